Background: an optimization exercise with open tools, aiming at small area, a short achievable clock period and few clock cycles per item. Do not read the settings as production practice.
RTL that was checked went through simulation tests only; none was proved equivalent to the original.
Runs are listed by start time; runs that overlapped did not see each other's results, and the first one shown may already differ from the original design.
Some runs may be left out. An edit can pass the tests and still lose a function that they never use.
Function not checked in runs 18 and 30: the RTL went through the layout flow alone.
The clock port is modelled as an ideal driver, which makes a skipped or thinned clock tree look cheaper than it is; a real chip needs a root buffer or a tree.
Power figures rest on the tool's default switching activity, not on a simulated workload.

## design/flow/config.mk

```make
export PLATFORM = sky130hd
export DESIGN_NAME = apostolico_crochemore_matcher_core
export DESIGN_NICKNAME = apostolico_crochemore_matcher_core
export VERILOG_FILES = /design/flow/design.v
export SDC_FILE = /design/flow/constraint.sdc
export NUM_CORES = 4
export LEC_CHECK = 0
export CAP_MARGIN = 20
export CORE_MARGIN = 2
export CORE_UTILIZATION = 40
export SLEW_MARGIN = 20
```

## design/flow/constraint.sdc

```tcl
create_clock -name core_clock -period 8.0 [get_ports {aclk}]
set_input_delay 1.6000 -clock core_clock [delete_from_list [all_inputs] [get_ports {aclk}]]
set_output_delay 1.6000 -clock core_clock [all_outputs]
set_load 0.01 [all_outputs]
```

## design/flow/design.v

```verilog
`timescale 1ns / 1ps
package acm_pkg;
    localparam int MAX_PATTERN = 64;
    localparam int ADDR_W      = $clog2(MAX_PATTERN);
    localparam int IDX_W       = $clog2(MAX_PATTERN + 1);
    localparam int POS_W       = 16;
    typedef enum logic {
        CMD_PATTERN = 1'b0,
        CMD_TEXT    = 1'b1
    } cmd_t;
endpackage
`timescale 1ns / 1ps
module acm_ram #(
    parameter int WIDTH = 8,
    parameter int DEPTH = 64
) (
    input  logic                     aclk,
    input  logic                     we,
    input  logic [$clog2(DEPTH)-1:0] waddr,
    input  logic [WIDTH-1:0]         wdata,
    input  logic [$clog2(DEPTH)-1:0] raddr,
    output logic [WIDTH-1:0]         rdata
);
    logic [WIDTH-1:0] mem [DEPTH];
    always_ff @(posedge aclk) begin
        if (we) begin
            mem[waddr] <= wdata;
        end
        rdata <= mem[raddr];
    end
endmodule
`timescale 1ns / 1ps
module apostolico_crochemore_matcher_core (
    input  logic             aclk,
    input  logic             aresetn,
    input  logic             s_valid,
    output logic             s_ready,
    input  logic             s_cmd,
    input  logic [7:0]       s_data,
    input  logic             s_last,
    output logic             m_valid,
    input  logic             m_ready,
    output logic             m_found,
    output logic [acm_pkg::POS_W-1:0] m_position
);
    localparam int MAX_PATTERN = acm_pkg::MAX_PATTERN;
    localparam int ADDR_W      = acm_pkg::ADDR_W;
    localparam int IDX_W       = acm_pkg::IDX_W;
    localparam int POS_W       = acm_pkg::POS_W;
    localparam logic CMD_PATTERN = 1'b0;
    localparam logic CMD_TEXT    = 1'b1;
    typedef enum logic [3:0] {
        ST_IDLE, ST_B_INIT, ST_B_LDA, ST_B_IN, ST_B_CMP, ST_B_STEP, ST_B_S2, ST_B_S3,
        ST_CMP, ST_CMP_EV, ST_K, ST_K_EV, ST_SHIFT, ST_SHIFT2, ST_OUT
    } state_t;
    state_t            state_reg;
    logic              loading_reg, ready_reg, run_open_reg, last_reg;
    logic [IDX_W-1:0]  len_reg, lead_reg, run_reg, i_reg, k_reg, a_reg, fill_reg;
    logic [7:0]        pat0_reg, pa_reg, pb_reg, fb_reg, b_reg, d_reg;
    logic [ADDR_W-1:0] head_reg;
    logic [POS_W-1:0]  ws_reg, tc_reg, pos_reg;
    logic              found_reg;
    logic              m_valid_reg, m_found_reg;
    logic [POS_W-1:0]  m_position_reg;
    logic              pat_we, ring_we, fail_we;
    logic [ADDR_W-1:0] pat_waddr, pat_raddr, ring_raddr, head_next;
    logic [IDX_W-1:0]  fail_waddr, fail_raddr;
    logic [7:0]        pat_rdata, ring_rdata, fail_rdata, fail_wdata;
    logic              accept;
    logic              out_load;
    logic [IDX_W-1:0]  load_idx, run_next, fill_next;
    logic              run_open_next;
    logic [7:0]        shift_w, d_diff;
    logic [POS_W-1:0]  t_diff;
    logic              i_lt_m, i_le_d, b_eq;
    assign s_ready  = (state_reg == ST_IDLE);
    assign accept   = s_valid && s_ready;
    assign out_load = (state_reg == ST_OUT) && (!m_valid_reg || m_ready);
    assign load_idx = loading_reg ? len_reg : '0;
    assign head_next = head_reg + ADDR_W'(1);
    assign fill_next = (fill_reg < IDX_W'(MAX_PATTERN)) ? fill_reg + IDX_W'(1) : fill_reg;
    assign i_lt_m  = (i_reg < len_reg);
    assign i_le_d  = $signed({1'b0, i_reg}) <= $signed(d_reg);
    assign shift_w = {1'b0, i_reg} - fail_rdata;
    assign b_eq    = (a_reg < len_reg) && (pat_rdata == pb_reg);
    assign t_diff  = tc_reg - ws_reg;
    always_comb begin
        run_next      = run_reg;
        run_open_next = run_open_reg;
        if (load_idx == '0) begin
            run_next      = IDX_W'(1);
            run_open_next = 1'b1;
        end else if (load_idx < IDX_W'(MAX_PATTERN)) begin
            if (run_open_reg && s_data == pat0_reg) begin
                run_next = load_idx + IDX_W'(1);
            end else begin
                run_open_next = 1'b0;
            end
        end
    end
    always_comb begin
        pat_we    = accept && (s_cmd == CMD_PATTERN) && (load_idx < IDX_W'(MAX_PATTERN));
        pat_waddr = load_idx[ADDR_W-1:0];
        ring_we   = accept && (s_cmd == CMD_TEXT) && ready_reg;
        fail_we   = 1'b0;
        fail_waddr = a_reg;
        fail_wdata = b_eq ? fb_reg : b_reg;
        d_diff     = '0;
        pat_raddr  = a_reg[ADDR_W-1:0];
        fail_raddr = {1'b0, b_reg[ADDR_W-1:0]};
        ring_raddr = head_reg;
        unique case (state_reg)
            ST_B_INIT: begin
                fail_we    = 1'b1;
                fail_waddr = '0;
                fail_wdata = 8'hFF;
                pat_raddr  = '0;
            end
            ST_B_IN, ST_B_STEP: pat_raddr = b_reg[ADDR_W-1:0];
            ST_B_S3:   fail_we = 1'b1;
            ST_CMP: begin
                pat_raddr  = i_reg[ADDR_W-1:0];
                d_diff     = d_reg - {1'b0, i_reg};
                ring_raddr = head_reg - d_diff[ADDR_W-1:0];
            end
            ST_K: begin
                pat_raddr  = k_reg[ADDR_W-1:0];
                d_diff     = d_reg - {1'b0, k_reg};
                ring_raddr = head_reg - d_diff[ADDR_W-1:0];
            end
            ST_SHIFT:  fail_raddr = i_reg;
            default: ;
        endcase
    end
    acm_ram #(.WIDTH(8), .DEPTH(MAX_PATTERN)) u_pat (
        .aclk(aclk), .we(pat_we), .waddr(pat_waddr), .wdata(s_data),
        .raddr(pat_raddr), .rdata(pat_rdata)
    );
    acm_ram #(.WIDTH(8), .DEPTH(MAX_PATTERN + 1)) u_fail (
        .aclk(aclk), .we(fail_we), .waddr(fail_waddr), .wdata(fail_wdata),
        .raddr(fail_raddr), .rdata(fail_rdata)
    );
    acm_ram #(.WIDTH(8), .DEPTH(MAX_PATTERN)) u_ring (
        .aclk(aclk), .we(ring_we), .waddr(head_next), .wdata(s_data),
        .raddr(ring_raddr), .rdata(ring_rdata)
    );
    always_ff @(posedge aclk) begin
        if (!aresetn) begin
            state_reg    <= ST_IDLE;
            loading_reg  <= 1'b0;
            ready_reg    <= 1'b0;
            run_open_reg <= 1'b0;
            len_reg      <= '0;
            lead_reg     <= '0;
            run_reg      <= '0;
            i_reg        <= '0;
            k_reg        <= '0;
            fill_reg     <= '0;
            head_reg     <= '0;
            ws_reg       <= '0;
            tc_reg       <= '0;
            m_valid_reg  <= 1'b0;
        end else begin
            if (out_load) begin
                m_valid_reg <= 1'b1;
            end else if (m_valid_reg && m_ready) begin
                m_valid_reg <= 1'b0;
            end
            unique case (state_reg)
                ST_IDLE: begin
                    if (accept && s_cmd == CMD_PATTERN) begin
                        loading_reg  <= !s_last;
                        run_reg      <= run_next;
                        run_open_reg <= run_open_next;
                        if (load_idx == '0) begin
                            pat0_reg <= s_data;
                        end
                        len_reg <= (load_idx < IDX_W'(MAX_PATTERN))
                                   ? load_idx + IDX_W'(1) : load_idx;
                        ready_reg <= s_last;
                        if (s_last) begin
                            lead_reg  <= (run_next >= ((load_idx < IDX_W'(MAX_PATTERN))
                                          ? load_idx + IDX_W'(1) : load_idx))
                                         ? '0 : run_next;
                            i_reg     <= (run_next >= ((load_idx < IDX_W'(MAX_PATTERN))
                                          ? load_idx + IDX_W'(1) : load_idx))
                                         ? '0 : run_next;
                            k_reg     <= '0;
                            tc_reg    <= '0;
                            ws_reg    <= '0;
                            fill_reg  <= '0;
                            state_reg <= ST_B_INIT;
                        end
                    end else if (accept) begin
                        found_reg <= 1'b0;
                        last_reg  <= s_last;
                        if (ready_reg) begin
                            head_reg <= head_next;
                            fill_reg <= fill_next;
                            if (fill_next >= len_reg) begin
                                pos_reg <= tc_reg - {{(POS_W-IDX_W){1'b0}}, len_reg}
                                           + POS_W'(1);
                            end else begin
                                pos_reg <= '0;
                            end
                            if (t_diff > {{(POS_W-IDX_W){1'b0}}, len_reg - IDX_W'(1)}) begin
                                d_reg <= {1'b0, len_reg - IDX_W'(1)};
                            end else begin
                                d_reg <= t_diff[7:0];
                            end
                            state_reg <= ST_CMP;
                        end else begin
                            pos_reg   <= '0;
                            state_reg <= ST_OUT;
                        end
                    end
                end
                ST_B_INIT: begin
                    a_reg     <= '0;
                    b_reg     <= 8'hFF;
                    state_reg <= ST_B_LDA;
                end
                ST_B_LDA: begin
                    pa_reg    <= pat_rdata;
                    state_reg <= ST_B_IN;
                end
                ST_B_IN: begin
                    if (b_reg[7]) begin
                        a_reg     <= a_reg + IDX_W'(1);
                        b_reg     <= b_reg + 8'd1;
                        state_reg <= ST_B_STEP;
                    end else begin
                        state_reg <= ST_B_CMP;
                    end
                end
                ST_B_CMP: begin
                    if (pa_reg != pat_rdata) begin
                        b_reg     <= fail_rdata;
                        state_reg <= ST_B_IN;
                    end else begin
                        a_reg     <= a_reg + IDX_W'(1);
                        b_reg     <= b_reg + 8'd1;
                        state_reg <= ST_B_STEP;
                    end
                end
                ST_B_STEP: state_reg <= ST_B_S2;
                ST_B_S2: begin
                    pb_reg    <= pat_rdata;
                    fb_reg    <= fail_rdata;
                    state_reg <= ST_B_S3;
                end
                ST_B_S3: begin
                    pa_reg    <= pat_rdata;
                    state_reg <= (a_reg < len_reg) ? ST_B_IN : ST_IDLE;
                end
                ST_CMP: begin
                    if (i_lt_m && i_le_d) begin
                        state_reg <= ST_CMP_EV;
                    end else if (i_lt_m) begin
                        if (last_reg) begin
                            tc_reg   <= '0;
                            ws_reg   <= '0;
                            fill_reg <= '0;
                            i_reg    <= lead_reg;
                            k_reg    <= '0;
                        end else begin
                            tc_reg   <= tc_reg + POS_W'(1);
                        end
                        state_reg <= ST_OUT;
                    end else begin
                        state_reg <= ST_K;
                    end
                end
                ST_CMP_EV: begin
                    if (pat_rdata == ring_rdata) begin
                        i_reg     <= i_reg + IDX_W'(1);
                        state_reg <= ST_CMP;
                    end else begin
                        state_reg <= ST_SHIFT;
                    end
                end
                ST_K: begin
                    if (k_reg < lead_reg) begin
                        state_reg <= ST_K_EV;
                    end else begin
                        found_reg <= 1'b1;
                        pos_reg   <= ws_reg;
                        state_reg <= ST_SHIFT;
                    end
                end
                ST_K_EV: begin
                    if (pat_rdata == ring_rdata) begin
                        k_reg     <= k_reg + IDX_W'(1);
                        state_reg <= ST_K;
                    end else begin
                        state_reg <= ST_SHIFT;
                    end
                end
                ST_SHIFT: state_reg <= ST_SHIFT2;
                ST_SHIFT2: begin
                    ws_reg <= ws_reg + {{(POS_W-8){1'b0}}, shift_w};
                    d_reg  <= d_reg - shift_w;
                    if (i_reg == lead_reg) begin
                        k_reg <= (k_reg != '0) ? k_reg - IDX_W'(1) : '0;
                    end else if ($signed(fail_rdata) <= $signed({1'b0, lead_reg})) begin
                        k_reg <= ($signed(fail_rdata) > 0) ? fail_rdata[IDX_W-1:0] : '0;
                        i_reg <= lead_reg;
                    end else begin
                        k_reg <= lead_reg;
                        i_reg <= fail_rdata[IDX_W-1:0];
                    end
                    state_reg <= ST_CMP;
                end
                ST_OUT: begin
                    if (out_load) begin
                        m_found_reg    <= found_reg;
                        m_position_reg <= pos_reg;
                        state_reg      <= ST_IDLE;
                    end
                end
                default: state_reg <= ST_IDLE;
            endcase
        end
    end
    assign m_valid    = m_valid_reg;
    assign m_found    = m_found_reg;
    assign m_position = m_position_reg;
endmodule
```

## design/flow/run.sh

```bash
#!/bin/bash
# synth_recipe.tcl (not shown) runs the flow's synth.tcl, then flattens the netlist and writes it again
# the make line also repeats each setting of config.mk as NAME=value (left out here)
make -C /OpenROAD-flow-scripts/flow DESIGN_CONFIG=/design/flow/config.mk WORK_HOME=/design/flow/orfs CLKGATE_MAP_FILE= SYNTH_SCRIPT=/design/flow/synth_recipe.tcl finish
```

==> results of run 1 <==
[per-stage QoR]
stage          power (mW)  area [um^2]
2_1_floorplan        16.1        75400
3_3_place_gp         18.5        78600
3_5_place_dp         18.6        78600
4_1_cts              26.8        84500
5_1_grt              27.9        84500
6_report             26.7        84500
[logic make-up after synthesis]
group / after synthesis
buf+inv: 414
mux: 377
compound gates: 736
fa+ha+maj: 158
simple gates: 1883
flops: 1746
xor+xnor: 145
[cells in the mapped netlist (15+ instances only)]
master / count
edfxtp_1: 1634
nand2_1: 891
nor2_1: 387
nand3_1: 203
mux2i_1: 190
and3_1: 182
o21ai_0: 177
clkbuf_1: 170
mux4_2: 157
a21oi_1: 146
ha_1: 143
inv_1: 121
dfxtp_1: 112
xnor2_1: 105
buf_2: 71
nand4_1: 53
a211oi_1: 45
a21boi_0: 42
nor3_1: 41
xor2_1: 40
a32oi_1: 36
a21o_1: 35
nor2b_1: 35
a31oi_1: 31
buf_1: 30
mux2_2: 30
a311oi_1: 28
a32o_1: 26
o211ai_1: 26
nand2b_1: 25
nor4_1: 21
a222oi_1: 16
a22oi_1: 16
buf_4: 15
fa_1: 15
o22ai_1: 15
[critical path, stage by stage]
cell and delay [ns]:
buf_4 0.16, xnor2_1 0.54, nand4_1 0.44, nor4b_2 0.99, nor2_1 0.09, o21bai_1 0.29, inv_1 0.11, ha_1 0.28
nand2b_1 0.15, a21oi_1 0.17, nor2b_1 0.06, o21ai_0 0.22, a211oi_1 0.11, a211oi_1 0.24, buf_4 0.24, and2_1 0.16
o21ai_0 0.08, o21ai_0 0.17
[power by group]
group | internal (mW) | leakage, nW | switching [mW]
logic | 2.75 | 10.2 | 4.98
registers | 10.4 | 15.5 | 0.312
clock network | 4.69 | 2.83 | 3.58
[metal layers]
metal | routed length (um) | part of all wire [%]
met1 | 85500 | 44
met2 | 87100 | 45
met3 | 14500 | 7.5
met4 | 5120 | 2.7
met5 | 12 | 0.0062
[worst max path at each step]
stage / startpoint / endpoint / slack (ns)
floorplan: len_reg[1] / u_fail.mem[0][6] / 2.87
global placement: s_data[4] / i_reg[6] / 1.93
detailed placement: s_data[4] / i_reg[6] / 2.00
CTS: i_reg[1] / u_ring.rdata[0] / 2.75
global route: s_data[4] / i_reg[6] / 2.46
finish: s_data[4] / i_reg[6] / 2.63
[layout make-up]
| type | count | area share (%) |
|---|---|---|
| Clock buffer | 237 | 5.63 |
| Clock inverter | 97 | 1.26 |
| Sequential cell | 1746 | 60.7 |
| Tap cell | 2495 | 3.70 |
| Multi-Input combinational cell | 3299 | 26.9 |
| Timing Repair Buffer | 115 | 1.17 |
| Inverter | 126 | 0.560 |
| Antenna cell | 2 | 0.00592 |
==> flow_summary.yaml, run 1 <==
synthesis:
  synth-main-ff-cell: "edfxtp_1"
  synth_mux_area_share_pct: 7.66
  yosysUniqueCellTypes: 81
  syn_area_per_cell_um2: 13.8
  synth_cells: 5459
  syn_area_mm2: 0.0754
  synth_compound_area_share_pct: 6.58
  synth-simple-area-share_pct: 11.0
  ys_async_sr_fraction_pct: 0
  yosys.area_share.adder_pct: 2.77
  synth_edf_count: 1634
  synth-seq-cells: 1746
  yosysTopAreaCell: "edfxtp_1"
  synthesis.nets: 5631
  yosys_warnings: 3
  synth_top_area_share_pct: 65.0
  synth_comb_area_leader: "simple AND/OR/NAND/NOR gates"
  synthXorXnorAreaFrac_pct: 1.68
  synth_top_cells_by_area: "edfxtp_1 65%, mux4_2 4.7%, nand2_1 4.4%"
  seq_area_frac_synth_pct: 68.0
clocking:
  cts_buffer_depth: 3
  cts_sinks: 1746
  cts-root-buf: "clkbuf_16"
  postCtsHoldBufs: 0
  worstSkewPairLatency_ns: 0.83
  cts_buffers: 178
  post_cts.repair.setup_buffers: 0
  cts_resized: 0
  htreeDepth: 4
  tritoncts: "done"
  cts.clk_slew.worst_paths_ns: 0.06
worst_setup_path:
  r2r-start: "i_reg[1]"
  end_kind: "flop"
  critPathKind: "primary input to flop"
  worstPathArrival_ns: 6.12
  reg2regPathDepth: 13
  crit_required_ns: 8.75
  critical_path.max_fanout: 13
  reg2reg_slack_ns: 2.72
  worstReg2RegEnd: "u_ring.rdata[4]"
  crit_path_start_kind: "primary input"
sta:
  setup_slack_ns: 2.63
  finalCritPeriodShare_pct: 67.1
  max_slew_margin_pct: 24.2
  worstMarginPinSlew_ns: 1.13
  hold_slack_ns: 0.414
  setup_violations: 0
  clock_skew_ns: 0.0612
  period_needed_ns: 5.37
  tns_ns: 0
  finalHoldViolCount: 0
  maxSlewViolCount: 0
  fmaxAchievable_ghz: 0.186
  rsz0062_at_grt: "no"
grt:
  grt-ovfl-total: 0
  grt_usage_pct: 19.8
  grt_use_met3_pct: 3.55
  grt_max_degree: 169
  grtUsageMet2_pct: 30.0
  use_met1_pct: 29.0
  grt-busiest-layer: "met2"
  grt_pass1_wl_mm: 288
  grt_pass1_vias: 44094
  antenna_found_initial: 10
worst_hold_path:
  min_to: "m_found_reg"
  hp-class: "flop to flop"
  hold_path_depth: 0
  holdCritStartpoint: "found_reg"
run:
  cap_viol_max_count: 0
cells_and_area:
  largest_reg_flops: 520
  regMostFlops: "u_fail.mem"
  largestRegisters: "u_fail.mem (520), u_pat.mem (512), u_ring.mem (512)"
  ff_latch_area_mm2: 0.0513
  drive_gt1_share_pct: 10.6
  nets: 5638
  final_common_cell: "edfxtp_1"
  multi_input_area_mm2: 0.0228
  fin_util_pct: 45.0
  layout_common_cells: "1634 x edfxtp_1, 891 x nand2_1, 386 x nor2_1"
  stdcell_count: 8117
  fillCellCount: 16534
  area_growth_pct: 12.0
floorplanning:
  die_y_um: 438
  die_area_mm2: 0.192
  die_x_um: 438
  start_util_pct: 40.2
  io_pins: 33
  core_mm2: 0.188
  rows: 159
routing:
  via_per_inst: 5.59
  wl_per_cell_um: 23.7
  drtIter0Drc: 4749
  first_pass_iters: 7
  routed_wl_mm: 192
  vias: 45405
  remaining_drc_errors: 0
  final_antenna_net_count: 0
run_status:
  outcome: "timing/DRC/antenna clean"
place:
  hpwlAfterDp_mm: 118
  place_inst: 7780
  dp_slack_ns: 2.00
  place.gp.congestion: 0.888
  io_buffer_count: 32
power:
  p_leak_nw: 28.5
  power_density_mw_per_mm2: 316
  ir_drop_v: 0.000371
Testbench counts, summed over its fixed seeds: cycles 158,900, text beats 26,169.
==> run 2, diff against run 1 <==
==> design/flow/design.v (replaced) <==
`timescale 1ns / 1ps
package acm_pkg;
    localparam int MAX_PATTERN = 64;
    localparam int ADDR_W      = $clog2(MAX_PATTERN);
    localparam int IDX_W       = $clog2(MAX_PATTERN + 1);
    localparam int POS_W       = 16;
    typedef enum logic {
        CMD_PATTERN = 1'b0,
        CMD_TEXT    = 1'b1
    } cmd_t;
endpackage
`timescale 1ns / 1ps
module acm_ram #(
    parameter int WIDTH = 8,
    parameter int DEPTH = 64
) (
    input  logic                     aclk,
    input  logic                     we,
    input  logic [$clog2(DEPTH)-1:0] waddr,
    input  logic [WIDTH-1:0]         wdata,
    input  logic [$clog2(DEPTH)-1:0] raddr,
    output logic [WIDTH-1:0]         rdata
);
    logic [WIDTH-1:0] mem [DEPTH];
    always_ff @(posedge aclk) begin
        if (we) begin
            mem[waddr] <= wdata;
        end
        rdata <= mem[raddr];
    end
endmodule
`timescale 1ns / 1ps
module apostolico_crochemore_matcher_core (
    input  logic             aclk,
    input  logic             aresetn,
    input  logic             s_valid,
    output logic             s_ready,
    input  logic             s_cmd,
    input  logic [7:0]       s_data,
    input  logic             s_last,
    output logic             m_valid,
    input  logic             m_ready,
    output logic             m_found,
    output logic [acm_pkg::POS_W-1:0] m_position
);
    localparam int N     = acm_pkg::MAX_PATTERN;    
    localparam int AW    = acm_pkg::ADDR_W;         
    localparam int IW    = acm_pkg::IDX_W;          
    localparam int POS_W = acm_pkg::POS_W;
    logic             s_ready_q;
    logic             iv, icmd, ilast;
    logic [7:0]       idata;
    logic             acc;
    assign acc = s_valid && s_ready_q;
    always_ff @(posedge aclk) begin
        idata <= s_data;
        icmd  <= s_cmd;
        ilast <= s_last;
        iv    <= aresetn && acc;
    end
    logic             loading, have, fresh;
    logic [IW-1:0]    kcnt;         
    logic [AW-1:0]    mm1;          
    logic [AW-1:0]    wc;           
    logic [POS_W-1:0] poscnt;
    logic [AW-1:0]    h, hl;        
    logic [IW-1:0]    idx;
    logic             pat_beat, txt_beat, text_exec, wr;
    logic [AW-1:0]    mm1_new;
    assign idx       = loading ? kcnt : '0;
    assign pat_beat  = iv && !icmd;
    assign txt_beat  = iv && icmd;
    assign text_exec = txt_beat && have;
    assign wr        = pat_beat && !idx[IW-1];
    assign mm1_new   = idx[IW-1] ? AW'(N - 1) : idx[AW-1:0];
    logic             loading_n;
    logic [IW-1:0]    kcnt_n;
    logic [AW-1:0]    h_n, hl_n;
    always_comb begin
        loading_n = loading;
        kcnt_n    = kcnt;
        if (pat_beat) begin
            loading_n = !ilast;
            kcnt_n    = idx[IW-1] ? idx : idx + IW'(1);
        end
        h_n  = (wr && idx == '0) ? '0 : h + AW'(1);
        hl_n = wr ? '0 : hl + AW'(1);
    end
    always_ff @(posedge aclk) begin
        if (!aresetn) begin
            loading <= 1'b0;
            have    <= 1'b0;
            fresh   <= 1'b1;
            kcnt    <= '0;
            h       <= '0;
            hl      <= '0;
        end else begin
            loading <= loading_n;
            kcnt    <= kcnt_n;
            h       <= h_n;
            hl      <= hl_n;
            if (pat_beat) begin
                have  <= ilast;
                fresh <= 1'b1;
            end else if (text_exec) begin
                fresh <= ilast;
            end
        end
    end
    always_ff @(posedge aclk) begin
        if (pat_beat && ilast) begin
            mm1    <= mm1_new;
            wc     <= mm1_new;
            poscnt <= '0;
        end else if (text_exec) begin
            if (ilast) begin
                wc     <= mm1;
                poscnt <= '0;
            end else if (wc != '0) begin
                wc <= wc - AW'(1);
            end else begin
                poscnt <= poscnt + POS_W'(1);
            end
        end
    end
    logic [7:0] ring [N];
    always_ff @(posedge aclk) begin
        ring[0] <= wr ? idata : ring[N-1];
        for (int s = 1; s < N; s++) ring[s] <= ring[s-1];
    end
    logic [N-1:0] g, first, lastp;
    genvar gs;
    generate
        for (gs = 0; gs < N; gs++) begin : g_slot
            logic eq;
            assign eq        = (ring[gs] == idata);
            assign first[gs] = (h == AW'(gs));
            assign lastp[gs] = (hl == AW'((gs + 1) % N));
            always_ff @(posedge aclk) begin
                if (text_exec) begin
                    g[gs] <= (first[gs] || (g[gs] && !fresh)) && eq;
                end else begin
                    g[gs] <= g[(gs + N - 1) % N];
                end
            end
        end
    endgenerate
    logic             rv, rhave;
    logic [POS_W-1:0] rpos;
    logic             rfound;
    always_ff @(posedge aclk) begin
        if (!aresetn) begin
            rv <= 1'b0;
        end else begin
            rv <= txt_beat;
        end
        rhave <= have;
        if (text_exec && wc == '0) begin
            rpos <= poscnt;
        end else begin
            rpos <= '0;
        end
    end
    assign rfound = rhave && |(g & lastp);
    logic             ov;
    logic [POS_W:0]   od;
    logic [POS_W:0]   q [3];
    logic [1:0]       qrd, qwr, qcnt;
    logic [2:0]       cnt;
    logic             out_free, pop, push_q, q_take;
    logic [POS_W:0]   rres;
    assign rres     = {rfound, rpos};
    assign pop      = ov && m_ready;
    assign out_free = !ov || m_ready;
    assign q_take   = out_free && (qcnt != '0);
    assign push_q   = rv && !(out_free && qcnt == '0);
    always_ff @(posedge aclk) begin
        if (out_free) begin
            od <= (qcnt != '0) ? q[qrd] : rres;
        end
        if (push_q) begin
            q[qwr] <= rres;
        end
    end
    logic [2:0] cnt_n;
    logic       space_n;
    logic [IW-1:0] idx_a;
    logic          pat_a, wr_a, loading_a, full_a, hl0_a;
    always_comb begin
        cnt_n = cnt + {2'b0, acc} - {2'b0, pop} - {2'b0, pat_beat};
        space_n = (cnt_n <= 3'd3);
        idx_a     = loading_n ? kcnt_n : '0;
        pat_a     = acc && !s_cmd;
        wr_a      = pat_a && !idx_a[IW-1];
        loading_a = pat_a ? !s_last : loading_n;
        full_a    = pat_a ? idx_a[IW-1] || idx_a == IW'(N - 1) : kcnt_n[IW-1];
        hl0_a     = wr_a || (hl_n == AW'(N - 1));
    end
    always_ff @(posedge aclk) begin
        if (!aresetn) begin
            ov        <= 1'b0;
            qrd       <= '0;
            qwr       <= '0;
            qcnt      <= '0;
            cnt       <= '0;
            s_ready_q <= 1'b1;
        end else begin
            if (out_free) begin
                ov <= (qcnt != '0) || rv;
            end
            if (q_take) begin
                qrd <= (qrd == 2'd2) ? 2'd0 : qrd + 2'd1;
            end
            if (push_q) begin
                qwr <= (qwr == 2'd2) ? 2'd0 : qwr + 2'd1;
            end
            qcnt      <= qcnt + {1'b0, push_q} - {1'b0, q_take};
            cnt       <= cnt_n;
            s_ready_q <= space_n && (!loading_a || full_a || hl0_a);
        end
    end
    assign s_ready    = s_ready_q;
    assign m_valid    = ov;
    assign m_found    = od[POS_W];
    assign m_position = od[POS_W-1:0];
endmodule
==> run 2 against run 1 <==
Compared with the run above: clock power fell by 57%; highest routed layer is now met4; non-clock buffer count fell by 69; register-to-register slack improved by 2.0 ns; flip-flop and latch count fell by 1010; largest cell class unchanged; fmax rose by 49%.
==> flow_summary.yaml, run 2 <==
sta:
  maxSlewViolCount: 0
  period_needed_ns: 3.60
  finalHoldViolCount: 0
  finalCritPeriodShare_pct: 45.0
  fmaxAchievable_ghz: 0.278
  rsz0062_at_grt: "no"
  worstMarginPinSlew_ns: 1.14
  hold_slack_ns: 0.348
  tns_ns: 0
  max_slew_margin_pct: 24.1
  setup_slack_ns: 4.40
  clock_skew_ns: 0.0232
  setup_violations: 0
cells_and_area:
  multi_input_area_mm2: 0.00928
  largestRegisters: "ring (512), g (64), q (51)"
  area_growth_pct: 13.7
  largest_reg_flops: 512
  drive_gt1_share_pct: 7.38
  layout_common_cells: "646 x dfxtp_1, 530 x xor2_1, 129 x nor4_1"
  regMostFlops: "ring"
  finalInstanceArea_mm2: 0.0292
  fin_util_pct: 46.2
  final_common_cell: "dfxtp_1"
  stdcell_count: 3121
  antenna_cells: 0
  ff_latch_area_mm2: 0.0156
  fillCellCount: 5739
  nets: 2250
routing:
  routed_wl_mm: 55.7
  via_per_inst: 4.94
  final_antenna_net_count: 0
  wl_per_cell_um: 17.8
  vias: 15413
  remaining_drc_errors: 0
  first_pass_iters: 5
  drtIter0Drc: 921
synthesis:
  synth_most_common_cell: "dfxtp_1"
  seq_area_frac_synth_pct: 60.5
  synth_top_area_share_pct: 51.2
  syn_area_mm2: 0.0257
  synth_cells: 2215
  yosys_warnings: 2
  synthesis.nets: 2248
  netlist_top_cells_count: "656 x dfxtp_1, 530 x xor2_1, 129 x nor4_1"
  synth_edf_count: 80
  yosysUniqueCellTypes: 61
  ys_async_sr_fraction_pct: 0
  syn_area_per_cell_um2: 11.6
  synth-seq-cells: 736
  yosysTopAreaCell: "dfxtp_1"
  synth_top_cells_by_area: "dfxtp_1 51%, xor2_1 18%, edfxtp_1 9.4%"
  synth-main-ff-cell: "dfxtp_1"
clocking:
  worstSkewPairLatency_ns: 0.62
  htreeDepth: 3
  cts_resized: 0
  cts_sinks: 736
  cts-root-buf: "clkbuf_16"
  postCtsHoldBufs: 0
  cts_buffers: 73
  tritoncts: "done"
  cts.clk_slew.worst_paths_ns: 0.06
  post_cts.repair.setup_buffers: 0
  cts_buffer_depth: 3
worst_setup_path:
  reg2reg_slack_ns: 4.68
  r2r-start: "icmd"
  crit_required_ns: 8.50
  crit_path_start_kind: "primary input"
  worstReg2RegEnd: "s_ready_q"
  worstPathArrival_ns: 4.10
  reg2regPathDepth: 10
  critPathKind: "primary input to flop"
  end_kind: "flop"
  critical_path.max_fanout: 19
run:
  cap_viol_max_count: 0
power:
  total_power_mw: 8.54
  p_leak_nw: 12.2
  ir_drop_v: 0.000164
  power_density_mw_per_mm2: 293
worst_hold_path:
  holdCritStartpoint: "ring[46][3]"
  min_to: "ring[47][3]"
  hp-class: "flop to flop"
  hold_path_depth: 0
grt:
  grt-ovfl-total: 0
  antenna_found_initial: 0
  grt_pass1_wl_mm: 87.6
  grt_max_degree: 76
  grt_pass1_vias: 15685
  grt_usage_pct: 16.8
place:
  place_inst: 2988
  dp_slack_ns: 3.55
  hpwlAfterDp_mm: 35.7
  place.gp.congestion: 0.807
  place_area_mm2: 0.0267
  io_buffer_count: 32
floorplanning:
  die_x_um: 257
  core_mm2: 0.0632
  io_pins: 33
  die_y_um: 257
  start_util_pct: 40.6
  rows: 92
  die_area_mm2: 0.0662
run_status:
  outcome: "timing/DRC/antenna clean"
==> run 2: critical path, stage by stage <==
cell and delay [ns]:
clkdlybuf4s50_1 0.48, nand2b_1 0.62, o21ai_0 0.39, inv_1 0.16
ha_1 0.24, inv_1 0.06, ha_1 0.15, xnor2_1 0.14
xnor2_1 0.10, and2_1 0.15
==> run 2: cells by family (layout without fill, tap and decap cells) <==
kind of cell    Yosys count  after routing  share of synthesized area, %
buf+inv                 208            268                          3.42
simple gates            424            424                          9.20
flops                   736            736                          60.5
xor+xnor                541            541                          18.5
mux                      37             37                          1.51
compound gates          250            250                          5.91
fa+ha+maj                19             19                         0.956
==> run 2: report_power, final <==
| group | internal (mW) | switching, mW | leakage [nW] | total, mW |
|---|---|---|---|---|
| sequential | 4.01 | 0.210 | 6.10 | 4.22 |
| clock | 2.09 | 1.44 | 1.22 | 3.54 |
| combinational | 0.359 | 0.430 | 4.90 | 0.789 |
| total | 6.46 | 2.08 | 12.2 | 8.54 |
==> run 2: metal layers <==
| layer | track usage (%) | wire length, um |
|---|---|---|
| met5 | 0 | 0 |
| met2 | 26.5 | 25000 |
| met3 | 3.11 | 2800 |
| met1 | 23.0 | 26200 |
| met4 | 5.85 | 1630 |
==> run 2: worst max path at each step <==
stage,startpoint,to,cells after the start
3_3_place_gp,m_ready,q[2][10],5
5_1_grt,m_ready,qcnt[1],10
3_5_place_dp,m_ready,q[2][9],5
4_1_cts,m_ready,q[2][15],5
6_report,m_ready,qcnt[1],10
2_1_floorplan,m_ready,q[1][0],4
==> run 2: layout make-up <==
cell class / count / area share [%]
clock buffer: 99 / 7.20
clock inverter: 34 / 1.44
sequential: 736 / 53.3
inverter: 89 / 1.14
timing repair buffer: 46 / 1.46
multi-input combinational: 1271 / 31.8
tap: 846 / 3.63
Testbench counts for the RTL of run 2, summed over its fixed seeds: cycles 28,267, text beats 26,169.
==> run 3, diff against run 2 <==
--- a/design/flow/config.mk
+++ b/design/flow/config.mk
@@ -10,2 +10,3 @@
 export CORE_UTILIZATION = 40
+export SETUP_SLACK_MARGIN = 5
 export SLEW_MARGIN = 20
==> run 3 against run 2 <==
Compared with the run above: largest power group unchanged; via count decreased by 0.34%; combinational power decreased by 3%; largest cell class unchanged; cell area about the same.
==> flow_summary.yaml, run 3 <==
sta:
  fmaxAchievable_ghz: 0.344
  finalCritPeriodShare_pct: 36.3
  finalHoldViolCount: 0
  hold_slack_ns: 0.352
  tns_ns: 0
  setup_violations: 0
  period_needed_ns: 2.90
  rsz0062_at_grt: "no"
  max_slew_margin_pct: 30.1
  setup_slack_ns: 5.10
  maxSlewViolCount: 0
  worstMarginPinSlew_ns: 1.05
  clock_skew_ns: 0.0128
floorplanning:
  die_area_mm2: 0.0662
  start_util_pct: 40.6
  io_pins: 33
  die_y_um: 257
  rows: 92
  die_x_um: 257
  core_mm2: 0.0632
grt:
  grt_pass1_wl_mm: 88.5
  grt_pass1_vias: 15995
  grt-ovfl-total: 0
  antenna_found_initial: 0
  grt_max_degree: 107
  grt_usage_pct: 16.9
clocking:
  cts_buffer_depth: 3
  cts-root-buf: "clkbuf_16"
  cts.clk_slew.worst_paths_ns: 0.07
  worstSkewPairLatency_ns: 0.60
  tritoncts: "done"
  postCtsHoldBufs: 0
  htreeDepth: 3
  cts_buffers: 73
  cts_sinks: 736
routing:
  vias: 15360
  first_pass_iters: 6
  wl_per_cell_um: 17.8
  drtIter0Drc: 887
  remaining_drc_errors: 0
  final_antenna_net_count: 0
  via_per_inst: 4.92
  routed_wl_mm: 55.6
place:
  hpwlAfterDp_mm: 36.1
  place_area_mm2: 0.0267
  dp_slack_ns: 4.26
  io_buffer_count: 32
  place.gp.congestion: 0.798
  place_inst: 2987
cells_and_area:
  finalInstanceArea_mm2: 0.0292
  stdcell_count: 3119
  largest_reg_flops: 512
  drive_gt1_share_pct: 8.05
  final_common_cell: "dfxtp_1"
  nets: 2250
  area_growth_pct: 13.8
  antenna_cells: 0
  fin_util_pct: 46.2
  layout_common_cells: "647 x dfxtp_1, 530 x xor2_1, 129 x nor4_1"
  largestRegisters: "ring (512), g (64), q (51)"
  regMostFlops: "ring"
worst_setup_path:
  worstPathCellList: "dlygate4sd2_1 > and2_4 > fa_2 > inv_1 > ha_2 > ha_2 > xnor2_2 > xnor2_1 > and2_1 > a21oi_1"
  cpPeakStageDelay_ns: 0.51
  critPathKind: "primary input to flop"
  worstPathArrival_ns: 3.39
  crit_required_ns: 8.48
  cp_top_family: "adder cells"
  cpMaxStageDelayCell: "fa_2"
  cpMostUsedCell: "ha_2"
  crit_path_start_kind: "primary input"
  end_kind: "flop"
  worst-path-buf-inv: 2
  critical_path.max_fanout: 2
synthesis:
  synthesis.nets: 2248
  synth-seq-cells: 736
  synth_top_area_share_pct: 51.2
  synth-main-ff-cell: "dfxtp_1"
  synth_most_common_cell: "dfxtp_1"
  yosysUniqueCellTypes: 61
  ys_async_sr_fraction_pct: 0
  seq_area_frac_synth_pct: 60.5
  yosysTopAreaCell: "dfxtp_1"
  netlist_top_cells_count: "656 x dfxtp_1, 530 x xor2_1, 129 x nor4_1"
  syn_area_per_cell_um2: 11.6
  synth_cells: 2215
  synth_top_cells_by_area: "dfxtp_1 51%, xor2_1 18%, edfxtp_1 9.4%"
  yosys_warnings: 2
  synth_edf_count: 80
  syn_area_mm2: 0.0257
power:
  p_seq_share_pct: 50.0
  internal-power_mw: 6.41
  total_power_mw: 8.48
  share_comb_of_total_power_pct: 9.1
  swShare_pct: 24.4
  power_density_mw_per_mm2: 290
  p_clk_share_pct: 40.9
  switching_power_mw: 2.07
  ir_drop_v: 0.000166
  p_leak_nw: 12.3
run:
  cap_viol_max_count: 0
worst_hold_path:
  hp-class: "flop to flop"
run_status:
  outcome: "timing/DRC/antenna clean"
[run 3: cell counts after synthesis]
Identical to the previous run, type by type.
[run 3: worst reg2reg max path: stages (launching register included)]
cell	delay [ns]
dfxtp_1	0.43
inv_1	0.11
ha_1	0.42
a221oi_1	0.36
a21oi_1	0.07
a221oi_1	0.40
a221oi_1	0.22
a21oi_2	0.32
o22ai_1	0.15
[run 3: cells by family after synthesis]
kind of cell    synth area share [%]
compound gates                  5.91
buf+inv                         3.42
fa+ha+maj                      0.956
flops                           60.5
simple gates                    9.20
xor+xnor                        18.5
mux                             1.51
[run 3: area by class of cell]
class / instances / area (um^2)
Fill cell: 5683 / 34000
Sequential cell: 736 / 15600
Multi-Input combinational cell: 1271 / 9370
Clock buffer: 104 / 2210
Tap cell: 846 / 1060
Timing Repair Buffer: 46 / 399
Inverter: 89 / 335
Clock inverter: 27 / 268
[run 3: power groups by stage]
stage | sequential, mW | clock (mW) | combinational [mW]
after CTS | 4.24 | 3.55 | 0.770
after global placement | 4.32 | 0 | 0.775
after detailed placement | 4.32 | 0 | 0.791
final | 4.24 | 3.47 | 0.769
after global routing | 4.26 | 3.69 | 0.868
after floorplan | 4.22 | 0 | 0.601
[run 3: layer usage]
metal	up-vias	routed length, um	GRT usage, %
met5	-	0	0
met4	0	1520	5.56
met3	100	2180	3.00
met2	316	26100	28.1
met1	7400	25700	22.1
li1	7544	-	-
[run 3: path summary, 6_finish.rpt]
| path | from | endpoint | slack (ns) | cells after the start |
|---|---|---|---|---|
| max | m_ready | s_ready_q | 5.10 | 10 |
| min | ring[58][5] | ring[59][5] | 0.35 | 0 |
| max reg2reg | hl[0] | od[16] | 5.23 | 8 |
| min reg2reg | ring[58][5] | ring[59][5] | 0.35 | 0 |
[run 3: repair_timing]
item / CTS / global route
setup buffers: 1 / 0
setup endpoints to repair: 55 / 9
gates resized for setup: 25 / 1
pin swaps: 0 / 1
==> run 4, diff against run 3 <==
--- a/design/flow/config.mk
+++ b/design/flow/config.mk
@@ -7,2 +7,3 @@
 export LEC_CHECK = 0
+export ABC_CLOCK_PERIOD_IN_PS = 2700
 export CAP_MARGIN = 20
==> run 4 against run 3 <==
Compared with the run above: clock skew unchanged; highest routed layer unchanged; first-iteration DRC count unchanged; clock power about the same; count of clock-buffer cells in the layout unchanged; combinational power about the same; global-route usage unchanged; still clean; setup slack unchanged; worst hold slack unchanged; fmax unchanged.
==> flow_summary.yaml, run 4 <==
run_status:
  outcome: "timing/DRC/antenna clean"
grt:
  antenna_found_initial: 0
  grt_pass1_wl_mm: 88.5
  grt_pass1_vias: 15995
  grt_usage_pct: 16.9
  grt_max_degree: 107
  grt-ovfl-total: 0
sta:
  maxSlewViolCount: 0
  worstMarginPinSlew_ns: 1.05
  finalHoldViolCount: 0
  tns_ns: 0
  rsz0062_at_grt: "no"
  fmaxAchievable_ghz: 0.344
  clock_skew_ns: 0.0128
  hold_slack_ns: 0.352
  setup_violations: 0
  period_needed_ns: 2.90
  max_slew_margin_pct: 30.1
  setup_slack_ns: 5.10
  finalCritPeriodShare_pct: 36.3
power:
  power_density_mw_per_mm2: 290
  swShare_pct: 24.4
  p_seq_share_pct: 50.0
  ir_drop_v: 0.000166
  share_comb_of_total_power_pct: 9.1
  internal-power_mw: 6.41
  p_leak_nw: 12.3
  switching_power_mw: 2.07
  p_clk_share_pct: 40.9
cells_and_area:
  largest_reg_flops: 512
  drive_gt1_share_pct: 8.05
  nets: 2250
  fin_util_pct: 46.2
  largestRegisters: "ring (512), g (64), q (51)"
  fillCellCount: 5683
  layout_common_cells: "647 x dfxtp_1, 530 x xor2_1, 129 x nor4_1"
  area_growth_pct: 13.8
  regMostFlops: "ring"
  antenna_cells: 0
  final_common_cell: "dfxtp_1"
synthesis:
  synth-simple-area-share_pct: 9.20
  synth_top_area_share_pct: 51.2
  synth_cells: 2215
  synth_compound_area_share_pct: 5.91
  ys_async_sr_fraction_pct: 0
  syn_area_per_cell_um2: 11.6
  syn_area_mm2: 0.0257
  synth_mux_area_share_pct: 1.51
  synth-seq-cells: 736
  yosys.area_share.adder_pct: 0.956
  synth_top_cells_by_area: "dfxtp_1 51%, xor2_1 18%, edfxtp_1 9.4%"
  synth-main-ff-cell: "dfxtp_1"
  yosys_warnings: 2
  synth_edf_count: 80
  synth_comb_area_leader: "XOR/XNOR gates"
  yosysTopAreaCell: "dfxtp_1"
  synthesis.nets: 2248
  seq_area_frac_synth_pct: 60.5
  synthXorXnorAreaFrac_pct: 18.5
  synth_most_common_cell: "dfxtp_1"
  yosysUniqueCellTypes: 61
  netlist_top_cells_count: "656 x dfxtp_1, 530 x xor2_1, 129 x nor4_1"
worst_setup_path:
  cpPeakStageDelay_ns: 0.51
  worstPathCellList: "dlygate4sd2_1 > and2_4 > fa_2 > inv_1 > ha_2 > ha_2 > xnor2_2 > xnor2_1 > and2_1 > a21oi_1"
  critical_path.max_fanout: 2
  crit_path_start_kind: "primary input"
  worstPathArrival_ns: 3.39
  cpMostUsedCell: "ha_2"
  end_kind: "flop"
  cpMaxStageDelayCell: "fa_2"
  worstReg2RegEnd: "od[16]"
  cp_top_family: "adder cells"
  worst-path-buf-inv: 2
  reg2reg_slack_ns: 5.23
  reg2regPathDepth: 8
  crit_required_ns: 8.48
  critPathKind: "primary input to flop"
  r2r-start: "hl[0]"
clocking:
  cts_buffers: 73
  tritoncts: "done"
  cts-root-buf: "clkbuf_16"
  cts.clk_slew.worst_paths_ns: 0.07
  cts_sinks: 736
  worstSkewPairLatency_ns: 0.60
  htreeDepth: 3
  postCtsHoldBufs: 0
  cts_buffer_depth: 3
worst_hold_path:
  hp-class: "flop to flop"
  hold_path_depth: 0
  min_to: "ring[59][5]"
  holdCritStartpoint: "ring[58][5]"
routing:
  remaining_drc_errors: 0
  drtIter0Drc: 887
  vias: 15360
  wl_per_cell_um: 17.8
  via_per_inst: 4.92
  final_antenna_net_count: 0
  first_pass_iters: 6
  routed_wl_mm: 55.6
floorplanning:
  start_util_pct: 40.6
  die_x_um: 257
  die_area_mm2: 0.0662
  io_pins: 33
  die_y_um: 257
  rows: 92
  core_mm2: 0.0632
place:
  place.gp.congestion: 0.798
  dp_slack_ns: 4.26
  io_buffer_count: 32
  hpwlAfterDp_mm: 36.1
run:
  cap_viol_max_count: 0
run 4: cell counts in the layout (fill, tap and decap cells not counted):
No cell type changed its count.
run 4: metrics by stage:
stage | power [mW] | cell area [um^2] | instances
4_1_cts | 8.55 | 29200 | 3119
3_5_place_dp | 5.11 | 26700 | 2987
2_1_floorplan | 4.82 | 25800 | 2215
6_report | 8.48 | 29200 | 3119
5_1_grt | 8.83 | 29200 | 3119
3_3_place_gp | 5.09 | 26700 | 2987
run 4: layout make-up:
| class | instances | area, um^2 | area share (%) |
|---|---|---|---|
| clock inverter | 27 | 268 | 0.917 |
| sequential | 736 | 15600 | 53.3 |
| multi-input combinational | 1271 | 9370 | 32.1 |
| tap | 846 | 1060 | 3.62 |
| timing repair buffer | 46 | 399 | 1.37 |
| clock buffer | 104 | 2210 | 7.57 |
| inverter | 89 | 335 | 1.15 |
run 4: worst max path at each step:
stage / startpoint / cells after the start / to
after CTS: od[11] / 1 / m_position[11]
after detailed placement: s_valid / 10 / s_ready_q
after global routing: m_ready / 5 / q[2][16]
after global placement: s_valid / 10 / s_ready_q
final: m_ready / 10 / s_ready_q
after floorplan: m_ready / 9 / s_ready_q
run 4: metal layers:
metal | vias up | GRT usage, % | wire length [um]
met3 | 100 | 3.00 | 2180
met1 | 7400 | 22.1 | 25700
li1 | 7544 | - | -
met4 | 0 | 5.56 | 1520
met2 | 316 | 28.1 | 26100
met5 | - | 0 | 0
run 4: cell families (layout without fill, tap and decap cells):
group / Yosys count / in the layout
AO/OA/AOI/OAI: 250 / 250
XOR/XNOR: 541 / 541
adder cells (fa/ha/maj): 19 / 19
buffers and inverters: 208 / 266
flip-flops: 736 / 736
multiplexers: 37 / 37
AND/OR/NAND/NOR: 424 / 424
run 4: power by group through the flow:
stage	Clock [mW]	Sequential, mW	Combinational, mW
after floorplan	0	4.22	0.601
after CTS	3.55	4.24	0.770
final	3.47	4.24	0.769
after global placement	0	4.32	0.775
after global routing	3.69	4.26	0.868
after detailed placement	0	4.32	0.791
run 4: what timing repair did:
item | 4_1_cts | 5_1_grt
pin swaps | 0 | 1
setup buffers | 1 | 0
setup endpoints to repair | 55 | 9
resized for setup | 25 | 1
==> run 5, diff against run 4 <==
==> design/flow/design.v (replaced) <==
`timescale 1ns / 1ps
package acm_pkg;
    localparam int MAX_PATTERN = 64;
    localparam int ADDR_W      = $clog2(MAX_PATTERN);
    localparam int IDX_W       = $clog2(MAX_PATTERN + 1);
    localparam int POS_W       = 16;
    typedef enum logic {
        CMD_PATTERN = 1'b0,
        CMD_TEXT    = 1'b1
    } cmd_t;
endpackage
`timescale 1ns / 1ps
module acm_ram #(
    parameter int WIDTH = 8,
    parameter int DEPTH = 64
) (
    input  logic                     aclk,
    input  logic                     we,
    input  logic [$clog2(DEPTH)-1:0] waddr,
    input  logic [WIDTH-1:0]         wdata,
    input  logic [$clog2(DEPTH)-1:0] raddr,
    output logic [WIDTH-1:0]         rdata
);
    logic [WIDTH-1:0] mem [DEPTH];
    always_ff @(posedge aclk) begin
        if (we) begin
            mem[waddr] <= wdata;
        end
        rdata <= mem[raddr];
    end
endmodule
`timescale 1ns / 1ps
module apostolico_crochemore_matcher_core (
    input  logic             aclk,
    input  logic             aresetn,
    input  logic             s_valid,
    output logic             s_ready,
    input  logic             s_cmd,
    input  logic [7:0]       s_data,
    input  logic             s_last,
    output logic             m_valid,
    input  logic             m_ready,
    output logic             m_found,
    output logic [acm_pkg::POS_W-1:0] m_position
);
    localparam int N     = acm_pkg::MAX_PATTERN;    
    localparam int AW    = acm_pkg::ADDR_W;         
    localparam int IW    = acm_pkg::IDX_W;          
    localparam int POS_W = acm_pkg::POS_W;
    logic             sv, scmd, slast;      
    logic [7:0]       sdata;
    logic             iv, icmd, ilast;      
    logic [7:0]       idata;
    logic             acc, hold;
    assign acc = s_valid && !sv;
    always_ff @(posedge aclk) begin
        if (!hold) begin
            idata <= sv ? sdata : s_data;
            icmd  <= sv ? scmd  : s_cmd;
            ilast <= sv ? slast : s_last;
        end else if (!sv) begin
            sdata <= s_data;
            scmd  <= s_cmd;
            slast <= s_last;
        end
    end
    always_ff @(posedge aclk) begin
        if (!aresetn) begin
            iv <= 1'b0;
            sv <= 1'b0;
        end else if (!hold) begin
            iv <= sv || acc;
            sv <= 1'b0;
        end else begin
            sv <= sv || acc;
        end
    end
    logic             loading, have, fresh;
    logic [IW-1:0]    kcnt;         
    logic [AW-1:0]    mm1;          
    logic [AW-1:0]    wc;           
    logic [POS_W-1:0] poscnt;
    logic [AW-1:0]    h, hl;        
    logic             rv, ov, r_stall;
    logic [IW-1:0]    idx;
    logic             pat_go, txt_go, scan, wr;
    logic [AW-1:0]    mm1_new;
    assign r_stall = rv && ov && !m_ready;
    assign idx     = loading ? kcnt : '0;
    assign hold    = iv && (icmd ? r_stall : (loading && !kcnt[IW-1] && hl != '0));
    assign pat_go  = iv && !icmd && !hold;
    assign txt_go  = iv && icmd && !hold;
    assign scan    = txt_go && have;
    assign wr      = pat_go && !idx[IW-1];
    assign mm1_new = idx[IW-1] ? AW'(N - 1) : idx[AW-1:0];
    always_ff @(posedge aclk) begin
        if (!aresetn) begin
            loading <= 1'b0;
            have    <= 1'b0;
            fresh   <= 1'b1;
            kcnt    <= '0;
            h       <= '0;
            hl      <= '0;
        end else begin
            h  <= (wr && idx == '0) ? '0 : h + AW'(1);
            hl <= wr ? '0 : hl + AW'(1);
            if (pat_go) begin
                loading <= !ilast;
                kcnt    <= idx[IW-1] ? idx : idx + IW'(1);
                have    <= ilast;
                fresh   <= 1'b1;
            end else if (scan) begin
                fresh   <= ilast;
            end
        end
    end
    always_ff @(posedge aclk) begin
        if (pat_go && ilast) begin
            mm1    <= mm1_new;
            wc     <= mm1_new;
            poscnt <= '0;
        end else if (scan) begin
            if (ilast) begin
                wc     <= mm1;
                poscnt <= '0;
            end else if (wc != '0) begin
                wc <= wc - AW'(1);
            end else begin
                poscnt <= poscnt + POS_W'(1);
            end
        end
    end
    logic [7:0] ring [N];
    always_ff @(posedge aclk) begin
        ring[0] <= wr ? idata : ring[N-1];
        for (int s = 1; s < N; s++) ring[s] <= ring[s-1];
    end
    logic [N-1:0] g, first, lastp;
    genvar gs;
    generate
        for (gs = 0; gs < N; gs++) begin : g_slot
            logic eq;
            assign eq        = (ring[gs] == idata);
            assign first[gs] = (h == AW'(gs));
            assign lastp[gs] = (hl == AW'((gs + 1) % N));
            always_ff @(posedge aclk) begin
                if (scan) begin
                    g[gs] <= (first[gs] || (g[gs] && !fresh)) && eq;
                end else begin
                    g[gs] <= g[(gs + N - 1) % N];
                end
            end
        end
    endgenerate
    logic             rhave, rfirst, rf_hold, rfound;
    logic [POS_W-1:0] rpos;
    logic             o_take;
    logic [POS_W:0]   od;
    assign rfound = rfirst ? (rhave && |(g & lastp)) : rf_hold;
    assign o_take = !ov || m_ready;
    always_ff @(posedge aclk) begin
        if (!aresetn) begin
            rv <= 1'b0;
            ov <= 1'b0;
        end else begin
            if (txt_go) begin
                rv <= 1'b1;
            end else if (o_take) begin
                rv <= 1'b0;
            end
            if (o_take) begin
                ov <= rv;
            end
        end
    end
    always_ff @(posedge aclk) begin
        rfirst  <= txt_go;
        rf_hold <= rfound;
        if (txt_go) begin
            rhave <= have;
            rpos  <= (have && wc == '0) ? poscnt : '0;
        end
        if (o_take) begin
            od <= {rfound, rpos};
        end
    end
    assign s_ready    = !sv;
    assign m_valid    = ov;
    assign m_found    = od[POS_W];
    assign m_position = od[POS_W-1:0];
endmodule
--- a/design/flow/config.mk
+++ b/design/flow/config.mk
@@ -7,6 +7,5 @@
 export LEC_CHECK = 0
-export ABC_CLOCK_PERIOD_IN_PS = 2700
 export CAP_MARGIN = 20
 export CORE_MARGIN = 2
-export CORE_UTILIZATION = 40
+export CORE_UTILIZATION = 60
 export SETUP_SLACK_MARGIN = 5
==> run 5 against run 4 <==
Compared with the run above: critical endpoint is now g[55]; register-to-register slack worse by 0.05 ns; largest cell class unchanged; die area down 37%; largest power group unchanged; highest routed layer unchanged; flip-flop and latch count down 50.
==> flow_summary.yaml, run 5 <==
run_status:
  outcome: "timing/DRC/antenna clean"
worst_setup_path:
  reg2reg_slack_ns: 5.18
  cp-endpoint: "g[55]"
  r2r-start: "hl[0]"
  worstPathCellList: "clkdlybuf4s50_1 > nand3b_1 > buf_4 > and4_4 > nand4_1 > o21ai_0"
  crit_required_ns: 8.51
  worstReg2RegEnd: "h[5]"
  critical_path.max_fanout: 66
  reg2regPathDepth: 8
  end_kind: "flop"
  critPathKind: "primary input to flop"
  cpMaxStageDelayCell: "and4_4"
  crit_path_start_kind: "primary input"
  worstPathArrival_ns: 3.42
  crit_start: "m_ready"
  cpPeakStageDelay_ns: 0.71
clocking:
  cts-root-buf: "clkbuf_16"
  htreeDepth: 3
  cts_buffers: 69
  worstSkewPairLatency_ns: 0.59
  tritoncts: "done"
  postCtsHoldBufs: 0
  cts.clk_slew.worst_paths_ns: 0.06
  cts_buffer_depth: 3
  cts_sinks: 686
synthesis:
  yosysTopAreaCell: "dfxtp_1"
  synthesis.nets: 2114
  synthXorXnorAreaFrac_pct: 19.2
  synth_compound_area_share_pct: 6.31
  ys_async_sr_fraction_pct: 0
  synth_cells: 2086
  netlist_top_cells_count: "620 x dfxtp_1, 521 x xor2_1, 129 x nor4_1"
  synth_edf_count: 66
  synth-simple-area-share_pct: 9.01
  synth_top_cells_by_area: "dfxtp_1 52%, xor2_1 19%, edfxtp_1 8.2%"
  yosys_warnings: 2
  syn_area_per_cell_um2: 11.5
  synth-seq-cells: 686
  synth_mux_area_share_pct: 1.23
  yosys.area_share.adder_pct: 0.729
  synth_most_common_cell: "dfxtp_1"
  yosysUniqueCellTypes: 58
  synth_comb_area_leader: "XOR/XNOR gates"
  synth_top_area_share_pct: 51.6
  syn_area_mm2: 0.0240
  synth-main-ff-cell: "dfxtp_1"
  seq_area_frac_synth_pct: 59.9
power:
  ir_drop_v: 0.000210
  share_comb_of_total_power_pct: 6.3
  p_seq_share_pct: 50.4
  switching_power_mw: 1.71
  p_clk_share_pct: 43.3
  p_leak_nw: 11.5
  power_density_mw_per_mm2: 274
  swShare_pct: 23.1
  internal-power_mw: 5.69
sta:
  worstMarginPinSlew_ns: 0.878
  fmaxAchievable_ghz: 0.344
  finalCritPeriodShare_pct: 36.4
  setup_violations: 0
  tns_ns: 0
  finalHoldViolCount: 0
  rsz0062_at_grt: "yes"
  max_slew_margin_pct: 41.5
  maxSlewViolCount: 0
  period_needed_ns: 2.91
  clock_skew_ns: 0.0197
cells_and_area:
  largestRegisters: "ring (512), g (64), od (17)"
  final_common_cell: "dfxtp_1"
  drive_gt1_share_pct: 8.12
  layout_common_cells: "618 x dfxtp_1, 521 x xor2_1, 129 x nor4_1"
  area_growth_pct: 12.2
  antenna_cells: 0
  regMostFlops: "ring"
  nets: 2129
  largest_reg_flops: 512
  finalInstanceArea_mm2: 0.0270
floorplanning:
  die_x_um: 204
  start_util_pct: 60.6
  rows: 73
  io_pins: 33
  die_y_um: 204
  die_area_mm2: 0.0417
  core_mm2: 0.0396
grt:
  grt-ovfl-total: 0
  grt_usage_pct: 26.0
  grt_max_degree: 67
  grt_pass1_vias: 14718
  grt_pass1_wl_mm: 83.6
  antenna_found_initial: 0
worst_hold_path:
  hold_path_depth: 0
  hp-class: "flop to flop"
routing:
  wl_per_cell_um: 20.0
  first_pass_iters: 5
  drtIter0Drc: 1321
  via_per_inst: 5.54
  remaining_drc_errors: 0
  routed_wl_mm: 53.7
  vias: 14840
  final_antenna_net_count: 0
run:
  cap_viol_max_count: 0
place:
  place_area_mm2: 0.0246
  hpwlAfterDp_mm: 33.9
  place.gp.congestion: 0.877
  io_buffer_count: 32
-- run 5: cell types whose count changed after synthesis, sizes merged, moves of 17 or more --
cell	previous run	this run
clkbuf	58	38
dfxtp	656	620
mux2i	24	7
and2	29	4
and3	8	25
nor2	58	31
-- run 5: worst min-delay path by stage --
| stage | from | to | slack [ns] |
|---|---|---|---|
| detailed placement | ring[7][3] | ring[8][3] | 0.35 |
| global placement | ring[14][5] | ring[15][5] | 0.35 |
| finish | ring[2][3] | ring[3][3] | 0.35 |
| CTS | ring[27][6] | ring[28][6] | 0.35 |
| floorplan | ring[9][0] | ring[10][0] | 0.35 |
| global route | ring[2][7] | ring[3][7] | 0.35 |
-- run 5: per-layer routing --
layer	wire, um	GRT usage (%)	vias to the layer above
met2	23600	39.2	415
met4	1330	8.39	0
met3	3260	5.55	88
met1	25500	37.3	7174
li1	-	-	7163
met5	0	0	-
-- run 5: kinds of logic after synthesis --
group,after synthesis
flops,686
xor+xnor,527
simple gates,383
compound gates,250
buf+inv,199
mux,27
fa+ha+maj,14
-- run 5: area by class of cell --
type,count,area [um^2]
clock inverter,25,241
multi-input combinational,1204,8820
timing repair buffer,56,477
inverter,84,315
tap,525,657
clock buffer,100,2050
sequential,686,14400
fill,3008,12700
-- run 5: power by group through the flow --
| stage | clock network (mW) | registers, mW | logic, mW |
|---|---|---|---|
| 3_5_place_dp | 0 | 3.80 | 0.460 |
| 3_3_place_gp | 0 | 3.80 | 0.452 |
| 2_1_floorplan | 0 | 3.77 | 0.343 |
| 4_1_cts | 3.25 | 3.73 | 0.464 |
| 6_report | 3.20 | 3.73 | 0.464 |
| 5_1_grt | 3.39 | 3.74 | 0.514 |
-- run 5: stage by stage --
stage | std cells | utilization [%] | power (mW) | hold WS [ns] | setup WS [ns]
2_1_floorplan | 2086 | - | 4.11 | 0.349 | 5.06
3_3_place_gp | 2546 | 62.1 | 4.25 | 0.352 | 3.78
3_5_place_dp | 2546 | 62.1 | 4.26 | 0.353 | 3.70
4_1_cts | 2680 | 68.0 | 7.44 | 0.347 | 5.09
5_1_grt | 2680 | 68.0 | 7.64 | 0.354 | 5.00
6_report | 2680 | 68.0 | 7.40 | 0.350 | 5.09
-- run 5: worst max-delay path, delay by kind of cell --
family,cells,cell delay (ns)
buffers and inverters,2,0.64
AND/OR/NAND/NOR,3,1.04
AO/OA/AOI/OAI,1,0.11
-- run 5: what timing repair did --
item | in CTS | in global routing
gates resized for setup | 25 | 1
setup buffers | 6 | 0
gates cloned | 3 | 0
endpoints found under the setup margin | 124 | 18
endpoints found under the hold margin | 0 | 0
Testbench counts for the RTL of run 5, summed over its fixed seeds: cycles 28,267, text beats 26,169.
==> run 6, diff against run 5 <==
--- a/design/flow/config.mk
+++ b/design/flow/config.mk
@@ -9,3 +9,3 @@
 export CORE_MARGIN = 2
-export CORE_UTILIZATION = 60
+export CORE_UTILIZATION = 40
 export SETUP_SLACK_MARGIN = 5
==> run 6 against run 5 <==
Compared with the run above: fmax shrank 1.3%; register-to-register slack lost 0.13 ns; global-route usage shrank 8.6 points; synthesized cell count is the same; clock skew grew 0.0075 ns; utilization shrank 22 points; clock power shrank 4%; critical path type is now flop to flop; largest cell class unchanged; largest power group unchanged.
==> flow_summary.yaml, run 6 <==
synthesis:
  seq_area_frac_synth_pct: 59.9
  yosysTopAreaCell: "dfxtp_1"
  netlist_top_cells_count: "620 x dfxtp_1, 521 x xor2_1, 129 x nor4_1"
  synth_edf_count: 66
  ys_async_sr_fraction_pct: 0
  synth-main-ff-cell: "dfxtp_1"
  synth_cells: 2086
  synth_top_area_share_pct: 51.6
  yosys_warnings: 2
  syn_area_per_cell_um2: 11.5
  syn_area_mm2: 0.0240
  synth_mux_area_share_pct: 1.23
  synth_top_cells_by_area: "dfxtp_1 52%, xor2_1 19%, edfxtp_1 8.2%"
  yosysUniqueCellTypes: 58
  synth_most_common_cell: "dfxtp_1"
  synth_comb_area_leader: "XOR/XNOR gates"
  synth_compound_area_share_pct: 6.31
  synth-seq-cells: 686
  synthesis.nets: 2114
  yosys.area_share.adder_pct: 0.729
  synthXorXnorAreaFrac_pct: 19.2
  synth-simple-area-share_pct: 9.01
power:
  p_leak_nw: 11.4
  swShare_pct: 23.1
  power_density_mw_per_mm2: 268
  internal-power_mw: 5.59
  share_comb_of_total_power_pct: 6.5
  switching_power_mw: 1.68
  p_seq_share_pct: 51.3
  p_clk_share_pct: 42.2
  ir_drop_v: 0.000184
worst_setup_path:
  worstPathArrival_ns: 3.17
  critical_path.max_fanout: 14
  reg2reg_slack_ns: 5.05
  reg2regPathDepth: 8
  crit_path_start_kind: "flop"
  r2r-start: "hl[1]"
  end_kind: "flop"
  crit_required_ns: 8.22
  critPathKind: "flop to flop"
  worstReg2RegEnd: "od[16]"
floorplanning:
  die_y_um: 249
  die_area_mm2: 0.0621
  start_util_pct: 40.6
  rows: 89
  core_mm2: 0.0592
  die_x_um: 249
  io_pins: 33
clocking:
  cts.clk_slew.worst_paths_ns: 0.07
  cts_buffer_depth: 3
  tritoncts: "done"
  cts_buffers: 69
  worstSkewPairLatency_ns: 0.59
  postCtsHoldBufs: 0
  cts_sinks: 686
  htreeDepth: 3
  cts-root-buf: "clkbuf_16"
routing:
  wl_per_cell_um: 18.7
  drtIter0Drc: 1009
  routed_wl_mm: 54.4
  first_pass_iters: 5
  final_antenna_net_count: 0
  remaining_drc_errors: 0
  vias: 14785
  via_per_inst: 5.07
worst_hold_path:
  holdCritStartpoint: "ring[32][0]"
  hold_path_depth: 0
  min_to: "ring[33][0]"
  hp-class: "flop to flop"
place:
  hpwlAfterDp_mm: 34.8
  place.gp.congestion: 0.838
  io_buffer_count: 32
sta:
  maxSlewViolCount: 0
  clock_skew_ns: 0.0272
  tns_ns: 0
  fmaxAchievable_ghz: 0.339
  worstMarginPinSlew_ns: 0.905
  setup_violations: 0
  finalHoldViolCount: 0
  finalCritPeriodShare_pct: 36.9
  period_needed_ns: 2.95
  max_slew_margin_pct: 39.6
  rsz0062_at_grt: "no"
cells_and_area:
  largestRegisters: "ring (512), g (64), od (17)"
  regMostFlops: "ring"
  largest_reg_flops: 512
  final_common_cell: "dfxtp_1"
  layout_common_cells: "618 x dfxtp_1, 521 x xor2_1, 129 x nor4_1"
  drive_gt1_share_pct: 7.37
  nets: 2123
  area_growth_pct: 12.7
  fin_util_pct: 45.7
run:
  cap_viol_max_count: 0
grt:
  grt_usage_pct: 17.4
  grt_pass1_vias: 15232
  antenna_found_initial: 0
  grt_max_degree: 130
  grt_pass1_wl_mm: 85.8
  grt-ovfl-total: 0
run_status:
  outcome: "timing/DRC/antenna clean"
run 6: cells by family (layout without fill, tap and decap cells):
group	count (synthesis)	count (layout)
DFF	686	686
xor gates and xnor gates	527	527
and+or+nand+nor	383	383
AOI/OAI and AO/OA	250	250
buffers and inverters	199	256
muxes	27	27
adders and majority gates	14	14
other	0	1
run 6: worst max-delay path by stage:
stage | from | to | slack, ns
floorplan | m_ready | wc[0] | 5.06
global placement | m_ready | g[4] | 4.28
detailed placement | m_ready | g[14] | 4.13
CTS | sv | s_ready | 4.76
global route | hl[1] | od[16] | 5.00
finish | hl[1] | od[16] | 5.05
run 6: critical path, cell delays in order (launching register included):
cell,delay (ns)
dfxtp_1,0.41
inv_1,0.09
ha_1,0.48
a22oi_1,0.35
o21ai_0,0.11
a21oi_1,0.17
nor2_1,0.06
a311oi_1,0.52
o221ai_1,0.39
run 6: power groups by stage:
stage,clock [mW],combinational (mW),sequential [mW]
after floorplan,0,0.343,3.77
after global placement,0,0.463,3.80
after detailed placement,0,0.470,3.80
after CTS,3.13,0.472,3.73
after global routing,3.27,0.524,3.74
final,3.07,0.472,3.73
run 6: through the flow:
stage	area, um^2	hold WS (ns)	setup slack [ns]	std cells	power, mW
global placement	24900	0.352	4.28	2796	4.26
floorplan	24100	0.349	5.06	2086	4.11
finish	27100	0.346	5.05	2917	7.27
global route	27100	0.353	5.00	2916	7.54
detailed placement	24900	0.353	4.13	2796	4.27
CTS	27100	0.348	4.76	2916	7.33
run 6: repair_timing:
item	4_1_cts	5_1_grt
endpoints found under the setup margin	121	76
setup buffers	1	0
resized for setup	22	7
cloned	0	0
run 6: final cells by class:
type	count	area, um^2
fill	5451	32100
sequential	686	14400
multi-input combinational	1201	8790
clock buffer	104	2030
tap	773	967
timing repair buffer	53	470
inverter	84	315
clock inverter	15	111
antenna	1	2.50
run 6: metal layers:
metal	up-vias	track usage, %	wire [um]
met2	336	28.2	25100
met5	-	0	0
met1	7203	23.1	25000
met3	108	2.77	2620
li1	7138	-	-
met4	0	6.95	1720
==> run 7, diff against run 6 <==
==> design/flow/flow/run.sh (new file) <==
#!/bin/bash
set -euo pipefail
bash standard.sh SETUP_SLACK_MARGIN=5.5 finish > flow_standard.log 2>&1
==> design/flow/standard.sh (new file) <==
#!/bin/bash
# synth_recipe.tcl (not shown) runs the flow's synth.tcl, then flattens the netlist and writes it again
# the make line also repeats each setting of config.mk as NAME=value (left out here)
make -C /OpenROAD-flow-scripts/flow DESIGN_CONFIG=/design/flow/config.mk WORK_HOME=/design/flow/orfs CLKGATE_MAP_FILE= SYNTH_SCRIPT=/design/flow/synth_recipe.tcl "${@:-finish}"
--- a/design/flow/config.mk
+++ b/design/flow/config.mk
@@ -10,3 +10,2 @@
 export CORE_UTILIZATION = 40
-export SETUP_SLACK_MARGIN = 5
 export SLEW_MARGIN = 20
removed: design/flow/run.sh
==> run 7 against run 6 <==
Compared with the run above: register-to-register slack better by 0.58 ns; area after synthesis did not move; utilization grew 0.83 points; fmax is 8.5% higher; count of clock-buffer cells in the layout decreased by 3; combinational power up 4.7%; flip-flop and latch count stayed put; global-route usage up 0.66 points; cell area is 1.8% higher; worst hold slack worse by 0.0012 ns; critical endpoint is now m_position[2].
==> flow_summary.yaml, run 7 <==
sta:
  fmaxAchievable_ghz: 0.368
  worstMarginPinSlew_ns: 0.807
  clock_skew_ns: 0.0254
  setup_violations: 0
  tns_ns: 0
  finalCritPeriodShare_pct: 34.0
  rsz0062_at_grt: "yes"
  max_slew_margin_pct: 46.2
  period_needed_ns: 2.72
  maxSlewViolCount: 0
  finalHoldViolCount: 0
  setup_slack_ns: 5.28
synthesis:
  ys_async_sr_fraction_pct: 0
  netlist_top_cells_count: "620 x dfxtp_1, 521 x xor2_1, 129 x nor4_1"
  synth_most_common_cell: "dfxtp_1"
  synth_cells: 2086
  yosys_warnings: 2
  synth_top_cells_by_area: "dfxtp_1 52%, xor2_1 19%, edfxtp_1 8.2%"
  syn_area_mm2: 0.0240
  synth_edf_count: 66
  synthesis.nets: 2114
  yosysUniqueCellTypes: 58
  synth-seq-cells: 686
  synth-main-ff-cell: "dfxtp_1"
  syn_area_per_cell_um2: 11.5
  synth_top_area_share_pct: 51.6
  yosysTopAreaCell: "dfxtp_1"
  seq_area_frac_synth_pct: 59.9
cells_and_area:
  antenna_cells: 0
  layout_common_cells: "616 x dfxtp_1, 521 x xor2_1, 127 x nor4_1"
  largest_reg_flops: 512
  regMostFlops: "ring"
  final_common_cell: "dfxtp_1"
  nets: 2147
  drive_gt1_share_pct: 10.5
  largestRegisters: "ring (512), g (64), od (17)"
  area_growth_pct: 14.7
  finalInstanceArea_mm2: 0.0276
floorplanning:
  io_pins: 33
  core_mm2: 0.0592
  die_x_um: 249
  die_y_um: 249
  die_area_mm2: 0.0621
  rows: 89
  start_util_pct: 40.6
place:
  io_buffer_count: 32
  dp_slack_ns: 4.02
  place_area_mm2: 0.0250
  place.gp.congestion: 0.834
  hpwlAfterDp_mm: 35.5
routing:
  vias: 14821
  wl_per_cell_um: 18.9
  remaining_drc_errors: 0
  final_antenna_net_count: 0
  routed_wl_mm: 55.7
  drtIter0Drc: 1069
  via_per_inst: 5.03
  first_pass_iters: 5
worst_setup_path:
  cpPeakStageDelay_ns: 0.38
  crit_path_start_kind: "flop"
  critPathKind: "flop to output port"
  worstPathCellList: "buf_2"
  worstReg2RegEnd: "wc[1]"
  reg2reg_slack_ns: 5.63
  end_kind: "output port"
  crit_start: "od[2]"
  r2r-start: "hl[0]"
  cp-endpoint: "m_position[2]"
  cp_top_family: "flip-flops"
  cpMaxStageDelayCell: "edfxtp_1"
  reg2regPathDepth: 8
  critical_path.max_fanout: 1
  worst-path-buf-inv: 1
  path_depth: 1
  crit_required_ns: 6.40
  worstPathArrival_ns: 1.12
run_status:
  outcome: "timing/DRC/antenna clean"
grt:
  grt-ovfl-total: 0
  grt_max_degree: 45
  grt_pass1_vias: 15372
  antenna_found_initial: 0
  grt_pass1_wl_mm: 88.2
  grt_usage_pct: 18.0
clocking:
  cts_buffer_depth: 3
  cts_buffers: 69
  postCtsHoldBufs: 0
  htreeDepth: 3
  tritoncts: "done"
  cts_sinks: 686
  cts-root-buf: "clkbuf_16"
  worstSkewPairLatency_ns: 0.61
  cts.clk_slew.worst_paths_ns: 0.06
power:
  power_density_mw_per_mm2: 267
  total_power_mw: 7.38
  ir_drop_v: 0.000170
  p_leak_nw: 11.6
worst_hold_path:
  hp-class: "flop to flop"
run:
  cap_viol_max_count: 0
-- run 7: cell counts after synthesis --
No cell type changed its count.
-- run 7: layer usage --
| metal | global-route usage, % | part of all wire (%) | routed length (um) |
|---|---|---|---|
| met1 | 23.3 | 46 | 25500 |
| met2 | 29.5 | 46 | 25800 |
| met3 | 3.18 | 4.6 | 2560 |
| met4 | 8.07 | 3.3 | 1860 |
| met5 | 0 | 0 | 0 |
-- run 7: area by class of cell --
type / instances / area [um^2]
inverter: 84 / 323
timing repair buffer: 74 / 716
multi-input combinational: 1204 / 8970
clock buffer: 101 / 1990
sequential: 686 / 14400
fill: 5405 / 31700
tap: 773 / 967
clock inverter: 23 / 220
-- run 7: report_power, final --
| part | internal (mW) | switching (mW) | total [mW] |
|---|---|---|---|
| registers | 3.63 | 0.102 | 3.73 |
| logic | 0.189 | 0.305 | 0.494 |
| clock network | 1.83 | 1.32 | 3.15 |
-- run 7: worst min-delay path by stage --
stage | from | endpoint | depth (start not counted)
after floorplan | ring[9][0] | ring[10][0] | 0
after global placement | ring[25][7] | ring[26][7] | 0
after detailed placement | ring[4][2] | ring[5][2] | 0
after CTS | ring[50][2] | ring[51][2] | 0
after global routing | ring[31][0] | ring[32][0] | 0
final | ring[50][2] | ring[51][2] | 0
-- run 7: metrics by stage --
| stage | instances | utilization, % | hold slack, ns |
|---|---|---|---|
| after floorplan | 2086 | - | 0.349 |
| after global placement | 2798 | 42.3 | 0.351 |
| after detailed placement | 2798 | 42.3 | 0.353 |
| after CTS | 2939 | 46.3 | 0.345 |
| after global routing | 2945 | 46.6 | 0.360 |
| final | 2945 | 46.6 | 0.344 |
-- run 7: timing repair --
action / 4_1_cts / 5_1_grt
setup buffers: 12 / 6
pin swaps: 2 / 3
setup endpoints to repair: 149 / 83
resized for setup: 98 / 20
cloned: 5 / 0
-- run 7: logic make-up (layout without fill, tap and decap cells) --
kind of cell / count (synthesis) / after routing / share of synthesized area [%]
AOI/OAI and AO/OA: 250 / 250 / 6.31
xor gates and xnor gates: 527 / 527 / 19.2
adders and majority gates: 14 / 14 / 0.729
buffers and inverters: 199 / 282 / 3.66
DFF: 686 / 686 / 59.9
muxes: 27 / 27 / 1.23
and+or+nand+nor: 383 / 386 / 9.01
==> run 8, diff against run 7 <==
--- a/design/flow/config.mk
+++ b/design/flow/config.mk
@@ -10,2 +10,3 @@
 export CORE_UTILIZATION = 40
+export CTS_BUF_LIST = sky130_fd_sc_hd__clkbuf_4 sky130_fd_sc_hd__clkbuf_8
 export SLEW_MARGIN = 20
==> run 8 against run 7 <==
Compared with the run above: worst hold slack better by 0.0028 ns; utilization is 0.23 points lower; highest routed layer unchanged; clock power is 6.3% lower; sequential power hardly changed; first-iteration DRC count is 9.8% lower; largest power group unchanged; clock skew is 0.0051 ns higher; count of clock-buffer cells in the layout is 69 higher; die area stayed put; critical endpoint unchanged; final cell count is 1.9% higher; synthesized cell count stayed put; routed wire length hardly changed.
==> flow_summary.yaml, run 8 <==
routing:
  first_pass_iters: 5
  drtIter0Drc: 964
  via_per_inst: 5.00
  wl_per_cell_um: 18.5
  remaining_drc_errors: 0
  routed_wl_mm: 55.7
  final_antenna_net_count: 0
  vias: 14995
clocking:
  cts_buffers: 104
  cts_sinks: 686
  cts-root-buf: "clkbuf_8"
  worstSkewPairLatency_ns: 0.71
  htreeDepth: 3
  cts.clk_slew.worst_paths_ns: 0.06
  cts_buffer_depth: 3
  tritoncts: "done"
sta:
  setup_violations: 0
  period_needed_ns: 2.82
  rsz0062_at_grt: "yes"
  fmaxAchievable_ghz: 0.354
  tns_ns: 0
  finalCritPeriodShare_pct: 35.3
  setup_slack_ns: 5.18
  clock_skew_ns: 0.0305
  finalHoldViolCount: 0
  maxSlewViolCount: 0
  hold_slack_ns: 0.347
  worstMarginPinSlew_ns: 0.790
  max_slew_margin_pct: 47.3
power:
  power_density_mw_per_mm2: 261
  ir_drop_v: 0.000176
  p_leak_nw: 11.7
  total_power_mw: 7.18
worst_hold_path:
  holdCritStartpoint: "ring[1][1]"
  hp-class: "flop to flop"
grt:
  grt-ovfl-total: 0
  antenna_found_initial: 1
  grt_pass1_wl_mm: 88.5
  grt_usage_pct: 18.0
  grt_max_degree: 68
  grt_pass1_vias: 15705
run:
  cap_viol_max_count: 0
place:
  place_area_mm2: 0.0250
  io_buffer_count: 32
  hpwlAfterDp_mm: 35.5
  place.gp.congestion: 0.834
  dp_slack_ns: 4.02
  place_inst: 2798
run_status:
  outcome: "timing/DRC/antenna clean"
worst_setup_path:
  reg2reg_slack_ns: 5.63
  critPathKind: "flop to output port"
  worst-path-buf-inv: 1
  worstPathArrival_ns: 1.22
  cpMaxStageDelayCell: "edfxtp_1"
  r2r-start: "hl[0]"
  crit_path_start_kind: "flop"
  crit_required_ns: 6.40
  cp_top_family: "flip-flops"
  cpPeakStageDelay_ns: 0.37
  worstPathCellList: "buf_2"
  critical_path.max_fanout: 1
  crit_start: "od[2]"
  end_kind: "output port"
floorplanning:
  die_y_um: 249
  rows: 89
  start_util_pct: 40.6
  die_area_mm2: 0.0621
  die_x_um: 249
  io_pins: 33
  core_mm2: 0.0592
synthesis:
  synth-main-ff-cell: "dfxtp_1"
  synth_top_area_share_pct: 51.6
  netlist_top_cells_count: "620 x dfxtp_1, 521 x xor2_1, 129 x nor4_1"
  synth_top_cells_by_area: "dfxtp_1 52%, xor2_1 19%, edfxtp_1 8.2%"
  synth_edf_count: 66
  syn_area_mm2: 0.0240
  yosysTopAreaCell: "dfxtp_1"
  synth_most_common_cell: "dfxtp_1"
  synth_cells: 2086
  synthesis.nets: 2114
  synth-seq-cells: 686
  yosys_warnings: 2
  seq_area_frac_synth_pct: 59.9
  ys_async_sr_fraction_pct: 0
  yosysUniqueCellTypes: 58
  syn_area_per_cell_um2: 11.5
cells_and_area:
  layout_common_cells: "616 x dfxtp_1, 521 x xor2_1, 131 x clkbuf_8"
  fin_util_pct: 46.3
  area_growth_pct: 14.2
  drive_gt1_share_pct: 13.7
  largest_reg_flops: 512
  stdcell_count: 3002
  final_common_cell: "dfxtp_1"
  finalInstanceArea_mm2: 0.0275
  regMostFlops: "ring"
  largestRegisters: "ring (512), g (64), od (17)"
  nets: 2179
[run 8: kinds of logic (layout without fill, tap and decap cells)]
kind of cell | Yosys count | count (layout) | synth area share (%)
and+or+nand+nor | 383 | 386 | 9.01
AOI/OAI and AO/OA | 250 | 250 | 6.31
buffers and inverters | 199 | 338 | 3.66
adders and majority gates | 14 | 14 | 0.729
other | 0 | 1 | 0
muxes | 27 | 27 | 1.23
xor gates and xnor gates | 527 | 527 | 19.2
DFF | 686 | 686 | 59.9
[run 8: final timing paths]
check / cells after the start / to
max: 1 / m_position[2]
min: 0 / ring[2][1]
max reg2reg: 8 / wc[1]
min reg2reg: 0 / ring[2][1]
[run 8: final cells by class]
class,instances,area (um^2)
Tap cell,773,967
Timing Repair Buffer,71,608
Clock inverter,13,85.1
Antenna cell,1,2.50
Fill cell,5445,31800
Sequential cell,686,14400
Multi-Input combinational cell,1204,8970
Clock buffer,170,2100
Inverter,84,323
[run 8: metal layers]
metal  global-route usage [%]  wire [um]
met1                     23.0      25200
met2                     29.7      26000
met3                     3.36       2650
met4                     7.76       1830
met5                        0          0
[run 8: power breakdown]
| part | leakage, nW | internal, mW | switching (mW) |
|---|---|---|---|
| clock network | 1.17 | 1.65 | 1.31 |
| logic | 4.84 | 0.189 | 0.305 |
| registers | 5.66 | 3.63 | 0.101 |
[run 8: what timing repair did]
action	4_1_cts	5_1_grt
cloned	3	0
endpoints found under the setup margin	149	65
hold buffers	0	0
hold endpoints to repair	0	0
setup buffers	14	3
pin swaps	2	3
resized for setup	96	17
==> run 9, diff against run 8 <==
--- a/design/flow/config.mk
+++ b/design/flow/config.mk
@@ -10,3 +10,5 @@
 export CORE_UTILIZATION = 40
-export CTS_BUF_LIST = sky130_fd_sc_hd__clkbuf_4 sky130_fd_sc_hd__clkbuf_8
+export CTS_BUF_LIST = sky130_fd_sc_hd__clkbuf_8
+export CTS_CLUSTER_DIAMETER = 50
+export CTS_CLUSTER_SIZE = 16
 export SLEW_MARGIN = 20
==> run 9 against run 8 <==
Compared with the run above: clock skew up 0.0070 ns; global-route usage decreased by 0.47 points; clock power shrank 32%; flip-flop and latch count is the same; sequential power hardly changed; routed wire length down 2.0%; critical path type unchanged; via count fell by 2.7%; cell area shrank 3.8%; fmax is 0.30% lower; still clean.
==> flow_summary.yaml, run 9 <==
run_status:
  outcome: "timing/DRC/antenna clean"
worst_setup_path:
  critPathKind: "flop to output port"
  cpPeakStageDelay_ns: 0.39
  worstPathArrival_ns: 1.23
  worst-path-buf-inv: 1
  worstPathCellList: "buf_2"
  cp_top_family: "flip-flops"
  end_kind: "output port"
  crit_required_ns: 6.40
  crit_path_start_kind: "flop"
  cpMaxStageDelayCell: "edfxtp_1"
  critical_path.max_fanout: 1
routing:
  routed_wl_mm: 54.6
  drtIter0Drc: 1000
  vias: 14585
  final_antenna_net_count: 0
  wl_per_cell_um: 18.7
  via_per_inst: 5.01
  remaining_drc_errors: 0
  first_pass_iters: 5
synthesis:
  netlist_top_cells_count: "620 x dfxtp_1, 521 x xor2_1, 129 x nor4_1"
  syn_area_per_cell_um2: 11.5
  synth_top_cells_by_area: "dfxtp_1 52%, xor2_1 19%, edfxtp_1 8.2%"
  yosys_warnings: 2
  synth-main-ff-cell: "dfxtp_1"
  yosysTopAreaCell: "dfxtp_1"
  synth_top_area_share_pct: 51.6
  synth_edf_count: 66
  seq_area_frac_synth_pct: 59.9
  synth_most_common_cell: "dfxtp_1"
  synthesis.nets: 2114
  synth_cells: 2086
  syn_area_mm2: 0.0240
  yosysUniqueCellTypes: 58
  ys_async_sr_fraction_pct: 0
  synth-seq-cells: 686
clocking:
  cts_buffers: 57
  htreeDepth: 2
  cts_sinks: 686
  cts-root-buf: "clkbuf_8"
  worstSkewPairLatency_ns: 0.71
  tritoncts: "done"
  postCtsHoldBufs: 0
  cts_buffer_depth: 3
  cts.clk_slew.worst_paths_ns: 0.10
sta:
  clock_skew_ns: 0.0375
  finalHoldViolCount: 0
  finalCritPeriodShare_pct: 35.4
  period_needed_ns: 2.83
  worstMarginPinSlew_ns: 0.788
  rsz0062_at_grt: "yes"
  tns_ns: 0
  fmaxAchievable_ghz: 0.353
  maxSlewViolCount: 0
  setup_violations: 0
  max_slew_margin_pct: 47.5
grt:
  grt_pass1_vias: 15088
  antenna_found_initial: 1
  grt_max_degree: 68
  grt-ovfl-total: 0
  grt_usage_pct: 17.5
  grt_pass1_wl_mm: 86.5
cells_and_area:
  regMostFlops: "ring"
  layout_common_cells: "617 x dfxtp_1, 521 x xor2_1, 127 x nor4_1"
  finalInstanceArea_mm2: 0.0264
  nets: 2132
  drive_gt1_share_pct: 9.83
  area_growth_pct: 9.86
  final_common_cell: "dfxtp_1"
  largest_reg_flops: 512
  fin_util_pct: 44.6
  largestRegisters: "ring (512), g (64), od (17)"
run:
  cap_viol_max_count: 0
place:
  io_buffer_count: 32
  hpwlAfterDp_mm: 35.5
  place_area_mm2: 0.0250
  place.gp.congestion: 0.834
power:
  power_density_mw_per_mm2: 236
  total_power_mw: 6.23
  p_leak_nw: 11.1
  ir_drop_v: 0.000139
floorplanning:
  core_mm2: 0.0592
  start_util_pct: 40.6
  die_area_mm2: 0.0621
  die_x_um: 249
  io_pins: 33
  rows: 89
  die_y_um: 249
worst_hold_path:
  hp-class: "flop to flop"
[run 9: cell types whose count changed in the layout (fill, tap and decap cells not counted), sizes merged]
cell | previous run | this run
bufinv | 0 | 3
clkinv | 7 | 9
clkinvlp | 2 | 5
clkbuf | 170 | 64
inv | 88 | 95
[run 9: worst paths after layout]
path               startpoint            end  slack (ns)  depth (start not counted)
setup reg to reg        hl[0]         od[16]        5.60                          8
setup / recovery        od[2]  m_position[2]        5.17                          1
hold / removal    ring[51][6]    ring[52][6]        0.34                          0
hold reg to reg   ring[51][6]    ring[52][6]        0.34                          0
[run 9: routing by layer]
| metal | track usage, % | vias up | part of all wire [%] |
|---|---|---|---|
| li1 | - | 7162 | - |
| met1 | 23.1 | 7045 | 46 |
| met2 | 29.2 | 273 | 47 |
| met3 | 2.82 | 105 | 3.9 |
| met4 | 5.90 | 0 | 3.1 |
| met5 | 0 | - | 0 |
[run 9: cells by family (layout without fill, tap and decap cells)]
family	after synthesis	after routing	synth area share (%)
compound gates	250	250	6.31
xor+xnor	527	527	19.2
fa+ha+maj	14	14	0.729
buf+inv	199	247	3.66
flops	686	686	59.9
mux	27	27	1.23
other cells	0	1	0
simple gates	383	386	9.01
[run 9: final cells by class]
cell class                      instances  area, um^2
Inverter                               84         323
Multi-Input combinational cell       1204        8960
Clock buffer                           64         881
Fill cell                            5520       32800
Tap cell                              773         967
Sequential cell                       686       14400
Timing Repair Buffer                   71         608
Clock inverter                         28         273
Antenna cell                            1        2.50
[run 9: where the power goes]
part / internal (mW) / switching [mW]
Clock: 0.839 / 1.17
Sequential: 3.62 / 0.101
Combinational: 0.188 / 0.304
[run 9: what timing repair did]
item                                    4_1_cts  5_1_grt
endpoints found under the setup margin      148       51
gates resized for setup                      98       13
setup buffers                                14        3
pin swaps                                     2        1
gates cloned                                  3        0
hold endpoints to repair                      0        0
[run 9: metrics by stage]
stage | worst slack, ns | cells | hold WS [ns]
3_3_place_gp | 4.06 | 2798 | 0.351
6_report | 5.17 | 2911 | 0.345
5_1_grt | 5.09 | 2911 | 0.346
3_5_place_dp | 4.02 | 2798 | 0.353
4_1_cts | 5.08 | 2907 | 0.341
2_1_floorplan | 5.13 | 2086 | 0.349
==> run 10, diff against run 9 <==
--- a/design/flow/config.mk
+++ b/design/flow/config.mk
@@ -10,5 +10,5 @@
 export CORE_UTILIZATION = 40
-export CTS_BUF_LIST = sky130_fd_sc_hd__clkbuf_8
-export CTS_CLUSTER_DIAMETER = 50
-export CTS_CLUSTER_SIZE = 16
+export CTS_BUF_LIST = sky130_fd_sc_hd__clkbuf_16
+export CTS_CLUSTER_DIAMETER = 80
+export CTS_CLUSTER_SIZE = 30
 export SLEW_MARGIN = 20
==> run 10 against run 9 <==
Compared with the run above: non-clock buffer count up 2; via count decreased by 0.35%; area after synthesis is the same; cell area down 0.19%; highest routed layer unchanged; clock power fell by 3%; die area did not move; final cell count down 1.4%; power decreased by 0.94%; flip-flop and latch count unchanged; setup slack gained 0.073 ns; still clean; combinational power barely moved.
==> flow_summary.yaml, run 10 <==
place:
  place_area_mm2: 0.0250
  hpwlAfterDp_mm: 35.5
  dp_slack_ns: 4.02
  place.gp.congestion: 0.834
  place_inst: 2798
  io_buffer_count: 32
floorplanning:
  die_area_mm2: 0.0621
  rows: 89
  die_x_um: 249
  io_pins: 33
  core_mm2: 0.0592
  start_util_pct: 40.6
  die_y_um: 249
worst_setup_path:
  critical_path.max_fanout: 1
  worstPathCellList: "buf_2"
  worstPathArrival_ns: 1.16
  crit_path_start_kind: "flop"
  cpPeakStageDelay_ns: 0.39
  cpMaxStageDelayCell: "edfxtp_1"
  r2r-start: "idata[6]"
  reg2regPathDepth: 6
  worst-path-buf-inv: 1
  cp_top_family: "flip-flops"
  reg2reg_slack_ns: 5.53
  worstReg2RegEnd: "g[0]"
  crit_required_ns: 6.40
  end_kind: "output port"
  critPathKind: "flop to output port"
synthesis:
  seq_area_frac_synth_pct: 59.9
  yosysTopAreaCell: "dfxtp_1"
  synth-simple-area-share_pct: 9.01
  synth_compound_area_share_pct: 6.31
  synth-seq-cells: 686
  yosys.area_share.adder_pct: 0.729
  netlist_top_cells_count: "620 x dfxtp_1, 521 x xor2_1, 129 x nor4_1"
  yosys_warnings: 2
  synth_mux_area_share_pct: 1.23
  synth-main-ff-cell: "dfxtp_1"
  synth_most_common_cell: "dfxtp_1"
  syn_area_per_cell_um2: 11.5
  synth_top_area_share_pct: 51.6
  syn_area_mm2: 0.0240
  synth_comb_area_leader: "XOR/XNOR gates"
  synthXorXnorAreaFrac_pct: 19.2
  yosysUniqueCellTypes: 58
  synth_edf_count: 66
  synth_cells: 2086
  synth_top_cells_by_area: "dfxtp_1 52%, xor2_1 19%, edfxtp_1 8.2%"
  ys_async_sr_fraction_pct: 0
  synthesis.nets: 2114
cells_and_area:
  layout_common_cells: "616 x dfxtp_1, 521 x xor2_1, 127 x nor4_1"
  antenna_cells: 0
  nets: 2108
  stdcell_count: 2870
  finalInstanceArea_mm2: 0.0264
  final_common_cell: "dfxtp_1"
  largest_reg_flops: 512
  fin_util_pct: 44.5
  largestRegisters: "ring (512), g (64), od (17)"
  area_growth_pct: 9.65
  drive_gt1_share_pct: 8.30
  regMostFlops: "ring"
clocking:
  cts-root-buf: "clkbuf_16"
  cts.clk_slew.worst_paths_ns: 0.11
  worstSkewPairLatency_ns: 0.63
  postCtsHoldBufs: 0
  cts_sinks: 686
  htreeDepth: 1
  cts_buffers: 31
  cts_buffer_depth: 3
  tritoncts: "done"
sta:
  max_slew_margin_pct: 47.4
  maxSlewViolCount: 0
  worstMarginPinSlew_ns: 0.782
  tns_ns: 0
  setup_violations: 0
  finalHoldViolCount: 0
  rsz0062_at_grt: "yes"
  fmaxAchievable_ghz: 0.363
  period_needed_ns: 2.76
  clock_skew_ns: 0.0326
  hold_slack_ns: 0.345
  setup_slack_ns: 5.24
  finalCritPeriodShare_pct: 34.5
power:
  power_density_mw_per_mm2: 234
  total_power_mw: 6.17
  p_clk_share_pct: 31.6
  ir_drop_v: 0.000161
  p_leak_nw: 11.0
  swShare_pct: 24.9
  switching_power_mw: 1.54
  share_comb_of_total_power_pct: 8.0
  internal-power_mw: 4.63
  p_seq_share_pct: 60.4
worst_hold_path:
  hold_path_depth: 0
  holdCritStartpoint: "ring[54][3]"
  hp-class: "flop to flop"
  min_to: "ring[55][3]"
routing:
  first_pass_iters: 5
  remaining_drc_errors: 0
  routed_wl_mm: 54.3
  vias: 14534
  drtIter0Drc: 937
  final_antenna_net_count: 0
  via_per_inst: 5.06
  wl_per_cell_um: 18.9
grt:
  grt_pass1_wl_mm: 85.9
  grt_usage_pct: 17.3
  antenna_found_initial: 0
  grt_max_degree: 45
  grt_pass1_vias: 14922
  grt-ovfl-total: 0
run:
  cap_viol_max_count: 0
run_status:
  outcome: "timing/DRC/antenna clean"
## run 10: what timing repair did
| item | CTS | global route |
|---|---|---|
| pin swaps | 2 | 2 |
| hold endpoints to repair | 0 | 0 |
| setup buffers | 12 | 5 |
| endpoints found under the setup margin | 149 | 82 |
| gates cloned | 5 | 0 |
| resized for setup | 99 | 18 |
## run 10: power by group through the flow
stage	clock [mW]	sequential [mW]	combinational, mW
finish	1.95	3.72	0.495
CTS	2.00	3.72	0.491
global placement	0	3.80	0.473
floorplan	0	3.77	0.357
global route	2.13	3.74	0.547
detailed placement	0	3.80	0.483
## run 10: worst max-delay path by stage
stage / slack (ns) / cells past startpoint / endpoint / from
after floorplan: 5.13 / 6 / wc[0] / m_ready
after global placement: 4.06 / 7 / poscnt[11] / m_ready
after detailed placement: 4.02 / 6 / g[0] / m_ready
after CTS: 5.20 / 1 / m_position[4] / od[4]
after global routing: 5.18 / 1 / m_position[2] / od[2]
final: 5.24 / 1 / m_position[2] / od[2]
## run 10: layout make-up
class	instances	area (um^2)
well taps	773	967
fillers	5516	32900
clock inverters	19	254
clock buffers	31	776
flip-flops and latches	686	14400
repair buffers	73	673
inverters	84	323
multi-input cells	1204	8970
## run 10: metal layers
layer  track usage, %  vias up  part of all wire [%]
met4             5.25        0                   2.7
met1             23.3     7100                    47
met3             1.85       76                   3.4
met2             29.2      263                    47
li1                 -     7095                     -
met5                0        -                     0
## run 10: logic make-up after synthesis
kind of cell    Yosys count
compound gates          250
xor+xnor                527
fa+ha+maj                14
buf+inv                 199
flops                   686
mux                      27
simple gates            383
==> run 11, diff against run 10 <==
==> design/flow/flow/run.sh (replaced) <==
#!/bin/bash
set -euo pipefail
bash standard.sh SETUP_SLACK_MARGIN=5.5 "CTS_ARGS=-sink_clustering_enable -repair_clock_nets -sink_clustering_size 45 -sink_clustering_max_diameter 60 -buf_list sky130_fd_sc_hd__clkbuf_16 -dont_use_dummy_load" finish > flow_standard.log 2>&1
--- a/design/flow/config.mk
+++ b/design/flow/config.mk
@@ -10,5 +10,2 @@
 export CORE_UTILIZATION = 40
-export CTS_BUF_LIST = sky130_fd_sc_hd__clkbuf_16
-export CTS_CLUSTER_DIAMETER = 80
-export CTS_CLUSTER_SIZE = 30
 export SLEW_MARGIN = 20
==> run 11 against run 10 <==
Compared with the run above: largest power group unchanged; count of clock-buffer cells in the layout increased by 11; critical path type unchanged; clock power increased by 3%; power increased by 0.91%; flip-flop and latch count unchanged; critical path depth unchanged.
==> flow_summary.yaml, run 11 <==
run_status:
  outcome: "timing/DRC/antenna clean"
synthesis:
  synth_compound_area_share_pct: 6.31
  syn_area_per_cell_um2: 11.5
  seq_area_frac_synth_pct: 59.9
  synth_most_common_cell: "dfxtp_1"
  synth_top_cells_by_area: "dfxtp_1 52%, xor2_1 19%, edfxtp_1 8.2%"
  synthXorXnorAreaFrac_pct: 19.2
  synth-main-ff-cell: "dfxtp_1"
  synth_mux_area_share_pct: 1.23
  yosysUniqueCellTypes: 58
  yosys.area_share.adder_pct: 0.729
  yosys_warnings: 2
  synth_top_area_share_pct: 51.6
  netlist_top_cells_count: "620 x dfxtp_1, 521 x xor2_1, 129 x nor4_1"
  syn_area_mm2: 0.0240
  synth_cells: 2086
  synth_comb_area_leader: "XOR/XNOR gates"
  synth-seq-cells: 686
  yosysTopAreaCell: "dfxtp_1"
  synth-simple-area-share_pct: 9.01
  synthesis.nets: 2114
  synth_edf_count: 66
  ys_async_sr_fraction_pct: 0
sta:
  max_slew_margin_pct: 47.0
  finalCritPeriodShare_pct: 34.3
  rsz0062_at_grt: "yes"
  setup_slack_ns: 5.26
  setup_violations: 0
  period_needed_ns: 2.74
  finalHoldViolCount: 0
  worstMarginPinSlew_ns: 0.795
  hold_slack_ns: 0.323
  fmaxAchievable_ghz: 0.365
  tns_ns: 0
  maxSlewViolCount: 0
  clock_skew_ns: 0.0452
worst_setup_path:
  end_kind: "output port"
  worstPathArrival_ns: 1.14
  crit_start: "od[5]"
  worst-path-buf-inv: 1
  r2r-start: "idata[6]"
  cp_top_family: "flip-flops"
  cpMaxStageDelayCell: "edfxtp_1"
  worstReg2RegEnd: "g[0]"
  reg2regPathDepth: 6
  crit_path_start_kind: "flop"
  critPathKind: "flop to output port"
  path_depth: 1
  critical_path.max_fanout: 1
  crit_required_ns: 6.40
  worstPathCellList: "buf_2"
  cpPeakStageDelay_ns: 0.38
  reg2reg_slack_ns: 5.62
cells_and_area:
  fin_util_pct: 44.5
  drive_gt1_share_pct: 8.05
  layout_common_cells: "616 x dfxtp_1, 521 x xor2_1, 127 x nor4_1"
  nets: 2117
  largest_reg_flops: 512
  antenna_cells: 0
  regMostFlops: "ring"
  finalInstanceArea_mm2: 0.0264
  final_common_cell: "dfxtp_1"
  area_growth_pct: 9.74
  stdcell_count: 2860
  largestRegisters: "ring (512), g (64), od (17)"
floorplanning:
  die_y_um: 249
  io_pins: 33
  start_util_pct: 40.6
  die_area_mm2: 0.0621
  die_x_um: 249
  rows: 89
  core_mm2: 0.0592
place:
  io_buffer_count: 32
  hpwlAfterDp_mm: 35.5
  place_area_mm2: 0.0250
  place.gp.congestion: 0.834
  dp_slack_ns: 4.02
  place_inst: 2798
power:
  total_power_mw: 6.23
  share_comb_of_total_power_pct: 7.9
  switching_power_mw: 1.48
  p_clk_share_pct: 32.3
  internal-power_mw: 4.74
  ir_drop_v: 0.000160
  p_seq_share_pct: 59.8
  p_leak_nw: 11.0
  power_density_mw_per_mm2: 236
  swShare_pct: 23.8
routing:
  routed_wl_mm: 54.8
  first_pass_iters: 5
  routed-wl-met2_mm: 25.4
  final_antenna_net_count: 0
  wl_per_cell_um: 19.2
  vias: 14523
  dr_wl_met3_mm: 2.16
  via_per_inst: 5.08
  remaining_drc_errors: 0
  top_layer: "met4"
  wl_met1_mm: 25.3
  drtIter0Drc: 944
clocking:
  cts.clk_slew.worst_paths_ns: 0.09
  htreeDepth: 2
  worstSkewPairLatency_ns: 0.62
  cts_buffers: 42
  cts-root-buf: "clkbuf_16"
  tritoncts: "done"
  cts_sinks: 686
  postCtsHoldBufs: 0
  cts_buffer_depth: 3
grt:
  grt_max_degree: 45
  grt-ovfl-total: 0
  antenna_found_initial: 0
  grt_usage_pct: 17.6
  grt_pass1_vias: 14978
  grt_pass1_wl_mm: 86.6
worst_hold_path:
  hold_path_depth: 0
  min_to: "ring[17][2]"
  holdCritStartpoint: "ring[16][2]"
  hp-class: "flop to flop"
run:
  cap_viol_max_count: 0
-- run 11: cell counts after synthesis --
No cell type changed its count.
-- run 11: how the worst max path moves through the flow --
stage | endpoint | slack [ns]
final | m_position[5] | 5.26
after detailed placement | g[0] | 4.02
after global routing | m_position[5] | 5.21
after global placement | poscnt[11] | 4.06
after floorplan | wc[0] | 5.13
after CTS | m_position[5] | 5.21
-- run 11: area by class of cell --
class / instances / area, um^2
inverters: 84 / 323
clock buffers: 42 / 1050
multi-input cells: 1204 / 8970
flip-flops and latches: 686 / 14400
fillers: 5497 / 32900
well taps: 773 / 967
repair buffers: 71 / 666
-- run 11: per-layer routing --
layer,track usage [%],up-vias
met3,2.51,106
met1,23.1,7061
met2,29.2,256
met4,7.21,0
met5,0,-
li1,-,7100
-- run 11: cells by family after synthesis --
logic type                 count (synthesis)
adders and majority gates                 14
xor gates and xnor gates                 527
AOI/OAI and AO/OA                        250
muxes                                     27
DFF                                      686
and+or+nand+nor                          383
buffers and inverters                    199
-- run 11: power by group through the flow --
stage	Combinational [mW]	Sequential, mW	Clock [mW]
2_1_floorplan	0.357	3.77	0
3_3_place_gp	0.473	3.80	0
3_5_place_dp	0.483	3.80	0
4_1_cts	0.492	3.72	2.06
5_1_grt	0.547	3.74	2.19
6_report	0.493	3.72	2.01
-- run 11: repair_timing --
item,in CTS,in global routing
hold endpoints to repair,0,0
gates cloned,5,0
pin swaps,2,1
setup endpoints to repair,155,74
gates resized for setup,100,21
setup buffers,11,4
==> run 12, diff against run 11 <==
--- a/design/flow/design.v
+++ b/design/flow/design.v
@@ -53,4 +53,4 @@
     logic [7:0]       idata;
-    logic             acc, hold;
-    assign acc = s_valid && !sv;
+    logic             acc, hold, rdy;
+    assign acc = s_valid && rdy;
     always_ff @(posedge aclk) begin
@@ -68,16 +68,18 @@
         if (!aresetn) begin
-            iv <= 1'b0;
-            sv <= 1'b0;
+            iv  <= 1'b0;
+            sv  <= 1'b0;
+            rdy <= 1'b1;
         end else if (!hold) begin
-            iv <= sv || acc;
-            sv <= 1'b0;
+            iv  <= sv || acc;
+            sv  <= 1'b0;
+            rdy <= 1'b1;
         end else begin
-            sv <= sv || acc;
+            sv  <= sv || acc;
+            rdy <= !(sv || acc);
         end
     end
-    logic             loading, have, fresh;
+    logic             loading, have, fresh, restart;
     logic [IW-1:0]    kcnt;         
-    logic [AW-1:0]    mm1;          
-    logic [AW-1:0]    wc;           
-    logic [POS_W-1:0] poscnt;
+    logic [IW-1:0]    wc;           
+    logic [POS_W-1:0] pc;           
     logic [AW-1:0]    h, hl;        
@@ -85,4 +87,4 @@
     logic [IW-1:0]    idx;
-    logic             pat_go, txt_go, scan, wr;
-    logic [AW-1:0]    mm1_new;
+    logic             pat_go, txt_go, scan, wr, counted;
+    logic [IW-1:0]    kcnt_new;
     assign r_stall = rv && ov && !m_ready;
@@ -94,3 +96,4 @@
     assign wr      = pat_go && !idx[IW-1];
-    assign mm1_new = idx[IW-1] ? AW'(N - 1) : idx[AW-1:0];
+    assign kcnt_new = idx[IW-1] ? idx : idx + IW'(1);
+    assign counted  = (wc[IW-1:1] == '0);
     always_ff @(posedge aclk) begin
@@ -108,3 +111,3 @@
                 loading <= !ilast;
-                kcnt    <= idx[IW-1] ? idx : idx + IW'(1);
+                kcnt    <= kcnt_new;
                 have    <= ilast;
@@ -118,13 +121,15 @@
         if (pat_go && ilast) begin
-            mm1    <= mm1_new;
-            wc     <= mm1_new;
-            poscnt <= '0;
+            wc      <= kcnt_new;
+            restart <= 1'b1;
         end else if (scan) begin
+            if (counted) begin
+                pc <= restart ? '0 : pc + POS_W'(1);
+            end
             if (ilast) begin
-                wc     <= mm1;
-                poscnt <= '0;
-            end else if (wc != '0) begin
-                wc <= wc - AW'(1);
+                wc      <= kcnt;
+                restart <= 1'b1;
+            end else if (counted) begin
+                restart <= 1'b0;
             end else begin
-                poscnt <= poscnt + POS_W'(1);
+                wc <= wc - IW'(1);
             end
@@ -154,4 +159,3 @@
     endgenerate
-    logic             rhave, rfirst, rf_hold, rfound;
-    logic [POS_W-1:0] rpos;
+    logic             rhave, rfirst, rf_hold, rfound, rcnt;
     logic             o_take;
@@ -180,9 +184,9 @@
             rhave <= have;
-            rpos  <= (have && wc == '0) ? poscnt : '0;
+            rcnt  <= have && counted;
         end
         if (o_take) begin
-            od <= {rfound, rpos};
+            od <= {rfound, rcnt ? pc : POS_W'(0)};
         end
     end
-    assign s_ready    = !sv;
+    assign s_ready    = rdy;
     assign m_valid    = ov;
==> design/flow/flow/run.sh (replaced) <==
#!/bin/bash
set -euo pipefail
bash standard.sh SETUP_SLACK_MARGIN=5.5 finish > flow_standard.log 2>&1
--- a/design/flow/config.mk
+++ b/design/flow/config.mk
@@ -10,2 +10,5 @@
 export CORE_UTILIZATION = 40
+export CTS_BUF_LIST = sky130_fd_sc_hd__clkbuf_16
+export CTS_CLUSTER_DIAMETER = 80
+export CTS_CLUSTER_SIZE = 30
 export SLEW_MARGIN = 20
==> run 12 against run 11 <==
Compared with the run above: still clean on timing, DRC and antenna; flip-flop and latch count is 18 lower; clock power is 14% lower; utilization is 0.12 points lower; first-iteration DRC count is 6.6% lower; power is 6.5% lower; via count is 4.8% lower; sequential share of layout area hardly changed; non-clock buffer count is 2 higher; largest power group unchanged; highest routed layer unchanged.
==> flow_summary.yaml, run 12 <==
synthesis:
  synth_comb_area_leader: "XOR/XNOR gates"
  synthXorXnorAreaFrac_pct: 20.1
  synth_most_common_cell: "dfxtp_1"
  synth_edf_count: 62
  synth-simple-area-share_pct: 9.09
  yosysUniqueCellTypes: 60
  syn_area_mm2: 0.0234
  synth_cells: 2017
  synth-seq-cells: 668
  netlist_top_cells_count: "606 x dfxtp_1, 528 x xor2_1, 128 x nor4_1"
  yosys_warnings: 2
  synthesis.nets: 2043
  yosys.area_share.adder_pct: 0.643
  synth_top_cells_by_area: "dfxtp_1 52%, xor2_1 20%, edfxtp_1 8.0%"
  syn_area_per_cell_um2: 11.6
  yosysTopAreaCell: "dfxtp_1"
  synth-main-ff-cell: "dfxtp_1"
  synth_top_area_share_pct: 51.9
  ys_async_sr_fraction_pct: 0
  synth_mux_area_share_pct: 1.46
  synth_compound_area_share_pct: 5.42
  seq_area_frac_synth_pct: 59.9
worst_hold_path:
  min_to: "ring[13][4]"
  hold_path_depth: 0
  hp-class: "flop to flop"
  holdCritStartpoint: "ring[12][4]"
sta:
  setup_slack_ns: 5.24
  fmaxAchievable_ghz: 0.362
  worstMarginPinSlew_ns: 0.781
  hold_slack_ns: 0.354
  clock_skew_ns: 0.0205
  max_slew_margin_pct: 47.4
  period_needed_ns: 2.76
  rsz0062_at_grt: "yes"
  finalHoldViolCount: 0
  maxSlewViolCount: 0
  setup_violations: 0
  tns_ns: 0
  finalCritPeriodShare_pct: 34.5
worst_setup_path:
  worstPathArrival_ns: 1.16
  reg2reg_slack_ns: 5.56
  cp_top_family: "flip-flops"
  reg2regPathDepth: 6
  r2r-start: "idata[5]"
  crit_path_start_kind: "flop"
  cpPeakStageDelay_ns: 0.40
  cpMaxStageDelayCell: "edfxtp_1"
  critPathKind: "flop to output port"
  crit_required_ns: 6.40
  worst-path-buf-inv: 1
  end_kind: "output port"
  worstReg2RegEnd: "g[14]"
  critical_path.max_fanout: 1
  worstPathCellList: "buf_2"
power:
  power_density_mw_per_mm2: 227
  switching_power_mw: 1.43
  p_leak_nw: 10.8
  swShare_pct: 24.5
  p_seq_share_pct: 62.3
  internal-power_mw: 4.40
  share_comb_of_total_power_pct: 8.1
  p_clk_share_pct: 29.6
  ir_drop_v: 0.000123
cells_and_area:
  largestRegisters: "ring (512), g (64), od (17)"
  regMostFlops: "ring"
  finalInstanceArea_mm2: 0.0256
  antenna_cells: 0
  fin_util_pct: 44.4
  nets: 2043
  final_common_cell: "dfxtp_1"
  largest_reg_flops: 512
  layout_common_cells: "600 x dfxtp_1, 528 x xor2_1, 124 x nor4_1"
  drive_gt1_share_pct: 7.83
  area_growth_pct: 9.72
grt:
  grt_pass1_wl_mm: 80.2
  grt-busiest-layer: "met2"
  antenna_found_initial: 0
  grtUsageMet2_pct: 28.0
  grt_pass1_vias: 14127
  grt_use_met3_pct: 1.20
  grt_max_degree: 65
  use_met1_pct: 23.0
  grt-ovfl-total: 0
  grt_usage_pct: 16.6
routing:
  final_antenna_net_count: 0
  wl_per_cell_um: 18.0
  routed_wl_mm: 50.3
  vias: 13831
  via_per_inst: 4.95
  drtIter0Drc: 882
  first_pass_iters: 6
  remaining_drc_errors: 0
floorplanning:
  io_pins: 33
  rows: 88
  die_x_um: 246
  die_y_um: 246
  start_util_pct: 40.5
  core_mm2: 0.0577
  die_area_mm2: 0.0603
place:
  io_buffer_count: 32
  dp_slack_ns: 3.79
  place.gp.congestion: 0.836
  hpwlAfterDp_mm: 32.6
  place_area_mm2: 0.0243
clocking:
  htreeDepth: 1
  worstSkewPairLatency_ns: 0.62
  cts-root-buf: "clkbuf_16"
  cts_sinks: 668
  cts_buffers: 28
  tritoncts: "done"
  cts.clk_slew.worst_paths_ns: 0.11
  postCtsHoldBufs: 0
  cts_buffer_depth: 3
run:
  cap_viol_max_count: 0
run_status:
  outcome: "timing/DRC/antenna clean"
run 12: cell types whose count changed after synthesis, sizes merged, moves of 9 or more:
cell   delta
and3     -20
o21ai    -19
and2     +16
dfxtp    -14
nand2    -13
nor2     +12
buf      -10
or3       +9
run 12: what timing repair did:
action | CTS | global route
resized for setup | 102 | 19
gates cloned | 9 | 0
pin swaps | 3 | 0
endpoints found under the setup margin | 165 | 74
setup buffers | 12 | 4
run 12: kinds of logic (layout without fill, tap and decap cells):
family                   count (synthesis)  count (layout)
AO/OA/AOI/OAI                          209             209
XOR/XNOR                               535             535
adder cells (fa/ha/maj)                 12              12
buffers and inverters                  187             198
flip-flops                             668             668
multiplexers                            29              29
AND/OR/NAND/NOR                        377             379
run 12: power by group through the flow:
stage               Sequential (mW)  Clock, mW  Combinational [mW]
floorplan                      3.66          0               0.351
global placement               3.70          0               0.447
detailed placement             3.70          0               0.453
CTS                            3.63       1.77               0.464
global route                   3.65       1.89               0.523
finish                         3.63       1.72               0.469
run 12: routing by layer:
layer	part of all wire, %	wire, um	vias up
li1	-	-	6815
met1	48	24100	6714
met2	47	23600	239
met3	3.2	1600	63
met4	2.0	985	0
met5	0	0	-
run 12: worst max-delay path by stage:
| stage | from | endpoint | slack (ns) | cells past startpoint |
|---|---|---|---|---|
| 2_1_floorplan | m_ready | wc[0] | 5.04 | 8 |
| 3_5_place_dp | m_ready | g[19] | 3.79 | 8 |
| 4_1_cts | od[0] | m_position[0] | 5.21 | 1 |
| 3_3_place_gp | m_ready | g[42] | 3.95 | 8 |
| 6_report | od[16] | m_found | 5.24 | 1 |
| 5_1_grt | od[16] | m_found | 5.19 | 1 |
run 12: layout make-up:
cell class / instances / area [um^2]
Fill cell: 5388 / 32100
Sequential cell: 668 / 14000
Multi-Input combinational cell: 1164 / 8730
Tap cell: 765 / 957
Timing Repair Buffer: 73 / 771
Clock buffer: 29 / 726
Inverter: 82 / 314
Clock inverter: 14 / 124
run 12: per-stage QoR:
| stage | std cells | total power [mW] |
|---|---|---|
| after detailed placement | 2727 | 4.15 |
| after global routing | 2795 | 6.05 |
| after floorplan | 2017 | 4.01 |
| after CTS | 2791 | 5.86 |
| final | 2795 | 5.82 |
| after global placement | 2727 | 4.15 |
Testbench counts for the RTL of run 12, summed over its fixed seeds: cycles 28,267, text beats 26,169.
==> run 13, diff against run 12 <==
==> design/flow/flow/run.sh (replaced) <==
#!/bin/bash
set -euo pipefail
bash standard.sh SETUP_SLACK_MARGIN=5.5 "CTS_ARGS=-sink_clustering_enable -repair_clock_nets -sink_clustering_size 30 -sink_clustering_max_diameter 80 -buf_list sky130_fd_sc_hd__clkbuf_16 -dont_use_dummy_load" finish > flow_standard.log 2>&1
--- a/design/flow/config.mk
+++ b/design/flow/config.mk
@@ -10,5 +10,2 @@
 export CORE_UTILIZATION = 40
-export CTS_BUF_LIST = sky130_fd_sc_hd__clkbuf_16
-export CTS_CLUSTER_DIAMETER = 80
-export CTS_CLUSTER_SIZE = 30
 export SLEW_MARGIN = 20
==> run 13 against run 12 <==
Compared with the run above: still clean; critical path depth did not move; non-clock buffer count fell by 1; flip-flop and latch count did not move; clock skew rose by 0.022 ns; setup slack improved by 0.0097 ns; utilization fell by 0.24 points; largest power group unchanged; first-iteration DRC count fell by 8.5%; sequential power barely moved; count of clock-buffer cells in the layout fell by 1; sequential share of layout area rose by 0.29 points; power fell by 2.3%; combinational power barely moved.
==> flow_summary.yaml, run 13 <==
run_status:
  outcome: "timing/DRC/antenna clean"
cells_and_area:
  largest_reg_flops: 512
  drive_gt1_share_pct: 7.35
  regMostFlops: "ring"
  nets: 2042
  stdcell_count: 2779
  largestRegisters: "ring (512), g (64), od (17)"
  antenna_cells: 0
  layout_common_cells: "600 x dfxtp_1, 528 x xor2_1, 124 x nor4_1"
  finalInstanceArea_mm2: 0.0255
  final_common_cell: "dfxtp_1"
  area_growth_pct: 9.13
  fillCellCount: 5406
  fin_util_pct: 44.2
synthesis:
  synth-main-ff-cell: "dfxtp_1"
  yosysTopAreaCell: "dfxtp_1"
  synth_top_cells_by_area: "dfxtp_1 52%, xor2_1 20%, edfxtp_1 8.0%"
  yosys_warnings: 2
  seq_area_frac_synth_pct: 59.9
  synth_cells: 2017
  netlist_top_cells_count: "606 x dfxtp_1, 528 x xor2_1, 128 x nor4_1"
  ys_async_sr_fraction_pct: 0
  synth_edf_count: 62
  synth_most_common_cell: "dfxtp_1"
  synthesis.nets: 2043
  synth_top_area_share_pct: 51.9
  syn_area_per_cell_um2: 11.6
  syn_area_mm2: 0.0234
  synth-seq-cells: 668
  yosysUniqueCellTypes: 60
worst_setup_path:
  crit_required_ns: 6.40
  cp_top_family: "flip-flops"
  worstPathCellList: "buf_2"
  critical_path.max_fanout: 1
  crit_path_start_kind: "flop"
  cpMaxStageDelayCell: "edfxtp_1"
  end_kind: "output port"
  cpPeakStageDelay_ns: 0.39
  worstPathArrival_ns: 1.15
  worst-path-buf-inv: 1
  critPathKind: "flop to output port"
place:
  io_buffer_count: 32
  place_area_mm2: 0.0243
  place.gp.congestion: 0.836
  hpwlAfterDp_mm: 32.6
  place_inst: 2727
  dp_slack_ns: 3.79
floorplanning:
  die_area_mm2: 0.0603
  die_y_um: 246
  rows: 88
  die_x_um: 246
  io_pins: 33
  start_util_pct: 40.5
  core_mm2: 0.0577
sta:
  maxSlewViolCount: 0
  clock_skew_ns: 0.0429
  period_needed_ns: 2.75
  hold_slack_ns: 0.336
  finalCritPeriodShare_pct: 34.4
  fmaxAchievable_ghz: 0.364
  worstMarginPinSlew_ns: 0.709
  tns_ns: 0
  rsz0062_at_grt: "yes"
  max_slew_margin_pct: 52.7
  finalHoldViolCount: 0
  setup_slack_ns: 5.25
  setup_violations: 0
clocking:
  tritoncts: "done"
  htreeDepth: 1
  cts_buffer_depth: 3
  cts_sinks: 668
  cts_buffers: 28
  cts.clk_slew.worst_paths_ns: 0.10
  postCtsHoldBufs: 0
  worstSkewPairLatency_ns: 0.62
  cts-root-buf: "clkbuf_16"
routing:
  final_antenna_net_count: 0
  wl_per_cell_um: 18.0
  first_pass_iters: 5
  vias: 13710
  via_per_inst: 4.93
  drtIter0Drc: 807
  routed_wl_mm: 49.9
  remaining_drc_errors: 0
run:
  cap_viol_max_count: 0
grt:
  grt_usage_pct: 16.5
  grt_pass1_vias: 14066
  grt-ovfl-total: 0
  grt_pass1_wl_mm: 80.0
  grt_max_degree: 65
  antenna_found_initial: 0
power:
  power_density_mw_per_mm2: 223
  p_leak_nw: 10.7
  total_power_mw: 5.69
  ir_drop_v: 0.000123
worst_hold_path:
  hp-class: "flop to flop"
## run 13: cell count changes in the layout (fill, tap and decap cells not counted), moves of 2 or more
cell	before	now
clkinv_2	3	0
and2_4	1	3
clkinv_1	3	0
buf_4	23	21
inv_12	2	0
and2_2	2	0
clkinv_8	2	0
## run 13: where the power goes
part	internal, mW	switching (mW)
clock network	0.627	0.965
logic	0.189	0.280
registers	3.52	0.106
total	4.34	1.35
## run 13: cell families after synthesis
kind of cell	Yosys count	synth area share, %
compound gates	209	5.42
flops	668	59.9
simple gates	377	9.09
fa+ha+maj	12	0.643
xor+xnor	535	20.1
buf+inv	187	3.42
mux	29	1.46
## run 13: what timing repair did
| item | 4_1_cts | 5_1_grt |
|---|---|---|
| resized for setup | 106 | 22 |
| endpoints found under the setup margin | 165 | 66 |
| cloned | 9 | 0 |
| setup buffers | 13 | 2 |
| pin swaps | 3 | 0 |
## run 13: routing by layer
| layer | track usage (%) | wire [um] | part of all wire [%] |
|---|---|---|---|
| met4 | 3.85 | 899 | 1.8 |
| met5 | 0 | 0 | 0 |
| met3 | 1.29 | 1390 | 2.8 |
| met1 | 22.8 | 24100 | 48 |
| met2 | 28.0 | 23600 | 47 |
## run 13: area by class of cell
type                    instances  area [um^2]  area share [%]
flip-flops and latches        668        14000            54.9
multi-input cells            1164         8760            34.3
well taps                     765          957            3.75
repair buffers                 72          762            2.99
clock buffers                  28          701            2.75
inverters                      82          314            1.23
## run 13: path summary, 6_finish.rpt
kind,from,end,slack [ns],cells past startpoint
min reg2reg,ring[9][5],ring[10][5],0.34,0
max reg2reg,hl[1],od[16],5.59,8
min,ring[9][5],ring[10][5],0.34,0
max,od[16],m_found,5.25,1
==> run 14, diff against run 13 <==
==> design/flow/flow/run.sh (replaced) <==
#!/bin/bash
set -euo pipefail
bash standard.sh SETUP_SLACK_MARGIN=5.5 finish > flow_standard.log 2>&1
--- a/design/flow/config.mk
+++ b/design/flow/config.mk
@@ -7,2 +7,3 @@
 export LEC_CHECK = 0
+export ABC_AREA = 1
 export CAP_MARGIN = 20
@@ -10,2 +11,5 @@
 export CORE_UTILIZATION = 40
+export CTS_BUF_LIST = sky130_fd_sc_hd__clkbuf_16
+export CTS_CLUSTER_DIAMETER = 80
+export CTS_CLUSTER_SIZE = 30
 export SLEW_MARGIN = 20
==> run 14 against run 13 <==
Compared with the run above: still clean on timing, DRC and antenna; largest cell class unchanged; synthesized cell count grew 34%; largest power group unchanged; critical path type unchanged; sequential share of layout area shrank 3.7 points; first-iteration DRC count grew 26%.
==> flow_summary.yaml, run 14 <==
clocking:
  cts_sinks: 668
  cts_buffers: 30
  tritoncts: "done"
  cts_buffer_depth: 3
  cts.clk_slew.worst_paths_ns: 0.11
  worstSkewPairLatency_ns: 0.63
  htreeDepth: 1
  cts-root-buf: "clkbuf_16"
  postCtsHoldBufs: 0
power:
  ir_drop_v: 0.000170
  power_density_mw_per_mm2: 221
  p_leak_nw: 10.4
  total_power_mw: 6.03
sta:
  tns_ns: 0
  hold_slack_ns: 0.352
  clock_skew_ns: 0.0243
  max_slew_margin_pct: 50.3
  fmaxAchievable_ghz: 0.362
  finalHoldViolCount: 0
  rsz0062_at_grt: "yes"
  finalCritPeriodShare_pct: 34.5
  worstMarginPinSlew_ns: 0.745
  setup_violations: 0
  period_needed_ns: 2.76
  maxSlewViolCount: 0
  setup_slack_ns: 5.24
floorplanning:
  die_x_um: 253
  start_util_pct: 40.3
  io_pins: 33
  rows: 91
  die_y_um: 253
  die_area_mm2: 0.0638
  core_mm2: 0.0614
synthesis:
  yosys_warnings: 2
  ys_async_sr_fraction_pct: 0
  syn_area_per_cell_um2: 9.18
  synthesis.nets: 2719
  yosysTopAreaCell: "dfxtp_1"
  yosysUniqueCellTypes: 41
  syn_area_mm2: 0.0247
  synth_most_common_cell: "dfxtp_1"
  synth-seq-cells: 668
  synth-main-ff-cell: "dfxtp_1"
  synth_cells: 2693
  synth_edf_count: 62
  seq_area_frac_synth_pct: 56.6
  synth_top_cells_by_area: "dfxtp_1 49%, nand2_1 8.7%, xnor2_1 8.1%"
  synth_top_area_share_pct: 49.1
  netlist_top_cells_count: "606 x dfxtp_1, 571 x nand2_1, 240 x inv_1"
worst_hold_path:
  hp-class: "flop to flop"
cells_and_area:
  fin_util_pct: 44.6
  largestRegisters: "ring (512), g (64), od (17)"
  antenna_cells: 0
  layout_common_cells: "603 x dfxtp_1, 567 x nand2_1, 239 x inv_1"
  drive_gt1_share_pct: 13.6
  largest_reg_flops: 512
  finalInstanceArea_mm2: 0.0274
  area_growth_pct: 10.7
  regMostFlops: "ring"
  nets: 2697
  fillCellCount: 5775
  stdcell_count: 3480
  final_common_cell: "dfxtp_1"
routing:
  final_antenna_net_count: 0
  wl_per_cell_um: 16.9
  first_pass_iters: 5
  drtIter0Drc: 1014
  vias: 17560
  routed_wl_mm: 58.8
  remaining_drc_errors: 0
  via_per_inst: 5.05
grt:
  grt_pass1_wl_mm: 93.6
  grt_max_degree: 87
  antenna_found_initial: 0
  grt_usage_pct: 18.2
  grt-ovfl-total: 0
  grt_pass1_vias: 17321
worst_setup_path:
  cp_top_family: "flip-flops"
  end_kind: "output port"
  cpPeakStageDelay_ns: 0.38
  cpMaxStageDelayCell: "edfxtp_1"
  critPathKind: "flop to output port"
  worst-path-buf-inv: 1
  crit_path_start_kind: "flop"
  critical_path.max_fanout: 1
  crit_required_ns: 6.40
  worstPathArrival_ns: 1.16
  worstPathCellList: "buf_2"
run_status:
  outcome: "timing/DRC/antenna clean"
place:
  place_inst: 3407
  dp_slack_ns: 3.53
  hpwlAfterDp_mm: 38.6
  place_area_mm2: 0.0260
  io_buffer_count: 32
  place.gp.congestion: 0.911
run:
  cap_viol_max_count: 0
-- run 14: cell families after synthesis --
kind of cell,synth area share (%)
adders and majority gates,0.607
buffers and inverters,6.07
xor gates and xnor gates,8.40
and+or+nand+nor,21.5
muxes,0.0911
AOI/OAI and AO/OA,6.69
DFF,56.6
-- run 14: final cells by class --
class                           count  area, um^2  area share, %
Sequential cell                   668       14000           51.2
Multi-Input combinational cell   1651        9700           35.5
Inverter                          248         998           3.65
Tap cell                          790         988           3.61
Clock buffer                       31         776           2.84
Timing Repair Buffer               69         644           2.36
Clock inverter                     20         220          0.805
Timing Repair inverter              3        26.3         0.0960
-- run 14: path summary, 6_finish.rpt --
check | slack [ns] | cells after the start | endpoint | start
max | 5.24 | 1 | m_position[10] | od[10]
min | 0.35 | 0 | ring[15][7] | ring[14][7]
max reg2reg | 5.63 | 8 | g[27] | idata[6]
min reg2reg | 0.35 | 0 | ring[15][7] | ring[14][7]
-- run 14: routing by layer --
metal / part of all wire, % / wire length [um] / track usage, %
met3: 2.9 / 1680 / 1.59
met2: 49 / 28700 / 32.3
met4: 2.5 / 1480 / 5.02
met1: 46 / 27000 / 23.7
met5: 0 / 0 / 0
-- run 14: where the power goes --
| group | internal (mW) | leakage [nW] | switching, mW |
|---|---|---|---|
| clock network | 0.777 | 0.495 | 1.11 |
| registers | 3.52 | 5.55 | 0.110 |
| logic | 0.209 | 4.31 | 0.308 |
-- run 14: repair_timing --
action | CTS | global route
gates cloned | 4 | 0
setup buffers | 7 | 11
setup endpoints to repair | 131 | 67
gates resized for setup | 123 | 21
pin swaps | 3 | 1
==> run 15, diff against run 14 <==
==> design/flow/flow/run.sh (replaced) <==
#!/bin/bash
set -euo pipefail
bash standard.sh SETUP_SLACK_MARGIN=5.3 "CTS_ARGS=-sink_clustering_enable -repair_clock_nets -sink_clustering_size 30 -sink_clustering_max_diameter 80 -buf_list sky130_fd_sc_hd__clkbuf_16 -dont_use_dummy_load" finish > flow_standard.log 2>&1
--- a/design/flow/config.mk
+++ b/design/flow/config.mk
@@ -7,3 +7,2 @@
 export LEC_CHECK = 0
-export ABC_AREA = 1
 export CAP_MARGIN = 20
@@ -11,5 +10,2 @@
 export CORE_UTILIZATION = 40
-export CTS_BUF_LIST = sky130_fd_sc_hd__clkbuf_16
-export CTS_CLUSTER_DIAMETER = 80
-export CTS_CLUSTER_SIZE = 30
 export SLEW_MARGIN = 20
==> run 15 against run 14 <==
Compared with the run above: critical endpoint is now m_position[15]; register-to-register slack got worse by 0.17 ns; highest routed layer unchanged; clock power decreased by 12%; critical path depth unchanged; sequential power about the same; still clean; routed wire length decreased by 15%; non-clock buffer count decreased by 1; fmax increased by 1.5%; first-iteration DRC count decreased by 14%; area after synthesis decreased by 5.5%.
==> flow_summary.yaml, run 15 <==
floorplanning:
  rows: 88
  core_mm2: 0.0577
  start_util_pct: 40.5
  die_area_mm2: 0.0603
  die_y_um: 246
  io_pins: 33
  die_x_um: 246
synthesis:
  synthXorXnorAreaFrac_pct: 20.1
  synth_compound_area_share_pct: 5.42
  synth_edf_count: 62
  netlist_top_cells_count: "606 x dfxtp_1, 528 x xor2_1, 128 x nor4_1"
  synth-simple-area-share_pct: 9.09
  synth_top_cells_by_area: "dfxtp_1 52%, xor2_1 20%, edfxtp_1 8.0%"
  synth_comb_area_leader: "XOR/XNOR gates"
  syn_area_per_cell_um2: 11.6
  synth-seq-cells: 668
  synth_cells: 2017
  synth_top_area_share_pct: 51.9
  synthesis.nets: 2043
  seq_area_frac_synth_pct: 59.9
  yosysUniqueCellTypes: 60
  ys_async_sr_fraction_pct: 0
  syn_area_mm2: 0.0234
  yosys_warnings: 2
  yosys.area_share.adder_pct: 0.643
  synth_most_common_cell: "dfxtp_1"
  yosysTopAreaCell: "dfxtp_1"
  synth-main-ff-cell: "dfxtp_1"
  synth_mux_area_share_pct: 1.46
cells_and_area:
  layout_common_cells: "602 x dfxtp_1, 528 x xor2_1, 128 x nor4_1"
  antenna_cells: 0
  largestRegisters: "ring (512), g (64), od (17)"
  largest_reg_flops: 512
  ff_latch_area_mm2: 0.0140
  fillCellCount: 5458
  drive_gt1_share_pct: 6.67
  regMostFlops: "ring"
  area_growth_pct: 8.49
  nets: 2038
  final_common_cell: "dfxtp_1"
  multi_input_area_mm2: 0.00865
sta:
  max_slew_margin_pct: 43.2
  finalHoldViolCount: 0
  fmaxAchievable_ghz: 0.367
  worstMarginPinSlew_ns: 0.851
  maxSlewViolCount: 0
  finalCritPeriodShare_pct: 34.0
  setup_violations: 0
  tns_ns: 0
  clock_skew_ns: 0.0483
  setup_slack_ns: 5.28
  rsz0062_at_grt: "yes"
  period_needed_ns: 2.72
worst_setup_path:
  cp_top_family: "flip-flops"
  crit_required_ns: 6.40
  worst-path-buf-inv: 1
  crit_path_start_kind: "flop"
  critical_path.max_fanout: 1
  cpPeakStageDelay_ns: 0.38
  cpMaxStageDelayCell: "edfxtp_1"
  worstPathArrival_ns: 1.12
  end_kind: "output port"
  worstPathCellList: "buf_2"
  critPathKind: "flop to output port"
routing:
  dr_wl_met3_mm: 1.55
  top_layer: "met4"
  remaining_drc_errors: 0
  final_antenna_net_count: 0
  first_pass_iters: 5
  routed-wl-met2_mm: 23.6
  wl_per_cell_um: 18.0
  vias: 13695
  wl_met1_mm: 24.1
  via_per_inst: 4.94
  routed_wl_mm: 50.0
  drtIter0Drc: 877
power:
  ir_drop_v: 0.000168
  power_density_mw_per_mm2: 226
  p_leak_nw: 10.6
run_status:
  outcome: "timing/DRC/antenna clean"
clocking:
  cts_buffer_depth: 3
  postCtsHoldBufs: 0
  worstSkewPairLatency_ns: 0.62
  htreeDepth: 1
  cts.clk_slew.worst_paths_ns: 0.11
  cts_sinks: 668
  cts_buffers: 30
  cts-root-buf: "clkbuf_16"
  tritoncts: "done"
grt:
  grt-ovfl-total: 0
  grt_pass1_wl_mm: 78.6
  grt_max_degree: 65
  grt_usage_pct: 16.1
  antenna_found_initial: 0
  grt_pass1_vias: 14028
run:
  cap_viol_max_count: 0
worst_hold_path:
  hp-class: "flop to flop"
place:
  dp_slack_ns: 3.84
  io_buffer_count: 32
  place.gp.congestion: 0.832
  hpwlAfterDp_mm: 32.4
run 15: cell types whose count changed in the layout (fill, tap and decap cells not counted), moves of 71 or more:
cell / change
inv_1: -158
nand2_1: -510
nand3_1: -71
nor4_1: +108
or2_2: -147
xnor2_1: -221
xor2_1: +519
run 15: cells by family after synthesis:
group                    Yosys count
AND/OR/NAND/NOR                  377
adder cells (fa/ha/maj)           12
flip-flops                       668
buffers and inverters            187
AO/OA/AOI/OAI                    209
XOR/XNOR                         535
multiplexers                      29
run 15: repair_timing:
action	CTS	global route
setup buffers	3	7
resized for setup	89	12
hold endpoints to repair	0	0
pin swaps	0	1
cloned	2	6
setup endpoints to repair	133	110
run 15: report_power, final:
part / switching [mW] / internal (mW) / total (mW)
Sequential: 0.107 / 3.52 / 3.63
Combinational: 0.275 / 0.183 / 0.459
Clock: 0.982 / 0.669 / 1.65
Total: 1.36 / 4.38 / 5.74
run 15: area by class of cell:
cell class	count	share of cell area, %
Sequential cell	668	55.2
Multi-Input combinational cell	1162	34.1
Tap cell	765	3.78
Clock buffer	30	2.96
Timing Repair Buffer	68	2.67
Inverter	82	1.22
run 15: worst paths after layout:
kind | from | depth (start not counted) | end | slack, ns
setup / recovery | od[15] | 1 | m_position[15] | 5.28
setup reg to reg | idata[7] | 6 | g[11] | 5.46
hold reg to reg | ring[23][2] | 0 | ring[24][2] | 0.32
hold / removal | ring[23][2] | 0 | ring[24][2] | 0.32
run 15: metal layers:
layer,global-route usage [%],up-vias
met1,22.2,6657
met2,27.6,196
met5,0,-
li1,-,6787
met3,1.39,55
met4,3.37,0
run 15: through the flow:
| step | hold slack [ns] | power (mW) | cells | util [%] | area [um^2] |
|---|---|---|---|---|---|
| after floorplan | 0.349 | 4.01 | 2017 | - | 23500 |
| after global placement | 0.352 | 4.15 | 2727 | 42.2 | 24300 |
| after detailed placement | 0.353 | 4.15 | 2727 | 42.2 | 24300 |
| after CTS | 0.322 | 5.78 | 2762 | 43.5 | 25100 |
| after global routing | 0.331 | 5.97 | 2775 | 43.9 | 25300 |
| final | 0.325 | 5.74 | 2775 | 43.9 | 25300 |
==> run 16, diff against run 15 <==
--- a/design/flow/config.mk
+++ b/design/flow/config.mk
@@ -9,3 +9,3 @@
 export CORE_MARGIN = 2
-export CORE_UTILIZATION = 40
+export CORE_UTILIZATION = 60
 export SLEW_MARGIN = 20
==> run 16 against run 15 <==
Compared with the run above: still clean; register-to-register slack gained 0.04 ns; synthesized cell count is the same; setup slack lost 0.036 ns; critical path depth is the same; count of clock-buffer cells in the layout is the same; non-clock buffer count shrank 9; largest cell class unchanged.
==> flow_summary.yaml, run 16 <==
cells_and_area:
  antenna_cells: 0
  multi_input_area_mm2: 0.00868
  largest_reg_flops: 512
  area_growth_pct: 6.63
  final_common_cell: "dfxtp_1"
  regMostFlops: "ring"
  fillCellCount: 3188
  largestRegisters: "ring (512), g (64), od (17)"
  ff_latch_area_mm2: 0.0140
  drive_gt1_share_pct: 6.39
  layout_common_cells: "602 x dfxtp_1, 528 x xor2_1, 128 x nor4_1"
  nets: 2032
place:
  io_buffer_count: 32
  place.gp.congestion: 0.893
  hpwlAfterDp_mm: 32.1
  dp_slack_ns: 3.69
worst_setup_path:
  critical_path.max_fanout: 1
  crit_required_ns: 6.40
  cpMaxStageDelayCell: "edfxtp_1"
  crit_path_start_kind: "flop"
  worstPathCellList: "buf_2"
  critPathKind: "flop to output port"
  cpPeakStageDelay_ns: 0.40
  end_kind: "output port"
  cp_top_family: "flip-flops"
  worstPathArrival_ns: 1.16
  worst-path-buf-inv: 1
clocking:
  htreeDepth: 1
  cts_sinks: 668
  cts-root-buf: "clkbuf_16"
  cts.clk_slew.worst_paths_ns: 0.11
  postCtsHoldBufs: 0
  cts_buffer_depth: 3
  worstSkewPairLatency_ns: 0.62
  tritoncts: "done"
  cts_buffers: 30
sta:
  setup_slack_ns: 5.24
  period_needed_ns: 2.76
  setup_violations: 0
  rsz0062_at_grt: "yes"
  maxSlewViolCount: 0
  clock_skew_ns: 0.0496
  worstMarginPinSlew_ns: 0.872
  tns_ns: 0
  max_slew_margin_pct: 41.8
  finalCritPeriodShare_pct: 34.5
  hold_slack_ns: 0.311
  finalHoldViolCount: 0
  fmaxAchievable_ghz: 0.363
power:
  share_comb_of_total_power_pct: 8.0
  p_seq_share_pct: 63.4
  switching_power_mw: 1.35
  power_density_mw_per_mm2: 230
  ir_drop_v: 0.000217
  p_leak_nw: 10.6
  p_clk_share_pct: 28.6
  internal-power_mw: 4.37
  swShare_pct: 23.6
floorplanning:
  io_pins: 33
  core_mm2: 0.0386
  die_x_um: 201
  die_y_um: 201
  start_util_pct: 60.6
  die_area_mm2: 0.0405
  rows: 72
synthesis:
  synth_edf_count: 62
  ys_async_sr_fraction_pct: 0
  synth_cells: 2017
  syn_area_per_cell_um2: 11.6
  syn_area_mm2: 0.0234
  synthesis.nets: 2043
  synth_top_area_share_pct: 51.9
  synth-seq-cells: 668
  yosysTopAreaCell: "dfxtp_1"
  yosysUniqueCellTypes: 60
  synth_most_common_cell: "dfxtp_1"
  synth_top_cells_by_area: "dfxtp_1 52%, xor2_1 20%, edfxtp_1 8.0%"
  synth-main-ff-cell: "dfxtp_1"
  yosys_warnings: 2
  netlist_top_cells_count: "606 x dfxtp_1, 528 x xor2_1, 128 x nor4_1"
  seq_area_frac_synth_pct: 59.9
routing:
  wl_per_cell_um: 19.3
  remaining_drc_errors: 0
  via_per_inst: 5.46
  first_pass_iters: 5
  vias: 13774
  final_antenna_net_count: 0
  routed_wl_mm: 48.7
  drtIter0Drc: 803
grt:
  grt_pass1_wl_mm: 76.5
  grt_usage_pct: 23.8
  grt-ovfl-total: 0
  antenna_found_initial: 0
  grt_max_degree: 66
  grt_pass1_vias: 13724
run_status:
  outcome: "timing/DRC/antenna clean"
run:
  cap_viol_max_count: 0
worst_hold_path:
  hp-class: "flop to flop"
run 16: cell counts after synthesis:
No cell type changed its count.
run 16: kinds of logic (layout without fill, tap and decap cells):
logic type,after synthesis,in the layout,share of synthesized area (%)
buffers and inverters,187,171,3.42
XOR/XNOR,535,535,20.1
AO/OA/AOI/OAI,209,209,5.42
multiplexers,29,29,1.46
AND/OR/NAND/NOR,377,380,9.09
adder cells (fa/ha/maj),12,12,0.643
flip-flops,668,668,59.9
run 16: worst register-to-register path, cell delays in order (launching register included):
cell and delay, ns:
dfxtp_1 0.36, inv_1 0.14, ha_4 0.28, nor3b_4 0.39
a21oi_2 0.19, o31ai_2 0.29, a21oi_1 0.10, a41oi_1 0.34
a21oi_1 0.12
run 16: final timing paths:
check	start	cells past startpoint	slack [ns]	to
worst min-delay path	ring[55][6]	0	0.31	ring[56][6]
worst max-delay path	od[8]	1	5.24	m_position[8]
worst min register to register	ring[55][6]	0	0.31	ring[56][6]
worst max register to register	hl[0]	8	5.50	wc[5]
run 16: timing repair:
| item | 4_1_cts | 5_1_grt |
|---|---|---|
| pin swaps | 2 | 1 |
| gates resized for setup | 87 | 11 |
| setup buffers | 4 | 3 |
| cloned | 2 | 3 |
| endpoints found under the hold margin | 0 | 0 |
| setup endpoints to repair | 132 | 110 |
run 16: final cells by class:
cell class	instances	share of cell area, %
Timing Repair Buffer	59	2.08
Tap cell	518	2.60
Multi-Input combinational cell	1165	34.8
Inverter	82	1.25
Sequential cell	668	56.2
Clock buffer	30	3.01
run 16: per-stage QoR:
| step | cell area [um^2] | std cells | utilization [%] | power [mW] |
|---|---|---|---|---|
| final | 24900 | 2522 | 64.6 | 5.72 |
| after floorplan | 23500 | 2017 | - | 4.01 |
| after global routing | 24900 | 2522 | 64.6 | 5.95 |
| after detailed placement | 24000 | 2480 | 62.3 | 4.15 |
| after global placement | 24000 | 2480 | 62.3 | 4.14 |
| after CTS | 24800 | 2516 | 64.2 | 5.75 |
run 16: routing by layer:
layer	track usage [%]	part of all wire [%]	up-vias
li1	-	-	6788
met1	34.1	48	6703
met2	39.0	46	220
met3	2.82	3.8	63
met4	4.86	1.9	0
met5	0	0	-
run 16: power groups by stage:
stage          combinational, mW  clock, mW  sequential [mW]
5_1_grt                    0.507       1.79             3.65
3_3_place_gp               0.441          0             3.70
6_report                   0.456       1.64             3.63
4_1_cts                    0.453       1.67             3.63
2_1_floorplan              0.351          0             3.66
3_5_place_dp               0.450          0             3.70
==> run 17, diff against run 16 <==
--- a/design/flow/config.mk
+++ b/design/flow/config.mk
@@ -9,3 +9,3 @@
 export CORE_MARGIN = 2
-export CORE_UTILIZATION = 60
+export CORE_UTILIZATION = 80
 export SLEW_MARGIN = 20
==> run 17 against run 16 <==
Compared with the run above: critical path type is now flop to flop; critical path depth is 6 higher; clock power fell by 6%; sequential share of layout area rose by 0.35 points; sequential power hardly changed; flip-flop and latch count unchanged; worst hold slack better by 0.030 ns; still clean on timing, DRC and antenna.
==> flow_summary.yaml, run 17 <==
run_status:
  outcome: "timing/DRC/antenna clean"
worst_setup_path:
  reg2regPathDepth: 7
  end_kind: "flop"
  r2r-start: "hl[0]"
  crit_required_ns: 8.31
  crit_path_start_kind: "flop"
  critPathKind: "flop to flop"
  worstPathArrival_ns: 3.19
  cp-endpoint: "od[16]"
  reg2reg_slack_ns: 5.12
  critical_path.max_fanout: 13
  worstReg2RegEnd: "od[16]"
  crit_start: "hl[0]"
synthesis:
  synth_top_cells_by_area: "dfxtp_1 52%, xor2_1 20%, edfxtp_1 8.0%"
  yosysUniqueCellTypes: 60
  synth_top_area_share_pct: 51.9
  yosys_warnings: 2
  yosysTopAreaCell: "dfxtp_1"
  synth_comb_area_leader: "XOR/XNOR gates"
  synth_compound_area_share_pct: 5.42
  synthesis.nets: 2043
  ys_async_sr_fraction_pct: 0
  syn_area_per_cell_um2: 11.6
  synth-main-ff-cell: "dfxtp_1"
  yosys.area_share.adder_pct: 0.643
  synth_edf_count: 62
  synth_mux_area_share_pct: 1.46
  synth_most_common_cell: "dfxtp_1"
  synth-simple-area-share_pct: 9.09
  synth-seq-cells: 668
  seq_area_frac_synth_pct: 59.9
  synthXorXnorAreaFrac_pct: 20.1
  synth_cells: 2017
  syn_area_mm2: 0.0234
  netlist_top_cells_count: "606 x dfxtp_1, 528 x xor2_1, 128 x nor4_1"
routing:
  via_per_inst: 6.13
  vias: 14631
  drtIter0Drc: 1426
  routed_wl_mm: 52.0
  wl_per_cell_um: 21.8
  remaining_drc_errors: 0
  final_antenna_net_count: 0
  first_pass_iters: 6
clocking:
  cts-root-buf: "clkbuf_16"
  cts_sinks: 668
  cts.clk_slew.worst_paths_ns: 0.11
  postCtsHoldBufs: 0
  worstSkewPairLatency_ns: 0.59
  tritoncts: "done"
  cts_buffer_depth: 3
  cts_buffers: 26
  htreeDepth: 1
sta:
  finalHoldViolCount: 0
  rsz0062_at_grt: "yes"
  finalCritPeriodShare_pct: 36.0
  setup_violations: 0
  worstMarginPinSlew_ns: 0.893
  period_needed_ns: 2.88
  hold_slack_ns: 0.341
  tns_ns: 0
  clock_skew_ns: 0.0377
  fmaxAchievable_ghz: 0.347
  maxSlewViolCount: 0
  max_slew_margin_pct: 40.4
power:
  p_leak_nw: 10.6
  total_power_mw: 5.64
  power_density_mw_per_mm2: 228
  ir_drop_v: 0.000276
cells_and_area:
  drive_gt1_share_pct: 6.15
  largest_reg_flops: 512
  layout_common_cells: "602 x dfxtp_1, 528 x xor2_1, 128 x nor4_1"
  antenna_cells: 0
  fillCellCount: 1480
  area_growth_pct: 5.97
  regMostFlops: "ring"
  nets: 2029
  largestRegisters: "ring (512), g (64), od (17)"
  final_common_cell: "dfxtp_1"
  finalInstanceArea_mm2: 0.0248
grt:
  grt_pass1_wl_mm: 80.3
  antenna_found_initial: 1
  grt_max_degree: 66
  grt-ovfl-total: 0
  grt_pass1_vias: 14979
  grt_usage_pct: 33.1
floorplanning:
  io_pins: 33
  die_area_mm2: 0.0306
  die_y_um: 175
  rows: 62
  core_mm2: 0.0287
  start_util_pct: 81.4
  die_x_um: 175
place:
  hpwlAfterDp_mm: 32.1
  io_buffer_count: 32
  place.gp.congestion: 0.907
  place_area_mm2: 0.0239
worst_hold_path:
  hp-class: "flop to flop"
run:
  cap_viol_max_count: 0
[run 17: cell type report]
| cell class | count | area, um^2 | area share (%) |
|---|---|---|---|
| sequential | 668 | 14000 | 56.6 |
| multi-input combinational | 1162 | 8640 | 34.9 |
| timing repair buffer | 63 | 672 | 2.71 |
| clock buffer | 26 | 651 | 2.63 |
| tap | 384 | 480 | 1.94 |
| inverter | 82 | 310 | 1.25 |
[run 17: metrics by stage]
stage / instances / util, % / setup slack (ns)
5_1_grt: 2385 / 86.2 / 5.16
6_report: 2385 / 86.2 / 5.12
3_3_place_gp: 2343 / 83.0 / 3.98
4_1_cts: 2375 / 85.5 / 5.28
3_5_place_dp: 2344 / 83.1 / 3.76
2_1_floorplan: 2017 / - / 5.04
[run 17: worst min path at each step]
stage / depth (start not counted) / slack (ns) / end / start
after floorplan: 0 / 0.35 / ring[10][0] / ring[9][0]
after global placement: 0 / 0.35 / ring[58][5] / ring[57][5]
after detailed placement: 0 / 0.35 / ring[39][0] / ring[38][0]
after CTS: 0 / 0.34 / ring[55][6] / ring[54][6]
after global routing: 0 / 0.34 / ring[55][6] / ring[54][6]
final: 0 / 0.34 / ring[55][6] / ring[54][6]
[run 17: worst max-delay path: stages (launching register included)]
cell	delay [ns]
dfxtp_1	0.41
ha_1	0.65
a22oi_1	0.20
a221oi_1	0.52
a41oi_1	0.11
nand4_1	0.17
a211oi_1	0.06
o21ai_0	0.51
[run 17: where the power goes]
part / internal [mW] / switching [mW]
Clock: 0.586 / 0.953
Combinational: 0.180 / 0.292
Sequential: 3.52 / 0.110
Total: 4.29 / 1.35
[run 17: cells by family (layout without fill, tap and decap cells)]
family                     count (synthesis)  in the layout
DFF                                      668            668
buffers and inverters                    187            171
and+or+nand+nor                          377            377
xor gates and xnor gates                 535            535
AOI/OAI and AO/OA                        209            209
muxes                                     29             29
adders and majority gates                 12             12
[run 17: timing repair]
item                                    CTS  global route
setup buffers                             2             6
pin swaps                                 1             2
resized for setup                        86             9
gates cloned                              3             4
endpoints found under the setup margin  130           119
[run 17: metal layers]
| metal | wire [um] | part of all wire (%) | global-route usage [%] | up-vias |
|---|---|---|---|---|
| li1 | - | - | - | 6766 |
| met1 | 21900 | 42 | 44.9 | 7161 |
| met2 | 24600 | 47 | 55.0 | 567 |
| met3 | 3470 | 6.7 | 4.16 | 135 |
| met4 | 2030 | 3.9 | 12.0 | 2 |
| met5 | 8 | 0.015 | 0 | - |
==> run 18, diff against run 17 <==
--- a/design/flow/design.v
+++ b/design/flow/design.v
@@ -186,5 +186,3 @@
         end
-        if (o_take) begin
-            od <= {rfound, rcnt ? pc : POS_W'(0)};
-        end
+        od <= od ^ ((od ^ {rfound, rcnt ? pc : POS_W'(0)}) & {(POS_W + 1){o_take}});
     end
--- a/design/flow/config.mk
+++ b/design/flow/config.mk
@@ -9,3 +9,3 @@
 export CORE_MARGIN = 2
-export CORE_UTILIZATION = 80
+export CORE_UTILIZATION = 70
 export SLEW_MARGIN = 20
==> run 18 against run 17 <==
Compared with the run above: still clean; non-clock buffer count grew 2; cell area rose by 0.85%; combinational power fell by 31%; worst hold slack worse by 0.00089 ns; clock skew is 0.0029 ns lower; synthesized cell count is 2.9% higher; final cell count grew 5.2%.
==> flow_summary.yaml, run 18 <==
synthesis:
  synth_top_area_share_pct: 51.7
  seq_area_frac_synth_pct: 59.6
  synth-seq-cells: 668
  synth_cells: 2075
  syn_area_mm2: 0.0235
  synthesis.nets: 2101
  synth_most_common_cell: "dfxtp_1"
  yosysUniqueCellTypes: 57
  synth_top_cells_by_area: "dfxtp_1 52%, xor2_1 20%, edfxtp_1 7.9%"
  syn_area_per_cell_um2: 11.3
  netlist_top_cells_count: "606 x dfxtp_1, 524 x xor2_1, 129 x nor4_1"
  ys_async_sr_fraction_pct: 0
  synth-main-ff-cell: "dfxtp_1"
  yosys_warnings: 2
  yosysTopAreaCell: "dfxtp_1"
  synth_edf_count: 62
floorplanning:
  core_mm2: 0.0333
  die_x_um: 187
  start_util_pct: 70.5
  die_y_um: 187
  rows: 67
  die_area_mm2: 0.0350
  io_pins: 33
cells_and_area:
  antenna_cells: 0
  drive_gt1_share_pct: 5.97
  regMostFlops: "ring"
  fillCellCount: 2348
  nets: 2090
  layout_common_cells: "601 x dfxtp_1, 524 x xor2_1, 129 x nor4_1"
  area_growth_pct: 6.33
  stdcell_count: 2510
  largestRegisters: "ring (512), g (64), pc (16)"
  finalInstanceArea_mm2: 0.0250
  multi_input_area_mm2: 0.00885
  largest_reg_flops: 512
  final_common_cell: "dfxtp_1"
  ff_latch_area_mm2: 0.0140
sta:
  worstMarginPinSlew_ns: 0.842
  period_needed_ns: 2.71
  maxSlewViolCount: 0
  clock_skew_ns: 0.0348
  tns_ns: 0
  rsz0062_at_grt: "yes"
  fmaxAchievable_ghz: 0.369
  setup_violations: 0
  max_slew_margin_pct: 43.8
  finalHoldViolCount: 0
  hold_slack_ns: 0.340
  finalCritPeriodShare_pct: 33.9
clocking:
  cts_buffer_depth: 3
  worstSkewPairLatency_ns: 0.59
  cts-root-buf: "clkbuf_16"
  cts_buffers: 26
  postCtsHoldBufs: 0
  tritoncts: "done"
  cts_sinks: 668
  cts.clk_slew.worst_paths_ns: 0.11
  htreeDepth: 1
power:
  total_power_mw: 5.33
  ir_drop_v: 0.000197
  power_density_mw_per_mm2: 214
  p_seq_share_pct: 65.5
  share_comb_of_total_power_pct: 6.1
  swShare_pct: 22.1
  switching_power_mw: 1.18
  p_leak_nw: 10.1
  internal-power_mw: 4.15
  p_clk_share_pct: 28.5
routing:
  final_antenna_net_count: 0
  vias: 14110
  routed-wl-met2_mm: 22.5
  top_layer: "met4"
  wl_per_cell_um: 19.2
  first_pass_iters: 7
  dr_wl_met3_mm: 2.15
  remaining_drc_errors: 0
  drtIter0Drc: 1021
  wl_met1_mm: 21.9
  routed_wl_mm: 48.1
  via_per_inst: 5.62
worst_setup_path:
  end_kind: "flop"
  worstPathArrival_ns: 3.02
  critical_path.max_fanout: 15
  cpMaxStageDelayCell: "a2111oi_1"
  worstPathCellList: "inv_1 > ha_2 > a21boi_0 > a2111oi_1 > o22ai_1 > and4_1 > a31oi_1"
  worst-path-buf-inv: 1
  crit_start: "hl[1]"
  crit_required_ns: 8.31
  cpPeakStageDelay_ns: 0.54
  r2r-start: "hl[1]"
  critPathKind: "flop to flop"
  cp_top_family: "compound AO/OA/AOI/OAI gates"
  crit_path_start_kind: "flop"
grt:
  grt-ovfl-total: 0
  grt_pass1_wl_mm: 77.7
  grt_usage_pct: 27.6
  grt_max_degree: 67
  grt_pass1_vias: 14362
  antenna_found_initial: 1
place:
  hpwlAfterDp_mm: 31.6
  io_buffer_count: 32
  place_inst: 2468
  place_area_mm2: 0.0241
  place.gp.congestion: 0.845
worst_hold_path:
  holdCritStartpoint: "ring[57][6]"
  hp-class: "flop to flop"
run:
  cap_viol_max_count: 0
run_status:
  outcome: "timing/DRC/antenna clean"
-- run 18: cell count changes in the layout (fill, tap and decap cells not counted), moves of 4 or more --
cell,before,now
nand4_1,68,5
o21ai_0,35,71
xor2_1,528,524
buf_4,15,24
xnor2_1,7,13
nand2_1,57,112
o21ai_1,44,0
a22oi_1,7,11
clkbuf_16,30,26
nand3_1,14,80
a21boi_0,0,5
-- run 18: power groups by stage --
| stage | Clock [mW] | Sequential (mW) | Combinational (mW) |
|---|---|---|---|
| finish | 1.52 | 3.49 | 0.323 |
| global route | 1.67 | 3.50 | 0.353 |
| CTS | 1.55 | 3.49 | 0.317 |
| detailed placement | 0 | 3.57 | 0.313 |
| global placement | 0 | 3.57 | 0.305 |
| floorplan | 0 | 3.55 | 0.237 |
-- run 18: timing repair --
| item | 4_1_cts | 5_1_grt |
|---|---|---|
| gates cloned | 3 | 0 |
| pin swaps | 1 | 1 |
| setup buffers | 8 | 4 |
| endpoints found under the hold margin | 0 | 0 |
| endpoints found under the setup margin | 154 | 107 |
| gates resized for setup | 89 | 13 |
-- run 18: logic make-up after synthesis --
logic type | share of synthesized area [%]
AO/OA/AOI/OAI | 5.50
multiplexers | 1.64
flip-flops | 59.6
buffers and inverters | 3.08
XOR/XNOR | 20.0
AND/OR/NAND/NOR | 9.50
adder cells (fa/ha/maj) | 0.640
-- run 18: metal layers --
layer  up-vias  global-route usage [%]
met5         -                       0
met4         0                    8.33
met3        86                    2.59
met2       316                    46.3
met1      6808                    38.3
li1       6900                       -
-- run 18: worst reg2reg max path, delay by kind of cell, from the launching register on --
family | cells | cell delay [ns]
buf+inv | 1 | 0.17
compound gates | 4 | 1.25
fa+ha+maj | 1 | 0.46
flops | 1 | 0.37
simple gates | 1 | 0.21
-- run 18: metrics by stage --
stage / util, % / setup slack (ns)
6_report: 75.0 / 5.29
5_1_grt: 75.0 / 5.23
4_1_cts: 74.7 / 5.27
3_5_place_dp: 72.4 / 3.98
3_3_place_gp: 72.4 / 4.06
2_1_floorplan: - / 5.19
-- run 18: final timing paths --
kind,end,slack [ns],cells after the start
worst max register to register,flop,5.29,7
worst min-delay path,ring[58][6],0.34,0
worst min register to register,ring[58][6],0.34,0
worst max-delay path,flop,5.29,7
-- run 18: final cells by class --
cell class	instances	area share, %
Timing Repair Buffer	65	2.36
Tap cell	448	2.25
Inverter	84	1.26
Clock buffer	26	2.61
Sequential cell	668	56.1
Multi-Input combinational cell	1219	35.4
==> run 19, diff against run 18 <==
--- a/design/flow/design.v
+++ b/design/flow/design.v
@@ -186,3 +186,5 @@
         end
-        od <= od ^ ((od ^ {rfound, rcnt ? pc : POS_W'(0)}) & {(POS_W + 1){o_take}});
+        if (o_take) begin
+            od <= {rfound, rcnt ? pc : POS_W'(0)};
+        end
     end
==> run 19 against run 18 <==
Compared with the run above: flip-flop and latch count is the same; register-to-register slack gained 0.05 ns; largest power group unchanged; still clean on timing, DRC and antenna; routed wire length grew 0.45%; synthesized cell count shrank 2.8%.
==> flow_summary.yaml, run 19 <==
run_status:
  outcome: "timing/DRC/antenna clean"
synthesis:
  syn_area_per_cell_um2: 11.6
  yosysTopAreaCell: "dfxtp_1"
  ys_async_sr_fraction_pct: 0
  synth-seq-cells: 668
  yosysUniqueCellTypes: 60
  yosys_warnings: 2
  synthesis.nets: 2043
  synth_cells: 2017
  synth_most_common_cell: "dfxtp_1"
  synth_top_cells_by_area: "dfxtp_1 52%, xor2_1 20%, edfxtp_1 8.0%"
  syn_area_mm2: 0.0234
  synth_edf_count: 62
  synth_top_area_share_pct: 51.9
  netlist_top_cells_count: "606 x dfxtp_1, 528 x xor2_1, 128 x nor4_1"
  synth-main-ff-cell: "dfxtp_1"
  seq_area_frac_synth_pct: 59.9
place:
  hpwlAfterDp_mm: 31.1
  place.gp.congestion: 0.894
  dp_slack_ns: 3.72
  place_area_mm2: 0.0239
  io_buffer_count: 32
sta:
  max_slew_margin_pct: 52.0
  setup_violations: 0
  period_needed_ns: 2.72
  rsz0062_at_grt: "yes"
  tns_ns: 0
  fmaxAchievable_ghz: 0.368
  setup_slack_ns: 5.28
  finalCritPeriodShare_pct: 34.0
  maxSlewViolCount: 0
  clock_skew_ns: 0.0373
  finalHoldViolCount: 0
  hold_slack_ns: 0.341
  worstMarginPinSlew_ns: 0.720
clocking:
  cts_sinks: 668
  cts_buffer_depth: 3
  worstSkewPairLatency_ns: 0.59
  cts.clk_slew.worst_paths_ns: 0.11
  cts_buffers: 27
  cts-root-buf: "clkbuf_16"
  tritoncts: "done"
  htreeDepth: 1
power:
  swShare_pct: 23.7
  ir_drop_v: 0.000205
  internal-power_mw: 4.31
  power_density_mw_per_mm2: 228
  p_clk_share_pct: 27.7
  switching_power_mw: 1.34
  share_comb_of_total_power_pct: 8.1
  p_leak_nw: 10.6
  p_seq_share_pct: 64.3
grt:
  grt_pass1_wl_mm: 76.5
  grt_usage_pct: 27.2
  grt_pass1_vias: 14076
  grt-ovfl-total: 0
  antenna_found_initial: 0
  grt_max_degree: 66
worst_setup_path:
  worstReg2RegEnd: "od[16]"
  reg2regPathDepth: 8
  path_depth: 1
  cpPeakStageDelay_ns: 0.40
  cpMaxStageDelayCell: "edfxtp_1"
  crit_path_start_kind: "flop"
  crit_required_ns: 6.40
  critPathKind: "flop to output port"
  reg2reg_slack_ns: 5.34
  end_kind: "output port"
  critical_path.max_fanout: 1
  r2r-start: "hl[0]"
  cp_top_family: "flip-flops"
  worst-path-buf-inv: 1
  worstPathCellList: "buf_2"
  worstPathArrival_ns: 1.12
worst_hold_path:
  holdCritStartpoint: "ring[6][6]"
  hp-class: "flop to flop"
  min_to: "ring[7][6]"
  hold_path_depth: 0
cells_and_area:
  regMostFlops: "ring"
  drive_gt1_share_pct: 6.20
  fillCellCount: 2300
  nets: 2027
  largest_reg_flops: 512
  largestRegisters: "ring (512), g (64), od (17)"
  final_common_cell: "dfxtp_1"
  finalInstanceArea_mm2: 0.0247
  area_growth_pct: 5.93
  antenna_cells: 0
  layout_common_cells: "601 x dfxtp_1, 528 x xor2_1, 128 x nor4_1"
routing:
  final_antenna_net_count: 0
  first_pass_iters: 7
  routed_wl_mm: 48.3
  drtIter0Drc: 1062
  remaining_drc_errors: 0
  vias: 14017
  wl_per_cell_um: 19.8
  via_per_inst: 5.74
floorplanning:
  die_y_um: 187
  rows: 66
  io_pins: 33
  die_area_mm2: 0.0348
  start_util_pct: 71.4
  die_x_um: 187
  core_mm2: 0.0327
run:
  cap_viol_max_count: 0
run 19: worst max-delay path by stage:
stage             from  slack (ns)             end
2_1_floorplan  m_ready        5.04           wc[0]
3_3_place_gp   m_ready        3.96           g[56]
3_5_place_dp   m_ready        3.72            g[8]
4_1_cts         od[16]        5.25         m_found
5_1_grt         od[10]        5.23  m_position[10]
6_report        od[16]        5.28         m_found
run 19: metal layers:
metal	GRT usage, %	share of wire (%)	vias up
met5	0	0	-
met4	7.91	3.2	0
met3	3.54	5.0	98
met2	44.7	46	361
met1	38.0	46	6781
li1	-	-	6777
run 19: per-stage QoR:
stage                     std cells  util, %  total power [mW]
after floorplan                2017        -              4.01
after global placement         2403     73.2              4.14
after detailed placement       2403     73.2              4.15
after CTS                      2438     75.4              5.66
after global routing           2441     75.7              5.84
final                          2441     75.7              5.65
run 19: cell type report:
type | count | area, um^2 | area share [%]
inverters | 82 | 310 | 1.25
clock buffers | 27 | 676 | 2.73
repair buffers | 60 | 568 | 2.30
multi-input cells | 1162 | 8630 | 34.9
flip-flops and latches | 668 | 14000 | 56.6
well taps | 442 | 553 | 2.24
run 19: repair_timing:
action	4_1_cts	5_1_grt
endpoints found under the setup margin	131	95
hold buffers	0	0
setup buffers	5	1
cloned	3	2
gates resized for setup	89	9
pin swaps	3	3
run 19: cell families after synthesis:
group / share of synthesized area [%]
adders and majority gates: 0.643
buffers and inverters: 3.42
and+or+nand+nor: 9.09
AOI/OAI and AO/OA: 5.42
DFF: 59.9
muxes: 1.46
xor gates and xnor gates: 20.1
run 19: power by group through the flow:
stage	sequential [mW]	combinational, mW	clock [mW]
final	3.63	0.455	1.56
after global routing	3.64	0.504	1.69
after CTS	3.63	0.451	1.58
after detailed placement	3.70	0.448	0
after global placement	3.70	0.435	0
after floorplan	3.66	0.351	0
Testbench counts for the RTL of run 19, summed over its fixed seeds: cycles 28,267, text beats 26,169.
==> run 20, diff against run 19 <==
--- a/design/flow/design.v
+++ b/design/flow/design.v
@@ -80,3 +80,3 @@
     end
-    logic             loading, have, fresh, restart;
+    logic             loading, have, restart;
     logic [IW-1:0]    kcnt;         
@@ -102,3 +102,2 @@
             have    <= 1'b0;
-            fresh   <= 1'b1;
             kcnt    <= '0;
@@ -113,5 +112,2 @@
                 have    <= ilast;
-                fresh   <= 1'b1;
-            end else if (scan) begin
-                fresh   <= ilast;
             end
@@ -152,3 +148,3 @@
                 if (scan) begin
-                    g[gs] <= (first[gs] || (g[gs] && !fresh)) && eq;
+                    g[gs] <= (first[gs] || g[gs]) && eq;
                 end else begin
@@ -159,6 +155,6 @@
     endgenerate
-    logic             rhave, rfirst, rf_hold, rfound, rcnt;
+    logic             rfirst, rf_hold, rfound, rcnt;
     logic             o_take;
     logic [POS_W:0]   od;
-    assign rfound = rfirst ? (rhave && |(g & lastp)) : rf_hold;
+    assign rfound = rfirst ? (rcnt && |(g & lastp)) : rf_hold;
     assign o_take = !ov || m_ready;
@@ -183,3 +179,2 @@
         if (txt_go) begin
-            rhave <= have;
             rcnt  <= have && counted;
==> run 20 against run 19 <==
Compared with the run above: synthesized cell count down 3.5%; utilization down 0.26 points; clock power about the same; power down 4.1%; register-to-register slack better by 0.07 ns; global-route usage up 1.7 points; critical path type unchanged.
==> flow_summary.yaml, run 20 <==
worst_setup_path:
  cpPeakStageDelay_ns: 0.41
  worstPathArrival_ns: 1.14
  crit_path_start_kind: "flop"
  worst-path-buf-inv: 1
  critical_path.max_fanout: 1
  worstPathCellList: "buf_2"
  cp_top_family: "flip-flops"
  crit_required_ns: 6.40
  end_kind: "output port"
  cpMaxStageDelayCell: "edfxtp_1"
  critPathKind: "flop to output port"
routing:
  remaining_drc_errors: 0
  first_pass_iters: 5
  final_antenna_net_count: 0
  routed_wl_mm: 49.3
  vias: 13728
  via_per_inst: 5.78
  wl_per_cell_um: 20.8
  drtIter0Drc: 1048
synthesis:
  yosys_warnings: 2
  synth-simple-area-share_pct: 8.89
  yosysTopAreaCell: "dfxtp_1"
  synthXorXnorAreaFrac_pct: 20.4
  synth_cells: 1947
  synthesis.nets: 1973
  yosys.area_share.adder_pct: 0.651
  yosysUniqueCellTypes: 52
  seq_area_frac_synth_pct: 60.5
  synth_mux_area_share_pct: 1.39
  synth_comb_area_leader: "XOR/XNOR gates"
  synth_edf_count: 61
  synth-seq-cells: 666
  netlist_top_cells_count: "605 x dfxtp_1, 521 x xnor2_1, 133 x nand4_1"
  synth_most_common_cell: "dfxtp_1"
  syn_area_per_cell_um2: 11.8
  synth_top_cells_by_area: "dfxtp_1 53%, xnor2_1 20%, edfxtp_1 7.9%"
  ys_async_sr_fraction_pct: 0
  synth-main-ff-cell: "dfxtp_1"
  synth_compound_area_share_pct: 6.04
  syn_area_mm2: 0.0231
  synth_top_area_share_pct: 52.5
clocking:
  htreeDepth: 1
  tritoncts: "done"
  cts_buffer_depth: 3
  cts.clk_slew.worst_paths_ns: 0.11
  cts-root-buf: "clkbuf_16"
  cts_buffers: 27
  worstSkewPairLatency_ns: 0.60
  cts_sinks: 666
sta:
  maxSlewViolCount: 0
  tns_ns: 0
  hold_slack_ns: 0.331
  fmaxAchievable_ghz: 0.365
  max_slew_margin_pct: 35.7
  rsz0062_at_grt: "yes"
  finalCritPeriodShare_pct: 34.2
  setup_violations: 0
  period_needed_ns: 2.74
  clock_skew_ns: 0.0376
  worstMarginPinSlew_ns: 0.965
  finalHoldViolCount: 0
cells_and_area:
  largestRegisters: "ring (512), g (64), od (17)"
  drive_gt1_share_pct: 5.95
  layout_common_cells: "602 x dfxtp_1, 521 x xnor2_1, 133 x nand4_1"
  nets: 1961
  final_common_cell: "dfxtp_1"
  stdcell_count: 2375
  fin_util_pct: 75.4
  regMostFlops: "ring"
  antenna_cells: 0
  area_growth_pct: 6.16
  largest_reg_flops: 512
floorplanning:
  core_mm2: 0.0325
  die_y_um: 185
  die_x_um: 185
  io_pins: 33
  die_area_mm2: 0.0344
  start_util_pct: 71.0
  rows: 66
grt:
  grt_max_degree: 53
  grt-ovfl-total: 0
  antenna_found_initial: 0
  grt_usage_pct: 28.9
  grt_pass1_vias: 13551
  grt_pass1_wl_mm: 76.5
place:
  place.gp.congestion: 0.911
  hpwlAfterDp_mm: 32.3
  io_buffer_count: 32
  place_inst: 2338
power:
  total_power_mw: 5.41
  ir_drop_v: 0.000192
  p_leak_nw: 8.26
  power_density_mw_per_mm2: 221
run_status:
  outcome: "timing/DRC/antenna clean"
run:
  cap_viol_max_count: 0
worst_hold_path:
  hp-class: "flop to flop"
[run 20: cells by family after synthesis]
| logic type | count (synthesis) |
|---|---|
| buffers and inverters | 120 |
| AOI/OAI and AO/OA | 210 |
| adders and majority gates | 12 |
| muxes | 27 |
| and+or+nand+nor | 375 |
| DFF | 666 |
| xor gates and xnor gates | 537 |
[run 20: what timing repair did]
item                       CTS  global route
setup buffers                6             0
hold buffers                 0             0
gates cloned                 4             0
resized for setup           95             3
setup endpoints to repair  132            27
pin swaps                    3             0
[run 20: metrics by stage]
| step | setup slack, ns | area [um^2] |
|---|---|---|
| after floorplan | 5.27 | 23100 |
| after global placement | 4.09 | 23700 |
| after detailed placement | 4.02 | 23700 |
| after CTS | 5.26 | 24500 |
| after global routing | 5.24 | 24500 |
| final | 5.26 | 24500 |
[run 20: final cells by class]
type / count / area, um^2
Clock buffer: 27 / 676
Fill cell: 2239 / 7980
Inverter: 21 / 78.8
Multi-Input combinational cell: 1163 / 8730
Sequential cell: 666 / 13900
Tap cell: 442 / 553
Timing Repair Buffer: 56 / 489
[run 20: final timing paths]
kind	slack, ns	from	cells past startpoint	to
hold reg to reg	0.33	ring[5][2]	0	ring[6][2]
setup reg to reg	5.41	hl[3]	6	od[16]
setup / recovery	5.26	od[16]	1	m_found
hold / removal	0.33	ring[5][2]	0	ring[6][2]
[run 20: where the power goes]
part | switching (mW) | internal, mW
combinational | 0.203 | 0.171
sequential | 0.0598 | 3.43
clock | 0.942 | 0.606
[run 20: per-layer routing]
layer  part of all wire, %  wire (um)  global-route usage [%]  up-vias
li1                      -          -                       -     6570
met1                    45      22300                    41.0     6647
met2                    45      22400                    46.1      420
met3                   6.8       3330                    4.85       91
met4                   2.8       1370                    7.68        0
met5                     0          0                       0        -
Testbench counts for the RTL of run 20, summed over its fixed seeds: cycles 28,267, text beats 26,169.
==> run 21, diff against run 20 <==
==> design/flow/flow/run.sh (replaced) <==
#!/bin/bash
set -euo pipefail
export FLOW_CLOCK_PORT=aclk
bash standard.sh SETUP_SLACK_MARGIN=5.3 \
  "CTS_ARGS=-sink_clustering_enable -repair_clock_nets -sink_clustering_size 30 -sink_clustering_max_diameter 80 -buf_list sky130_fd_sc_hd__clkbuf_16 -dont_use_dummy_load" \
  "PRE_CTS_TCL=$PWD/flow/cts_hook.tcl" \
  finish > flow_standard.log 2>&1
==> design/flow/flow/cts_hook.tcl (new file) <==
rename clock_tree_synthesis my_orig_clock_tree_synthesis
proc clock_tree_synthesis { args } {
  my_orig_clock_tree_synthesis {*}$args
  set block [ord::get_db_block]
  set port_net [$block findNet $::env(FLOW_CLOCK_PORT)]
  set root ""
  foreach it [$port_net getITerms] {
    if { [$it getIoType] eq "INPUT" } {
      if { $root ne "" } { puts "cts_hook: clock port has more than one load, left as is"; return }
      set root [$it getInst]
    }
  }
  if { $root eq "" } { puts "cts_hook: no root buffer found"; return }
  set root_net [[$root findITerm X] getNet]
  set loads {}
  foreach it [$root_net getITerms] {
    if { [$it getInst] != $root } { lappend loads $it }
  }
  if { [llength $loads] > 4 } { puts "cts_hook: root buffer has [llength $loads] loads, left as is"; return }
  foreach it $loads { $it disconnect; $it connect $port_net }
  [$root findITerm A] disconnect
  [$root findITerm X] disconnect
  puts "cts_hook: removed [$root getName]; clock port now drives [llength $loads] buffers"
  odb::dbInst_destroy $root
  odb::dbNet_destroy $root_net
}
==> run 21 against run 20 <==
Compared with the run above: still clean on timing, DRC and antenna; area after synthesis unchanged; clock power barely moved; combinational power is essentially flat; register-to-register slack got worse by 0.03 ns; synthesized cell count unchanged; setup slack gained 0.067 ns; count of clock-buffer cells in the layout is 1 lower; highest routed layer unchanged.
==> flow_summary.yaml, run 21 <==
cells_and_area:
  layout_common_cells: "604 x dfxtp_1, 521 x xnor2_1, 133 x nand4_1"
  nets: 1964
  finalInstanceArea_mm2: 0.0247
  largestRegisters: "ring (512), g (64), od (17)"
  stdcell_count: 2378
  area_growth_pct: 7.05
  regMostFlops: "ring"
  drive_gt1_share_pct: 5.68
  fin_util_pct: 76.0
  final_common_cell: "dfxtp_1"
  antenna_cells: 0
  largest_reg_flops: 512
worst_setup_path:
  crit_required_ns: 8.13
  worstReg2RegEnd: "od[16]"
  r2r-start: "hl[1]"
  reg2regPathDepth: 8
  crit_path_start_kind: "primary input"
  end_kind: "flop"
  reg2reg_slack_ns: 5.38
  worstPathArrival_ns: 2.81
  critical_path.max_fanout: 7
  critPathKind: "primary input to flop"
grt:
  grt_usage_pct: 29.0
  grtUsageMet2_pct: 46.2
  grt_pass1_vias: 13602
  grt-ovfl-total: 0
  grt_max_degree: 53
  grt_use_met3_pct: 4.81
  antenna_found_initial: 0
  grt-busiest-layer: "met2"
  use_met1_pct: 41.3
  grt_pass1_wl_mm: 76.8
floorplanning:
  die_y_um: 185
  start_util_pct: 71.0
  die_area_mm2: 0.0344
  core_mm2: 0.0325
  die_x_um: 185
  io_pins: 33
  rows: 66
sta:
  clock_skew_ns: 0.0428
  max_slew_margin_pct: 37.5
  fmaxAchievable_ghz: 0.374
  worstMarginPinSlew_ns: 0.938
  finalHoldViolCount: 0
  finalCritPeriodShare_pct: 33.4
  rsz0062_at_grt: "yes"
  setup_violations: 0
  tns_ns: 0
  period_needed_ns: 2.67
  maxSlewViolCount: 0
power:
  p_seq_share_pct: 64.8
  p_clk_share_pct: 28.2
  switching_power_mw: 1.20
  swShare_pct: 22.2
  total_power_mw: 5.39
  ir_drop_v: 0.000192
  internal-power_mw: 4.19
  share_comb_of_total_power_pct: 7.0
  p_leak_nw: 8.32
  power_density_mw_per_mm2: 218
synthesis:
  synth_comb_area_leader: "XOR/XNOR gates"
  synthXorXnorAreaFrac_pct: 20.4
  seq_area_frac_synth_pct: 60.5
  synth_edf_count: 61
  synthesis.nets: 1973
  synth_most_common_cell: "dfxtp_1"
  yosysUniqueCellTypes: 52
  yosys.area_share.adder_pct: 0.651
  synth_compound_area_share_pct: 6.04
  yosysTopAreaCell: "dfxtp_1"
  synth_cells: 1947
  netlist_top_cells_count: "605 x dfxtp_1, 521 x xnor2_1, 133 x nand4_1"
  synth_mux_area_share_pct: 1.39
  synth_top_area_share_pct: 52.5
  yosys_warnings: 2
  synth-simple-area-share_pct: 8.89
  synth-seq-cells: 666
  synth_top_cells_by_area: "dfxtp_1 53%, xnor2_1 20%, edfxtp_1 7.9%"
  syn_area_per_cell_um2: 11.8
  synth-main-ff-cell: "dfxtp_1"
  ys_async_sr_fraction_pct: 0
  syn_area_mm2: 0.0231
routing:
  first_pass_iters: 6
  remaining_drc_errors: 0
  drtIter0Drc: 925
  final_antenna_net_count: 0
  vias: 13742
  via_per_inst: 5.78
  routed_wl_mm: 49.6
  wl_per_cell_um: 20.9
worst_hold_path:
  min_to: "ring[6][2]"
  hp-class: "flop to flop"
  holdCritStartpoint: "ring[5][2]"
  hold_path_depth: 0
clocking:
  worstSkewPairLatency_ns: 0.47
  cts_sinks: 666
  cts.clk_slew.worst_paths_ns: 0.11
place:
  place.gp.congestion: 0.911
  hpwlAfterDp_mm: 32.3
  place_area_mm2: 0.0237
  place_inst: 2338
  io_buffer_count: 32
run_status:
  outcome: "timing/DRC/antenna clean"
run:
  cap_viol_max_count: 0
==> run 21: kinds of logic after synthesis <==
group | after synthesis
DFF | 666
xor gates and xnor gates | 537
and+or+nand+nor | 375
AOI/OAI and AO/OA | 210
buffers and inverters | 120
muxes | 27
adders and majority gates | 12
==> run 21: layer usage <==
layer	vias to the layer above	wire length [um]
li1	6589	-
met1	6658	22400
met2	396	22500
met3	99	3220
met4	0	1430
met5	-	0
==> run 21: worst max-delay path, cell delays in order <==
cell,delay [ns]
dlygate4sd2_1,0.24
nor2b_4,0.07
a21oi_4,0.19
buf_12,0.15
nand2_8,0.11
buf_4,0.21
o21ai_4,0.23
==> run 21: timing repair <==
item / in CTS / in global routing
hold buffers: 0 / 0
setup buffers: 7 / 0
gates cloned: 7 / 0
setup endpoints to repair: 134 / 50
pin swaps: 2 / 0
gates resized for setup: 47 / 28
==> run 21: how the worst max path moves through the flow <==
stage	from	to	depth (start not counted)
after floorplan	m_ready	wc[0]	6
after global placement	m_ready	g[41]	7
after detailed placement	m_ready	g[28]	7
after CTS	od[13]	m_position[13]	1
after global routing	m_ready	g[44]	7
final	m_ready	wc[0]	7
==> run 21: final cells by class <==
cell class,count,area [um^2]
Sequential cell,666,13900
Multi-Input combinational cell,1164,8810
Fill cell,2213,7780
Clock buffer,26,651
Timing Repair Buffer,59,638
Tap cell,442,553
Inverter,21,81.3
==> run 21: power by group through the flow <==
stage | clock, mW | combinational [mW] | sequential [mW]
floorplan | 0 | 0.288 | 3.54
global placement | 0 | 0.357 | 3.57
detailed placement | 0 | 0.365 | 3.57
CTS | 1.54 | 0.375 | 3.49
global route | 1.66 | 0.406 | 3.50
finish | 1.52 | 0.377 | 3.49
==> run 21: stage by stage <==
step	hold WS, ns	setup WS (ns)
global route	0.341	5.29
finish	0.332	5.33
global placement	0.352	4.09
CTS	0.337	5.30
floorplan	0.350	5.27
detailed placement	0.355	4.02
==> run 22, diff against run 21 <==
==> design/flow/flow/run.sh (replaced) <==
#!/bin/bash
set -euo pipefail
export FLOW_CLOCK_PORT=aclk
bash standard.sh SETUP_SLACK_MARGIN=5.7 \
  "CTS_ARGS=-sink_clustering_enable -repair_clock_nets -sink_clustering_size 30 -sink_clustering_max_diameter 80 -buf_list sky130_fd_sc_hd__clkbuf_16 -dont_use_dummy_load" \
  "PRE_CTS_TCL=$PWD/flow/cts_hook.tcl" \
  finish > flow_standard.log 2>&1
==> run 22 against run 21 <==
Compared with the run above: clock skew grew 0.015 ns; fmax grew 2.6%; global-route usage grew 0.27 points; synthesized cell count is the same; via count grew 4.4%; critical endpoint is now m_found; largest cell class unchanged.
==> flow_summary.yaml, run 22 <==
place:
  place.gp.congestion: 0.952
  place_area_mm2: 0.0237
  dp_slack_ns: 4.01
  io_buffer_count: 32
  hpwlAfterDp_mm: 31.6
worst_hold_path:
  hp-class: "flop to flop"
sta:
  finalCritPeriodShare_pct: 32.5
  setup_violations: 0
  worstMarginPinSlew_ns: 1.28
  finalHoldViolCount: 0
  clock_skew_ns: 0.0578
  period_needed_ns: 2.60
  max_slew_margin_pct: 14.6
  tns_ns: 0
  rsz0062_at_grt: "yes"
  maxSlewViolCount: 0
  setup_slack_ns: 5.40
  fmaxAchievable_ghz: 0.384
cells_and_area:
  final_common_cell: "dfxtp_1"
  fin_util_pct: 81.1
  fillCellCount: 1889
  area_growth_pct: 14.2
  layout_common_cells: "598 x dfxtp_1, 521 x xnor2_1, 133 x nand4_1"
  nets: 2016
  antenna_cells: 0
  drive_gt1_share_pct: 14.0
  largestRegisters: "ring (512), g (64), od (17)"
  regMostFlops: "ring"
  finalInstanceArea_mm2: 0.0263
  largest_reg_flops: 512
floorplanning:
  die_x_um: 185
  start_util_pct: 71.0
  io_pins: 33
  die_y_um: 185
  core_mm2: 0.0325
  die_area_mm2: 0.0344
  rows: 66
worst_setup_path:
  end_kind: "output port"
  worstPathCellList: "buf_2"
  worstPathArrival_ns: 1.00
  critPathKind: "flop to output port"
  critical_path.max_fanout: 1
  crit_path_start_kind: "flop"
  worst-path-buf-inv: 1
  cpPeakStageDelay_ns: 0.40
  cp_top_family: "flip-flops"
  crit_required_ns: 6.40
  cpMaxStageDelayCell: "edfxtp_1"
synthesis:
  synth_top_cells_by_area: "dfxtp_1 53%, xnor2_1 20%, edfxtp_1 7.9%"
  synth_edf_count: 61
  synth_most_common_cell: "dfxtp_1"
  synth-seq-cells: 666
  syn_area_per_cell_um2: 11.8
  syn_area_mm2: 0.0231
  synth_cells: 1947
  yosysTopAreaCell: "dfxtp_1"
  seq_area_frac_synth_pct: 60.5
  yosys_warnings: 2
  netlist_top_cells_count: "605 x dfxtp_1, 521 x xnor2_1, 133 x nand4_1"
  synth_top_area_share_pct: 52.5
  ys_async_sr_fraction_pct: 0
  yosysUniqueCellTypes: 52
  synth-main-ff-cell: "dfxtp_1"
  synthesis.nets: 1973
clocking:
  worstSkewPairLatency_ns: 0.46
  postCtsHoldBufs: 0
  cts_sinks: 666
  cts.clk_slew.worst_paths_ns: 0.11
routing:
  vias: 14352
  wl_per_cell_um: 21.6
  via_per_inst: 5.91
  remaining_drc_errors: 0
  drtIter0Drc: 1219
  first_pass_iters: 5
  routed_wl_mm: 52.6
  final_antenna_net_count: 0
run:
  cap_viol_max_count: 0
grt:
  grt-ovfl-total: 0
  use_met1_pct: 40.7
  antenna_found_initial: 0
  grt_max_degree: 40
  grt_pass1_vias: 14051
  grt_pass1_wl_mm: 77.9
  grt-busiest-layer: "met2"
  grtUsageMet2_pct: 47.8
  grt_usage_pct: 29.3
  grt_use_met3_pct: 4.09
power:
  power_density_mw_per_mm2: 207
  p_leak_nw: 9.52
  total_power_mw: 5.45
  ir_drop_v: 0.000203
run_status:
  outcome: "timing/DRC/antenna clean"
==> run 22: cell type report <==
type,count,area (um^2),share of cell area (%)
repair buffers,107,1230,4.68
multi-input cells,1167,9820,37.3
flip-flops and latches,666,14000,53.0
clock buffers,27,676,2.57
well taps,442,553,2.10
inverters,21,81.3,0.309
==> run 22: final timing paths <==
check | startpoint | endpoint | slack, ns | depth (start not counted)
setup reg to reg | wc[2] | pc[14] | 5.59 | 6
hold reg to reg | ring[30][0] | ring[31][0] | 0.32 | 0
setup / recovery | od[16] | m_found | 5.40 | 1
hold / removal | ring[30][0] | ring[31][0] | 0.32 | 0
==> run 22: layer usage <==
layer  up-vias  part of all wire [%]
li1       6693                     -
met1      7041                    44
met2       475                    47
met3       143                   5.4
met4         0                   4.0
met5         -                     0
==> run 22: repair_timing <==
action,4_1_cts,5_1_grt
setup buffers,30,19
cloned,11,3
resized for setup,232,77
endpoints found under the hold margin,0,0
pin swaps,62,44
setup endpoints to repair,185,135
==> run 22: logic make-up after synthesis <==
family / Yosys count / share of synthesized area, %
AOI/OAI and AO/OA: 210 / 6.04
xor gates and xnor gates: 537 / 20.4
and+or+nand+nor: 375 / 8.89
muxes: 27 / 1.39
adders and majority gates: 12 / 0.651
buffers and inverters: 120 / 2.14
DFF: 666 / 60.5
==> run 22: where the power goes <==
group	switching [mW]	total (mW)	leakage [nW]	internal, mW
Sequential	0.0549	3.49	5.52	3.43
Combinational	0.231	0.421	3.67	0.189
Clock	0.941	1.55	0.333	0.606
Total	1.23	5.45	9.52	4.23
==> run 22: through the flow <==
stage,hold slack [ns],instances
2_1_floorplan,0.350,1947
3_3_place_gp,0.353,2340
3_5_place_dp,0.355,2340
4_1_cts,0.315,2408
5_1_grt,0.321,2430
6_report,0.320,2430
==> run 23, diff against run 22 <==
==> design/flow/flow/run.sh (replaced) <==
#!/bin/bash
set -euo pipefail
export FLOW_CLOCK_PORT=aclk
bash standard.sh SETUP_SLACK_MARGIN=5.5 \
  "CTS_ARGS=-sink_clustering_enable -repair_clock_nets -sink_clustering_size 30 -sink_clustering_max_diameter 80 -buf_list sky130_fd_sc_hd__clkbuf_16 -dont_use_dummy_load" \
  "PRE_CTS_TCL=$PWD/flow/cts_hook.tcl" \
  finish > flow_standard.log 2>&1
==> run 23 against run 22 <==
Compared with the run above: non-clock buffer count decreased by 40; worst hold slack gained 0.017 ns; final cell count shrank 1.8%; critical endpoint unchanged; highest routed layer unchanged.
==> flow_summary.yaml, run 23 <==
floorplanning:
  io_pins: 33
  die_x_um: 185
  rows: 66
  die_area_mm2: 0.0344
  die_y_um: 185
  core_mm2: 0.0325
  start_util_pct: 71.0
synthesis:
  netlist_top_cells_count: "605 x dfxtp_1, 521 x xnor2_1, 133 x nand4_1"
  synth_edf_count: 61
  synth-seq-cells: 666
  yosys_warnings: 2
  synthesis.nets: 1973
  synth_most_common_cell: "dfxtp_1"
  synth-main-ff-cell: "dfxtp_1"
  syn_area_mm2: 0.0231
  yosysUniqueCellTypes: 52
  yosysTopAreaCell: "dfxtp_1"
  synth_top_cells_by_area: "dfxtp_1 53%, xnor2_1 20%, edfxtp_1 7.9%"
  synth_top_area_share_pct: 52.5
  ys_async_sr_fraction_pct: 0
  seq_area_frac_synth_pct: 60.5
  syn_area_per_cell_um2: 11.8
  synth_cells: 1947
sta:
  hold_slack_ns: 0.337
  finalCritPeriodShare_pct: 32.6
  fmaxAchievable_ghz: 0.383
  rsz0062_at_grt: "yes"
  tns_ns: 0
  finalHoldViolCount: 0
  setup_slack_ns: 5.39
  worstMarginPinSlew_ns: 1.12
  period_needed_ns: 2.61
  maxSlewViolCount: 0
  clock_skew_ns: 0.0466
  max_slew_margin_pct: 25.4
  setup_violations: 0
cells_and_area:
  drive_gt1_share_pct: 9.05
  largest_reg_flops: 512
  regMostFlops: "ring"
  final_common_cell: "dfxtp_1"
  nets: 1972
  stdcell_count: 2386
  area_growth_pct: 8.59
  antenna_cells: 0
  layout_common_cells: "599 x dfxtp_1, 521 x xnor2_1, 133 x nand4_1"
  largestRegisters: "ring (512), g (64), od (17)"
grt:
  grt-ovfl-total: 0
  antenna_found_initial: 0
  grt_pass1_wl_mm: 76.1
  grt_max_degree: 41
  grt_pass1_vias: 13768
  grt_usage_pct: 28.3
worst_setup_path:
  crit_required_ns: 6.40
  critPathKind: "flop to output port"
  worstPathArrival_ns: 1.01
  cp_top_family: "flip-flops"
  crit_path_start_kind: "flop"
  cpPeakStageDelay_ns: 0.41
  worst-path-buf-inv: 1
  worstPathCellList: "buf_2"
  cpMaxStageDelayCell: "edfxtp_1"
  critical_path.max_fanout: 1
  reg2reg_slack_ns: 5.58
  end_kind: "output port"
routing:
  first_pass_iters: 5
  via_per_inst: 5.78
  routed_wl_mm: 48.2
  remaining_drc_errors: 0
  final_antenna_net_count: 0
  vias: 13795
  wl_per_cell_um: 20.2
  drtIter0Drc: 874
place:
  io_buffer_count: 32
  place_inst: 2339
  place.gp.congestion: 0.918
  dp_slack_ns: 4.06
  hpwlAfterDp_mm: 31.4
power:
  p_leak_nw: 8.56
  power_density_mw_per_mm2: 215
  ir_drop_v: 0.000216
  total_power_mw: 5.38
clocking:
  worstSkewPairLatency_ns: 0.45
  postCtsHoldBufs: 0
  cts.clk_slew.worst_paths_ns: 0.11
  cts_sinks: 666
run_status:
  outcome: "timing/DRC/antenna clean"
run:
  cap_viol_max_count: 0
worst_hold_path:
  hp-class: "flop to flop"
[run 23: cell types whose count changed in the layout (fill, tap and decap cells not counted), moves of 9 or more]
| cell | delta |
|---|---|
| nor4_4 | -22 |
| nand2_1 | +18 |
| buf_6 | -17 |
| nor4_2 | +13 |
| nand2_2 | -12 |
| o41ai_1 | +12 |
| buf_12 | -11 |
| nor4_1 | +9 |
[run 23: final timing paths]
check / from / endpoint / cells past startpoint
worst max-delay path: od[16] / m_found / 1
worst min-delay path: ring[41][3] / ring[42][3] / 0
worst max register to register: hl[0] / wc[1] / 7
worst min register to register: ring[41][3] / ring[42][3] / 0
[run 23: layer usage]
layer | vias up | GRT usage [%] | share of wire (%)
li1 | 6602 | - | -
met2 | 338 | 45.9 | 46
met5 | - | 0 | 0
met4 | 0 | 8.25 | 3.0
met1 | 6766 | 40.2 | 47
met3 | 89 | 3.29 | 4.2
[run 23: timing repair]
action | in CTS | in global routing
endpoints found under the setup margin | 168 | 57
setup buffers | 14 | 0
pin swaps | 17 | 3
gates cloned | 7 | 0
gates resized for setup | 154 | 20
[run 23: cell families (layout without fill, tap and decap cells)]
group / after synthesis / after routing / share of synthesized area (%)
flops: 666 / 666 / 60.5
xor+xnor: 537 / 537 / 20.4
compound gates: 210 / 210 / 6.04
simple gates: 375 / 378 / 8.89
mux: 27 / 27 / 1.39
buf+inv: 120 / 114 / 2.14
fa+ha+maj: 12 / 12 / 0.651
[run 23: per-stage QoR]
stage | utilization [%] | area [um^2]
after floorplan | - | 23100
after global placement | 73.0 | 23700
after detailed placement | 73.0 | 23700
after CTS | 76.8 | 24900
after global routing | 77.1 | 25000
final | 77.1 | 25000
[run 23: layout make-up]
| class | instances | area, um^2 |
|---|---|---|
| Sequential cell | 666 | 14000 |
| Multi-Input combinational cell | 1164 | 9160 |
| Fill cell | 2158 | 7420 |
| Clock buffer | 26 | 651 |
| Timing Repair Buffer | 67 | 638 |
| Tap cell | 442 | 553 |
| Inverter | 21 | 81.3 |
[run 23: where the power goes]
part / total, mW / leakage, nW / internal, mW / switching [mW]
Clock: 1.51 / 0.320 / 0.585 / 0.927
Combinational: 0.384 / 2.72 / 0.175 / 0.208
Sequential: 3.49 / 5.51 / 3.43 / 0.0559
Total: 5.38 / 8.56 / 4.19 / 1.19
[run 23: worst reg2reg max path: stages, from the launching register on]
cell and delay (ns):
dfxtp_2 0.38, inv_1 0.16, ha_4 0.17, or3b_4 0.42, or3_4 0.35, a21o_4 0.31
mux2i_2 0.25, mux2i_1 0.11
==> run 24, diff against run 23 <==
==> design/flow/flow/run.sh (replaced) <==
#!/bin/bash
set -euo pipefail
export FLOW_CLOCK_PORT=aclk
bash standard.sh SETUP_SLACK_MARGIN=5.5 \
  "CTS_ARGS=-sink_clustering_enable -repair_clock_nets -sink_clustering_size 24 -sink_clustering_max_diameter 60 -buf_list sky130_fd_sc_hd__clkbuf_16 -dont_use_dummy_load" \
  "PRE_CTS_TCL=$PWD/flow/cts_hook.tcl" \
  finish > flow_standard.log 2>&1
==> run 24 against run 23 <==
Compared with the run above: still clean on timing, DRC and antenna; clock skew shrank 0.016 ns; area after synthesis unchanged; fmax rose by 1.1%; sequential power hardly changed; utilization rose by 2.4 points; global-route usage increased by 0.69 points; sequential share of layout area is 1.7 points lower; die area unchanged; via count grew 1.6%; register-to-register slack worse by 0.02 ns; critical path type is now primary input to flop.
==> flow_summary.yaml, run 24 <==
run_status:
  outcome: "timing/DRC/antenna clean"
worst_setup_path:
  crit_path_start_kind: "primary input"
  reg2reg_slack_ns: 5.56
  worstPathArrival_ns: 2.85
  reg2regPathDepth: 7
  r2r-start: "hl[1]"
  crit_required_ns: 8.26
  end_kind: "flop"
  critical_path.max_fanout: 17
  worstReg2RegEnd: "wc[1]"
  critPathKind: "primary input to flop"
sta:
  period_needed_ns: 2.58
  worstMarginPinSlew_ns: 0.979
  rsz0062_at_grt: "yes"
  tns_ns: 0
  setup_slack_ns: 5.42
  setup_violations: 0
  fmaxAchievable_ghz: 0.387
  maxSlewViolCount: 0
  finalCritPeriodShare_pct: 32.3
  finalHoldViolCount: 0
  clock_skew_ns: 0.0305
  max_slew_margin_pct: 34.5
routing:
  remaining_drc_errors: 0
  vias: 14010
  routed_wl_mm: 50.0
  wl_per_cell_um: 20.8
  drtIter0Drc: 994
  via_per_inst: 5.82
  first_pass_iters: 5
  final_antenna_net_count: 0
cells_and_area:
  largestRegisters: "ring (512), g (64), od (17)"
  regMostFlops: "ring"
  nets: 1993
  largest_reg_flops: 512
  area_growth_pct: 12.0
  final_common_cell: "dfxtp_1"
  layout_common_cells: "599 x dfxtp_1, 521 x xnor2_1, 133 x nand4_1"
  antenna_cells: 0
  drive_gt1_share_pct: 11.0
grt:
  grt_pass1_wl_mm: 77.7
  grt_usage_pct: 29.0
  grt-ovfl-total: 0
  antenna_found_initial: 0
  grt_max_degree: 41
  grt_pass1_vias: 14088
clocking:
  worstSkewPairLatency_ns: 0.38
  cts_sinks: 666
  cts.clk_slew.worst_paths_ns: 0.09
  postCtsHoldBufs: 0
place:
  hpwlAfterDp_mm: 31.4
  place.gp.congestion: 0.918
  io_buffer_count: 32
  dp_slack_ns: 4.06
power:
  p_clk_share_pct: 31.3
  p_seq_share_pct: 61.7
  share_comb_of_total_power_pct: 7.0
  power_density_mw_per_mm2: 219
  total_power_mw: 5.66
  ir_drop_v: 0.000224
  internal-power_mw: 4.42
  p_leak_nw: 9.24
  switching_power_mw: 1.24
  swShare_pct: 21.9
floorplanning:
  die_area_mm2: 0.0344
  rows: 66
  die_x_um: 185
  core_mm2: 0.0325
  start_util_pct: 71.0
  die_y_um: 185
  io_pins: 33
run:
  cap_viol_max_count: 0
synthesis:
  synth-seq-cells: 666
  yosysUniqueCellTypes: 52
  synth_top_area_share_pct: 52.5
  seq_area_frac_synth_pct: 60.5
  syn_area_mm2: 0.0231
  synth_top_cells_by_area: "dfxtp_1 53%, xnor2_1 20%, edfxtp_1 7.9%"
  synthesis.nets: 1973
  yosysTopAreaCell: "dfxtp_1"
  synth_cells: 1947
  synth_edf_count: 61
  syn_area_per_cell_um2: 11.8
  yosys_warnings: 2
  ys_async_sr_fraction_pct: 0
  synth-main-ff-cell: "dfxtp_1"
  synth_most_common_cell: "dfxtp_1"
  netlist_top_cells_count: "605 x dfxtp_1, 521 x xnor2_1, 133 x nand4_1"
worst_hold_path:
  holdCritStartpoint: "ring[14][3]"
  hp-class: "flop to flop"
  min_to: "ring[15][3]"
  hold_path_depth: 0
==> run 24: cell count changes in the layout (fill, tap and decap cells not counted), sizes merged <==
cell | before | now
dlygate4sd2 | 0 | 1
dlymetal6s2s | 1 | 0
buf | 55 | 65
clkbuf | 26 | 37
==> run 24: power by group through the flow <==
| stage | registers [mW] | clock network [mW] | logic, mW |
|---|---|---|---|
| floorplan | 3.54 | 0 | 0.289 |
| global placement | 3.56 | 0 | 0.358 |
| detailed placement | 3.56 | 0 | 0.367 |
| CTS | 3.49 | 1.79 | 0.382 |
| global route | 3.50 | 1.91 | 0.426 |
| finish | 3.49 | 1.77 | 0.395 |
==> run 24: per-layer routing <==
| metal | global-route usage, % | routed length [um] | vias up |
|---|---|---|---|
| li1 | - | - | 6649 |
| met4 | 9.46 | 1460 | 0 |
| met2 | 46.5 | 23300 | 412 |
| met3 | 3.64 | 2650 | 101 |
| met1 | 41.0 | 22600 | 6848 |
| met5 | 0 | 0 | - |
==> run 24: cell families after synthesis <==
group	Yosys count	share of synthesized area (%)
AO/OA/AOI/OAI	210	6.04
XOR/XNOR	537	20.4
adder cells (fa/ha/maj)	12	0.651
buffers and inverters	120	2.14
flip-flops	666	60.5
multiplexers	27	1.39
AND/OR/NAND/NOR	375	8.89
==> run 24: layout make-up <==
type	instances	area, um^2
Clock buffer	36	901
Sequential cell	666	14000
Timing Repair Buffer	78	823
Fill cell	2011	6640
Inverter	21	81.3
Multi-Input combinational cell	1164	9500
Tap cell	442	553
==> run 24: worst max path at each step <==
stage	end	startpoint
3_5_place_dp	g[52]	m_ready
5_1_grt	g[21]	m_ready
6_report	g[21]	m_ready
3_3_place_gp	g[2]	m_ready
2_1_floorplan	wc[0]	m_ready
4_1_cts	pc[13]	m_ready
==> run 24: per-stage QoR <==
step                      hold slack (ns)  instances  utilization (%)  area [um^2]
after floorplan                     0.350       1947                -        23100
after global placement              0.351       2339             73.0        23700
after detailed placement            0.355       2339             73.0        23700
after CTS                           0.348       2398             78.6        25500
after global routing                0.346       2407             79.5        25800
final                               0.347       2407             79.5        25800
==> run 24: worst max-delay path: stages <==
cell,delay (ns)
buf_6,0.07
nor2b_4,0.04
a21oi_4,0.20
buf_4,0.16
buf_4,0.16
nand2_8,0.18
o41ai_2,0.43
==> run 24: timing repair <==
action | in CTS | in global routing
pin swaps | 28 | 11
gates cloned | 9 | 1
resized for setup | 192 | 38
setup endpoints to repair | 175 | 91
setup buffers | 14 | 6
==> run 25, diff against run 24 <==
==> design/flow/flow/run.sh (replaced) <==
#!/bin/bash
set -euo pipefail
export FLOW_CLOCK_PORT=aclk
bash standard.sh SETUP_SLACK_MARGIN=5.5 \
  "CTS_ARGS=-sink_clustering_enable -repair_clock_nets -sink_clustering_size 20 -sink_clustering_max_diameter 60 -buf_list sky130_fd_sc_hd__clkbuf_8 -dont_use_dummy_load" \
  "PRE_CTS_TCL=$PWD/flow/cts_hook.tcl" \
  finish > flow_standard.log 2>&1
==> run 25 against run 24 <==
Compared with the run above: combinational power decreased by 4%; worst hold slack got worse by 0.0057 ns; still clean; synthesized cell count unchanged; clock skew increased by 0.0054 ns; largest power group unchanged; non-clock buffer count decreased by 18; sequential share of layout area increased by 2.7 points; setup slack improved by 0.023 ns; clock power decreased by 22%.
==> flow_summary.yaml, run 25 <==
run_status:
  outcome: "timing/DRC/antenna clean"
cells_and_area:
  antenna_cells: 0
  final_common_cell: "dfxtp_1"
  largestRegisters: "ring (512), g (64), od (17)"
  nets: 1978
  fillCellCount: 2270
  layout_common_cells: "599 x dfxtp_1, 521 x xnor2_1, 133 x nand4_1"
  drive_gt1_share_pct: 8.21
  largest_reg_flops: 512
  area_growth_pct: 6.66
  regMostFlops: "ring"
grt:
  grt-ovfl-total: 0
  grt_pass1_wl_mm: 75.2
  grt_pass1_vias: 13716
  grt_usage_pct: 28.0
  antenna_found_initial: 0
  grt_max_degree: 41
synthesis:
  yosys_warnings: 2
  synthesis.nets: 1973
  synth_most_common_cell: "dfxtp_1"
  synth_edf_count: 61
  yosysUniqueCellTypes: 52
  synth_top_cells_by_area: "dfxtp_1 53%, xnor2_1 20%, edfxtp_1 7.9%"
  ys_async_sr_fraction_pct: 0
  synth-main-ff-cell: "dfxtp_1"
  syn_area_per_cell_um2: 11.8
  yosysTopAreaCell: "dfxtp_1"
  synth_top_area_share_pct: 52.5
  synth-seq-cells: 666
  seq_area_frac_synth_pct: 60.5
  synth_cells: 1947
  netlist_top_cells_count: "605 x dfxtp_1, 521 x xnor2_1, 133 x nand4_1"
  syn_area_mm2: 0.0231
worst_setup_path:
  cp_top_family: "flip-flops"
  worstPathArrival_ns: 0.96
  cpMaxStageDelayCell: "edfxtp_1"
  critical_path.max_fanout: 1
  end_kind: "output port"
  cpPeakStageDelay_ns: 0.41
  worstPathCellList: "buf_2"
  critPathKind: "flop to output port"
  worst-path-buf-inv: 1
  crit_required_ns: 6.40
  r2r-start: "hl[0]"
  crit_path_start_kind: "flop"
  crit_start: "od[16]"
clocking:
  worstSkewPairLatency_ns: 0.41
  cts_sinks: 666
  cts.clk_slew.worst_paths_ns: 0.12
  postCtsHoldBufs: 0
routing:
  vias: 13679
  wl_per_cell_um: 19.9
  remaining_drc_errors: 0
  first_pass_iters: 5
  drtIter0Drc: 851
  final_antenna_net_count: 0
  via_per_inst: 5.72
  routed_wl_mm: 47.5
sta:
  period_needed_ns: 2.56
  finalHoldViolCount: 0
  finalCritPeriodShare_pct: 32.0
  setup_slack_ns: 5.44
  setup_violations: 0
  worstMarginPinSlew_ns: 1.14
  maxSlewViolCount: 0
  max_slew_margin_pct: 24.1
  hold_slack_ns: 0.341
  fmaxAchievable_ghz: 0.391
  rsz0062_at_grt: "yes"
  tns_ns: 0
  clock_skew_ns: 0.0359
place:
  dp_slack_ns: 4.06
  io_buffer_count: 32
  hpwlAfterDp_mm: 31.4
  place.gp.congestion: 0.918
floorplanning:
  start_util_pct: 71.0
  io_pins: 33
  die_y_um: 185
  die_x_um: 185
  rows: 66
  die_area_mm2: 0.0344
  core_mm2: 0.0325
worst_hold_path:
  hp-class: "flop to flop"
  holdCritStartpoint: "ring[61][5]"
run:
  cap_viol_max_count: 0
power:
  total_power_mw: 5.25
  power_density_mw_per_mm2: 213
  ir_drop_v: 0.000191
  p_leak_nw: 8.30
-- run 25: cell count changes in the layout (fill, tap and decap cells not counted), sizes merged --
cell,change
buf,-18
nand2,-1
bufbuf,+1
clkbuf,+3
-- run 25: final timing paths --
check                      to  depth (start not counted)  slack, ns
setup / recovery      m_found                          1       5.44
hold / removal    ring[62][5]                          0       0.34
setup reg to reg        wc[1]                          7       5.52
hold reg to reg   ring[62][5]                          0       0.34
-- run 25: final cells by class --
type	count	area [um^2]	share of cell area [%]
clock buffer	40	551	2.24
inverter	21	81.3	0.331
multi-input combinational	1163	8930	36.3
sequential	666	14000	56.7
tap	442	553	2.25
timing repair buffer	60	526	2.14
-- run 25: cells by family after synthesis --
kind of cell | share of synthesized area [%]
and+or+nand+nor | 8.89
buffers and inverters | 2.14
xor gates and xnor gates | 20.4
DFF | 60.5
AOI/OAI and AO/OA | 6.04
adders and majority gates | 0.651
muxes | 1.39
-- run 25: per-stage QoR --
step / std cells / instance area [um^2] / utilization, %
5_1_grt: 2392 / 24600 / 75.8
3_5_place_dp: 2339 / 23700 / 73.0
4_1_cts: 2390 / 24400 / 75.3
2_1_floorplan: 1947 / 23100 / -
6_report: 2392 / 24600 / 75.8
3_3_place_gp: 2339 / 23700 / 73.0
-- run 25: worst register-to-register path: stages, from the launching register on --
cell	delay [ns]
dfxtp_2	0.38
inv_1	0.16
ha_4	0.24
or3b_4	0.44
or3_4	0.35
a21o_4	0.31
mux2i_2	0.25
mux2i_1	0.11
-- run 25: repair_timing --
| action | 4_1_cts | 5_1_grt |
|---|---|---|
| setup buffers | 7 | 2 |
| pin swaps | 3 | 1 |
| gates resized for setup | 114 | 28 |
| cloned | 4 | 0 |
| endpoints found under the setup margin | 177 | 63 |
-- run 25: per-layer routing --
metal	GRT usage, %	wire length (um)
met5	0	0
met4	8.67	1410
met3	4.23	2380
met2	44.8	21700
met1	39.5	22000
-- run 25: where the power goes --
part	internal, mW	switching [mW]	total, mW
logic	0.174	0.203	0.378
clock network	0.455	0.924	1.38
registers	3.43	0.0558	3.49
total	4.06	1.18	5.25
==> run 26, diff against run 25 <==
==> design/flow/flow/run.sh (replaced) <==
#!/bin/bash
set -euo pipefail
export FLOW_CLOCK_PORT=aclk
bash standard.sh SETUP_SLACK_MARGIN=5.5 \
  "CTS_ARGS=-sink_clustering_enable -repair_clock_nets -sink_clustering_size 18 -sink_clustering_max_diameter 55 -buf_list sky130_fd_sc_hd__clkbuf_8 -dont_use_dummy_load" \
  "PRE_CTS_TCL=$PWD/flow/cts_hook.tcl" \
  finish > flow_standard.log 2>&1
==> run 26 against run 25 <==
Compared with the run above: combinational power increased by 3%; clock power increased by 4%; count of clock-buffer cells in the layout increased by 5; fmax decreased by 0.72%; die area unchanged; first-iteration DRC count increased by 19%; critical endpoint unchanged; largest power group unchanged; highest routed layer unchanged.
==> flow_summary.yaml, run 26 <==
run_status:
  outcome: "timing/DRC/antenna clean"
worst_setup_path:
  crit_start: "od[16]"
  crit_path_start_kind: "flop"
  critPathKind: "flop to output port"
  cpPeakStageDelay_ns: 0.41
  worst-path-buf-inv: 1
  end_kind: "output port"
  crit_required_ns: 6.40
  cpMaxStageDelayCell: "edfxtp_1"
  r2r-start: "hl[1]"
  worstPathArrival_ns: 0.98
  worstPathCellList: "buf_2"
  critical_path.max_fanout: 1
  cp_top_family: "flip-flops"
sta:
  clock_skew_ns: 0.0550
  worstMarginPinSlew_ns: 1.13
  max_slew_margin_pct: 24.7
  fmaxAchievable_ghz: 0.388
  setup_violations: 0
  rsz0062_at_grt: "yes"
  period_needed_ns: 2.58
  finalHoldViolCount: 0
  finalCritPeriodShare_pct: 32.2
  tns_ns: 0
  maxSlewViolCount: 0
grt:
  grt_max_degree: 41
  grt_usage_pct: 28.6
  grt_pass1_wl_mm: 76.6
  grt-ovfl-total: 0
  antenna_found_initial: 0
  grt_pass1_vias: 14023
place:
  io_buffer_count: 32
  place.gp.congestion: 0.918
  hpwlAfterDp_mm: 31.4
  place_area_mm2: 0.0237
floorplanning:
  die_area_mm2: 0.0344
  io_pins: 33
  rows: 66
  start_util_pct: 71.0
  die_x_um: 185
  core_mm2: 0.0325
  die_y_um: 185
synthesis:
  synth-main-ff-cell: "dfxtp_1"
  syn_area_per_cell_um2: 11.8
  synth-seq-cells: 666
  ys_async_sr_fraction_pct: 0
  synth_top_area_share_pct: 52.5
  yosysUniqueCellTypes: 52
  seq_area_frac_synth_pct: 60.5
  synthesis.nets: 1973
  yosys_warnings: 2
  synth_top_cells_by_area: "dfxtp_1 53%, xnor2_1 20%, edfxtp_1 7.9%"
  yosysTopAreaCell: "dfxtp_1"
  synth_edf_count: 61
  synth_cells: 1947
  netlist_top_cells_count: "605 x dfxtp_1, 521 x xnor2_1, 133 x nand4_1"
  syn_area_mm2: 0.0231
  synth_most_common_cell: "dfxtp_1"
cells_and_area:
  finalInstanceArea_mm2: 0.0254
  ff_latch_area_mm2: 0.0139
  fillCellCount: 2105
  area_growth_pct: 10.1
  largest_reg_flops: 512
  drive_gt1_share_pct: 10.6
  multi_input_area_mm2: 0.00934
  antenna_cells: 0
  nets: 2003
  final_common_cell: "dfxtp_1"
  layout_common_cells: "600 x dfxtp_1, 521 x xnor2_1, 133 x nand4_1"
  largestRegisters: "ring (512), g (64), od (17)"
  fin_util_pct: 78.2
  regMostFlops: "ring"
routing:
  vias: 13879
  remaining_drc_errors: 0
  routed_wl_mm: 48.7
  via_per_inst: 5.74
  wl_per_cell_um: 20.1
  final_antenna_net_count: 0
  drtIter0Drc: 1013
  first_pass_iters: 6
power:
  power_density_mw_per_mm2: 210
  p_leak_nw: 8.93
  ir_drop_v: 0.000225
worst_hold_path:
  holdCritStartpoint: "ring[23][1]"
  hp-class: "flop to flop"
clocking:
  worstSkewPairLatency_ns: 0.44
  cts_sinks: 666
  cts.clk_slew.worst_paths_ns: 0.10
run:
  cap_viol_max_count: 0
-- run 26: repair_timing --
action | CTS | global route
hold buffers | 0 | 0
gates resized for setup | 151 | 42
setup endpoints to repair | 177 | 81
setup buffers | 17 | 6
cloned | 9 | 1
pin swaps | 22 | 14
-- run 26: per-stage QoR --
step	hold WS (ns)	std cells	setup slack [ns]	power, mW
floorplan	0.350	1947	5.28	3.83
global placement	0.351	2339	4.14	3.92
detailed placement	0.355	2339	4.06	3.93
CTS	0.325	2410	5.42	5.34
global route	0.334	2417	5.38	5.51
finish	0.324	2417	5.42	5.32
-- run 26: final timing paths --
check                     end  slack [ns]  cells past startpoint
hold / removal    ring[24][1]        0.32                      0
setup / recovery      m_found        5.42                      1
hold reg to reg   ring[24][1]        0.32                      0
setup reg to reg       od[16]        5.53                      9
-- run 26: kinds of logic (layout without fill, tap and decap cells) --
logic type                 count (synthesis)  in the layout  share of synthesized area (%)
muxes                                     27             27                           1.39
and+or+nand+nor                          375            379                           8.89
xor gates and xnor gates                 537            537                           20.4
adders and majority gates                 12             12                          0.651
AOI/OAI and AO/OA                        210            210                           6.04
DFF                                      666            666                           60.5
buffers and inverters                    120            144                           2.14
-- run 26: area by class of cell --
class	count	share of cell area, %
inverter	21	0.320
timing repair buffer	78	3.27
multi-input combinational	1165	36.8
sequential	666	55.0
clock buffer	45	2.44
tap	442	2.18
-- run 26: routing by layer --
layer	GRT usage (%)	vias to the layer above	part of all wire [%]	wire length (um)
met5	0	-	0	0
met1	39.9	6763	46	22300
met3	4.70	91	5.3	2580
met4	8.92	0	2.4	1170
li1	-	6664	-	-
met2	45.9	361	46	22600
-- run 26: where the power goes --
group          switching, mW  total [mW]  leakage (nW)  internal [mW]
sequential            0.0565        3.49          5.51           3.43
combinational          0.211       0.391          3.10          0.179
clock                  0.936        1.44         0.324          0.508
total                   1.20        5.32          8.93           4.12
==> run 27, diff against run 26 <==
==> design/flow/flow/run.sh (replaced) <==
#!/bin/bash
set -euo pipefail
export FLOW_CLOCK_PORT=aclk
bash standard.sh SETUP_SLACK_MARGIN=5.6 \
  "CTS_ARGS=-sink_clustering_enable -repair_clock_nets -sink_clustering_size 20 -sink_clustering_max_diameter 60 -buf_list sky130_fd_sc_hd__clkbuf_8 -dont_use_dummy_load" \
  "PRE_CTS_TCL=$PWD/flow/cts_hook.tcl" \
  finish > flow_standard.log 2>&1
==> run 27 against run 26 <==
Compared with the run above: largest cell class unchanged; cell area up 0.68%; routed wire length up 3.3%; critical endpoint unchanged; highest routed layer unchanged; global-route usage up 0.44 points; sequential power about the same; critical path type unchanged; final cell count up 0.17%; clock skew down 0.0067 ns; utilization up 0.53 points; fmax up 0.15%.
==> flow_summary.yaml, run 27 <==
worst_setup_path:
  cp-endpoint: "m_found"
  reg2regPathDepth: 6
  critPathKind: "flop to output port"
  r2r-start: "hl[5]"
  cp_top_family: "flip-flops"
  cpPeakStageDelay_ns: 0.41
  worstReg2RegEnd: "od[16]"
  cpMaxStageDelayCell: "edfxtp_1"
  critical_path.max_fanout: 1
  worstPathArrival_ns: 0.97
  reg2reg_slack_ns: 5.62
  crit_start: "od[16]"
  path_depth: 1
  end_kind: "output port"
  crit_required_ns: 6.40
  worst-path-buf-inv: 1
  crit_path_start_kind: "flop"
  worstPathCellList: "buf_2"
grt:
  grt_usage_pct: 29.0
  grt-ovfl-total: 0
  grt_pass1_vias: 14043
  grt_pass1_wl_mm: 77.5
  antenna_found_initial: 0
  grt_max_degree: 41
power:
  power_density_mw_per_mm2: 206
  p_leak_nw: 8.91
  ir_drop_v: 0.000197
  total_power_mw: 5.26
run_status:
  outcome: "timing/DRC/antenna clean"
clocking:
  postCtsHoldBufs: 0
  worstSkewPairLatency_ns: 0.43
  cts_sinks: 666
  cts.clk_slew.worst_paths_ns: 0.11
sta:
  tns_ns: 0
  hold_slack_ns: 0.330
  finalHoldViolCount: 0
  setup_violations: 0
  max_slew_margin_pct: 27.4
  fmaxAchievable_ghz: 0.389
  clock_skew_ns: 0.0483
  worstMarginPinSlew_ns: 1.09
  maxSlewViolCount: 0
  finalCritPeriodShare_pct: 32.2
  rsz0062_at_grt: "yes"
  period_needed_ns: 2.57
  setup_slack_ns: 5.43
routing:
  final_antenna_net_count: 0
  vias: 14093
  remaining_drc_errors: 0
  routed_wl_mm: 50.3
  first_pass_iters: 7
  drtIter0Drc: 1047
  via_per_inst: 5.82
  wl_per_cell_um: 20.8
cells_and_area:
  drive_gt1_share_pct: 11.6
  finalInstanceArea_mm2: 0.0255
  area_growth_pct: 10.8
  nets: 2007
  fillCellCount: 2073
  layout_common_cells: "599 x dfxtp_1, 521 x xnor2_1, 133 x nand4_1"
  final_common_cell: "dfxtp_1"
  antenna_cells: 0
  regMostFlops: "ring"
  largest_reg_flops: 512
  largestRegisters: "ring (512), g (64), od (17)"
synthesis:
  synth_cells: 1947
  synth-seq-cells: 666
  synthesis.nets: 1973
  synth_top_cells_by_area: "dfxtp_1 53%, xnor2_1 20%, edfxtp_1 7.9%"
  synth-main-ff-cell: "dfxtp_1"
  yosysUniqueCellTypes: 52
  synth_most_common_cell: "dfxtp_1"
  netlist_top_cells_count: "605 x dfxtp_1, 521 x xnor2_1, 133 x nand4_1"
  synth_top_area_share_pct: 52.5
  synth_edf_count: 61
  syn_area_mm2: 0.0231
  ys_async_sr_fraction_pct: 0
  yosys_warnings: 2
  seq_area_frac_synth_pct: 60.5
  syn_area_per_cell_um2: 11.8
  yosysTopAreaCell: "dfxtp_1"
floorplanning:
  io_pins: 33
  rows: 66
  core_mm2: 0.0325
  die_area_mm2: 0.0344
  die_y_um: 185
  start_util_pct: 71.0
  die_x_um: 185
worst_hold_path:
  hold_path_depth: 0
  hp-class: "flop to flop"
place:
  io_buffer_count: 32
  place.gp.congestion: 0.936
  place_area_mm2: 0.0237
  dp_slack_ns: 4.11
  hpwlAfterDp_mm: 31.3
run:
  cap_viol_max_count: 0
[run 27: cell counts after synthesis]
Identical to the previous run, type by type.
[run 27: cells by family after synthesis]
group                    share of synthesized area, %
flip-flops                                       60.5
XOR/XNOR                                         20.4
AND/OR/NAND/NOR                                  8.89
AO/OA/AOI/OAI                                    6.04
buffers and inverters                            2.14
multiplexers                                     1.39
adder cells (fa/ha/maj)                         0.651
[run 27: repair_timing]
| item | 4_1_cts | 5_1_grt |
|---|---|---|
| cloned | 12 | 5 |
| gates resized for setup | 183 | 39 |
| setup buffers | 12 | 13 |
| pin swaps | 11 | 35 |
| setup endpoints to repair | 182 | 101 |
| endpoints found under the hold margin | 0 | 0 |
[run 27: how the worst min path moves through the flow]
stage / start / endpoint / slack, ns
global placement: ring[33][6] / ring[34][6] / 0.35
CTS: ring[59][0] / ring[60][0] / 0.33
floorplan: ring[9][0] / ring[10][0] / 0.35
detailed placement: ring[52][0] / ring[53][0] / 0.35
global route: ring[59][0] / ring[60][0] / 0.33
finish: ring[59][0] / ring[60][0] / 0.33
[run 27: final cells by class]
cell class | count | area (um^2) | share of cell area [%]
inverter | 21 | 85.1 | 0.333
sequential | 666 | 14000 | 54.6
multi-input combinational | 1161 | 9270 | 36.3
tap | 442 | 553 | 2.16
timing repair buffer | 91 | 1130 | 4.44
clock buffer | 40 | 551 | 2.15
[run 27: where the power goes]
part	internal [mW]	switching (mW)
Clock	0.454	0.934
Sequential	3.43	0.0554
Combinational	0.179	0.209
[run 27: routing by layer]
metal  routed length (um)  global-route usage [%]  vias up
met5                    0                       0        -
met4                 1680                    8.89        0
met3                 2840                    4.48      140
met2                23000                    46.2      438
met1                22800                    41.2     6840
li1                     -                       -     6675
[run 27: per-stage QoR]
step / instances / utilization (%)
6_report: 2421 / 78.7
5_1_grt: 2421 / 78.7
3_5_place_dp: 2339 / 73.0
3_3_place_gp: 2339 / 73.0
2_1_floorplan: 1947 / -
4_1_cts: 2403 / 77.5
==> run 28, diff against run 27 <==
==> design/flow/flow/run.sh (replaced) <==
#!/bin/bash
set -euo pipefail
export FLOW_CLOCK_PORT=aclk
bash standard.sh SETUP_SLACK_MARGIN=5.5 \
  "CTS_ARGS=-sink_clustering_enable -repair_clock_nets -sink_clustering_size 20 -sink_clustering_max_diameter 60 -buf_list sky130_fd_sc_hd__clkbuf_8 -dont_use_dummy_load" \
  "PRE_CTS_TCL=$PWD/flow/cts_hook.tcl" \
  finish > flow_standard.log 2>&1
==> run 28 against run 27 <==
Compared with the run above: sequential share of layout area up 2.1 points; critical endpoint unchanged; cell area down 3.8%; worst hold slack better by 0.011 ns; still clean; global-route usage down 1.0 points; power down 0.37%.
==> flow_summary.yaml, run 28 <==
run_status:
  outcome: "timing/DRC/antenna clean"
worst_setup_path:
  r2r-start: "hl[0]"
  critPathKind: "flop to output port"
  critical_path.max_fanout: 1
  worstPathCellList: "buf_2"
  worstReg2RegEnd: "wc[1]"
  cpMaxStageDelayCell: "edfxtp_1"
  reg2regPathDepth: 7
  crit_required_ns: 6.40
  worst-path-buf-inv: 1
  cpPeakStageDelay_ns: 0.41
  worstPathArrival_ns: 0.96
  crit_path_start_kind: "flop"
  end_kind: "output port"
  cp_top_family: "flip-flops"
  reg2reg_slack_ns: 5.52
synthesis:
  synth_top_area_share_pct: 52.5
  synth-seq-cells: 666
  synth_top_cells_by_area: "dfxtp_1 53%, xnor2_1 20%, edfxtp_1 7.9%"
  netlist_top_cells_count: "605 x dfxtp_1, 521 x xnor2_1, 133 x nand4_1"
  synth_edf_count: 61
  synthesis.nets: 1973
  synth-main-ff-cell: "dfxtp_1"
  ys_async_sr_fraction_pct: 0
  yosys_warnings: 2
  yosysUniqueCellTypes: 52
  seq_area_frac_synth_pct: 60.5
  syn_area_mm2: 0.0231
  yosysTopAreaCell: "dfxtp_1"
  syn_area_per_cell_um2: 11.8
  synth_most_common_cell: "dfxtp_1"
  synth_cells: 1947
power:
  ir_drop_v: 0.000191
  share_comb_of_total_power_pct: 7.2
  total_power_mw: 5.25
  internal-power_mw: 4.06
  p_leak_nw: 8.30
  swShare_pct: 22.6
  p_seq_share_pct: 66.5
  p_clk_share_pct: 26.3
  power_density_mw_per_mm2: 213
  switching_power_mw: 1.18
grt:
  grt_usage_pct: 28.0
  grt_pass1_wl_mm: 75.2
  grt-ovfl-total: 0
  antenna_found_initial: 0
  grt_pass1_vias: 13716
  grt_max_degree: 41
clocking:
  worstSkewPairLatency_ns: 0.41
  cts_sinks: 666
  cts.clk_slew.worst_paths_ns: 0.12
floorplanning:
  rows: 66
  core_mm2: 0.0325
  die_x_um: 185
  io_pins: 33
  die_area_mm2: 0.0344
  die_y_um: 185
  start_util_pct: 71.0
cells_and_area:
  area_growth_pct: 6.66
  antenna_cells: 0
  regMostFlops: "ring"
  largestRegisters: "ring (512), g (64), od (17)"
  fin_util_pct: 75.8
  drive_gt1_share_pct: 8.21
  nets: 1978
  final_common_cell: "dfxtp_1"
  largest_reg_flops: 512
  finalInstanceArea_mm2: 0.0246
  layout_common_cells: "599 x dfxtp_1, 521 x xnor2_1, 133 x nand4_1"
routing:
  via_per_inst: 5.72
  remaining_drc_errors: 0
  drtIter0Drc: 851
  first_pass_iters: 5
  final_antenna_net_count: 0
  wl_per_cell_um: 19.9
  vias: 13679
  routed_wl_mm: 47.5
worst_hold_path:
  hold_path_depth: 0
  min_to: "ring[62][5]"
  hp-class: "flop to flop"
  holdCritStartpoint: "ring[61][5]"
sta:
  period_needed_ns: 2.56
  hold_slack_ns: 0.341
  worstMarginPinSlew_ns: 1.14
  finalHoldViolCount: 0
  max_slew_margin_pct: 24.1
  setup_violations: 0
  finalCritPeriodShare_pct: 32.0
  maxSlewViolCount: 0
  fmaxAchievable_ghz: 0.391
  clock_skew_ns: 0.0359
  tns_ns: 0
  rsz0062_at_grt: "yes"
place:
  io_buffer_count: 32
  place.gp.congestion: 0.918
  place_area_mm2: 0.0237
  hpwlAfterDp_mm: 31.4
run:
  cap_viol_max_count: 0
run 28: cell counts after synthesis:
No cell type changed its count.
run 28: logic make-up (layout without fill, tap and decap cells):
kind of cell               after synthesis  count (layout)  synth area share [%]
xor gates and xnor gates               537             537                  20.4
muxes                                   27              27                  1.39
DFF                                    666             666                  60.5
and+or+nand+nor                        375             377                  8.89
AOI/OAI and AO/OA                      210             210                  6.04
adders and majority gates               12              12                 0.651
buffers and inverters                  120             121                  2.14
run 28: layout make-up:
cell class | count | area [um^2]
inverters | 21 | 81.3
fillers | 2270 | 7870
clock buffers | 40 | 551
multi-input cells | 1163 | 8930
well taps | 442 | 553
repair buffers | 60 | 526
flip-flops and latches | 666 | 14000
run 28: worst register-to-register path, cell delays in order (launching register included):
cell,delay (ns)
dfxtp_2,0.38
inv_1,0.16
ha_4,0.24
or3b_4,0.44
or3_4,0.35
a21o_4,0.31
mux2i_2,0.25
mux2i_1,0.11
run 28: routing by layer:
layer	track usage [%]	part of all wire (%)	vias up
li1	-	-	6594
met1	39.5	46	6656
met2	44.8	46	337
met3	4.23	5.0	92
met4	8.67	3.0	0
met5	0	0	-
run 28: per-stage QoR:
step	std cells	setup slack (ns)
floorplan	1947	5.28
CTS	2390	5.43
global placement	2339	4.14
detailed placement	2339	4.06
finish	2392	5.44
global route	2392	5.43
run 28: worst max path at each step:
stage                        from       to  slack, ns  cells past startpoint
final                      od[16]  m_found       5.44                      1
after global routing       od[16]  m_found       5.43                      1
after CTS                     rdy  s_ready       5.43                      1
after detailed placement  m_ready    g[52]       4.06                      7
after global placement    m_ready     g[2]       4.14                      7
after floorplan           m_ready    wc[0]       5.28                      6
run 28: power groups by stage:
stage,clock [mW],combinational [mW],sequential (mW)
2_1_floorplan,0,0.289,3.54
3_3_place_gp,0,0.358,3.56
3_5_place_dp,0,0.367,3.56
4_1_cts,1.40,0.374,3.49
5_1_grt,1.52,0.410,3.50
6_report,1.38,0.378,3.49
run 28: what timing repair did:
item / CTS / global route
setup buffers: 7 / 2
pin swaps: 3 / 1
hold buffers: 0 / 0
gates resized for setup: 114 / 28
setup endpoints to repair: 177 / 63
cloned: 4 / 0
endpoints found under the hold margin: 0 / 0
==> run 29, diff against run 28 <==
==> design/flow/flow/run.sh (replaced) <==
#!/bin/bash
set -euo pipefail
export FLOW_CLOCK_PORT=aclk
bash standard.sh SETUP_SLACK_MARGIN=5.4 \
  "CTS_ARGS=-sink_clustering_enable -repair_clock_nets -sink_clustering_size 20 -sink_clustering_max_diameter 60 -buf_list sky130_fd_sc_hd__clkbuf_8 -dont_use_dummy_load" \
  "PRE_CTS_TCL=$PWD/flow/cts_hook.tcl" \
  finish > flow_standard.log 2>&1
==> run 29 against run 28 <==
Compared with the run above: area after synthesis is the same; synthesized cell count is the same; routed wire length grew 7.9%; sequential power is essentially flat; combinational power grew 4%; fmax shrank 1.6%; still clean on timing, DRC and antenna; cell area grew 1.1%; sequential share of layout area shrank 0.65 points; die area is the same.
==> flow_summary.yaml, run 29 <==
floorplanning:
  die_y_um: 185
  core_mm2: 0.0325
  die_x_um: 185
  start_util_pct: 71.0
  io_pins: 33
  die_area_mm2: 0.0344
  rows: 66
routing:
  via_per_inst: 5.83
  routed_wl_mm: 51.3
  final_antenna_net_count: 0
  first_pass_iters: 5
  drtIter0Drc: 1104
  wl_per_cell_um: 21.3
  remaining_drc_errors: 0
  vias: 14020
cells_and_area:
  layout_common_cells: "603 x dfxtp_1, 521 x xnor2_1, 133 x nand4_1"
  ff_latch_area_mm2: 0.0139
  final_common_cell: "dfxtp_1"
  largest_reg_flops: 512
  area_growth_pct: 7.85
  nets: 1991
  regMostFlops: "ring"
  multi_input_area_mm2: 0.00901
  finalInstanceArea_mm2: 0.0249
  fillCellCount: 2204
  drive_gt1_share_pct: 9.17
  largestRegisters: "ring (512), g (64), od (17)"
  antenna_cells: 0
synthesis:
  yosys_warnings: 2
  yosysUniqueCellTypes: 52
  synth-main-ff-cell: "dfxtp_1"
  synth_top_cells_by_area: "dfxtp_1 53%, xnor2_1 20%, edfxtp_1 7.9%"
  synth_top_area_share_pct: 52.5
  syn_area_mm2: 0.0231
  yosysTopAreaCell: "dfxtp_1"
  synthesis.nets: 1973
  ys_async_sr_fraction_pct: 0
  syn_area_per_cell_um2: 11.8
  seq_area_frac_synth_pct: 60.5
  netlist_top_cells_count: "605 x dfxtp_1, 521 x xnor2_1, 133 x nand4_1"
  synth_most_common_cell: "dfxtp_1"
  synth_edf_count: 61
  synth_cells: 1947
  synth-seq-cells: 666
worst_setup_path:
  reg2regPathDepth: 8
  worstPathArrival_ns: 2.93
  worstReg2RegEnd: "od[16]"
  end_kind: "flop"
  critPathKind: "primary input to flop"
  cp_top_family: "buffers and inverters"
  reg2reg_slack_ns: 5.48
  crit_required_ns: 8.33
  cpPeakStageDelay_ns: 0.31
  worst-path-buf-inv: 3
  cpMaxStageDelayCell: "nor4_2"
  critical_path.max_fanout: 6
  crit_path_start_kind: "primary input"
  r2r-start: "hl[0]"
  worstPathCellList: "clkdlybuf4s15_2 > nor2b_4 > a21oi_4 > nand2_8 > buf_12 > buf_12 > nor4_2 > a21o_1"
  cpMostUsedCell: "buf_12"
sta:
  clock_skew_ns: 0.0667
  maxSlewViolCount: 0
  period_needed_ns: 2.60
  worstMarginPinSlew_ns: 0.958
  finalCritPeriodShare_pct: 32.5
  tns_ns: 0
  setup_violations: 0
  fmaxAchievable_ghz: 0.385
  finalHoldViolCount: 0
  rsz0062_at_grt: "yes"
  max_slew_margin_pct: 36.2
place:
  place.gp.congestion: 0.939
  io_buffer_count: 32
  hpwlAfterDp_mm: 32.4
  place_area_mm2: 0.0237
worst_hold_path:
  hold_path_depth: 0
  holdCritStartpoint: "ring[12][1]"
  hp-class: "flop to flop"
  min_to: "ring[13][1]"
grt:
  grt_max_degree: 50
  grt_pass1_wl_mm: 78.3
  grt_usage_pct: 29.8
  grt_pass1_vias: 13921
  antenna_found_initial: 1
  grt-ovfl-total: 0
run:
  cap_viol_max_count: 0
power:
  power_density_mw_per_mm2: 212
  p_leak_nw: 8.47
  total_power_mw: 5.27
  ir_drop_v: 0.000164
run_status:
  outcome: "timing/DRC/antenna clean"
clocking:
  worstSkewPairLatency_ns: 0.43
  cts.clk_slew.worst_paths_ns: 0.11
  cts_sinks: 666
[run 29: how the worst max path moves through the flow]
stage / startpoint / to / slack (ns) / cells past startpoint
finish: m_ready / g[61] / 5.40 / 8
global route: m_ready / g[61] / 5.35 / 8
CTS: rdy / s_ready / 5.40 / 1
detailed placement: m_ready / g[12] / 4.03 / 7
global placement: m_ready / g[10] / 4.11 / 7
floorplan: m_ready / wc[0] / 5.28 / 6
[run 29: through the flow]
stage               worst slack, ns  hold slack, ns  instances  util, %
global route                   5.35           0.291       2405     76.6
global placement               4.11           0.353       2340     73.0
CTS                            5.40           0.290       2393     75.7
finish                         5.40           0.291       2405     76.6
detailed placement             4.03           0.355       2340     73.0
floorplan                      5.28           0.350       1947        -
[run 29: layout make-up]
cell class,count,area share [%]
flip-flops and latches,666,56.1
multi-input cells,1163,36.2
repair buffers,72,2.83
clock buffers,41,2.27
well taps,442,2.22
inverters,21,0.342
[run 29: kinds of logic after synthesis]
logic type      count (synthesis)  share of synthesized area [%]
buf+inv                       120                           2.14
flops                         666                           60.5
simple gates                  375                           8.89
mux                            27                           1.39
xor+xnor                      537                           20.4
fa+ha+maj                      12                          0.651
compound gates                210                           6.04
[run 29: where the power goes]
group          switching, mW  internal, mW  total (mW)
combinational          0.215         0.177       0.392
sequential            0.0561          3.43        3.49
clock                  0.925         0.465        1.39
total                   1.20          4.07        5.27
[run 29: what timing repair did]
action / in CTS / in global routing
resized for setup: 109 / 34
gates cloned: 5 / 1
pin swaps: 3 / 4
hold buffers: 0 / 0
setup buffers: 7 / 11
endpoints found under the setup margin: 166 / 56
[run 29: per-layer routing]
metal	track usage, %	up-vias	wire, um
met4	10.4	0	1920
met1	40.5	6834	22800
met3	4.89	128	3110
li1	-	6613	-
met5	0	-	0
met2	48.4	445	23400
==> run 30, diff against run 29 <==
--- a/design/flow/design.v
+++ b/design/flow/design.v
@@ -80,3 +80,3 @@
     end
-    logic             loading, have, restart;
+    logic             loading, have, restart, pwait, counted;
     logic [IW-1:0]    kcnt;         
@@ -87,7 +87,10 @@
     logic [IW-1:0]    idx;
-    logic             pat_go, txt_go, scan, wr, counted;
-    logic [IW-1:0]    kcnt_new;
+    logic             pat_go, txt_go, scan, wr;
+    logic [IW-1:0]    kcnt_new, wc_n;
+    logic             loading_n;
+    logic [IW-1:0]    kcnt_n;
+    logic [AW-1:0]    hl_n;
     assign r_stall = rv && ov && !m_ready;
     assign idx     = loading ? kcnt : '0;
-    assign hold    = iv && (icmd ? r_stall : (loading && !kcnt[IW-1] && hl != '0));
+    assign hold    = iv && (icmd ? r_stall : pwait);
     assign pat_go  = iv && !icmd && !hold;
@@ -97,3 +100,5 @@
     assign kcnt_new = idx[IW-1] ? idx : idx + IW'(1);
-    assign counted  = (wc[IW-1:1] == '0);
+    assign loading_n = pat_go ? !ilast : loading;
+    assign kcnt_n    = pat_go ? kcnt_new : kcnt;
+    assign hl_n      = wr ? '0 : hl + AW'(1);
     always_ff @(posedge aclk) begin
@@ -102,2 +107,3 @@
             have    <= 1'b0;
+            pwait   <= 1'b0;
             kcnt    <= '0;
@@ -106,14 +112,28 @@
         end else begin
-            h  <= (wr && idx == '0) ? '0 : h + AW'(1);
-            hl <= wr ? '0 : hl + AW'(1);
+            loading <= loading_n;
+            kcnt    <= kcnt_n;
+            h       <= (wr && idx == '0) ? '0 : h + AW'(1);
+            hl      <= hl_n;
+            pwait   <= loading_n && !kcnt_n[IW-1] && hl_n != '0;
             if (pat_go) begin
-                loading <= !ilast;
-                kcnt    <= kcnt_new;
-                have    <= ilast;
-            end
-        end
-    end
-    always_ff @(posedge aclk) begin
+                have <= ilast;
+            end
+        end
+    end
+    always_comb begin
+        wc_n = wc;
         if (pat_go && ilast) begin
-            wc      <= kcnt_new;
+            wc_n = kcnt_new;
+        end else if (scan) begin
+            if (ilast) begin
+                wc_n = kcnt;
+            end else if (!counted) begin
+                wc_n = wc - IW'(1);
+            end
+        end
+    end
+    always_ff @(posedge aclk) begin
+        wc      <= wc_n;
+        counted <= (wc_n[IW-1:1] == '0);
+        if (pat_go && ilast) begin
             restart <= 1'b1;
@@ -124,3 +144,2 @@
             if (ilast) begin
-                wc      <= kcnt;
                 restart <= 1'b1;
@@ -128,4 +147,2 @@
                 restart <= 1'b0;
-            end else begin
-                wc <= wc - IW'(1);
             end
==> design/flow/flow/run.sh (replaced) <==
#!/bin/bash
set -euo pipefail
export FLOW_CLOCK_PORT=aclk
bash standard.sh SETUP_SLACK_MARGIN=5.5 \
  "CTS_ARGS=-sink_clustering_enable -repair_clock_nets -sink_clustering_size 20 -sink_clustering_max_diameter 60 -buf_list sky130_fd_sc_hd__clkbuf_8 -dont_use_dummy_load" \
  "PRE_CTS_TCL=$PWD/flow/cts_hook.tcl" \
  finish > flow_standard.log 2>&1
==> run 30 against run 29 <==
Compared with the run above: still clean; global-route usage is 2.2 points lower; routed wire length is 9.1% lower; clock power hardly changed; register-to-register slack better by 0.10 ns; die area is 0.89% higher; critical path type unchanged.
==> flow_summary.yaml, run 30 <==
floorplanning:
  die_x_um: 186
  die_y_um: 186
  io_pins: 33
  start_util_pct: 71.3
  core_mm2: 0.0326
  rows: 66
  die_area_mm2: 0.0347
grt:
  grt_max_degree: 61
  grt-ovfl-total: 0
  antenna_found_initial: 0
  grt_usage_pct: 27.5
  grt_pass1_vias: 13981
  grt_pass1_wl_mm: 75.0
clocking:
  cts_sinks: 668
  cts.clk_slew.worst_paths_ns: 0.11
  postCtsHoldBufs: 0
  worstSkewPairLatency_ns: 0.42
sta:
  finalCritPeriodShare_pct: 34.3
  period_needed_ns: 2.74
  fmaxAchievable_ghz: 0.365
  max_slew_margin_pct: 29.8
  setup_violations: 0
  tns_ns: 0
  finalHoldViolCount: 0
  clock_skew_ns: 0.0502
  worstMarginPinSlew_ns: 1.05
  rsz0062_at_grt: "yes"
  maxSlewViolCount: 0
worst_setup_path:
  r2r-start: "loading"
  crit_path_start_kind: "primary input"
  end_kind: "flop"
  critical_path.max_fanout: 6
  worstReg2RegEnd: "counted"
  crit_required_ns: 8.34
  worstPathArrival_ns: 3.08
  reg2regPathDepth: 9
  critPathKind: "primary input to flop"
  reg2reg_slack_ns: 5.58
routing:
  vias: 13924
  via_per_inst: 5.69
  final_antenna_net_count: 0
  routed_wl_mm: 46.6
  remaining_drc_errors: 0
  first_pass_iters: 5
  wl_per_cell_um: 19.1
  drtIter0Drc: 940
cells_and_area:
  final_common_cell: "dfxtp_1"
  drive_gt1_share_pct: 9.83
  largest_reg_flops: 512
  area_growth_pct: 7.45
  nets: 2033
  antenna_cells: 0
  layout_common_cells: "608 x dfxtp_1, 523 x xnor2_1, 136 x nand4_1"
  regMostFlops: "ring"
  largestRegisters: "ring (512), g (64), od (17)"
run:
  cap_viol_max_count: 0
worst_hold_path:
  holdCritStartpoint: "ring[0][3]"
  min_to: "ring[1][3]"
  hold_path_depth: 0
  hp-class: "flop to flop"
synthesis:
  yosys_warnings: 2
  ys_async_sr_fraction_pct: 0
  synth-seq-cells: 668
  synth_most_common_cell: "dfxtp_1"
  synth_comb_area_leader: "XOR/XNOR gates"
  synth_top_area_share_pct: 52.8
  yosysTopAreaCell: "dfxtp_1"
  synth_cells: 2000
  synthesis.nets: 2026
  seq_area_frac_synth_pct: 59.9
  syn_area_per_cell_um2: 11.6
  synth_mux_area_share_pct: 1.19
  synth_edf_count: 55
  syn_area_mm2: 0.0233
  synth_compound_area_share_pct: 6.07
  synthXorXnorAreaFrac_pct: 20.2
  yosysUniqueCellTypes: 62
  synth_top_cells_by_area: "dfxtp_1 53%, xnor2_1 20%, edfxtp_1 7.1%"
  netlist_top_cells_count: "613 x dfxtp_1, 523 x xnor2_1, 136 x nand4_1"
  yosys.area_share.adder_pct: 0.645
  synth-simple-area-share_pct: 9.76
  synth-main-ff-cell: "dfxtp_1"
place:
  hpwlAfterDp_mm: 31.4
  place.gp.congestion: 0.858
  io_buffer_count: 32
power:
  power_density_mw_per_mm2: 210
  ir_drop_v: 0.000219
  p_leak_nw: 8.54
  total_power_mw: 5.24
run_status:
  outcome: "timing/DRC/antenna clean"
==> run 30: cell types whose count changed in the layout (fill, tap and decap cells not counted), sizes merged, moves of 5 or more <==
cell	delta
o21ai	+7
nand2	+32
nor4	+5
edfxtp	-6
mux2	-6
dfxtp	+8
a22oi	-5
a2111oi	-5
==> run 30: routing by layer <==
metal  GRT usage [%]  routed length [um]  vias to the layer above
li1                -                   -                     6796
met4            7.75                1120                        0
met3            3.23                2130                       83
met1            39.2               22000                     6740
met2            44.7               21400                      305
met5               0                   0                        -
==> run 30: cell families (layout without fill, tap and decap cells) <==
family	count (synthesis)	in the layout
flops	668	668
xor+xnor	536	536
simple gates	418	420
compound gates	216	216
buf+inv	129	132
mux	21	21
fa+ha+maj	12	12
==> run 30: how the worst max path moves through the flow <==
stage | cells past startpoint | endpoint | start | slack [ns]
after CTS | 6 | counted | m_ready | 5.27
final | 6 | counted | m_ready | 5.26
after global routing | 9 | counted | m_ready | 5.18
after detailed placement | 6 | g[21] | m_ready | 3.88
after floorplan | 7 | counted | m_ready | 5.04
after global placement | 6 | g[22] | m_ready | 3.99
==> run 30: per-stage QoR <==
| step | hold slack (ns) | setup WS (ns) | utilization, % | std cells | cell area, um^2 |
|---|---|---|---|---|---|
| after global routing | 0.334 | 5.18 | 76.6 | 2447 | 25000 |
| after floorplan | 0.350 | 5.04 | - | 2000 | 23800 |
| after CTS | 0.334 | 5.27 | 76.2 | 2442 | 24800 |
| final | 0.336 | 5.26 | 76.6 | 2447 | 25000 |
| after global placement | 0.351 | 3.99 | 74.1 | 2384 | 24200 |
| after detailed placement | 0.355 | 3.88 | 74.1 | 2384 | 24200 |
==> run 30: cell type report <==
cell class,instances,area (um^2)
clock buffer,40,551
fill,2211,7620
inverter,21,86.3
multi-input combinational,1205,9290
sequential,668,13900
tap,442,553
timing repair buffer,71,582
==> run 30: timing repair <==
action	4_1_cts	5_1_grt
setup buffers	16	5
setup endpoints to repair	159	52
gates cloned	2	0
gates resized for setup	104	23
pin swaps	9	1
==> run 30: report_power, final <==
group	switching, mW	internal [mW]	total [mW]
Combinational	0.200	0.169	0.369
Sequential	0.0539	3.44	3.49
Clock	0.924	0.455	1.38
==> run 30: critical path, stage by stage <==
cell	delay, ns
buf_6	0.07
and3b_2	0.24
or3_4	0.40
a211o_1	0.30
a22o_1	0.21
nor4_2	0.26
==> run 31, diff against run 30 <==
==> design/flow/design.v: back to that of run 20 <==
--- a/design/flow/config.mk
+++ b/design/flow/config.mk
@@ -9,3 +9,3 @@
 export CORE_MARGIN = 2
-export CORE_UTILIZATION = 70
+export CORE_UTILIZATION = 60
 export SLEW_MARGIN = 20
==> run 31 against run 30 <==
Compared with the run above: fmax is 6.2% higher; die area is 15% higher; cell area is 0.86% higher; setup slack better by 0.16 ns; via count is 0.72% lower; count of clock-buffer cells in the layout is 1 higher; global-route usage is 0.96 points lower; critical path depth is 3 higher; first-iteration DRC count is 21% lower; clock power hardly changed; flip-flop and latch count is 2 lower; register-to-register slack worse by 0.16 ns; critical path type is now flop to flop; largest power group unchanged.
==> flow_summary.yaml, run 31 <==
floorplanning:
  start_util_pct: 61.1
  die_x_um: 200
  die_area_mm2: 0.0400
  core_mm2: 0.0378
  rows: 71
  die_y_um: 200
  io_pins: 33
worst_setup_path:
  r2r-start: "hl[0]"
  worstPathArrival_ns: 2.66
  crit_path_start_kind: "flop"
  end_kind: "flop"
  reg2reg_slack_ns: 5.42
  reg2regPathDepth: 9
  critPathKind: "flop to flop"
  critical_path.max_fanout: 7
  crit_required_ns: 8.08
  worstReg2RegEnd: "od[16]"
  crit_start: "hl[0]"
sta:
  rsz0062_at_grt: "yes"
  hold_slack_ns: 0.329
  finalCritPeriodShare_pct: 32.3
  clock_skew_ns: 0.0662
  setup_violations: 0
  worstMarginPinSlew_ns: 0.874
  maxSlewViolCount: 0
  setup_slack_ns: 5.42
  tns_ns: 0
  max_slew_margin_pct: 41.7
  finalHoldViolCount: 0
  period_needed_ns: 2.58
  fmaxAchievable_ghz: 0.388
clocking:
  cts_sinks: 666
  postCtsHoldBufs: 0
  worstSkewPairLatency_ns: 0.43
  cts.clk_slew.worst_paths_ns: 0.12
synthesis:
  yosysUniqueCellTypes: 52
  synthesis.nets: 1973
  netlist_top_cells_count: "605 x dfxtp_1, 521 x xnor2_1, 133 x nand4_1"
  synth-seq-cells: 666
  synth-main-ff-cell: "dfxtp_1"
  synth_edf_count: 61
  ys_async_sr_fraction_pct: 0
  synth_most_common_cell: "dfxtp_1"
  yosys_warnings: 2
  syn_area_per_cell_um2: 11.8
  synth_top_cells_by_area: "dfxtp_1 53%, xnor2_1 20%, edfxtp_1 7.9%"
  synth_cells: 1947
  seq_area_frac_synth_pct: 60.5
  synth_top_area_share_pct: 52.5
  syn_area_mm2: 0.0231
  yosysTopAreaCell: "dfxtp_1"
routing:
  vias: 13824
  final_antenna_net_count: 0
  wl_per_cell_um: 21.1
  routed_wl_mm: 52.4
  remaining_drc_errors: 0
  first_pass_iters: 5
  drtIter0Drc: 747
  via_per_inst: 5.56
grt:
  grt-ovfl-total: 0
  antenna_found_initial: 0
  grt_pass1_wl_mm: 80.9
  grt_pass1_vias: 13814
  grt_max_degree: 46
  grt_usage_pct: 26.6
cells_and_area:
  layout_common_cells: "599 x dfxtp_1, 521 x xnor2_1, 133 x nand4_1"
  final_common_cell: "dfxtp_1"
  area_growth_pct: 9.35
  stdcell_count: 2485
  largest_reg_flops: 512
  nets: 2000
  fin_util_pct: 66.8
  drive_gt1_share_pct: 10.3
  regMostFlops: "ring"
  finalInstanceArea_mm2: 0.0252
  largestRegisters: "ring (512), g (64), od (17)"
run_status:
  outcome: "timing/DRC/antenna clean"
worst_hold_path:
  holdCritStartpoint: "ring[4][4]"
  hold_path_depth: 0
  hp-class: "flop to flop"
  min_to: "ring[5][4]"
power:
  total_power_mw: 5.28
  ir_drop_v: 0.000182
  power_density_mw_per_mm2: 210
  p_leak_nw: 8.66
place:
  place_inst: 2410
  place_area_mm2: 0.0238
  hpwlAfterDp_mm: 33.7
  io_buffer_count: 32
  place.gp.congestion: 0.944
  dp_slack_ns: 3.98
run:
  cap_viol_max_count: 0
run 31: cell families after synthesis:
kind of cell,Yosys count,synth area share [%]
AO/OA/AOI/OAI,210,6.04
adder cells (fa/ha/maj),12,0.651
AND/OR/NAND/NOR,375,8.89
multiplexers,27,1.39
flip-flops,666,60.5
buffers and inverters,120,2.14
XOR/XNOR,537,20.4
run 31: metal layers:
layer  GRT usage [%]  share of wire (%)  up-vias
li1                -                  -     6660
met1            36.6                 46     6788
met2            43.9                 47      277
met3            3.24                4.5       99
met4            8.42                2.9        0
met5               0                  0        -
run 31: worst max path at each step:
| stage | endpoint | slack [ns] |
|---|---|---|
| final | od[16] | 5.42 |
| after global routing | od[16] | 5.38 |
| after CTS | m_found | 5.44 |
| after detailed placement | g[57] | 3.98 |
| after global placement | g[62] | 4.05 |
| after floorplan | wc[0] | 5.28 |
run 31: critical path: stages, from the launching register on:
cell,delay [ns]
dfxtp_2,0.42
inv_1,0.13
ha_4,0.21
buf_4,0.14
a21boi_0,0.17
a2111oi_0,0.09
a2111oi_1,0.55
nand4_1,0.14
and3b_2,0.29
a21oi_1,0.12
run 31: layout make-up:
cell class              count  area, um^2
flip-flops and latches    666       14000
fillers                  2909       12500
multi-input cells        1164        9180
repair buffers             80         783
well taps                 511         639
clock buffers              41         564
inverters                  21        85.1
diodes                      2        5.00
run 31: report_power, final:
group / leakage [nW] / internal, mW / switching [mW]
logic: 2.85 / 0.180 / 0.215
clock network: 0.295 / 0.465 / 0.933
registers: 5.51 / 3.43 / 0.0575
total: 8.66 / 4.08 / 1.21
run 31: timing repair:
| action | 4_1_cts | 5_1_grt |
|---|---|---|
| cloned | 7 | 1 |
| setup endpoints to repair | 172 | 89 |
| setup buffers | 14 | 10 |
| pin swaps | 5 | 11 |
| gates resized for setup | 129 | 56 |
Testbench counts for the RTL of run 31, summed over its fixed seeds: cycles 28,267, text beats 26,169.
==> run 32, diff against run 31 <==
--- a/design/flow/config.mk
+++ b/design/flow/config.mk
@@ -9,3 +9,4 @@
 export CORE_MARGIN = 2
-export CORE_UTILIZATION = 60
+export CORE_UTILIZATION = 70
+export PLACE_DENSITY_LB_ADDON = 0.1
 export SLEW_MARGIN = 20
==> run 32 against run 31 <==
Compared with the run above: first-iteration DRC count rose by 39%; count of clock-buffer cells in the layout fell by 1; critical path depth fell by 8; combinational power fell by 3%; sequential share of layout area rose by 0.88 points; synthesized cell count did not move; power fell by 0.68%; utilization rose by 9.7 points; clock skew fell by 0.018 ns; largest cell class unchanged; final cell count fell by 3.5%; via count fell by 0.35%; critical endpoint is now m_found.
==> flow_summary.yaml, run 32 <==
worst_setup_path:
  reg2reg_slack_ns: 5.58
  cp_top_family: "flip-flops"
  worst-path-buf-inv: 1
  worstPathCellList: "buf_2"
  r2r-start: "hl[5]"
  worstReg2RegEnd: "od[16]"
  worstPathArrival_ns: 1.00
  critical_path.max_fanout: 1
  end_kind: "output port"
  critPathKind: "flop to output port"
  cpPeakStageDelay_ns: 0.43
  cpMaxStageDelayCell: "edfxtp_1"
  reg2regPathDepth: 6
  crit_required_ns: 6.40
  crit_path_start_kind: "flop"
run_status:
  outcome: "timing/DRC/antenna clean"
synthesis:
  syn_area_mm2: 0.0231
  synth-simple-area-share_pct: 8.89
  synth_mux_area_share_pct: 1.39
  synth_comb_area_leader: "XOR/XNOR gates"
  synth_top_cells_by_area: "dfxtp_1 53%, xnor2_1 20%, edfxtp_1 7.9%"
  ys_async_sr_fraction_pct: 0
  seq_area_frac_synth_pct: 60.5
  yosys.area_share.adder_pct: 0.651
  synth-seq-cells: 666
  synth_top_area_share_pct: 52.5
  netlist_top_cells_count: "605 x dfxtp_1, 521 x xnor2_1, 133 x nand4_1"
  synth_edf_count: 61
  yosysUniqueCellTypes: 52
  syn_area_per_cell_um2: 11.8
  synth_compound_area_share_pct: 6.04
  synthesis.nets: 1973
  yosysTopAreaCell: "dfxtp_1"
  synth_most_common_cell: "dfxtp_1"
  synth-main-ff-cell: "dfxtp_1"
  yosys_warnings: 2
  synthXorXnorAreaFrac_pct: 20.4
  synth_cells: 1947
sta:
  finalCritPeriodShare_pct: 32.4
  period_needed_ns: 2.60
  finalHoldViolCount: 0
  max_slew_margin_pct: 28.0
  worstMarginPinSlew_ns: 1.08
  maxSlewViolCount: 0
  clock_skew_ns: 0.0483
  setup_violations: 0
  rsz0062_at_grt: "yes"
  tns_ns: 0
  fmaxAchievable_ghz: 0.385
place:
  place.gp.congestion: 0.932
  place_area_mm2: 0.0237
  hpwlAfterDp_mm: 31.0
  io_buffer_count: 32
  place_inst: 2339
power:
  total_power_mw: 5.25
  ir_drop_v: 0.000195
  p_leak_nw: 8.43
  power_density_mw_per_mm2: 211
cells_and_area:
  fin_util_pct: 76.5
  nets: 1983
  layout_common_cells: "599 x dfxtp_1, 521 x xnor2_1, 133 x nand4_1"
  regMostFlops: "ring"
  largestRegisters: "ring (512), g (64), od (17)"
  final_common_cell: "dfxtp_1"
  finalInstanceArea_mm2: 0.0248
  stdcell_count: 2397
  area_growth_pct: 7.64
  drive_gt1_share_pct: 8.95
  largest_reg_flops: 512
  antenna_cells: 0
grt:
  grt_usage_pct: 28.1
  grt_pass1_vias: 13852
  grt_pass1_wl_mm: 75.3
  grt-ovfl-total: 0
  grt_max_degree: 41
  antenna_found_initial: 0
worst_hold_path:
  hp-class: "flop to flop"
  hold_path_depth: 0
  holdCritStartpoint: "ring[32][0]"
  min_to: "ring[33][0]"
clocking:
  cts_sinks: 666
  worstSkewPairLatency_ns: 0.41
  cts.clk_slew.worst_paths_ns: 0.12
  postCtsHoldBufs: 0
routing:
  routed_wl_mm: 47.8
  drtIter0Drc: 1042
  remaining_drc_errors: 0
  final_antenna_net_count: 0
  via_per_inst: 5.75
  first_pass_iters: 5
  vias: 13775
  wl_per_cell_um: 20.0
floorplanning:
  start_util_pct: 71.0
  io_pins: 33
  core_mm2: 0.0325
  die_y_um: 185
  die_area_mm2: 0.0344
  die_x_um: 185
  rows: 66
run:
  cap_viol_max_count: 0
==> run 32: cell counts after synthesis <==
Identical to the previous run, type by type.
==> run 32: layout make-up <==
type / count / area (um^2)
multi-input combinational: 1163 / 9050
timing repair buffer: 65 / 624
sequential: 666 / 14000
clock buffer: 40 / 551
inverter: 21 / 81.3
fill: 2164 / 7640
tap: 442 / 553
==> run 32: timing repair <==
item | in CTS | in global routing
pin swaps | 5 | 9
setup buffers | 9 | 3
resized for setup | 129 | 35
endpoints found under the setup margin | 178 | 91
cloned | 5 | 1
endpoints found under the hold margin | 0 | 0
==> run 32: cells by family after synthesis <==
logic type,count (synthesis)
flops,666
xor+xnor,537
simple gates,375
compound gates,210
buf+inv,120
mux,27
fa+ha+maj,12
==> run 32: worst max-delay path by stage <==
stage	start	to	cells past startpoint
after CTS	od[16]	m_found	1
after floorplan	m_ready	wc[0]	6
after global routing	od[16]	m_found	1
after detailed placement	m_ready	g[7]	7
final	od[16]	m_found	1
after global placement	m_ready	g[7]	7
==> run 32: through the flow <==
step / hold slack [ns] / setup WS [ns]
CTS: 0.323 / 5.39
finish: 0.319 / 5.40
detailed placement: 0.355 / 4.06
global placement: 0.351 / 4.16
global route: 0.322 / 5.37
floorplan: 0.350 / 5.28
==> run 32: power by group <==
group / switching [mW] / total (mW) / leakage (nW) / internal, mW
logic: 0.207 / 0.382 / 2.63 / 0.175
registers: 0.0558 / 3.49 / 5.51 / 3.43
clock network: 0.922 / 1.38 / 0.288 / 0.455
==> run 32: per-layer routing <==
layer	global-route usage, %	part of all wire, %	vias to the layer above
met5	0	0	-
met4	9.37	2.9	0
li1	-	-	6612
met3	4.62	5.7	98
met2	45.4	47	365
met1	38.8	45	6700
==> run 33, diff against run 32 <==
==> design/flow/flow/run.sh (replaced) <==
#!/bin/bash
set -euo pipefail
export FLOW_CLOCK_PORT=aclk
bash standard.sh SETUP_SLACK_MARGIN=5.5 \
  "CTS_ARGS=-sink_clustering_enable -repair_clock_nets -sink_clustering_size 20 -sink_clustering_max_diameter 60 -buf_list sky130_fd_sc_hd__clkbuf_8 -root_buf sky130_fd_sc_hd__clkbuf_16 -dont_use_dummy_load" \
  "PRE_CTS_TCL=$PWD/flow/cts_hook.tcl" \
  finish > flow_standard.log 2>&1
--- a/design/flow/config.mk
+++ b/design/flow/config.mk
@@ -10,3 +10,2 @@
 export CORE_UTILIZATION = 70
-export PLACE_DENSITY_LB_ADDON = 0.1
 export SLEW_MARGIN = 20
==> run 33 against run 32 <==
Compared with the run above: still clean on timing, DRC and antenna; via count rose by 2.0%; register-to-register slack got worse by 0.08 ns; final cell count rose by 0.46%; critical path depth rose by 7; worst hold slack improved by 0.026 ns; sequential share of layout area fell by 1.6 points; utilization rose by 2.2 points; critical path type is now primary input to flop; largest cell class unchanged; highest routed layer unchanged.
==> flow_summary.yaml, run 33 <==
routing:
  first_pass_iters: 5
  final_antenna_net_count: 0
  wl_per_cell_um: 20.8
  remaining_drc_errors: 0
  routed_wl_mm: 50.2
  via_per_inst: 5.83
  drtIter0Drc: 951
  vias: 14048
worst_setup_path:
  end_kind: "flop"
  worstPathArrival_ns: 2.59
  r2r-start: "hl[1]"
  reg2regPathDepth: 7
  crit_required_ns: 8.06
  critPathKind: "primary input to flop"
  crit_start: "m_ready"
  crit_path_start_kind: "primary input"
  critical_path.max_fanout: 8
synthesis:
  yosysTopAreaCell: "dfxtp_1"
  synth-seq-cells: 666
  seq_area_frac_synth_pct: 60.5
  synth_edf_count: 61
  ys_async_sr_fraction_pct: 0
  synth_most_common_cell: "dfxtp_1"
  syn_area_per_cell_um2: 11.8
  synthesis.nets: 1973
  yosysUniqueCellTypes: 52
  syn_area_mm2: 0.0231
  netlist_top_cells_count: "605 x dfxtp_1, 521 x xnor2_1, 133 x nand4_1"
  synth_top_cells_by_area: "dfxtp_1 53%, xnor2_1 20%, edfxtp_1 7.9%"
  synth_top_area_share_pct: 52.5
  synth-main-ff-cell: "dfxtp_1"
  synth_cells: 1947
  yosys_warnings: 2
grt:
  grt_usage_pct: 28.9
  grt_use_met3_pct: 4.36
  antenna_found_initial: 0
  use_met1_pct: 40.3
  grtUsageMet2_pct: 46.7
  grt-busiest-layer: "met2"
  grt_max_degree: 41
  grt_pass1_vias: 14100
  grt_pass1_wl_mm: 77.5
  grt-ovfl-total: 0
sta:
  maxSlewViolCount: 0
  finalHoldViolCount: 0
  setup_slack_ns: 5.46
  setup_violations: 0
  clock_skew_ns: 0.0316
  hold_slack_ns: 0.346
  tns_ns: 0
  rsz0062_at_grt: "yes"
  fmaxAchievable_ghz: 0.394
  finalCritPeriodShare_pct: 31.7
  max_slew_margin_pct: 32.3
  period_needed_ns: 2.54
  worstMarginPinSlew_ns: 1.01
clocking:
  cts_sinks: 666
  postCtsHoldBufs: 0
  worstSkewPairLatency_ns: 0.37
  cts.clk_slew.worst_paths_ns: 0.12
cells_and_area:
  layout_common_cells: "600 x dfxtp_1, 521 x xnor2_1, 133 x nand4_1"
  largest_reg_flops: 512
  largestRegisters: "ring (512), g (64), od (17)"
  fillCellCount: 2093
  drive_gt1_share_pct: 11.2
  stdcell_count: 2408
  antenna_cells: 0
  area_growth_pct: 10.8
  regMostFlops: "ring"
  finalInstanceArea_mm2: 0.0255
  nets: 1994
  final_common_cell: "dfxtp_1"
floorplanning:
  die_y_um: 185
  core_mm2: 0.0325
  io_pins: 33
  start_util_pct: 71.0
  die_x_um: 185
  die_area_mm2: 0.0344
  rows: 66
power:
  ir_drop_v: 0.000192
  p_leak_nw: 9.13
  power_density_mw_per_mm2: 208
run_status:
  outcome: "timing/DRC/antenna clean"
place:
  hpwlAfterDp_mm: 31.4
  io_buffer_count: 32
  place_inst: 2339
  place.gp.congestion: 0.918
  place_area_mm2: 0.0237
  dp_slack_ns: 4.06
run:
  cap_viol_max_count: 0
worst_hold_path:
  hold_path_depth: 0
  holdCritStartpoint: "ring[61][5]"
  hp-class: "flop to flop"
==> run 33: cell count changes in the layout (fill, tap and decap cells not counted), moves of 6 or more <==
cell,before,now
o41ai_1,19,0
o41ai_4,1,7
nor4_1,23,2
nor4_4,3,23
o41ai_2,13,26
clkbuf_16,1,7
==> run 33: path summary, 6_finish.rpt <==
check,to,slack [ns]
max,pc[9],5.46
min,ring[62][5],0.35
min reg2reg,ring[62][5],0.35
max reg2reg,wc[1],5.50
==> run 33: worst max-delay path, stage by stage <==
cell and delay (ns):
buf_6 0.07, nor2b_4 0.04, a21oi_4 0.20, nand2_8 0.10, buf_12 0.19, nor2b_4 0.11
buf_12 0.14, buf_16 0.12
==> run 33: logic make-up (layout without fill, tap and decap cells) <==
| logic type | count (synthesis) | after routing | synth area share (%) |
|---|---|---|---|
| fa+ha+maj | 12 | 12 | 0.651 |
| buf+inv | 120 | 135 | 2.14 |
| simple gates | 375 | 379 | 8.89 |
| compound gates | 210 | 210 | 6.04 |
| flops | 666 | 666 | 60.5 |
| mux | 27 | 27 | 1.39 |
| xor+xnor | 537 | 537 | 20.4 |
==> run 33: repair_timing <==
action	in CTS	in global routing
setup buffers	11	5
setup endpoints to repair	178	98
cloned	9	3
pin swaps	8	24
hold endpoints to repair	0	0
gates resized for setup	194	31
==> run 33: area by class of cell <==
| class | instances | area (um^2) | share of cell area (%) |
|---|---|---|---|
| inverter | 21 | 81.3 | 0.318 |
| multi-input combinational | 1165 | 9540 | 37.4 |
| timing repair buffer | 74 | 815 | 3.19 |
| tap | 442 | 553 | 2.17 |
| sequential | 666 | 13900 | 54.6 |
| clock buffer | 40 | 596 | 2.33 |
==> run 33: routing by layer <==
layer  routed length (um)  part of all wire [%]
met1                22600                    45
met2                23100                    46
met3                 2540                   5.1
met4                 1930                   3.8
met5                    0                     0
==> run 33: power breakdown <==
group / internal [mW] / switching, mW / leakage (nW)
Sequential: 3.43 / 0.0567 / 5.51
Clock: 0.503 / 0.933 / 0.308
Combinational: 0.179 / 0.217 / 3.30
Total: 4.11 / 1.21 / 9.13
==> run 33: stage by stage <==
step	power [mW]	util (%)
final	5.32	78.7
after global routing	5.50	78.7
after detailed placement	3.93	73.0
after CTS	5.32	77.6
after global placement	3.92	73.0
after floorplan	3.83	-
==> run 34, diff against run 33 <==
==> design/flow/flow/run.sh (replaced) <==
#!/bin/bash
set -euo pipefail
export FLOW_CLOCK_PORT=aclk
bash standard.sh SETUP_SLACK_MARGIN=5.5 \
  "CTS_ARGS=-sink_clustering_enable -repair_clock_nets -sink_clustering_size 20 -sink_clustering_max_diameter 60 -buf_list sky130_fd_sc_hd__clkbuf_8 -dont_use_dummy_load" \
  "PRE_CTS_TCL=$PWD/flow/cts_hook.tcl" \
  finish > flow_standard.log 2>&1
--- a/design/flow/config.mk
+++ b/design/flow/config.mk
@@ -11 +11,2 @@
 export SLEW_MARGIN = 20
+export TNS_END_PERCENT = 50
==> run 34 against run 33 <==
Compared with the run above: routed wire length shrank 2.7%; combinational power decreased by 2%; flip-flop and latch count did not move; register-to-register slack better by 0.03 ns; highest routed layer unchanged; via count shrank 0.58%; first-iteration DRC count increased by 26%; still clean; clock skew is 0.034 ns higher; largest power group unchanged; final cell count increased by 0.17%; sequential share of layout area is 1.0 points higher; setup slack lost 0.018 ns.
==> flow_summary.yaml, run 34 <==
synthesis:
  yosysUniqueCellTypes: 52
  synth_edf_count: 61
  synthesis.nets: 1973
  syn_area_mm2: 0.0231
  synth-main-ff-cell: "dfxtp_1"
  yosysTopAreaCell: "dfxtp_1"
  syn_area_per_cell_um2: 11.8
  yosys_warnings: 2
  synth_top_cells_by_area: "dfxtp_1 53%, xnor2_1 20%, edfxtp_1 7.9%"
  synth_top_area_share_pct: 52.5
  netlist_top_cells_count: "605 x dfxtp_1, 521 x xnor2_1, 133 x nand4_1"
  seq_area_frac_synth_pct: 60.5
  synth_most_common_cell: "dfxtp_1"
  synth-seq-cells: 666
  synth_cells: 1947
  ys_async_sr_fraction_pct: 0
worst_setup_path:
  crit_required_ns: 6.40
  cpPeakStageDelay_ns: 0.41
  crit_path_start_kind: "flop"
  worst-path-buf-inv: 1
  crit_start: "od[16]"
  worstPathArrival_ns: 0.96
  r2r-start: "hl[0]"
  cp_top_family: "flip-flops"
  critical_path.max_fanout: 1
  cpMaxStageDelayCell: "edfxtp_1"
  worstPathCellList: "buf_2"
  end_kind: "output port"
  critPathKind: "flop to output port"
power:
  ir_drop_v: 0.000171
  power_density_mw_per_mm2: 209
  p_leak_nw: 8.62
clocking:
  cts_sinks: 666
  cts.clk_slew.worst_paths_ns: 0.11
  worstSkewPairLatency_ns: 0.44
run_status:
  outcome: "timing/DRC/antenna clean"
grt:
  grt_usage_pct: 28.5
  grt_pass1_vias: 13748
  grt-ovfl-total: 0
  grt_max_degree: 41
  use_met1_pct: 39.7
  grt_use_met3_pct: 4.58
  antenna_found_initial: 0
  grt_pass1_wl_mm: 75.9
  grt-busiest-layer: "met2"
  grtUsageMet2_pct: 45.9
floorplanning:
  die_area_mm2: 0.0344
  rows: 66
  start_util_pct: 71.0
  die_y_um: 185
  io_pins: 33
  die_x_um: 185
  core_mm2: 0.0325
cells_and_area:
  area_growth_pct: 8.74
  layout_common_cells: "602 x dfxtp_1, 521 x xnor2_1, 133 x nand4_1"
  final_common_cell: "dfxtp_1"
  antenna_cells: 0
  nets: 1998
  regMostFlops: "ring"
  fillCellCount: 2176
  drive_gt1_share_pct: 10.0
  largest_reg_flops: 512
  largestRegisters: "ring (512), g (64), od (17)"
routing:
  final_antenna_net_count: 0
  vias: 13966
  via_per_inst: 5.79
  routed_wl_mm: 48.8
  wl_per_cell_um: 20.2
  drtIter0Drc: 1196
  first_pass_iters: 8
  remaining_drc_errors: 0
sta:
  rsz0062_at_grt: "yes"
  max_slew_margin_pct: 30.2
  fmaxAchievable_ghz: 0.391
  period_needed_ns: 2.56
  setup_violations: 0
  maxSlewViolCount: 0
  clock_skew_ns: 0.0658
  worstMarginPinSlew_ns: 1.04
  finalHoldViolCount: 0
  tns_ns: 0
  hold_slack_ns: 0.318
  finalCritPeriodShare_pct: 31.9
worst_hold_path:
  hp-class: "flop to flop"
  holdCritStartpoint: "ring[13][4]"
place:
  place.gp.congestion: 0.919
  hpwlAfterDp_mm: 31.5
  io_buffer_count: 32
run:
  cap_viol_max_count: 0
## run 34: power by group
| group | leakage [nW] | internal [mW] | switching [mW] | total [mW] |
|---|---|---|---|---|
| registers | 5.51 | 3.43 | 0.0543 | 3.49 |
| clock network | 0.280 | 0.444 | 0.919 | 1.36 |
| logic | 2.82 | 0.177 | 0.210 | 0.388 |
## run 34: path summary, 6_finish.rpt
kind                                    end  slack (ns)  cells past startpoint
worst min-delay path            ring[14][4]        0.32                      0
worst max register to register       od[16]        5.53                      8
worst min register to register  ring[14][4]        0.32                      0
worst max-delay path                m_found        5.44                      1
## run 34: layout make-up
| type | instances | area (um^2) | share of cell area [%] |
|---|---|---|---|
| inverters | 21 | 85.1 | 0.339 |
| well taps | 442 | 553 | 2.21 |
| clock buffers | 39 | 537 | 2.14 |
| repair buffers | 80 | 797 | 3.18 |
| multi-input cells | 1164 | 9150 | 36.5 |
| flip-flops and latches | 666 | 13900 | 55.6 |
## run 34: kinds of logic (layout without fill, tap and decap cells)
kind of cell / Yosys count / in the layout / synth area share, %
mux: 27 / 27 / 1.39
fa+ha+maj: 12 / 12 / 0.651
flops: 666 / 666 / 60.5
simple gates: 375 / 378 / 8.89
compound gates: 210 / 210 / 6.04
buf+inv: 120 / 140 / 2.14
xor+xnor: 537 / 537 / 20.4
## run 34: timing repair
item	in CTS	in global routing
pin swaps	14	4
setup buffers	13	11
hold buffers	0	0
hold endpoints to repair	0	0
setup endpoints to repair	177	101
cloned	9	0
gates resized for setup	112	44
## run 34: per-stage QoR
step | total power, mW | instances | setup slack, ns | util, % | cell area (um^2)
floorplan | 3.83 | 1947 | 5.28 | - | 23100
global placement | 3.92 | 2340 | 4.14 | 73.0 | 23700
detailed placement | 3.93 | 2340 | 4.06 | 73.0 | 23700
CTS | 5.25 | 2401 | 5.37 | 76.9 | 25000
global route | 5.41 | 2412 | 5.42 | 77.2 | 25100
finish | 5.24 | 2412 | 5.44 | 77.2 | 25100
## run 34: layer usage
layer	vias to the layer above	part of all wire (%)
li1	6648	-
met1	6795	46
met2	404	46
met3	119	5.4
met4	0	3.2
met5	-	0
==> run 35, diff against run 34 <==
==> design/flow/flow/run.sh (replaced) <==
#!/bin/bash
set -euo pipefail
export FLOW_CLOCK_PORT=aclk
bash standard.sh SETUP_SLACK_MARGIN=5.4 \
  "CTS_ARGS=-sink_clustering_enable -repair_clock_nets -sink_clustering_size 20 -sink_clustering_max_diameter 60 -buf_list sky130_fd_sc_hd__clkbuf_8 -root_buf sky130_fd_sc_hd__clkbuf_16 -dont_use_dummy_load" \
  "PRE_CTS_TCL=$PWD/flow/cts_hook.tcl" \
  finish > flow_standard.log 2>&1
--- a/design/flow/config.mk
+++ b/design/flow/config.mk
@@ -11,2 +11 @@
 export SLEW_MARGIN = 20
-export TNS_END_PERCENT = 50
==> run 35 against run 34 <==
Compared with the run above: sequential power is essentially flat; non-clock buffer count is the same; clock skew grew 0.0013 ns; via count grew 1.9%; setup slack lost 0.019 ns; largest power group unchanged.
==> flow_summary.yaml, run 35 <==
run_status:
  outcome: "timing/DRC/antenna clean"
cells_and_area:
  final_common_cell: "dfxtp_1"
  largestRegisters: "ring (512), g (64), od (17)"
  layout_common_cells: "604 x dfxtp_1, 521 x xnor2_1, 133 x nand4_1"
  antenna_cells: 0
  ff_latch_area_mm2: 0.0139
  drive_gt1_share_pct: 10.3
  multi_input_area_mm2: 0.00926
  area_growth_pct: 9.79
  fillCellCount: 2108
  regMostFlops: "ring"
  stdcell_count: 2414
  largest_reg_flops: 512
  nets: 2000
worst_setup_path:
  critPathKind: "primary input to flop"
  crit_path_start_kind: "primary input"
  r2r-start: "hl[0]"
  critical_path.max_fanout: 15
  end_kind: "flop"
  crit_required_ns: 8.29
  worstReg2RegEnd: "od[16]"
  reg2regPathDepth: 8
  reg2reg_slack_ns: 5.48
  worstPathArrival_ns: 2.87
sta:
  tns_ns: 0
  maxSlewViolCount: 0
  clock_skew_ns: 0.0671
  setup_violations: 0
  fmaxAchievable_ghz: 0.388
  max_slew_margin_pct: 36.9
  period_needed_ns: 2.58
  rsz0062_at_grt: "no"
  finalCritPeriodShare_pct: 32.2
  worstMarginPinSlew_ns: 0.946
  finalHoldViolCount: 0
  hold_slack_ns: 0.290
grt:
  grt-ovfl-total: 0
  grt_max_degree: 50
  grt_pass1_wl_mm: 79.5
  grt_usage_pct: 30.2
  antenna_found_initial: 1
  grt_pass1_vias: 14090
routing:
  remaining_drc_errors: 0
  drtIter0Drc: 1245
  first_pass_iters: 6
  wl_per_cell_um: 21.7
  routed_wl_mm: 52.3
  vias: 14238
  final_antenna_net_count: 0
  via_per_inst: 5.90
worst_hold_path:
  hp-class: "flop to flop"
  min_to: "ring[13][1]"
  hold_path_depth: 0
  holdCritStartpoint: "ring[12][1]"
synthesis:
  yosys_warnings: 2
  synth_edf_count: 61
  ys_async_sr_fraction_pct: 0
  synth_cells: 1947
  synth-seq-cells: 666
  yosysTopAreaCell: "dfxtp_1"
  seq_area_frac_synth_pct: 60.5
  yosysUniqueCellTypes: 52
  netlist_top_cells_count: "605 x dfxtp_1, 521 x xnor2_1, 133 x nand4_1"
  synthesis.nets: 1973
  synth_top_cells_by_area: "dfxtp_1 53%, xnor2_1 20%, edfxtp_1 7.9%"
  syn_area_mm2: 0.0231
  synth_top_area_share_pct: 52.5
  synth_most_common_cell: "dfxtp_1"
  synth-main-ff-cell: "dfxtp_1"
  syn_area_per_cell_um2: 11.8
clocking:
  worstSkewPairLatency_ns: 0.38
  cts.clk_slew.worst_paths_ns: 0.12
  cts_sinks: 666
  postCtsHoldBufs: 0
floorplanning:
  core_mm2: 0.0325
  io_pins: 33
  rows: 66
  die_y_um: 185
  die_area_mm2: 0.0344
  start_util_pct: 71.0
  die_x_um: 185
power:
  power_density_mw_per_mm2: 210
  p_leak_nw: 8.75
  total_power_mw: 5.33
  ir_drop_v: 0.000164
place:
  place_inst: 2340
  place.gp.congestion: 0.939
  hpwlAfterDp_mm: 32.4
  io_buffer_count: 32
run:
  cap_viol_max_count: 0
## run 35: changes by cell type in the layout (fill, tap and decap cells not counted), moves of 3 or more
cell             previous run  this run
buf_2                       6         1
o41ai_2                    17        22
nor4_1                     14         9
clkbuf_2                   14         7
clkdlybuf4s15_1             0        10
nor4_4                      6         9
clkbuf_16                   0         6
o41ai_1                    14         9
a2111oi_2                   0         3
nand2_1                    60        54
nand2_2                     1         7
## run 35: how the worst max path moves through the flow
stage / startpoint / to / slack [ns]
2_1_floorplan: m_ready / wc[0] / 5.28
5_1_grt: hl[1] / od[16] / 5.36
3_3_place_gp: m_ready / g[10] / 4.11
4_1_cts: m_ready / g[24] / 5.30
6_report: m_ready / g[46] / 5.42
3_5_place_dp: m_ready / g[12] / 4.03
## run 35: power breakdown
group / switching [mW] / internal, mW / total (mW)
clock network: 0.929 / 0.513 / 1.44
registers: 0.0565 / 3.43 / 3.49
logic: 0.218 / 0.177 / 0.395
## run 35: logic make-up after synthesis
group	after synthesis	share of synthesized area (%)
buffers and inverters	120	2.14
multiplexers	27	1.39
XOR/XNOR	537	20.4
AND/OR/NAND/NOR	375	8.89
flip-flops	666	60.5
AO/OA/AOI/OAI	210	6.04
adder cells (fa/ha/maj)	12	0.651
## run 35: routing by layer
layer	vias to the layer above	part of all wire [%]	wire, um	global-route usage (%)
met5	-	0	0	0
met4	0	4.0	2110	10.3
met3	139	6.1	3190	4.77
met2	448	46	24200	49.3
met1	7004	44	22900	41.3
li1	6647	-	-	-
## run 35: stage by stage
stage                     cell area, um^2  util (%)  setup slack, ns
after floorplan                     23100         -             5.28
after global placement              23700      73.0             4.11
after detailed placement            23700      73.0             4.03
after CTS                           25000      77.0             5.30
after global routing                25300      78.0             5.36
final                               25300      78.0             5.42
## run 35: area by class of cell
cell class / count / area share [%]
Tap cell: 442 / 2.19
Timing Repair Buffer: 80 / 3.41
Inverter: 21 / 0.321
Multi-Input combinational cell: 1164 / 36.6
Sequential cell: 666 / 55.1
Clock buffer: 41 / 2.41
## run 35: worst max-delay path, cell delays in order
cell and delay, ns:
buf_6 0.07, nor2b_4 0.05, a21oi_4 0.20, buf_4 0.14, buf_4 0.10, buf_4 0.15, nand2_8 0.15, o41ai_2 0.39
## run 35: what timing repair did
action,4_1_cts,5_1_grt
pin swaps,20,17
gates resized for setup,108,51
setup buffers,13,11
endpoints found under the setup margin,173,100
gates cloned,7,2
==> run 36, diff against run 35 <==
==> design/flow/flow/run.sh (replaced) <==
#!/bin/bash
set -euo pipefail
export FLOW_CLOCK_PORT=aclk
bash standard.sh SETUP_SLACK_MARGIN=5.5 \
  "CTS_ARGS=-sink_clustering_enable -repair_clock_nets -sink_clustering_size 18 -sink_clustering_max_diameter 60 -buf_list sky130_fd_sc_hd__clkbuf_8 -root_buf sky130_fd_sc_hd__clkbuf_16 -dont_use_dummy_load" \
  "PRE_CTS_TCL=$PWD/flow/cts_hook.tcl" \
  finish > flow_standard.log 2>&1
==> run 36 against run 35 <==
Compared with the run above: still clean on timing, DRC and antenna; cell area rose by 1.9%; utilization is 1.5 points higher; critical path type unchanged; clock power hardly changed; final cell count grew 0.58%; largest power group unchanged; setup slack worse by 0.052 ns.
==> flow_summary.yaml, run 36 <==
synthesis:
  synth_compound_area_share_pct: 6.04
  ys_async_sr_fraction_pct: 0
  syn_area_mm2: 0.0231
  netlist_top_cells_count: "605 x dfxtp_1, 521 x xnor2_1, 133 x nand4_1"
  synth_edf_count: 61
  yosys_warnings: 2
  synth_top_cells_by_area: "dfxtp_1 53%, xnor2_1 20%, edfxtp_1 7.9%"
  yosysUniqueCellTypes: 52
  synth_cells: 1947
  syn_area_per_cell_um2: 11.8
  seq_area_frac_synth_pct: 60.5
  synth-seq-cells: 666
  synth_mux_area_share_pct: 1.39
  synth-simple-area-share_pct: 8.89
  synthXorXnorAreaFrac_pct: 20.4
  synth_most_common_cell: "dfxtp_1"
  synth_top_area_share_pct: 52.5
  synthesis.nets: 1973
  yosysTopAreaCell: "dfxtp_1"
  yosys.area_share.adder_pct: 0.651
  synth-main-ff-cell: "dfxtp_1"
  synth_comb_area_leader: "XOR/XNOR gates"
run:
  cap_viol_max_count: 0
cells_and_area:
  drive_gt1_share_pct: 12.6
  layout_common_cells: "599 x dfxtp_1, 521 x xnor2_1, 133 x nand4_1"
  fillCellCount: 2009
  area_growth_pct: 11.8
  antenna_cells: 0
  largest_reg_flops: 512
  largestRegisters: "ring (512), g (64), od (17)"
  final_common_cell: "dfxtp_1"
  ff_latch_area_mm2: 0.0140
  multi_input_area_mm2: 0.00956
  regMostFlops: "ring"
  nets: 2014
power:
  p_leak_nw: 9.18
  power_density_mw_per_mm2: 208
  p_clk_share_pct: 27.4
  swShare_pct: 22.5
  switching_power_mw: 1.21
  p_seq_share_pct: 65.2
  share_comb_of_total_power_pct: 7.4
  ir_drop_v: 0.000192
  total_power_mw: 5.35
  internal-power_mw: 4.15
floorplanning:
  rows: 66
  io_pins: 33
  die_y_um: 185
  die_x_um: 185
  start_util_pct: 71.0
  core_mm2: 0.0325
  die_area_mm2: 0.0344
grt:
  grt_pass1_wl_mm: 76.5
  grt_max_degree: 41
  grt_usage_pct: 28.5
  grt-ovfl-total: 0
  antenna_found_initial: 0
  grt_pass1_vias: 13958
place:
  dp_slack_ns: 4.06
  place.gp.congestion: 0.918
  io_buffer_count: 32
  hpwlAfterDp_mm: 31.4
clocking:
  postCtsHoldBufs: 0
  cts_sinks: 666
  worstSkewPairLatency_ns: 0.37
  cts.clk_slew.worst_paths_ns: 0.11
routing:
  vias: 14159
  remaining_drc_errors: 0
  final_antenna_net_count: 0
  drtIter0Drc: 1108
  wl_per_cell_um: 21.0
  via_per_inst: 5.83
  routed_wl_mm: 51.0
  first_pass_iters: 8
worst_setup_path:
  end_kind: "flop"
  crit_required_ns: 8.06
  critical_path.max_fanout: 5
  critPathKind: "primary input to flop"
  crit_path_start_kind: "primary input"
  worstPathArrival_ns: 2.68
sta:
  maxSlewViolCount: 0
  finalHoldViolCount: 0
  finalCritPeriodShare_pct: 32.8
  worstMarginPinSlew_ns: 1.16
  max_slew_margin_pct: 22.3
  clock_skew_ns: 0.0400
  setup_slack_ns: 5.37
  setup_violations: 0
  rsz0062_at_grt: "yes"
  tns_ns: 0
  period_needed_ns: 2.63
  fmaxAchievable_ghz: 0.381
run_status:
  outcome: "timing/DRC/antenna clean"
worst_hold_path:
  hp-class: "flop to flop"
## run 36: cell counts after synthesis
Identical to the previous run, type by type.
## run 36: repair_timing
item / CTS / global route
resized for setup: 149 / 97
pin swaps: 17 / 56
cloned: 7 / 5
setup buffers: 19 / 15
endpoints found under the setup margin: 179 / 95
## run 36: final cells by class
cell class	instances	share of cell area, %
well taps	442	2.15
flip-flops and latches	666	54.1
inverters	21	0.315
repair buffers	92	3.88
multi-input cells	1164	37.1
clock buffers	43	2.47
## run 36: power groups by stage
stage / registers (mW) / clock network (mW) / logic, mW
final: 3.49 / 1.47 / 0.398
after global routing: 3.50 / 1.61 / 0.427
after CTS: 3.49 / 1.48 / 0.380
after detailed placement: 3.56 / 0 / 0.367
after global placement: 3.56 / 0 / 0.358
after floorplan: 3.54 / 0 / 0.289
## run 36: logic make-up (layout without fill, tap and decap cells)
kind of cell,Yosys count,count (layout)
AO/OA/AOI/OAI,210,210
flip-flops,666,666
multiplexers,27,27
AND/OR/NAND/NOR,375,378
buffers and inverters,120,156
XOR/XNOR,537,537
adder cells (fa/ha/maj),12,12
## run 36: critical path: stages
cell	delay, ns
buf_6	0.08
nor2b_4	0.04
a21oi_4	0.17
buf_12	0.14
nand2_8	0.07
buf_6	0.18
nor2b_4	0.16
buf_12	0.14
buf_12	0.11
## run 36: worst paths after layout
path / start / endpoint / slack, ns / depth (start not counted)
setup / recovery: m_ready / pc[8] / 5.37 / 9
hold / removal: ring[47][4] / ring[48][4] / 0.34 / 0
setup reg to reg: hl[0] / wc[1] / 5.52 / 7
hold reg to reg: ring[47][4] / ring[48][4] / 0.34 / 0
## run 36: through the flow
step	instance area [um^2]	hold WS, ns	cells	util [%]
2_1_floorplan	23100	0.350	1947	-
3_3_place_gp	23700	0.351	2339	73.0
3_5_place_dp	23700	0.355	2339	73.0
4_1_cts	25000	0.339	2408	77.0
5_1_grt	25800	0.348	2428	79.4
6_report	25800	0.341	2428	79.4
## run 36: layer usage
| layer | part of all wire [%] | vias up | track usage, % |
|---|---|---|---|
| met4 | 3.1 | 0 | 7.30 |
| met5 | 0 | - | 0 |
| met2 | 46 | 430 | 46.3 |
| met1 | 45 | 6906 | 40.4 |
| li1 | - | 6691 | - |
| met3 | 5.2 | 132 | 4.11 |

## afterwards: timing with drivers on the ports
The flow's constraints put no driver on any port. The routed layouts listed below were extracted and timed again, unchanged, in two steps.
Step 1: set_driving_cell puts a clkbuf_16 on aclk and a buf_2 on each other input, an assumption about the parent block.
Step 2 adds t to the input delays and takes it off the output delays; t is the mean of the earliest and latest rising clock arrival at the registers after step 1. Input paths then give back, and output paths get back, about the clock's delay inside the block.
Slacks: ideal ports / drivers / drivers and shift; pairs: ideal ports / drivers.
| run | shift t [ns] | setup WS [ns] | hold WS [ns] | worst setup path after step 2 |
|---|---|---|---|---|
| run 1 | 0.891 | 2.633 / 2.693 / 1.802 | 0.414 / 0.414 / 0.414 | input to register |
| run 2 | 0.665 | 4.400 / 4.436 / 3.770 | 0.348 / 0.348 / 0.348 | input to register |
| run 3 | 0.656 | 5.095 / 5.073 / 4.481 | 0.352 / 0.352 / 0.352 | input to register |
| run 4 | 0.656 | 5.095 / 5.073 / 4.481 | 0.352 / 0.352 / 0.352 | input to register |
| run 5 | 0.637 | 5.091 / 5.101 / 4.486 | 0.350 / 0.350 / 0.350 | input to register |
| run 6 | 0.627 | 5.052 / 5.052 / 4.565 | 0.346 / 0.346 / 0.346 | input to register |
| run 7 | 0.653 | 5.283 / 5.227 / 4.900 | 0.344 / 0.344 / 0.344 | input to register |
| run 8 | 0.751 | 5.178 / 5.126 / 4.881 | 0.347 / 0.347 / 0.347 | input to register |
| run 9 | 0.735 | 5.170 / 5.118 / 4.903 | 0.345 / 0.345 / 0.345 | input to register |
| run 10 | 0.672 | 5.243 / 5.188 / 4.888 | 0.345 / 0.345 / 0.345 | input to register |
| run 11 | 0.653 | 5.258 / 5.199 / 4.910 | 0.323 / 0.323 / 0.323 | input to register |
| run 12 | 0.663 | 5.240 / 5.183 / 4.912 | 0.354 / 0.354 / 0.354 | input to register |
| run 13 | 0.654 | 5.250 / 5.193 / 4.892 | 0.336 / 0.336 / 0.336 | input to register |
| run 14 | 0.672 | 5.239 / 5.181 / 4.873 | 0.352 / 0.352 / 0.352 | input to register |
| run 15 | 0.649 | 5.278 / 5.222 / 4.673 | 0.325 / 0.325 / 0.325 | input to register |
| run 16 | 0.648 | 5.243 / 5.185 / 4.749 | 0.311 / 0.311 / 0.311 | input to register |
| run 17 | 0.630 | 5.121 / 5.121 / 4.702 | 0.341 / 0.341 / 0.341 | input to register |
| run 18 | 0.627 | 5.287 / 5.240 / 4.814 | 0.340 / 0.340 / 0.340 | input to register |
| run 19 | 0.627 | 5.281 / 5.225 / 4.892 | 0.341 / 0.341 / 0.341 | input to register |
| run 20 | 0.633 | 5.262 / 5.207 / 4.862 | 0.331 / 0.331 / 0.331 | input to register |
| run 21 | 0.515 | 5.329 / 5.276 / 4.857 | 0.332 / 0.332 / 0.332 | input to register |
| run 22 | 0.510 | 5.397 / 5.325 / 4.961 | 0.320 / 0.320 / 0.320 | input to register |
| run 23 | 0.497 | 5.390 / 5.322 / 5.061 | 0.337 / 0.337 / 0.337 | input to register |
| run 24 | 0.462 | 5.417 / 5.349 / 5.021 | 0.347 / 0.347 / 0.347 | input to register |
| run 25 | 0.487 | 5.441 / 5.352 / 5.046 | 0.341 / 0.341 / 0.341 | input to register |
| run 26 | 0.495 | 5.422 / 5.334 / 4.999 | 0.324 / 0.324 / 0.324 | input to register |
| run 27 | 0.492 | 5.426 / 5.336 / 5.090 | 0.330 / 0.330 / 0.330 | input to register |
| run 28 | 0.487 | 5.441 / 5.352 / 5.046 | 0.341 / 0.341 / 0.341 | input to register |
| run 29 | 0.492 | 5.400 / 5.351 / 4.971 | 0.291 / 0.291 / 0.291 | input to register |
| run 30 | 0.484 | 5.259 / 5.305 / 4.822 | 0.336 / 0.336 / 0.336 | input to register |
| run 31 | 0.499 | 5.419 / 5.358 / 5.010 | 0.329 / 0.329 / 0.329 | input to register |
| run 32 | 0.480 | 5.404 / 5.312 / 5.083 | 0.319 / 0.319 / 0.319 | input to register |
| run 33 | 0.448 | 5.462 / 5.402 / 5.071 | 0.346 / 0.346 / 0.346 | input to register |
| run 34 | 0.481 | 5.444 / 5.362 / 5.081 | 0.318 / 0.318 / 0.318 | input to register |
| run 35 | 0.450 | 5.425 / 5.330 / 5.037 | 0.290 / 0.290 / 0.290 | input to register |
| run 36 | 0.447 | 5.373 / 5.376 / 4.986 | 0.341 / 0.341 / 0.341 | input to register |
After both steps setup and hold are still met in every run listed. The setup slack of run 1, which loses most, moves by +0.060 ns with the drivers and by -0.831 ns with both steps.
